Source: an optimization exercise on an open RTL-to-GDS flow (aim: small area). Production flows keep margins and buffers that such runs may drop.
RTL that was checked went through simulation tests only; none was proved equivalent to the original.
The runs stand in the order in which they began. Some may have run side by side, so a run need not build on the results above it, and the first need not be the original design.
The series may have gaps, and a smaller design here may also do less where the tests do not look.
Function not checked in runs 2, 4 to 8, 18 and 21: the RTL went through the layout flow alone.
Power is estimated from default activity; no workload was simulated.

## flow/config.mk

```make
export PLATFORM = sky130hd
export DESIGN_NAME = pcap_multi_capture
export DESIGN_NICKNAME = pcap_multi_capture
export VERILOG_FILES = /design/flow/design.v
export SDC_FILE = /design/flow/constraint.sdc
export NUM_CORES = 4
export LEC_CHECK = 0
export CAP_MARGIN = 20
export CORE_MARGIN = 2
export CORE_UTILIZATION = 40
export SLEW_MARGIN = 40
```

## flow/constraint.sdc

```tcl
create_clock -name core_clock -period 10.0 [get_ports {clk_i}]
set_input_delay 2.0000 -clock core_clock [delete_from_list [all_inputs] [get_ports {clk_i}]]
set_output_delay 2.0000 -clock core_clock [all_outputs]
set_load 0.01 [all_outputs]
```

## flow/design.v

```verilog
module pcap_multi_capture #(
    parameter int NCHAN = 4,
    parameter int DW    = 32,
    parameter int ACC_W = 64
) (
    input  logic                  clk_i,
    input  logic                  reset_i,
    input  logic                  arm_i,
    input  logic                  disarm_i,
    input  logic [1:0]            capture_edge_i,
    input  logic [5:0]            shift_sum_i,
    input  logic [2*NCHAN-1:0]    chan_mode_i,
    input  logic                  enable_i,
    input  logic                  gate_i,
    input  logic                  capture_i,
    input  logic [NCHAN*DW-1:0]   posbus_i,
    output logic [DW-1:0]         dat_o,
    output logic                  dat_valid_o,
    input  logic                  dat_ready_i,
    output logic                  actv_o,
    output logic                  done_o,
    output logic [1:0]            status_o,
    output logic [1:0]            health_o
);
    localparam int            IW       = (NCHAN > 1) ? $clog2(NCHAN) : 1;
    localparam logic [IW-1:0] LAST_IDX = IW'(NCHAN - 1);
    typedef enum logic [1:0] {
        ST_IDLE  = 2'd0,
        ST_ARMED = 2'd1,
        ST_RUN   = 2'd2,
        ST_DRAIN = 2'd3
    } state_t;
    state_t           state_q, state_d;
    logic             enable_q, enable_d, capture_q, capture_d;
    logic [NCHAN-1:0][DW-1:0]    prev_q;
    logic [NCHAN-1:0][DW-1:0]    prev_d;
    logic [NCHAN-1:0][ACC_W-1:0] acc_q;
    logic [NCHAN-1:0][ACC_W-1:0] acc_d;
    logic [NCHAN-1:0][DW-1:0]    shadow_q;
    logic [NCHAN-1:0][DW-1:0]    shadow_d;
    logic [IW-1:0]    idx_q, idx_d;
    logic [DW-1:0]    dat_q, dat_d;
    logic             dat_valid_q, dat_valid_d;
    logic             actv_q, actv_d, done_q, done_d;
    logic [1:0]       status_q, status_d, health_q, health_d, pend_q, pend_d;
    logic [DW-1:0]           sample_s   [NCHAN];
    logic [ACC_W-1:0]        sext_s     [NCHAN];
    logic [NCHAN-1:0][ACC_W-1:0]        sum_full_s;
    logic signed [ACC_W-1:0] sum_sh_s   [NCHAN];
    logic [DW-1:0]           word_s     [NCHAN];
    logic [NCHAN-1:0]        ovf_s;
    logic                    edge_s, cap_s, accept_s, frame_free_s, start_s, too_close_s;
    logic                    en_rise_s, en_fall_s, end_req_s;
    logic [1:0]              end_status_s;
    logic [IW-1:0]           nxt_idx_s;
    always_comb begin
        for (int n = 0; n < NCHAN; n++) begin
            sample_s[n]   = posbus_i[n*DW +: DW];
            sext_s[n]     = {{(ACC_W-DW){sample_s[n][DW-1]}}, sample_s[n]};
            sum_full_s[n] = acc_q[n] + (gate_i ? sext_s[n] : {ACC_W{1'b0}});
            sum_sh_s[n]   = $signed(sum_full_s[n]) >>> shift_sum_i;
            ovf_s[n]      = 1'b0;
            case (chan_mode_i[2*n +: 2])
                2'd1:    word_s[n] = sample_s[n] - prev_q[n];
                2'd2: begin
                    word_s[n] = sum_sh_s[n][DW-1:0];
                    ovf_s[n]  = (sum_sh_s[n][ACC_W-1:DW-1] != {(ACC_W-DW+1){sum_sh_s[n][DW-1]}});
                end
                default: word_s[n] = sample_s[n];
            endcase
        end
    end
    always_comb begin
        case (capture_edge_i)
            2'd1:    edge_s = ~capture_i & capture_q;
            2'd2:    edge_s = capture_i ^ capture_q;
            default: edge_s = capture_i & ~capture_q;
        endcase
        en_rise_s    = enable_i & ~enable_q;
        en_fall_s    = ~enable_i & enable_q;
        cap_s        = (state_q == ST_RUN) & enable_i & edge_s & ~disarm_i;
        accept_s     = dat_valid_q & dat_ready_i;
        frame_free_s = ~dat_valid_q | (accept_s & (idx_q == LAST_IDX));
        start_s      = cap_s & frame_free_s;
        too_close_s  = cap_s & ~frame_free_s;
        nxt_idx_s    = idx_q + 1'b1;
    end
    always_comb begin
        state_d      = state_q;
        enable_d     = enable_i;
        capture_d    = capture_i;
        prev_d       = prev_q;
        acc_d        = acc_q;
        shadow_d     = shadow_q;
        idx_d        = idx_q;
        dat_d        = dat_q;
        dat_valid_d  = dat_valid_q;
        done_d       = 1'b0;
        status_d     = status_q;
        health_d     = health_q;
        pend_d       = pend_q;
        end_req_s    = 1'b0;
        end_status_s = 2'd0;
        if (accept_s) begin
            if (idx_q == LAST_IDX) begin
                dat_valid_d = 1'b0;
            end else begin
                idx_d = nxt_idx_s;
                dat_d = shadow_q[nxt_idx_s];
            end
        end else begin
            dat_valid_d = dat_valid_q;
        end
        if (start_s) begin
            for (int n = 0; n < NCHAN; n++) begin
                shadow_d[n] = word_s[n];
                if (chan_mode_i[2*n +: 2] == 2'd1) begin
                    prev_d[n] = sample_s[n];
                end else begin
                    prev_d[n] = prev_q[n];
                end
            end
            dat_valid_d = 1'b1;
            idx_d       = '0;
            dat_d       = word_s[0];
            if ((|ovf_s) && (health_q != 2'd1)) begin
                health_d = 2'd2;
            end else begin
                health_d = health_q;
            end
        end else if (too_close_s) begin
            health_d = 2'd1;
        end else begin
            health_d = health_q;
        end
        if (state_q == ST_RUN) begin
            for (int n = 0; n < NCHAN; n++) begin
                if (start_s) begin
                    acc_d[n] = '0;
                end else if (gate_i) begin
                    acc_d[n] = acc_q[n] + sext_s[n];
                end else begin
                    acc_d[n] = acc_q[n];
                end
            end
        end else begin
            acc_d = acc_q;
        end
        case (state_q)
            ST_IDLE: begin
                if (arm_i) begin
                    state_d  = ST_ARMED;
                    health_d = 2'd0;
                    status_d = 2'd0;
                end else begin
                    state_d = ST_IDLE;
                end
            end
            ST_ARMED: begin
                if (disarm_i) begin
                    end_req_s    = 1'b1;
                    end_status_s = 2'd1;
                end else if (en_rise_s) begin
                    state_d = ST_RUN;
                    for (int n = 0; n < NCHAN; n++) begin
                        acc_d[n]  = '0;
                        prev_d[n] = sample_s[n];
                    end
                end else begin
                    state_d = ST_ARMED;
                end
            end
            ST_RUN: begin
                if (disarm_i) begin
                    end_req_s    = 1'b1;
                    end_status_s = 2'd1;
                end else if (too_close_s) begin
                    end_req_s    = 1'b1;
                    end_status_s = 2'd2;
                end else if (en_fall_s) begin
                    end_req_s    = 1'b1;
                    end_status_s = 2'd0;
                end else begin
                    state_d = ST_RUN;
                end
            end
            ST_DRAIN: begin
                end_req_s    = 1'b1;
                end_status_s = pend_q;
            end
            default: state_d = ST_IDLE;
        endcase
        if (end_req_s) begin
            if (dat_valid_d) begin
                state_d = ST_DRAIN;
                pend_d  = end_status_s;
            end else begin
                state_d  = ST_IDLE;
                done_d   = 1'b1;
                status_d = end_status_s;
            end
        end else begin
            pend_d = pend_q;
        end
        actv_d = (state_d != ST_IDLE);
    end
    always_ff @(posedge clk_i or posedge reset_i) begin
        if (reset_i) begin
            state_q     <= ST_IDLE;
            enable_q    <= 1'b0;
            capture_q   <= 1'b0;
            idx_q       <= '0;
            dat_q       <= '0;
            dat_valid_q <= 1'b0;
            actv_q      <= 1'b0;
            done_q      <= 1'b0;
            status_q    <= 2'd0;
            health_q    <= 2'd0;
            pend_q      <= 2'd0;
            for (int n = 0; n < NCHAN; n++) begin
                prev_q[n]   <= '0;
                acc_q[n]    <= '0;
                shadow_q[n] <= '0;
            end
        end else begin
            state_q     <= state_d;
            enable_q    <= enable_d;
            capture_q   <= capture_d;
            idx_q       <= idx_d;
            dat_q       <= dat_d;
            dat_valid_q <= dat_valid_d;
            actv_q      <= actv_d;
            done_q      <= done_d;
            status_q    <= status_d;
            health_q    <= health_d;
            pend_q      <= pend_d;
            for (int n = 0; n < NCHAN; n++) begin
                prev_q[n]   <= prev_d[n];
                acc_q[n]    <= acc_d[n];
                shadow_q[n] <= shadow_d[n];
            end
        end
    end
    assign dat_o       = dat_q;
    assign dat_valid_o = dat_valid_q;
    assign actv_o      = actv_q;
    assign done_o      = done_q;
    assign status_o    = status_q;
    assign health_o    = health_q;
endmodule
```

## flow/run.sh

```bash
#!/bin/bash
# synth_recipe.tcl (not shown) runs the flow's synth.tcl, then flattens the netlist and writes it again
# the make line also repeats each setting of config.mk as NAME=value (left out here)
make -C /OpenROAD-flow-scripts/flow DESIGN_CONFIG=/design/flow/config.mk WORK_HOME=/design/flow/orfs CLKGATE_MAP_FILE= SYNTH_SCRIPT=/design/flow/synth_recipe.tcl finish
```

==> impl_metrics.csv, run 1 <==
group,metric,value,unit
global_routing,grt_pass1_vias,81820,
clock_network,cts_resized,0,
place,hpwl,282.1,mm
synth,avgSynthCellArea,7.502,sq um
critical_path,r2r_end,"health_q[1]",
power_and_ir_drop,powerDensity,240.1,nW/um^2
clock_network,clk_pin_slew_worst_paths,60,ps
timing,relSlewSlack,0.3950,
clock_network,clk_latency,770,ps
clock_network,clock-sinks,559,
timing,fin_ws,1308,ps
floorplanning,fp.dieW,454.9,um
critical_path,path_cells,"clkdlybuf4s50_1 > nand2_1 > inv_1 > ha_1 > a211oi_1 > o21ai_0 > o2111a_1 > o21a_1 > o21ai_0 > o21ai_1 > a21oi_1 > xnor3_1 > nor3_1 > nor4b_1 > mux2i_1 > o21ai_0 > nand2_1 > nor4b_1 > a31o_2 > a41oi_1 > o311a_1 > a311o_1",
floorplanning,start_util,0.4024,
timing,rsz0062_at_grt,"false",
critical_path,crit_path_end,"health_q[1]",
detailed_routing,drt-total-wl,363.3,mm
critical_path,slowest_stage,"clkdlybuf4s50_1",
synth,synth_top_area_share,0.1720,
clock_network,cts_tree,"done",
detailed_routing,ant_nets,0,
finish,drive_above_1_share,0.08382,
detailed_routing,drc,0,
floorplanning,core-area,202100,sq um
power_and_ir_drop,leakagePower,37.90,nW
place,dp_slack,761.3,ps
critical_path,r2r_start,"acc_q[128]",
timing,worst_pin_slew,884.6,ps
timing,hold_viol,0,
timing,finalCriticalPeriod,8692,ps
place,gp_congestion,1.018,
run_status,outcome,"complete, no violations",
detailed_routing,vias_per_cell,6.487,
global_routing,overflow,0,
critical_path,crit_type,"input pin to flop",
finish,area_growth,8.636,%
synth,synth-edff-count,0,
run,maxCapViolCount,0,
critical_path,r2r_cells,21,
detailed_routing,post_drt_wl_per_cell,27.25,um
critical_path,critical_path.startpoint,"posbus_i[97]",
clock_network,cts_setup_buffers,0,
synth,synth_cells,10840,
power_and_ir_drop,ir_drop,154.2,uV
finish,fill_cells,20440,
timing,slew_violations,0,
floorplanning,io_pins,191,
critical_path,crit_arrival,9290,ps
timing,setup_viol,0,
synth,synth_seq_cells,559,
worst_hold_path,hp-class,"flop to flop",
clock_network,ctsHoldBuffers,0,
synth,netlist_area,81320,sq um
timing,fmax,115.0,MHz
global_routing,grtUsageTotal,0.3383,
timing,skew,62.03,ps
critical_path,critical_path.max_stage_delay,720,ps
synth,syn_nets,11520,
global_routing,grt_pass1_wl,536.5,mm
synth,yosysSeqAreaShare,0.1720,
finish,fin_nets,11260,
floorplanning,die_h,454.9,um
floorplanning,rows,165,
synth,synth_cell_types,136,
timing,timing.final.crit_share,0.8692,
global_routing,antenna_found_initial,42,
synth,synthTopCellsByArea,"dfrtp_1 17%, ha_1 7.9%, nand2_1 5.7%, o21ai_0 5.6%, mux2i_1 5.3%",
place,port_buffers,190,
critical_path,end_kind,"flop",
detailed_routing,first_iter_violations,9427,
clock_network,cts-root-buf,"clkbuf_16",
floorplanning,die_area,206900,sq um
synth,synth-async-reset-ratio,1.000,
clock_network,cts_htree_levels,3,
synth,synth_ff_type,"dfrtp_1",
critical_path,crit_required,10590,ps
critical_path,crit_path_max_fanout,8,
timing,fin_tns_setup,0,ps
clock_network,clockBufferDepth,3,
global_routing,grt_max_degree,150,
detailed_routing,num_vias,86500,
finish,register_area,13990,sq um
clock_network,cts_made_buffers,80,
critical_path,crit_path_frequent_cell,"o21ai_0",
synth,yosysWarningCount,5,
detailed_routing,drtPass1Iterations,9,
synth,synth.largest_area_cell,"dfrtp_1",
finish,multi_input_area,63410,sq um
critical_path,rrSetupSlack,3010,ps
critical_path,start_kind,"input pin",
through the flow:
stage / std cells / util / hold WS [ps] / power, mW / instance area (sq um)
2_1_floorplan: 10840 / - / 433.4 / 13.71 / 81330
3_3_place_gp: 13170 / 0.4223 / 455.6 / 17.63 / 85340
3_5_place_dp: 13170 / 0.4230 / 460.7 / 17.81 / 85490
4_1_cts: 13310 / 0.4362 / 474.3 / 20.95 / 88160
5_1_grt: 13330 / 0.4370 / 494.6 / 22.64 / 88320
6_report: 13330 / 0.4371 / 471.1 / 21.21 / 88350
cells by family (layout without fill, tap and decap cells):
kind of cell | Yosys count | count (layout) | share of synthesized area
buffers and inverters | 1064 | 866 | 0.05170
other | 0 | 20 | 0
multiplexers | 747 | 747 | 0.1115
XOR/XNOR | 606 | 606 | 0.06694
flip-flops | 559 | 559 | 0.1720
AO/OA/AOI/OAI | 3653 | 3653 | 0.2973
adder cells (fa/ha/maj) | 526 | 526 | 0.08201
AND/OR/NAND/NOR | 3685 | 3685 | 0.2185
layout make-up:
type | count | share of cell area
antenna | 20 | 0.0005665
clock buffer | 102 | 0.02463
clock inverter | 38 | 0.005552
inverter | 342 | 0.01497
multi-input combinational | 9217 | 0.7178
sequential | 559 | 0.1584
tap | 2672 | 0.03784
timing repair buffer | 384 | 0.04029
where the power goes:
group	switching [mW]	internal, mW
clock	1.32	1.71
sequential	1.27	3.05
combinational	8.32	5.54
total	10.9	10.3
cells in the mapped netlist (115+ instances only):
cell / count
and2_1: 236
o211ai_1: 141
nor2_1: 839
clkbuf_1: 511
nand2b_1: 126
nor3_1: 214
buf_1: 115
a211oi_1: 221
o21a_1: 120
a21o_1: 264
a21oi_1: 802
a31oi_1: 122
xor2_1: 200
nand2_1: 1230
o21ai_0: 915
mux2i_1: 427
inv_1: 337
ha_1: 513
xnor2_1: 396
nand3_1: 271
dfrtp_1: 559
mux2_2: 212
critical path: cells and delay by family:
kind	cells	cell delay (ps)
simple gates	5	1220
fa+ha+maj	1	230
compound gates	12	4460
buf+inv	2	810
xor+xnor	1	260
mux	1	290
how the worst min path moves through the flow:
| stage | startpoint | to | cells past startpoint |
|---|---|---|---|
| 2_1_floorplan | shadow_q[96] | shadow_q[96] | 2 |
| 3_3_place_gp | shadow_q[23] | shadow_q[23] | 2 |
| 6_report | shadow_q[20] | shadow_q[20] | 1 |
| 3_5_place_dp | shadow_q[18] | shadow_q[18] | 2 |
| 5_1_grt | shadow_q[24] | shadow_q[24] | 2 |
| 4_1_cts | shadow_q[32] | shadow_q[32] | 2 |
routing by layer:
metal  global-route usage  part of all wire  vias up
met1               0.4390              0.42    42100
li1                     -                 -    39920
met3              0.05375             0.074      759
met2               0.5352              0.45     3715
met5                    0           0.00019        -
met4               0.1877             0.062       10
placed cells by master (no fill, tap or decap), types with 71 or more instances in the layout:
cell | Yosys | final
nor2b_1 | 86 | 85
o21a_1 | 120 | 120
mux4_2 | 105 | 105
ha_1 | 513 | 512
clkdlybuf4s50_1 | 0 | 179
nand4_1 | 112 | 112
nand3_1 | 271 | 271
and3_1 | 114 | 114
nor3_1 | 214 | 214
nor4_1 | 87 | 81
nand2_1 | 1230 | 1223
o31ai_1 | 90 | 87
mux2i_1 | 427 | 426
a21o_1 | 264 | 264
xnor2_1 | 396 | 394
a31oi_1 | 122 | 122
o211ai_1 | 141 | 141
o21ai_0 | 915 | 910
a211oi_1 | 221 | 220
buf_4 | 6 | 175
xor2_1 | 200 | 200
mux2_2 | 212 | 212
nand2b_1 | 126 | 125
or3_1 | 97 | 97
clkbuf_16 | 0 | 81
nor2_1 | 839 | 822
a21oi_1 | 802 | 794
and2_1 | 236 | 231
o21bai_1 | 76 | 76
inv_1 | 337 | 333
a221oi_1 | 71 | 71
dfrtp_1 | 559 | 558
sequential cells by signal (all words and copies together), names as in the netlist, 2 cells and up:
| signal | flops |
|---|---|
| pend_q | 2 |
| dat_q | 32 |
| idx_q | 2 |
| shadow_q | 128 |
| health_q | 2 |
| state_q | 2 |
| acc_q | 256 |
| prev_q | 128 |
| status_q | 2 |
==> inputs of run 2 (changes only) <==
==> flow/design.v (replaced) <==
module pcap_multi_capture #(
    parameter int NCHAN = 4,
    parameter int DW    = 32,
    parameter int ACC_W = 64
) (
    input  logic                  clk_i,
    input  logic                  reset_i,
    input  logic                  arm_i,
    input  logic                  disarm_i,
    input  logic [1:0]            capture_edge_i,
    input  logic [5:0]            shift_sum_i,
    input  logic [2*NCHAN-1:0]    chan_mode_i,
    input  logic                  enable_i,
    input  logic                  gate_i,
    input  logic                  capture_i,
    input  logic [NCHAN*DW-1:0]   posbus_i,
    output logic [DW-1:0]         dat_o,
    output logic                  dat_valid_o,
    input  logic                  dat_ready_i,
    output logic                  actv_o,
    output logic                  done_o,
    output logic [1:0]            status_o,
    output logic [1:0]            health_o
);
    localparam int            IW       = (NCHAN > 1) ? $clog2(NCHAN) : 1;
    localparam logic [IW-1:0] LAST_IDX = IW'(NCHAN - 1);
    localparam logic [1:0] ST_IDLE  = 2'd0;
    localparam logic [1:0] ST_ARMED = 2'd1;
    localparam logic [1:0] ST_RUN   = 2'd2;
    localparam logic [1:0] ST_DRAIN = 2'd3;
    logic [1:0]    state_q, state_d;
    logic          dat_valid_q, dat_valid_d;
    logic          actv_q, done_q, done_d;
    logic [1:0]    status_q, status_d, health_q, health_d;
    logic          enable_q, capture_q;
    logic [IW-1:0] idx_q;
    logic [1:0]    pend_q;
    logic          zf_q;                        
    logic [NCHAN-1:0][DW-1:0]    prev_q;
    logic [NCHAN-1:0][ACC_W-1:0] acc_q;
    logic [NCHAN-1:0][ACC_W-1:0] res_q;         
    logic [NCHAN-1:0]            res_sum_q;     
    logic [5:0]                  sh_q;          
    logic                    edge_s, run_s, cap_s, accept_s, last_s, frame_free_s, start_s, too_close_s;
    logic                    en_rise_s, en_fall_s, end_req_s;
    logic [1:0]              end_status_s;
    logic [NCHAN-1:0][ACC_W-1:0] sum_s;
    logic [NCHAN-1:0]        ovf_s;
    always_comb begin
        case (capture_edge_i)
            2'd1:    edge_s = ~capture_i & capture_q;
            2'd2:    edge_s = capture_i ^ capture_q;
            default: edge_s = capture_i & ~capture_q;
        endcase
        run_s        = (state_q == ST_RUN);
        en_rise_s    = enable_i & ~enable_q;
        en_fall_s    = ~enable_i & enable_q;
        cap_s        = run_s & enable_i & edge_s & ~disarm_i;
        accept_s     = dat_valid_q & dat_ready_i;
        last_s       = (idx_q == LAST_IDX);
        frame_free_s = ~dat_valid_q | (accept_s & last_s);
        start_s      = cap_s & frame_free_s;
        too_close_s  = cap_s & ~frame_free_s;
    end
    logic [DW-1:0] keep_s;
    always_comb begin
        for (int i = 0; i < DW; i++) keep_s[i] = (5'(i) >= shift_sum_i[4:0]);
    end
    always_comb begin
        for (int n = 0; n < NCHAN; n++) begin
            logic [1:0]       mode;
            logic             use_acc, use_ref, use_smp;
            logic [ACC_W-1:0] a, b;
            logic [DW-1:0]    smp;
            mode    = chan_mode_i[2*n +: 2];
            smp     = posbus_i[n*DW +: DW];
            use_ref = cap_s & (mode == 2'd1);
            use_acc = ~zf_q & ~(cap_s & (mode != 2'd2));
            use_smp = gate_i | (cap_s & (mode != 2'd2));
            a[DW-1:0]     = use_acc ? acc_q[n][DW-1:0] : (use_ref ? ~prev_q[n] : '0);
            a[ACC_W-1:DW] = zf_q ? '0 : acc_q[n][ACC_W-1:DW];
            b             = use_smp ? {{(ACC_W-DW){smp[DW-1]}}, smp} : '0;
            sum_s[n]      = a + b + {{(ACC_W-1){1'b0}}, use_ref};
            ovf_s[n]      = (mode == 2'd2) & ~shift_sum_i[5] &
                            (|((sum_s[n][ACC_W-2:DW-1] ^ sum_s[n][ACC_W-1:DW]) & keep_s));
        end
    end
    always_comb begin
        state_d      = state_q;
        dat_valid_d  = dat_valid_q;
        done_d       = 1'b0;
        status_d     = status_q;
        health_d     = health_q;
        end_req_s    = 1'b0;
        end_status_s = 2'd0;
        if (accept_s & last_s) dat_valid_d = 1'b0;
        if (start_s) begin
            dat_valid_d = 1'b1;
            if ((|ovf_s) && (health_q != 2'd1)) health_d = 2'd2;
        end else if (too_close_s) begin
            health_d = 2'd1;
        end
        case (state_q)
            ST_IDLE: begin
                if (arm_i) begin
                    state_d  = ST_ARMED;
                    health_d = 2'd0;
                    status_d = 2'd0;
                end
            end
            ST_ARMED: begin
                if (disarm_i) begin
                    end_req_s    = 1'b1;
                    end_status_s = 2'd1;
                end else if (en_rise_s) begin
                    state_d = ST_RUN;
                end
            end
            ST_RUN: begin
                if (disarm_i) begin
                    end_req_s    = 1'b1;
                    end_status_s = 2'd1;
                end else if (too_close_s) begin
                    end_req_s    = 1'b1;
                    end_status_s = 2'd2;
                end else if (en_fall_s) begin
                    end_req_s    = 1'b1;
                    end_status_s = 2'd0;
                end
            end
            default: begin
                end_req_s    = 1'b1;
                end_status_s = pend_q;
            end
        endcase
        if (end_req_s) begin
            if (dat_valid_d) begin
                state_d = ST_DRAIN;
            end else begin
                state_d  = ST_IDLE;
                done_d   = 1'b1;
                status_d = end_status_s;
            end
        end
    end
    always_ff @(posedge clk_i or posedge reset_i) begin
        if (reset_i) begin
            state_q     <= ST_IDLE;
            dat_valid_q <= 1'b0;
            actv_q      <= 1'b0;
            done_q      <= 1'b0;
            status_q    <= 2'd0;
            health_q    <= 2'd0;
        end else begin
            state_q     <= state_d;
            dat_valid_q <= dat_valid_d;
            actv_q      <= (state_d != ST_IDLE);
            done_q      <= done_d;
            status_q    <= status_d;
            health_q    <= health_d;
        end
    end
    always_ff @(posedge clk_i) begin
        enable_q  <= enable_i;
        capture_q <= capture_i;
        zf_q      <= ~run_s | cap_s;
        if (end_req_s) pend_q <= end_status_s;
        if (start_s) idx_q <= '0;
        else if (accept_s) idx_q <= idx_q + 1'b1;
        acc_q <= sum_s;
        for (int n = 0; n < NCHAN; n++) begin
            if (~run_s | (start_s & (chan_mode_i[2*n +: 2] == 2'd1)))
                prev_q[n] <= posbus_i[n*DW +: DW];
        end
        if (frame_free_s) begin
            res_q <= sum_s;
            sh_q  <= shift_sum_i;
            for (int n = 0; n < NCHAN; n++)
                res_sum_q[n] <= (chan_mode_i[2*n +: 2] == 2'd2);
        end
    end
    logic [ACC_W-1:0] out_res_s, out_sh_s;
    always_comb begin
        out_res_s = res_q[idx_q];
        out_sh_s  = $signed(out_res_s) >>> (res_sum_q[idx_q] ? sh_q : 6'd0);
    end
    assign dat_o       = out_sh_s[DW-1:0];
    assign dat_valid_o = dat_valid_q;
    assign actv_o      = actv_q;
    assign done_o      = done_q;
    assign status_o    = status_q;
    assign health_o    = health_q;
endmodule
==> impl_metrics.csv, run 2 <==
group,metric,value,unit
run,maxCapViolCount,0,
finish,final_cell_mix,"500 x nand2_1, 396 x edfxtp_1, 362 x a21oi_1",
synth,synth-async-reset-ratio,0.01351,
critical_path,r2r_start,"capture_q",
timing,skew,40.54,ps
clock_network,clock-sinks,666,
synth,synthTopCellsByArea,"edfxtp_1 27%, dfxtp_1 12%, ha_1 7.3%, mux2i_1 4.6%, nand2_1 4.3%",
global_routing,grtUsageMet3,0.04857,
finish,stdcell_count,6190,
floorplanning,die_area,112000,sq um
global_routing,overflow,0,
run_status,outcome,"complete, no violations",
critical_path,start_kind,"input pin",
synth,synth.largest_area_cell,"edfxtp_1",
floorplanning,io_pins,191,
floorplanning,start_util,0.4025,
synth,avgSynthCellArea,9.584,sq um
finish,fin_util,0.4622,
finish,register_area,17350,sq um
critical_path,crit_path_max_fanout,31,
timing,rsz0062_at_grt,"false",
power_and_ir_drop,leakagePower,20.76,nW
detailed_routing,vias_per_cell,5.960,
synth,yosysSeqAreaShare,0.3964,
critical_path,crit_required,10530,ps
global_routing,grt_pass1_vias,35160,
finish,final_common_cell,"nand2_1",
timing,setup_viol,0,
clock_network,cts_made_buffers,79,
detailed_routing,num_vias,36890,
synth,synth_top_area_share,0.2718,
finish,top_regs,"acc_q (256), res_q (256), prev_q (128)",
global_routing,top_usage_layer,"met1",
finish,area_growth,14.84,%
finish,fin_nets,5125,
power_and_ir_drop,powerDensity,298.0,nW/um^2
clock_network,cts_setup_buffers,0,
clock_network,cts-root-buf,"clkbuf_16",
synth,synth_seq_cells,666,
place,placed_cells,6044,
synth,syn_nets,4978,
global_routing,use_met2,0.3791,
critical_path,end_kind,"flop",
floorplanning,fp.dieW,334.7,um
critical_path,rrSetupSlack,2510,ps
clock_network,clk_pin_slew_worst_paths,60,ps
clock_network,cts_tree,"done",
detailed_routing,drt-total-wl,151.8,mm
finish,drive_above_1_share,0.08251,
global_routing,grt_max_degree,105,
synth,synth_cell_types,106,
timing,finalCriticalPeriod,9101,ps
timing,relSlewSlack,0.3530,
critical_path,critical_path.startpoint,"capture_i",
place,hpwl,118.5,mm
detailed_routing,ant_nets,0,
worst_hold_path,hp-class,"flop to flop",
floorplanning,die_h,334.7,um
finish,fill_cells,10400,
synth,synth-edff-count,396,
global_routing,use_met1,0.4010,
timing,fmax,109.9,MHz
critical_path,crit_arrival,9630,ps
clock_network,clockBufferDepth,3,
timing,hold_viol,0,
synth,synth.top_cells.by_count,"505 x nand2_1, 396 x edfxtp_1, 362 x a21oi_1",
global_routing,antenna_found_initial,14,
detailed_routing,drc,0,
worst_hold_path,worstHoldStart,"health_q[1]",
synth,yosysWarningCount,1,
timing,fin_tns_setup,0,ps
synth,netlist_area,43750,sq um
timing,worst_pin_slew,960.4,ps
global_routing,grt_pass1_wl,225.2,mm
floorplanning,rows,121,
synth,synthMostInstantiatedCell,"nand2_1",
clock_network,cts_resized,0,
timing,timing.final.crit_share,0.9101,
detailed_routing,first_iter_violations,3946,
clock_network,clk_latency,670,ps
timing,slew_violations,0,
place,port_buffers,190,
detailed_routing,post_drt_wl_per_cell,24.53,um
global_routing,grtUsageTotal,0.2649,
clock_network,ctsHoldBuffers,0,
floorplanning,core-area,108700,sq um
detailed_routing,drtPass1Iterations,5,
synth,synth_cells,4565,
finish,multi_input_area,25360,sq um
critical_path,crit_type,"input pin to flop",
synth,synth_ff_type,"edfxtp_1",
clock_network,cts_htree_levels,3,
power_and_ir_drop,ir_drop,133.2,uV
place,gp_congestion,0.9839,
==> run 2: cell types whose count changed after synthesis, moves of 256 or more <==
cell,before,now
nand2_1,1230,505
ha_1,513,257
clkbuf_1,511,170
dfxtp_1,0,261
o21ai_0,915,310
dfrtp_1,559,9
nor2_1,839,272
edfxtp_1,0,396
a21oi_1,802,362
==> run 2: final timing paths <==
| kind | cells past startpoint | end |
|---|---|---|
| worst max-delay path | 28 | health_q[1] |
| worst min-delay path | 1 | health_q[0] |
| worst max register to register | 26 | health_q[1] |
| worst min register to register | 1 | health_q[0] |
| max in group asynchronous | 2 | dat_valid_q |
| min in group asynchronous | 2 | done_q |
==> run 2: layout make-up <==
class | count | area share
Antenna cell | 1 | 0.00004981
Clock buffer | 102 | 0.04286
Clock inverter | 42 | 0.009837
Inverter | 84 | 0.006276
Multi-Input combinational cell | 3592 | 0.5048
Sequential cell | 666 | 0.3453
Tap cell | 1414 | 0.03521
Timing Repair Buffer | 289 | 0.05568
==> run 2: report_power, final <==
group	switching [mW]	internal, mW	leakage (nW)
Combinational	4.45	2.76	13.0
Clock	1.25	1.76	1.28
Sequential	0.581	4.18	6.53
Total	6.28	8.70	20.8
==> run 2: logic make-up (layout without fill, tap and decap cells) <==
family / count (synthesis) / count (layout) / synth area share
AOI/OAI and AO/OA: 1313 / 1313 / 0.1935
xor gates and xnor gates: 308 / 308 / 0.06406
adders and majority gates: 261 / 261 / 0.07533
buffers and inverters: 307 / 517 / 0.02768
DFF: 666 / 666 / 0.3964
muxes: 282 / 282 / 0.08483
other: 0 / 1 / 0
and+or+nand+nor: 1428 / 1428 / 0.1582
==> run 2: per-stage QoR <==
stage          setup slack [ps]  instance area, sq um  hold WS (ps)  power, mW
4_1_cts                   979.5                 50210         521.6      14.90
6_report                  898.5                 50240         516.8      14.97
2_1_floorplan              1480                 43750         511.9      8.953
3_3_place_gp              338.3                 47420         503.8      11.81
3_5_place_dp              305.5                 47560         512.2      11.85
5_1_grt                   543.8                 50240         555.0      15.68
==> run 2: worst max-delay path: stages <==
cell             delay [ps]
clkdlybuf4s50_1         500
inv_1                    60
ha_1                    190
and2_1                  170
o311ai_4                730
nor2_1                  180
nor2_2                  150
buf_4                   400
nor2b_2                 150
buf_4                   290
ha_1                    450
a21oi_1                 250
o21ai_0                 170
a221oi_1                520
and2_1                  220
o211ai_1                320
a31o_2                  350
a22oi_1                 530
xnor2_1                 200
nor2_1                   50
a2111oi_0               390
o2111ai_1               170
nor4_1                  270
buf_4                   180
o21a_1                  110
nand3_1                 140
buf_4                   210
a22o_1                  190
==> run 2: layer usage <==
metal	up-vias	share of wire
met5	-	0.00014
met4	4	0.032
met3	224	0.087
met1	17920	0.47
li1	17290	-
met2	1455	0.41
==> inputs of run 3 (changes only) <==
--- a/flow/design.v
+++ b/flow/design.v
@@ -64,6 +64,12 @@
     end
     logic [DW-1:0] keep_s;
-    always_comb begin
-        for (int i = 0; i < DW; i++) keep_s[i] = (5'(i) >= shift_sum_i[4:0]);
+    logic          chk_q;                       
+    logic [1:0]    health_s;                    
+    always_comb begin
+        for (int i = 0; i < DW; i++) keep_s[i] = (5'(i) >= sh_q[4:0]);
+        for (int n = 0; n < NCHAN; n++)
+            ovf_s[n] = res_sum_q[n] & ~sh_q[5] &
+                       (|((res_q[n][ACC_W-2:DW-1] ^ res_q[n][ACC_W-1:DW]) & keep_s));
+        health_s = (chk_q & (|ovf_s) & (health_q != 2'd1)) ? 2'd2 : health_q;
     end
     always_comb begin
@@ -73,4 +79,5 @@
             logic [ACC_W-1:0] a, b;
             logic [DW-1:0]    smp;
+            logic             c32, sb, ao, az;
             mode    = chan_mode_i[2*n +: 2];
             smp     = posbus_i[n*DW +: DW];
@@ -81,7 +88,33 @@
             a[ACC_W-1:DW] = zf_q ? '0 : acc_q[n][ACC_W-1:DW];
             b             = use_smp ? {{(ACC_W-DW){smp[DW-1]}}, smp} : '0;
-            sum_s[n]      = a + b + {{(ACC_W-1){1'b0}}, use_ref};
-            ovf_s[n]      = (mode == 2'd2) & ~shift_sum_i[5] &
-                            (|((sum_s[n][ACC_W-2:DW-1] ^ sum_s[n][ACC_W-1:DW]) & keep_s));
+            c32 = use_ref;
+            for (int j = 0; j < DW / 8; j++) begin
+                logic co, t;
+                co = (j == 0) ? use_ref : 1'b0;
+                for (int i = 8*j; i < 8*j + 8; i++) begin
+                    sum_s[n][i] = a[i] ^ b[i] ^ co;
+                    co          = (a[i] & b[i]) | (a[i] & co) | (b[i] & co);
+                end
+                if (j == 0) begin
+                    c32 = co;
+                end else begin
+                    t = 1'b1;
+                    for (int i = 8*j; i < 8*j + 8; i++) begin
+                        logic s0;
+                        s0          = sum_s[n][i];
+                        sum_s[n][i] = s0 ^ (c32 & t);
+                        t           = t & s0;
+                    end
+                    c32 = co | (c32 & t);
+                end
+            end
+            sb  = b[DW-1];
+            ao  = 1'b1;
+            az  = 1'b1;
+            for (int i = DW; i < ACC_W; i++) begin
+                sum_s[n][i] = a[i] ^ ((c32 & ~sb & ao) | (~c32 & sb & az));
+                ao = ao & a[i];
+                az = az & ~a[i];
+            end
         end
     end
@@ -91,5 +124,5 @@
         done_d       = 1'b0;
         status_d     = status_q;
-        health_d     = health_q;
+        health_d     = health_s;
         end_req_s    = 1'b0;
         end_status_s = 2'd0;
@@ -97,5 +130,4 @@
         if (start_s) begin
             dat_valid_d = 1'b1;
-            if ((|ovf_s) && (health_q != 2'd1)) health_d = 2'd2;
         end else if (too_close_s) begin
             health_d = 2'd1;
@@ -152,4 +184,5 @@
             status_q    <= 2'd0;
             health_q    <= 2'd0;
+            chk_q       <= 1'b0;
         end else begin
             state_q     <= state_d;
@@ -159,4 +192,5 @@
             status_q    <= status_d;
             health_q    <= health_d;
+            chk_q       <= start_s;
         end
     end
@@ -190,4 +224,4 @@
     assign done_o      = done_q;
     assign status_o    = status_q;
-    assign health_o    = health_q;
+    assign health_o    = health_s;
 endmodule
--- a/flow/config.mk
+++ b/flow/config.mk
@@ -9,3 +9,4 @@
 export CORE_MARGIN = 2
 export CORE_UTILIZATION = 40
+export CTS_BUF_LIST = sky130_fd_sc_hd__clkbuf_4 sky130_fd_sc_hd__clkbuf_8
 export SLEW_MARGIN = 40
==> impl_metrics.csv, run 3 <==
group,metric,value,unit
place,port_buffers,190,
synth,netlist_area,36610,sq um
power_and_ir_drop,net-switching-power,6.940,mW
finish,fin_nets,4087,
finish,final_common_cell,"edfxtp_1",
timing,hold_viol,0,
clock_network,cts_tree,"done",
place,dp_slack,-794.0,ps
timing,relSlewSlack,0.3753,
critical_path,end_kind,"flop",
power_and_ir_drop,leakagePower,17.44,nW
timing,timing.final.crit_share,0.9623,
synth,yosysSeqAreaShare,0.4744,
finish,top_regs,"acc_q (256), res_q (256), prev_q (128)",
timing,worst_pin_slew,933.5,ps
critical_path,critical_path.max_stage_delay,530,ps
power_and_ir_drop,p_int,9.229,mW
power_and_ir_drop,seqPwrFrac,0.354,
place,gp_congestion,1.001,
synth,yosysWarningCount,1,
clock_network,cts_htree_levels,3,
synth,synth-edff-count,396,
synth,synthMostInstantiatedCell,"edfxtp_1",
critical_path,crit_required,10520,ps
timing,slew_violations,0,
synth,synth_seq_cells,667,
synth,synth_top_area_share,0.3248,
global_routing,grtUsageTotal,0.2361,
timing,skew,111.7,ps
place,placed_cells,4820,
clock_network,clk_pin_slew_worst_paths,50,ps
power_and_ir_drop,ir_drop,210.2,uV
finish,fill_cells,8236,
clock_network,clockBufferDepth,3,
timing,fmax,103.9,MHz
floorplanning,rows,110,
place,hpwl,85.84,mm
detailed_routing,num_vias,28790,
finish,drive_above_1_share,0.1889,
floorplanning,fp.dieW,306.5,um
critical_path,crit_arrival,10140,ps
global_routing,grt_pass1_wl,169.2,mm
floorplanning,die_area,93950,sq um
synth,synth_cell_types,83,
synth,synth.top_cells.by_count,"396 x edfxtp_1, 326 x nand2_1, 265 x nor2_1",
synth,synth.largest_area_cell,"edfxtp_1",
power_and_ir_drop,powerDensity,361.8,nW/um^2
synth,avgSynthCellArea,10.79,sq um
detailed_routing,drtPass1Iterations,6,
finish,fin_util,0.4950,
global_routing,antenna_found_initial,8,
detailed_routing,drt-total-wl,113.2,mm
power_and_ir_drop,combPwrFrac,0.476,
clock_network,ctsHoldBuffers,0,
global_routing,grt_max_degree,166,
detailed_routing,post_drt_wl_per_cell,22.38,um
timing,fin_ws,377.2,ps
timing,finalCriticalPeriod,9623,ps
clock_network,clock-sinks,667,
floorplanning,io_pins,191,
critical_path,slowest_stage,"or4_4",
worst_hold_path,hp-class,"flop to flop",
synth,synthTopCellsByArea,"edfxtp_1 32%, dfxtp_1 14%, fa_1 6.3%, mux4_2 4.4%, mux2i_1 3.9%",
power_and_ir_drop,p_sw_frac,0.4292,
detailed_routing,first_iter_violations,3079,
critical_path,crit_path_frequent_cell,"fa_1",
synth,synth-async-reset-ratio,0.01499,
global_routing,grt_pass1_vias,27160,
synth,synth_cells,3392,
power_and_ir_drop,power.clock.fraction,0.170,
clock_network,clk_latency,810,ps
detailed_routing,ant_nets,0,
detailed_routing,drc,0,
finish,stdcell_count,5057,
floorplanning,die_h,306.5,um
run,maxCapViolCount,0,
timing,rsz0062_at_grt,"false",
critical_path,crit_type,"input pin to flop",
detailed_routing,vias_per_cell,5.693,
run_status,outcome,"complete, no violations",
clock_network,cts-root-buf,"clkbuf_8",
critical_path,start_kind,"input pin",
global_routing,overflow,0,
finish,final_cell_mix,"396 x edfxtp_1, 321 x nand2_1, 258 x dfxtp_1",
clock_network,cts_made_buffers,114,
finish,area_growth,22.08,%
synth,syn_nets,3701,
synth,synth_ff_type,"edfxtp_1",
floorplanning,core-area,90290,sq um
critical_path,crit_path_max_fanout,8,
timing,setup_viol,0,
floorplanning,start_util,0.4054,
-- run 3: cell types whose count changed in the layout (fill, tap and decap cells not counted), moves of 62 or more --
cell / before / now
xnor2_1: 189 / 127
buf_4: 86 / 249
fa_1: 4 / 81
nor2b_1: 280 / 27
o21ai_0: 305 / 173
a21o_1: 113 / 17
ha_1: 257 / 30
a21oi_1: 362 / 184
clkbuf_8: 9 / 138
nand2_1: 500 / 321
clkbuf_16: 79 / 1
-- run 3: final timing paths --
path	from	depth (start not counted)	end	slack, ps
setup / recovery	enable_i	36	res_q[124]	380
hold / removal	acc_q[118]	1	acc_q[118]	510
max in group asynchronous	reset_i	2	chk_q	7940
setup reg to reg	state_q[1]	36	res_q[124]	1380
hold reg to reg	acc_q[118]	1	acc_q[118]	510
min in group asynchronous	reset_i	2	actv_q	1590
-- run 3: cell type report --
cell class | instances | area, sq um | share of cell area
diodes | 1 | 2.502 | 0.00005600
clock buffers | 175 | 2177 | 0.04872
clock inverters | 43 | 449.2 | 0.01005
inverters | 98 | 367.9 | 0.008231
multi-input cells | 2446 | 18840 | 0.4216
flip-flops and latches | 667 | 17380 | 0.3888
well taps | 1176 | 1471 | 0.03293
repair buffers | 451 | 4006 | 0.08965
-- run 3: through the flow --
stage,power [mW],cell area (sq um),hold WS [ps],setup TNS [ps]
2_1_floorplan,10.12,36930,464.5,-40.52
3_3_place_gp,13.15,41470,500.4,-59740
3_5_place_dp,13.18,41560,503.3,-78590
4_1_cts,16.01,44180,516.0,0
5_1_grt,17.04,44690,549.2,0
6_report,16.17,44690,513.5,0
-- run 3: cells by family after synthesis --
| logic type | after synthesis | synth area share |
|---|---|---|
| AO/OA/AOI/OAI | 750 | 0.1308 |
| XOR/XNOR | 224 | 0.05359 |
| adder cells (fa/ha/maj) | 157 | 0.07745 |
| buffers and inverters | 280 | 0.02950 |
| flip-flops | 667 | 0.4744 |
| multiplexers | 235 | 0.08921 |
| AND/OR/NAND/NOR | 1079 | 0.1451 |
-- run 3: power by group through the flow --
stage	logic (mW)	registers (mW)	clock network [mW]
after floorplan	5.05	5.07	0
after global placement	7.45	5.70	0
after detailed placement	7.50	5.67	0
after CTS	7.54	5.65	2.81
after global routing	8.29	5.82	2.94
final	7.70	5.72	2.75
-- run 3: worst max-delay path, delay by kind of cell --
family	cells	cell delay (ps)
buffers and inverters	9	1410
AND/OR/NAND/NOR	9	2770
AO/OA/AOI/OAI	9	1630
adder cells (fa/ha/maj)	9	2320
-- run 3: layer usage --
metal,global-route usage,routed length (um)
met2,0.3346,47260
met1,0.3637,53370
met4,0.06578,2778
met3,0.04631,9672
met5,0,74
-- run 3: repair_timing --
| action | in CTS | in global routing |
|---|---|---|
| resized for setup | 0 | 91 |
| endpoints found under the hold margin | 0 | 0 |
| endpoints found under the setup margin | 0 | 114 |
| setup buffers | 0 | 14 |
==> inputs of run 4 (changes only) <==
--- a/flow/design.v
+++ b/flow/design.v
@@ -214,10 +214,29 @@
         end
     end
-    logic [ACC_W-1:0] out_res_s, out_sh_s;
+    logic [ACC_W-1:0] out_res_s;
+    logic [5:0]       out_sh_s;
+    logic [3:0]       d54, d32, d10;
+    logic [47:0]      st1_s;
+    logic [35:0]      st2_s;
+    logic [DW-1:0]    word_s;
     always_comb begin
         out_res_s = res_q[idx_q];
-        out_sh_s  = $signed(out_res_s) >>> (res_sum_q[idx_q] ? sh_q : 6'd0);
-    end
-    assign dat_o       = out_sh_s[DW-1:0];
+        out_sh_s  = res_sum_q[idx_q] ? sh_q : 6'd0;
+        d54 = 4'b0001 << out_sh_s[5:4];
+        d32 = 4'b0001 << out_sh_s[3:2];
+        d10 = 4'b0001 << out_sh_s[1:0];
+        for (int i = 0; i < 48; i++)
+            st1_s[i] = (d54[0] & out_res_s[i]) |
+                       (d54[1] & out_res_s[(i + 16 < ACC_W) ? i + 16 : ACC_W - 1]) |
+                       (d54[2] & out_res_s[(i + 32 < ACC_W) ? i + 32 : ACC_W - 1]) |
+                       (d54[3] & out_res_s[(i + 48 < ACC_W) ? i + 48 : ACC_W - 1]);
+        for (int i = 0; i < 36; i++)
+            st2_s[i] = (d32[0] & st1_s[i]) | (d32[1] & st1_s[i + 4]) |
+                       (d32[2] & st1_s[i + 8]) | (d32[3] & st1_s[(i + 12 < 48) ? i + 12 : 47]);
+        for (int i = 0; i < DW; i++)
+            word_s[i] = (d10[0] & st2_s[i]) | (d10[1] & st2_s[i + 1]) |
+                        (d10[2] & st2_s[i + 2]) | (d10[3] & st2_s[i + 3]);
+    end
+    assign dat_o       = word_s;
     assign dat_valid_o = dat_valid_q;
     assign actv_o      = actv_q;
==> impl_metrics.csv, run 4 <==
group,metric,value,unit
global_routing,grt_pass1_wl,184.4,mm
worst_hold_path,worstHoldStart,"status_q[0]",
finish,fill_cells,8372,
global_routing,grt_max_degree,83,
finish,drive_above_1_share,0.1922,
critical_path,slowest_stage,"or4_4",
finish,fin_nets,4149,
synth,synth.top_cells.by_count,"396 x edfxtp_1, 323 x nand2_1, 299 x nor2_1",
synth,avgSynthCellArea,10.74,sq um
place,gp_congestion,1.035,
timing,rsz0062_at_grt,"true",
detailed_routing,post_drt_wl_per_cell,24.14,um
timing,fmax,102.9,MHz
finish,fin_util,0.4921,
critical_path,crit_type,"input pin to flop",
timing,slew_violations,0,
floorplanning,die_area,95610,sq um
clock_network,ctsHoldBuffers,0,
critical_path,crit_path_frequent_cell,"fa_2",
critical_path,crit_path_max_fanout,7,
power_and_ir_drop,ir_drop,165.5,uV
place,port_buffers,190,
detailed_routing,vias_per_cell,5.775,
power_and_ir_drop,net-switching-power,7.061,mW
worst_hold_path,hp-class,"flop to flop",
floorplanning,io_pins,191,
global_routing,antenna_found_initial,4,
clock_network,cts-root-buf,"clkbuf_8",
power_and_ir_drop,p_int,9.028,mW
clock_network,clk_pin_slew_worst_paths,50,ps
detailed_routing,ant_nets,0,
detailed_routing,first_iter_violations,3446,
timing,skew,61.93,ps
critical_path,r2r_start,"state_q[1]",
clock_network,clk_latency,780,ps
synth,synth_cell_types,103,
timing,relSlewSlack,0.3963,
finish,final_cell_mix,"396 x edfxtp_1, 322 x nand2_1, 286 x nor2_1",
power_and_ir_drop,p_sw_frac,0.4389,
timing,hold_viol,0,
floorplanning,rows,111,
critical_path,crit_arrival,10160,ps
power_and_ir_drop,seqPwrFrac,0.366,
power_and_ir_drop,power.clock.fraction,0.174,
power_and_ir_drop,leakagePower,17.02,nW
detailed_routing,drtPass1Iterations,6,
synth,netlist_area,37260,sq um
run,maxCapViolCount,0,
clock_network,cts_tree,"done",
synth,yosysSeqAreaShare,0.4661,
place,place_area,42020,sq um
clock_network,clockBufferDepth,3,
finish,fin_area,45240,sq um
critical_path,critical_path.startpoint,"capture_i",
synth,synth_cells,3471,
floorplanning,die_h,309.2,um
detailed_routing,drt-total-wl,125.2,mm
timing,setup_viol,0,
synth,synth-edff-count,396,
place,hpwl,94.99,mm
synth,synth_seq_cells,667,
clock_network,clock-sinks,667,
synth,synth_top_area_share,0.3191,
critical_path,critical_path.max_stage_delay,530,ps
finish,final_common_cell,"edfxtp_1",
global_routing,grt_pass1_vias,28490,
run_status,outcome,"complete, no violations",
timing,finalCriticalPeriod,9717,ps
critical_path,crit_required,10450,ps
timing,worst_pin_slew,893.8,ps
critical_path,end_kind,"flop",
synth,synthMostInstantiatedCell,"edfxtp_1",
power_and_ir_drop,combPwrFrac,0.461,
global_routing,overflow,0,
finish,top_regs,"acc_q (256), res_q (256), prev_q (128)",
global_routing,grtUsageTotal,0.2577,
critical_path,rrSetupSlack,1530,ps
detailed_routing,num_vias,29940,
critical_path,start_kind,"input pin",
detailed_routing,drc,0,
floorplanning,start_util,0.4053,
synth,syn_nets,3780,
power_and_ir_drop,powerDensity,355.6,nW/um^2
synth,synth-async-reset-ratio,0.01499,
floorplanning,fp.dieW,309.2,um
clock_network,cts_htree_levels,3,
clock_network,cts_made_buffers,111,
synth,synth_ff_type,"edfxtp_1",
floorplanning,core-area,91940,sq um
timing,timing.final.crit_share,0.9717,
synth,yosysWarningCount,1,
synth,synth.largest_area_cell,"edfxtp_1",
finish,area_growth,21.41,%
timing,hold_ws,533.3,ps
synth,synthTopCellsByArea,"edfxtp_1 32%, dfxtp_1 14%, fa_1 6.2%, mux4_2 4.7%, nand2_1 3.3%",
## run 4: power by group through the flow
| stage | Sequential (mW) | Combinational, mW | Clock (mW) |
|---|---|---|---|
| 2_1_floorplan | 5.09 | 4.83 | 0 |
| 3_3_place_gp | 5.88 | 7.07 | 0 |
| 3_5_place_dp | 5.86 | 7.11 | 0 |
| 4_1_cts | 5.84 | 7.15 | 2.84 |
| 5_1_grt | 5.95 | 7.91 | 2.96 |
| 6_report | 5.88 | 7.41 | 2.79 |
## run 4: kinds of logic after synthesis
group,synth area share
multiplexers,0.06316
AND/OR/NAND/NOR,0.1559
AO/OA/AOI/OAI,0.1505
buffers and inverters,0.03603
adder cells (fa/ha/maj),0.07636
XOR/XNOR,0.05195
flip-flops,0.4661
## run 4: through the flow
step                setup slack, ps  instances  power, mW  setup TNS, ps
floorplan                    -74.26       3471      9.919         -119.5
global route                 -66.17       5184      16.82         -256.4
CTS                           2.793       5165      15.83              0
finish                        283.1       5185      16.09              0
detailed placement           -898.5       4951      12.97        -103830
global placement             -788.1       4949      12.95         -80880
## run 4: metal layers
layer | part of all wire | track usage
met5 | 0 | 0
met4 | 0.035 | 0.08636
met3 | 0.092 | 0.05438
met2 | 0.43 | 0.3771
met1 | 0.45 | 0.3781
## run 4: path summary, 6_finish.rpt
path,to,cells past startpoint
min,status_q[0],2
max,res_q[54],34
min in group asynchronous,health_q[0],2
min reg2reg,status_q[0],2
max in group asynchronous,state_q[0],2
max reg2reg,res_q[54],32
## run 4: timing repair
action | 4_1_cts | 5_1_grt
endpoints found under the setup margin | 11 | 176
pin swaps | 2 | 47
gates resized for setup | 4 | 109
endpoints found under the hold margin | 0 | 0
setup buffers | 2 | 16
## run 4: final cells by class
cell class	count	area, sq um	share of cell area
Antenna cell	3	7.507	0.0001659
Multi-Input combinational cell	2495	19260	0.4257
Clock buffer	175	2165	0.04785
Inverter	111	416.7	0.009210
Timing Repair Buffer	454	3995	0.08831
Tap cell	1243	1555	0.03438
Clock inverter	37	465.4	0.01029
Sequential cell	667	17380	0.3841
## run 4: critical path: cells and delay by family
family / cells / cell delay, ps
AO/OA/AOI/OAI: 7 / 1170
XOR/XNOR: 1 / 100
buffers and inverters: 7 / 1150
adder cells (fa/ha/maj): 9 / 2900
AND/OR/NAND/NOR: 10 / 2810
==> inputs of run 5 (changes only) <==
--- a/flow/config.mk
+++ b/flow/config.mk
@@ -10,3 +10,4 @@
 export CORE_UTILIZATION = 40
 export CTS_BUF_LIST = sky130_fd_sc_hd__clkbuf_4 sky130_fd_sc_hd__clkbuf_8
+export GPL_TIMING_DRIVEN = 0
 export SLEW_MARGIN = 40
==> impl_metrics.csv, run 5 <==
group,metric,value,unit
power_and_ir_drop,powerDensity,370.9,nW/um^2
critical_path,crit_path_frequent_cell,"fa_2",
synth,synth-async-reset-ratio,0.01499,
timing,finalCriticalPeriod,9749,ps
detailed_routing,drt-total-wl,147.5,mm
finish,fin_util,0.4957,
place,hpwl,113.8,mm
finish,stdcell_count,5204,
timing,setup_viol,0,
synth,synth_cells,3471,
synth,synth_cell_types,103,
global_routing,grt_max_degree,70,
clock_network,clk_latency,820,ps
clock_network,clockBufferDepth,3,
detailed_routing,drtPass1Iterations,6,
synth,yosysWarningCount,1,
synth,syn_nets,3780,
timing,relSlewSlack,0.3605,
global_routing,overflow,0,
detailed_routing,num_vias,31210,
run_status,outcome,"complete, no violations",
detailed_routing,ant_nets,0,
critical_path,crit_arrival,10190,ps
timing,hold_ws,525.8,ps
timing,hold_viol,0,
critical_path,start_kind,"input pin",
finish,fin_nets,4168,
finish,fill_cells,8434,
floorplanning,core-area,91940,sq um
synth,synth_top_area_share,0.3191,
floorplanning,rows,111,
synth,synth-edff-count,396,
finish,top_regs,"acc_q (256), res_q (256), prev_q (128)",
global_routing,antenna_found_initial,14,
global_routing,grtUsageTotal,0.3041,
critical_path,end_kind,"flop",
power_and_ir_drop,ir_drop,146.1,uV
timing,slew_violations,0,
clock_network,cts-root-buf,"clkbuf_8",
power_and_ir_drop,leakagePower,17.11,nW
finish,fin_area,45580,sq um
synth,synth.largest_area_cell,"edfxtp_1",
place,gp_congestion,1.047,
worst_hold_path,hp-class,"flop to flop",
finish,drive_above_1_share,0.1876,
finish,register_area,17370,sq um
finish,multi_input_area,19620,sq um
global_routing,grt_pass1_vias,29370,
finish,final_common_cell,"edfxtp_1",
timing,fin_tns_setup,0,ps
clock_network,cts_htree_levels,3,
clock_network,clock-sinks,667,
clock_network,cts_made_buffers,114,
critical_path,slowest_stage,"fa_2",
finish,final_cell_mix,"396 x edfxtp_1, 322 x nand2_1, 283 x nor2_1",
clock_network,cts_tree,"done",
floorplanning,die_h,309.2,um
synth,yosysSeqAreaShare,0.4661,
critical_path,crit_path_max_fanout,6,
critical_path,crit_type,"input pin to flop",
place,placed_cells,4919,
floorplanning,io_pins,191,
synth,synth.top_cells.by_count,"396 x edfxtp_1, 323 x nand2_1, 299 x nor2_1",
detailed_routing,drc,0,
synth,avgSynthCellArea,10.74,sq um
clock_network,clk_pin_slew_worst_paths,60,ps
synth,synthMostInstantiatedCell,"edfxtp_1",
global_routing,grt_pass1_wl,209.0,mm
timing,fmax,102.6,MHz
detailed_routing,first_iter_violations,4092,
critical_path,critical_path.max_stage_delay,510,ps
synth,synth_ff_type,"edfxtp_1",
synth,synthTopCellsByArea,"edfxtp_1 32%, dfxtp_1 14%, fa_1 6.2%, mux4_2 4.7%, nand2_1 3.3%",
timing,skew,75.39,ps
finish,area_growth,22.32,%
timing,worst_pin_slew,935.1,ps
place,port_buffers,190,
synth,synth_seq_cells,667,
synth,netlist_area,37260,sq um
floorplanning,fp.dieW,309.2,um
floorplanning,die_area,95610,sq um
timing,timing.final.crit_share,0.9749,
floorplanning,start_util,0.4053,
detailed_routing,post_drt_wl_per_cell,28.35,um
detailed_routing,vias_per_cell,5.997,
run,maxCapViolCount,0,
critical_path,crit_required,10440,ps
place,place_area,41370,sq um
[run 5: cell counts after synthesis]
Identical to the previous run, type by type.
[run 5: through the flow]
stage | power (mW) | worst slack [ps]
after floorplan | 9.919 | -74.26
after global placement | 13.55 | -4183
after detailed placement | 13.52 | -2992
after CTS | 16.61 | 0.7363
after global routing | 17.57 | -20.72
final | 16.90 | 251.3
[run 5: area by class of cell]
| class | count | share of cell area |
|---|---|---|
| buffer | 188 | 0.02413 |
| antenna | 1 | 0.00005490 |
| multi-input combinational | 2495 | 0.4304 |
| inverter | 111 | 0.009141 |
| timing repair buffer | 282 | 0.06031 |
| clock buffer | 178 | 0.04812 |
| tap | 1243 | 0.03412 |
| sequential | 667 | 0.3810 |
| clock inverter | 39 | 0.01271 |
[run 5: logic make-up (layout without fill, tap and decap cells)]
kind of cell | after synthesis | after routing | synth area share
AO/OA/AOI/OAI | 827 | 827 | 0.1505
XOR/XNOR | 221 | 221 | 0.05195
adder cells (fa/ha/maj) | 158 | 158 | 0.07636
buffers and inverters | 309 | 798 | 0.03603
flip-flops | 667 | 667 | 0.4661
multiplexers | 121 | 121 | 0.06316
other | 0 | 1 | 0
AND/OR/NAND/NOR | 1168 | 1168 | 0.1559
[run 5: path summary, 6_finish.rpt]
kind	slack (ps)	depth (start not counted)	to	start
worst max register to register	460	37	res_q[113]	zf_q
worst max-delay path	250	33	res_q[63]	enable_i
min in group asynchronous	1540	2	dat_valid_q	reset_i
worst min-delay path	530	2	acc_q[99]	acc_q[99]
max in group asynchronous	8180	2	status_q[1]	reset_i
worst min register to register	530	2	acc_q[99]	acc_q[99]
[run 5: what timing repair did]
item / in CTS / in global routing
resized for setup: 135 / 104
setup endpoints to repair: 249 / 163
setup buffers: 49 / 28
pin swaps: 49 / 45
hold buffers: 0 / 0
gates cloned: 0 / 0
[run 5: where the power goes]
part	switching, mW	leakage, nW	internal, mW	total (mW)
Clock	1.24	1.45	1.71	2.94
Sequential	1.35	6.48	4.44	5.79
Combinational	5.12	9.18	3.05	8.17
Total	7.71	17.1	9.20	16.9
[run 5: metal layers]
| layer | vias up | track usage | wire, um |
|---|---|---|---|
| li1 | 13670 | - | - |
| met1 | 15490 | 0.4337 | 62680 |
| met2 | 1718 | 0.4545 | 63800 |
| met3 | 328 | 0.06107 | 14480 |
| met4 | 2 | 0.1188 | 6555 |
| met5 | - | 0 | 13 |
[run 5: critical path: cells and delay by family]
kind | cells | cell delay (ps)
buf+inv | 7 | 1390
simple gates | 11 | 2620
compound gates | 7 | 1600
fa+ha+maj | 8 | 2560
==> inputs of run 6 (changes only) <==
--- a/flow/design.v
+++ b/flow/design.v
@@ -88,30 +88,10 @@
             a[ACC_W-1:DW] = zf_q ? '0 : acc_q[n][ACC_W-1:DW];
             b             = use_smp ? {{(ACC_W-DW){smp[DW-1]}}, smp} : '0;
-            c32 = use_ref;
-            for (int j = 0; j < DW / 8; j++) begin
-                logic co, t;
-                co = (j == 0) ? use_ref : 1'b0;
-                for (int i = 8*j; i < 8*j + 8; i++) begin
-                    sum_s[n][i] = a[i] ^ b[i] ^ co;
-                    co          = (a[i] & b[i]) | (a[i] & co) | (b[i] & co);
-                end
-                if (j == 0) begin
-                    c32 = co;
-                end else begin
-                    t = 1'b1;
-                    for (int i = 8*j; i < 8*j + 8; i++) begin
-                        logic s0;
-                        s0          = sum_s[n][i];
-                        sum_s[n][i] = s0 ^ (c32 & t);
-                        t           = t & s0;
-                    end
-                    c32 = co | (c32 & t);
-                end
-            end
+            {c32, sum_s[n][DW-1:0]} = {1'b0, a[DW-1:0]} + {1'b0, b[DW-1:0]} + {{DW{1'b0}}, use_ref};
             sb  = b[DW-1];
             ao  = 1'b1;
             az  = 1'b1;
             for (int i = DW; i < ACC_W; i++) begin
-                sum_s[n][i] = a[i] ^ ((c32 & ~sb & ao) | (~c32 & sb & az));
+                sum_s[n][i] = a[i] ^ ((c32 ^ sb) & (sb ? az : ao));
                 ao = ao & a[i];
                 az = az & ~a[i];
--- a/flow/config.mk
+++ b/flow/config.mk
@@ -10,4 +10,3 @@
 export CORE_UTILIZATION = 40
 export CTS_BUF_LIST = sky130_fd_sc_hd__clkbuf_4 sky130_fd_sc_hd__clkbuf_8
-export GPL_TIMING_DRIVEN = 0
 export SLEW_MARGIN = 40
==> impl_metrics.csv, run 6 <==
group,metric,value,unit
clock_network,cts_resized,0,
critical_path,start_kind,"input pin",
critical_path,crit_path_max_fanout,33,
clock_network,cts_tree,"done",
place,port_buffers,190,
worst_hold_path,hp-class,"flop to flop",
detailed_routing,post_drt_wl_per_cell,23.55,um
timing,skew,57.62,ps
timing,rsz0062_at_grt,"false",
power_and_ir_drop,power.clock.fraction,0.190,
timing,setup_viol,0,
clock_network,cts_htree_levels,3,
detailed_routing,ant_nets,0,
timing,fmax,123.2,MHz
timing,finalCriticalPeriod,8117,ps
timing,fin_tns_setup,0,ps
critical_path,end_kind,"flop",
global_routing,grt_pass1_wl,194.3,mm
clock_network,clockBufferDepth,3,
synth,yosysSeqAreaShare,0.4496,
power_and_ir_drop,powerDensity,349.8,nW/um^2
synth,avgSynthCellArea,9.682,sq um
clock_network,cts_setup_buffers,0,
synth,synth.largest_area_cell,"edfxtp_1",
power_and_ir_drop,p_int,8.813,mW
synth,synth_ff_type,"edfxtp_1",
finish,final_common_cell,"edfxtp_1",
run_status,outcome,"complete, no violations",
global_routing,grt_pass1_vias,30700,
synth,synth-edff-count,396,
global_routing,overflow,0,
power_and_ir_drop,p_sw_frac,0.4368,
synth,netlist_area,38630,sq um
finish,area_growth,15.79,%
critical_path,crit_type,"input pin to flop",
synth,synth.top_cells.by_count,"396 x edfxtp_1, 383 x nand2_1, 331 x nor2_1",
run,maxCapViolCount,0,
synth,synth_top_area_share,0.3078,
timing,worst_pin_slew,881.8,ps
global_routing,grtUsageMet3,0.05059,
floorplanning,die_h,314.8,um
clock_network,clk_pin_slew_worst_paths,60,ps
clock_network,cts_made_buffers,116,
synth,synth_seq_cells,667,
synth,synthTopCellsByArea,"edfxtp_1 31%, dfxtp_1 14%, ha_1 4.2%, o21ai_0 4.1%, a21oi_1 3.8%",
timing,slew_violations,0,
synth,yosysWarningCount,1,
place,hpwl,97.05,mm
global_routing,top_usage_layer,"met1",
floorplanning,core-area,95290,sq um
power_and_ir_drop,ir_drop,156.7,uV
floorplanning,fp.dieW,314.8,um
power_and_ir_drop,leakagePower,17.24,nW
timing,timing.final.crit_share,0.8117,
floorplanning,start_util,0.4054,
power_and_ir_drop,seqPwrFrac,0.366,
finish,final_cell_mix,"396 x edfxtp_1, 382 x nand2_1, 329 x nor2_1",
synth,synth-async-reset-ratio,0.01499,
timing,hold_viol,0,
clock_network,ctsHoldBuffers,0,
synth,syn_nets,4279,
floorplanning,io_pins,191,
global_routing,antenna_found_initial,11,
clock_network,clk_latency,820,ps
finish,top_regs,"acc_q (256), res_q (256), prev_q (128)",
critical_path,crit_arrival,8660,ps
finish,fill_cells,9092,
synth,synth_cells,3990,
detailed_routing,drc,0,
finish,fin_nets,4447,
floorplanning,die_area,99080,sq um
floorplanning,rows,113,
clock_network,clock-sinks,667,
detailed_routing,drtPass1Iterations,8,
detailed_routing,num_vias,33050,
global_routing,grt_max_degree,114,
global_routing,grtUsageTotal,0.2575,
finish,drive_above_1_share,0.09972,
power_and_ir_drop,combPwrFrac,0.445,
place,placed_cells,5305,
detailed_routing,first_iter_violations,3489,
power_and_ir_drop,net-switching-power,6.834,mW
global_routing,use_met2,0.3764,
timing,relSlewSlack,0.4122,
critical_path,crit_required,10540,ps
synth,synth_cell_types,96,
finish,stdcell_count,5528,
synth,synthMostInstantiatedCell,"edfxtp_1",
global_routing,use_met1,0.3789,
detailed_routing,vias_per_cell,5.979,
place,gp_congestion,0.9796,
detailed_routing,drt-total-wl,130.2,mm
clock_network,cts-root-buf,"clkbuf_8",
==> run 6: changes by cell type after synthesis, moves of 60 or more <==
| cell | change |
|---|---|
| a21oi_1 | +106 |
| fa_1 | -108 |
| ha_1 | +88 |
| nand2_1 | +60 |
| nor2b_1 | +130 |
| o21ai_0 | +142 |
==> run 6: path summary, 6_finish.rpt <==
path / start / to / slack [ps] / cells past startpoint
worst max register to register: state_q[1] / res_q[230] / 2800 / 20
min in group asynchronous: reset_i / status_q[1] / 1500 / 2
worst min register to register: status_q[0] / status_q[0] / 510 / 2
max in group asynchronous: reset_i / chk_q / 8160 / 2
worst max-delay path: capture_i / res_q[113] / 1880 / 22
worst min-delay path: status_q[0] / status_q[0] / 510 / 2
==> run 6: cell type report <==
type                            instances  area [sq um]  share of cell area
Inverter                              105         396.6            0.008867
Multi-Input combinational cell       3030         20250              0.4527
Sequential cell                       667         17380              0.3884
Tap cell                             1265          1583             0.03538
Antenna cell                            1         2.502          0.00005594
Clock inverter                         47         645.6             0.01443
Timing Repair Buffer                  238          2344             0.05239
Clock buffer                          175          2133             0.04769
==> run 6: per-layer routing <==
metal | vias up | wire length (um)
met1 | 15990 | 59780
met4 | 2 | 4450
li1 | 15280 | -
met2 | 1532 | 54700
met3 | 248 | 11230
met5 | - | 13
==> run 6: logic make-up after synthesis <==
| family | after synthesis | share of synthesized area |
|---|---|---|
| buffers and inverters | 293 | 0.02977 |
| adder cells (fa/ha/maj) | 137 | 0.04593 |
| XOR/XNOR | 257 | 0.05846 |
| flip-flops | 667 | 0.4496 |
| AO/OA/AOI/OAI | 1180 | 0.1980 |
| multiplexers | 93 | 0.04548 |
| AND/OR/NAND/NOR | 1363 | 0.1728 |
==> run 6: power groups by stage <==
stage | combinational [mW] | clock, mW | sequential [mW]
global placement | 6.68 | 0 | 5.70
detailed placement | 6.78 | 0 | 5.67
CTS | 6.81 | 3.04 | 5.65
global route | 7.47 | 3.15 | 5.80
floorplan | 4.62 | 0 | 5.00
finish | 6.96 | 2.97 | 5.72
==> run 6: worst max-delay path, stage by stage <==
cell and delay (ps):
clkdlybuf4s50_1 500, inv_1 50, ha_1 270, inv_1 40, a221o_1 450, nand2_1 380
or2_2 640, nor2_1 90, a21oi_1 190, fa_1 190, inv_1 70, fa_1 480
a211oi_1 300, o21ai_0 180, nor4b_1 180, o31ai_1 360, nand3_1 270, a21boi_2 560
o21ai_1 310, nor2_1 560, a21oi_1 170, a311o_1 390
==> run 6: per-stage QoR <==
stage | utilization | setup slack [ps] | area [sq um] | total power [mW] | hold WS, ps
detailed placement | 0.4401 | 1095 | 41940 | 12.45 | 497.8
finish | 0.4694 | 1883 | 44730 | 15.65 | 505.8
CTS | 0.4692 | 1930 | 44720 | 15.49 | 509.1
global placement | 0.4385 | 1227 | 41780 | 12.38 | 472.6
floorplan | - | 1381 | 38630 | 9.619 | 450.1
global route | 0.4694 | 1409 | 44730 | 16.42 | 543.5
==> inputs of run 7 (changes only) <==
--- a/flow/config.mk
+++ b/flow/config.mk
@@ -10,3 +10,4 @@
 export CORE_UTILIZATION = 40
 export CTS_BUF_LIST = sky130_fd_sc_hd__clkbuf_4 sky130_fd_sc_hd__clkbuf_8
+export GPL_TIMING_DRIVEN = 0
 export SLEW_MARGIN = 40
==> impl_metrics.csv, run 7 <==
group,metric,value,unit
detailed_routing,first_iter_violations,4121,
timing,hold_viol,0,
place,placed_cells,5458,
detailed_routing,drt-total-wl,149.1,mm
finish,area_growth,17.41,%
critical_path,cp_num_buf_inv,10,
synth,synthMostInstantiatedCell,"edfxtp_1",
floorplanning,die_h,314.8,um
critical_path,crit_required,10580,ps
power_and_ir_drop,p_sw_frac,0.4513,
synth,avgSynthCellArea,9.682,sq um
global_routing,grtUsageTotal,0.2955,
floorplanning,fp.dieW,314.8,um
finish,drive_above_1_share,0.09807,
clock_network,clockBufferDepth,3,
global_routing,antenna_found_initial,11,
timing,slew_violations,0,
power_and_ir_drop,p_int,8.945,mW
place,port_buffers,190,
synth,yosysSeqAreaShare,0.4496,
detailed_routing,post_drt_wl_per_cell,26.24,um
timing,timing.final.crit_share,0.9629,
power_and_ir_drop,ir_drop,176.6,uV
timing,worst_pin_slew,960.3,ps
synth,synth.largest_area_cell,"edfxtp_1",
finish,fill_cells,9075,
power_and_ir_drop,combPwrFrac,0.471,
timing,fmax,103.9,MHz
finish,fin_nets,4601,
finish,final_common_cell,"edfxtp_1",
clock_network,clk_latency,820,ps
finish,final_cell_mix,"396 x edfxtp_1, 382 x nand2_1, 327 x nor2_1",
synth,synth_seq_cells,667,
global_routing,grt_pass1_wl,216.3,mm
clock_network,cts_tree,"done",
critical_path,start_kind,"flop",
detailed_routing,ant_nets,0,
finish,multi_input_area,20270,sq um
run_status,outcome,"complete, no violations",
place,dp_slack,396.6,ps
timing,rsz0062_at_grt,"false",
detailed_routing,num_vias,34380,
power_and_ir_drop,power.clock.fraction,0.185,
global_routing,grt_max_degree,67,
clock_network,clock-sinks,667,
critical_path,critical_path.max_stage_delay,860,ps
finish,fin_util,0.4759,
synth,synth-edff-count,396,
synth,syn_nets,4279,
synth,synth.top_cells.by_count,"396 x edfxtp_1, 383 x nand2_1, 331 x nor2_1",
detailed_routing,drtPass1Iterations,8,
floorplanning,core-area,95290,sq um
clock_network,cts-root-buf,"clkbuf_8",
timing,finalCriticalPeriod,9629,ps
power_and_ir_drop,net-switching-power,7.357,mW
critical_path,slowest_stage,"dfxtp_1",
critical_path,crit_arrival,10210,ps
detailed_routing,drc,0,
place,place_area,42510,sq um
synth,synth_cell_types,96,
finish,register_area,17370,sq um
timing,skew,61.92,ps
critical_path,crit_path_max_fanout,10,
clock_network,ctsHoldBuffers,0,
floorplanning,die_area,99080,sq um
timing,relSlewSlack,0.3530,
synth,yosysWarningCount,1,
clock_network,cts_made_buffers,117,
global_routing,overflow,0,
synth,synth_top_area_share,0.3078,
critical_path,end_kind,"flop",
synth,synthTopCellsByArea,"edfxtp_1 31%, dfxtp_1 14%, ha_1 4.2%, o21ai_0 4.1%, a21oi_1 3.8%",
global_routing,grt_pass1_vias,31930,
run,maxCapViolCount,0,
finish,stdcell_count,5682,
critical_path,crit_family,"buffers and inverters",
critical_path,crit_type,"flop to flop",
power_and_ir_drop,powerDensity,359.5,nW/um^2
clock_network,cts_htree_levels,3,
floorplanning,rows,113,
power_and_ir_drop,leakagePower,17.49,nW
synth,synth_ff_type,"edfxtp_1",
clock_network,clk_pin_slew_worst_paths,60,ps
synth,synth-async-reset-ratio,0.01499,
finish,fin_area,45350,sq um
place,hpwl,114.6,mm
timing,fin_ws,370.9,ps
place,gp_congestion,1.053,
synth,netlist_area,38630,sq um
critical_path,crit_path_frequent_cell,"buf_2",
floorplanning,start_util,0.4054,
synth,synth_cells,3990,
power_and_ir_drop,seqPwrFrac,0.345,
finish,top_regs,"acc_q (256), res_q (256), prev_q (128)",
timing,setup_viol,0,
critical_path,path_cells,"clkbuf_2 > buf_2 > buf_2 > buf_2 > clkbuf_2 > buf_2 > a21oi_1 > clkbuf_1 > a21oi_1 > fa_1 > inv_1 > fa_1 > a21o_1 > a21oi_1 > nand2b_1 > a211oi_1 > o21ai_0 > o211ai_1 > a21o_1 > buf_1 > nor2_2 > nand2_1 > clkbuf_1 > o211ai_1",
detailed_routing,vias_per_cell,6.051,
worst_hold_path,hp-class,"flop to flop",
floorplanning,io_pins,191,
## run 7: cell count changes in the layout (fill, tap and decap cells not counted), sizes merged
cell / change
buf: +12
diode: +1
clkinv: +9
bufinv: +4
clkbuf: +123
clkinvlp: +5
## run 7: metrics by stage
step           hold WS (ps)  setup TNS [ps]  power, mW
6_report              503.2               0      16.30
5_1_grt               516.8               0      16.96
4_1_cts               499.3               0      16.04
3_5_place_dp          493.2               0      12.97
3_3_place_gp          476.4         -596170      12.98
2_1_floorplan         450.1               0      9.619
## run 7: layout make-up
type / instances / area share
sequential: 667 / 0.3829
multi-input combinational: 3030 / 0.4468
antenna: 2 / 0.0001104
timing repair buffer: 203 / 0.04723
inverter: 105 / 0.008745
clock buffer: 157 / 0.04433
clock inverter: 65 / 0.01766
tap: 1265 / 0.03490
buffer: 188 / 0.01727
## run 7: repair_timing
| action | in CTS | in global routing |
|---|---|---|
| resized for setup | 0 | 1 |
| endpoints found under the setup margin | 0 | 1 |
| setup buffers | 0 | 0 |
## run 7: logic make-up after synthesis
kind of cell,synth area share
buffers and inverters,0.02977
flip-flops,0.4496
AND/OR/NAND/NOR,0.1728
adder cells (fa/ha/maj),0.04593
multiplexers,0.04548
AO/OA/AOI/OAI,0.1980
XOR/XNOR,0.05846
## run 7: worst paths after layout
kind                             from  slack (ps)  cells past startpoint          end
max in group asynchronous     reset_i        8190                      2  health_q[1]
min reg2reg                acc_q[127]         500                      1   acc_q[127]
min in group asynchronous     reset_i        1470                      2   state_q[0]
max reg2reg                      zf_q         370                     24    res_q[37]
min                        acc_q[127]         500                      1   acc_q[127]
max                              zf_q         370                     24    res_q[37]
## run 7: metal layers
metal,track usage,vias to the layer above,part of all wire
li1,-,15580,-
met1,0.4294,16560,0.44
met2,0.4277,1921,0.42
met3,0.06058,325,0.11
met4,0.1179,0,0.041
met5,0,-,0
## run 7: power groups by stage
stage,sequential [mW],combinational [mW],clock [mW]
finish,5.62,7.67,3.01
global route,5.66,8.12,3.18
CTS,5.53,7.44,3.07
detailed placement,5.56,7.41,0
global placement,5.73,7.25,0
floorplan,5.00,4.62,0
## run 7: worst register-to-register path, stage by stage (launching register included)
cell and delay [ps]:
dfxtp_1 860, clkbuf_2 560, buf_2 510, buf_2 480, buf_2 520, clkbuf_2 570, buf_2 620, a21oi_1 290
clkbuf_1 340, a21oi_1 270, fa_1 230, inv_1 70, fa_1 460, a21o_1 190, a21oi_1 220, nand2b_1 190
a211oi_1 100, o21ai_0 580, o211ai_1 420, a21o_1 330, buf_1 280, nor2_2 420, nand2_1 290, clkbuf_1 390
o211ai_1 240
==> inputs of run 8 (changes only) <==
--- a/flow/design.v
+++ b/flow/design.v
@@ -88,5 +88,25 @@
             a[ACC_W-1:DW] = zf_q ? '0 : acc_q[n][ACC_W-1:DW];
             b             = use_smp ? {{(ACC_W-DW){smp[DW-1]}}, smp} : '0;
-            {c32, sum_s[n][DW-1:0]} = {1'b0, a[DW-1:0]} + {1'b0, b[DW-1:0]} + {{DW{1'b0}}, use_ref};
+            c32 = use_ref;
+            for (int j = 0; j < DW / 4; j++) begin
+                logic co, t;
+                co = (j == 0) ? use_ref : 1'b0;
+                for (int i = 4*j; i < 4*j + 4; i++) begin
+                    sum_s[n][i] = a[i] ^ b[i] ^ co;
+                    co          = (a[i] & b[i]) | (a[i] & co) | (b[i] & co);
+                end
+                if (j == 0) begin
+                    c32 = co;
+                end else begin
+                    t = 1'b1;
+                    for (int i = 4*j; i < 4*j + 4; i++) begin
+                        logic s0;
+                        s0          = sum_s[n][i];
+                        sum_s[n][i] = s0 ^ (c32 & t);
+                        t           = t & s0;
+                    end
+                    c32 = co | (c32 & t);
+                end
+            end
             sb  = b[DW-1];
             ao  = 1'b1;
==> flow/flow/run.sh (new file) <==
#!/bin/bash
set -e
export BUFFER_PORTS_ARGS="-buffer_cell sky130_fd_sc_hd__buf_1"
export CTS_ARGS="-sink_clustering_enable -repair_clock_nets -dont_use_dummy_load -buf_list {sky130_fd_sc_hd__clkbuf_4 sky130_fd_sc_hd__clkbuf_8}"
bash standard.sh > flow_run.log 2>&1
==> flow/standard.sh (new file) <==
#!/bin/bash
# synth_recipe.tcl (not shown) runs the flow's synth.tcl, then flattens the netlist and writes it again
# the make line also repeats each setting of config.mk as NAME=value (left out here)
make -C /OpenROAD-flow-scripts/flow DESIGN_CONFIG=/design/flow/config.mk WORK_HOME=/design/flow/orfs CLKGATE_MAP_FILE= SYNTH_SCRIPT=/design/flow/synth_recipe.tcl "${@:-finish}"
--- a/flow/config.mk
+++ b/flow/config.mk
@@ -10,4 +10,3 @@
 export CORE_UTILIZATION = 40
 export CTS_BUF_LIST = sky130_fd_sc_hd__clkbuf_4 sky130_fd_sc_hd__clkbuf_8
-export GPL_TIMING_DRIVEN = 0
 export SLEW_MARGIN = 40
removed: flow/run.sh
==> impl_metrics.csv, run 8 <==
group,metric,value,unit
timing,skew,91.82,ps
place,gp_congestion,1.029,
synth,syn_nets,4061,
place,hpwl,102.8,mm
synth,synth-simple-area-share,0.1726,
timing,fmax,124.7,MHz
detailed_routing,drtPass1Iterations,6,
synth,synth_xor_area_frac,0.04849,
floorplanning,fp.dieW,314.9,um
synth,yosysWarningCount,1,
synth,synthMostInstantiatedCell,"nand2_1",
critical_path,crit_required,10400,ps
clock_network,clk_latency,790,ps
critical_path,start_kind,"input pin",
clock_network,cts_made_buffers,114,
finish,fin_nets,4235,
clock_network,cts-root-buf,"clkbuf_8",
floorplanning,die_h,314.9,um
timing,hold_viol,0,
floorplanning,core-area,96280,sq um
detailed_routing,vias_per_cell,6.078,
global_routing,grt_max_degree,105,
run,maxCapViolCount,0,
clock_network,clock-sinks,667,
timing,slew_violations,0,
synth,synth-async-reset-ratio,0.01499,
timing,worst_pin_slew,895.6,ps
critical_path,end_kind,"flop",
synth,synth_cells,3748,
detailed_routing,first_iter_violations,3632,
synth,netlist_area,38650,sq um
clock_network,cts_resized,0,
timing,timing.final.crit_share,0.8022,
place,placed_cells,5081,
finish,top_regs,"acc_q (256), res_q (256), prev_q (128)",
synth,synth_compound_area_frac,0.1639,
clock_network,clk_pin_slew_worst_paths,60,ps
detailed_routing,post_drt_wl_per_cell,26.16,um
timing,relSlewSlack,0.3948,
floorplanning,die_area,99130,sq um
critical_path,r2r_end,"res_q[45]",
clock_network,cts_tree,"done",
synth,synth_top_area_share,0.3077,
synth,synth_comb_area_leader,"simple AND/OR/NAND/NOR gates",
run_status,outcome,"complete, no violations",
clock_network,cts_htree_levels,3,
synth,synth.area.mux_share,0.05545,
synth,synth.largest_area_cell,"edfxtp_1",
global_routing,grt_pass1_vias,29930,
floorplanning,rows,114,
finish,final_cell_mix,"397 x nand2_1, 396 x edfxtp_1, 258 x dfxtp_1",
timing,rsz0062_at_grt,"false",
global_routing,overflow,0,
power_and_ir_drop,leakagePower,15.94,nW
timing,setup_viol,0,
finish,multi_input_area,19910,sq um
finish,drive_above_1_share,0.09184,
worst_hold_path,hp-class,"flop to flop",
power_and_ir_drop,ir_drop,151.4,uV
finish,register_area,17380,sq um
global_routing,antenna_found_initial,12,
synth,synthAdderAreaFrac,0.07154,
critical_path,crit_type,"input pin to flop",
global_routing,grtUsageTotal,0.2712,
critical_path,r2r_cells,19,
worst_hold_path,worstHoldPathCells,1,
synth,yosysSeqAreaShare,0.4493,
clock_network,clockBufferDepth,3,
worst_hold_path,worstHoldStart,"acc_q[63]",
critical_path,crit_path_max_fanout,33,
worst_hold_path,worstHoldEndpoint,"acc_q[63]",
synth,synth-edff-count,396,
finish,fill_cells,9196,
place,port_buffers,190,
floorplanning,start_util,0.4015,
synth,synth_seq_cells,667,
finish,area_growth,9.614,%
synth,synthTopCellsByArea,"edfxtp_1 31%, dfxtp_1 14%, fa_1 5.2%, nand2_1 3.9%, mux4_2 3.3%",
global_routing,grt_pass1_wl,200.2,mm
finish,stdcell_count,5200,
clock_network,ctsHoldBuffers,0,
detailed_routing,num_vias,31600,
synth,synth_cell_types,123,
place,dp_slack,1242,ps
critical_path,r2r_start,"state_q[0]",
synth,synth.top_cells.by_count,"398 x nand2_1, 396 x edfxtp_1, 261 x dfxtp_1",
timing,fin_tns_setup,0,ps
timing,finalCriticalPeriod,8022,ps
critical_path,rrSetupSlack,3180,ps
detailed_routing,drc,0,
finish,final_common_cell,"nand2_1",
critical_path,crit_arrival,8420,ps
synth,avgSynthCellArea,10.31,sq um
detailed_routing,drt-total-wl,136.1,mm
power_and_ir_drop,powerDensity,347.3,nW/um^2
timing,fin_ws,1978,ps
floorplanning,io_pins,191,
clock_network,cts_setup_buffers,0,
synth,synth_ff_type,"edfxtp_1",
detailed_routing,ant_nets,0,
==> run 8: changes by cell type after synthesis, moves of 21 or more <==
cell and change:
o21ai_0 -152, nor2b_1 -128, a21oi_1 -111, and2_1 +108, fa_1 +92, nor2_1 -78, ha_1 -68, inv_1 +57
xnor2_1 -56, a21o_1 -34, a22oi_1 +32, mux2i_1 +27, o21a_1 -22, buf_2 +21
==> run 8: worst max path at each step <==
| stage | from | end | slack (ps) | cells after the start |
|---|---|---|---|---|
| global placement | capture_i | res_q[246] | 1440 | 22 |
| CTS | capture_edge_i[0] | res_q[61] | 2030 | 22 |
| detailed placement | capture_edge_i[0] | res_q[246] | 1240 | 22 |
| finish | capture_i | res_q[45] | 1980 | 22 |
| global route | capture_edge_i[0] | res_q[61] | 1600 | 22 |
| floorplan | dat_ready_i | prev_q[0] | 1830 | 5 |
==> run 8: worst max-delay path, stage by stage <==
cell,delay [ps]
buf_1,140
inv_1,60
ha_1,280
nand2b_1,170
a211o_1,550
or2_2,650
o21ai_0,330
fa_1,220
inv_1,60
fa_1,410
inv_1,80
fa_1,170
inv_1,50
fa_1,450
and4bb_1,350
a32o_2,180
a32o_2,200
nand3_2,170
a211o_1,610
a2111oi_4,710
a31oi_1,180
mux2_1,370
==> run 8: cell type report <==
cell class                      count  share of cell area
Multi-Input combinational cell   2723              0.4698
Inverter                          162             0.01444
Clock buffer                      114             0.03703
Tap cell                         1276             0.03768
Antenna cell                        4           0.0002363
Sequential cell                   667              0.4102
Timing Repair Buffer              254             0.03059
==> run 8: power by group <==
| part | switching, mW | internal, mW |
|---|---|---|
| sequential | 1.42 | 4.44 |
| combinational | 4.40 | 2.46 |
| clock | 1.00 | 0.992 |
| total | 6.82 | 7.89 |
==> run 8: per-layer routing <==
layer	up-vias	share of wire	GRT usage
li1	14140	-	-
met1	15540	0.44	0.3945
met2	1634	0.43	0.3972
met3	277	0.093	0.05427
met4	4	0.039	0.1023
met5	-	0.00020	0
==> run 8: cells by family after synthesis <==
logic type | after synthesis
simple gates | 1309
compound gates | 903
flops | 667
buf+inv | 358
xor+xnor | 214
fa+ha+maj | 161
mux | 136
==> run 8: metrics by stage <==
step           utilization  area [sq um]  power, mW  hold slack, ps
2_1_floorplan            -         38660      9.733           464.2
3_3_place_gp        0.4216         40590      12.42           480.4
3_5_place_dp        0.4234         40760      12.45           484.9
4_1_cts             0.4396         42330      14.51           506.8
5_1_grt             0.4400         42360      15.41           532.7
6_report            0.4401         42370      14.71           513.6
==> inputs of run 9 (changes only) <==
==> flow/design.v: back to that of run 3 <==
--- a/flow/config.mk
+++ b/flow/config.mk
@@ -8,5 +8,5 @@
 export CAP_MARGIN = 20
 export CORE_MARGIN = 2
-export CORE_UTILIZATION = 40
+export CORE_UTILIZATION = 60
 export CTS_BUF_LIST = sky130_fd_sc_hd__clkbuf_4 sky130_fd_sc_hd__clkbuf_8
 export SLEW_MARGIN = 40
==> impl_metrics.csv, run 9 <==
group,metric,value,unit
run_status,outcome,"complete, no violations",
synth,synth_ff_type,"edfxtp_1",
finish,drive_above_1_share,0.1575,
worst_hold_path,hp-class,"flop to flop",
floorplanning,die_area,63000,sq um
worst_hold_path,worstHoldStart,"health_q[0]",
power_and_ir_drop,powerDensity,363.3,nW/um^2
clock_network,clk_pin_slew_worst_paths,60,ps
detailed_routing,drtPass1Iterations,6,
critical_path,critical_path.max_stage_delay,460,ps
clock_network,cts_htree_levels,3,
clock_network,clockBufferDepth,3,
timing,timing.final.crit_share,0.9757,
clock_network,cts_made_buffers,107,
critical_path,slowest_stage,"fa_1",
finish,fill_cells,4391,
critical_path,r2r_end,"res_q[252]",
synth,synth_top_area_share,0.3248,
critical_path,r2r_start,"state_q[1]",
synth,synth-async-reset-ratio,0.01499,
floorplanning,die_h,251.0,um
synth,synth.largest_area_cell,"edfxtp_1",
synth,synth_cells,3392,
power_and_ir_drop,p_sw_frac,0.4546,
clock_network,clk_latency,740,ps
global_routing,grt_pass1_vias,28080,
place,hpwl,87.11,mm
detailed_routing,ant_nets,0,
synth,synth_seq_cells,667,
run,maxCapViolCount,0,
global_routing,antenna_found_initial,6,
detailed_routing,drc,0,
finish,final_cell_mix,"396 x edfxtp_1, 320 x nand2_1, 258 x dfxtp_1",
timing,hold_ws,507.3,ps
timing,setup_viol,0,
power_and_ir_drop,power.total,15.07,mW
worst_hold_path,worstHoldEndpoint,"health_q[1]",
power_and_ir_drop,net-switching-power,6.848,mW
critical_path,rrSetupSlack,1230,ps
detailed_routing,vias_per_cell,6.551,
power_and_ir_drop,leakagePower,16.10,nW
place,gp_congestion,1.020,
finish,final_common_cell,"edfxtp_1",
timing,worst_pin_slew,882.7,ps
critical_path,crit_path_frequent_cell,"fa_2",
floorplanning,core-area,60360,sq um
power_and_ir_drop,combPwrFrac,0.491,
clock_network,cts-root-buf,"clkbuf_8",
power_and_ir_drop,seqPwrFrac,0.382,
synth,syn_nets,3701,
clock_network,ctsHoldBuffers,0,
floorplanning,fp.dieW,251.0,um
floorplanning,io_pins,191,
critical_path,end_kind,"flop",
synth,synthMostInstantiatedCell,"edfxtp_1",
timing,relSlewSlack,0.4101,
synth,avgSynthCellArea,10.79,sq um
worst_hold_path,worstHoldPathCells,1,
detailed_routing,drt-total-wl,113.9,mm
detailed_routing,post_drt_wl_per_cell,25.23,um
global_routing,grtUsageTotal,0.3567,
finish,fin_util,0.6871,
synth,synth.top_cells.by_count,"396 x edfxtp_1, 326 x nand2_1, 265 x nor2_1",
critical_path,crit_required,10450,ps
critical_path,r2r_cells,34,
timing,skew,80.46,ps
synth,netlist_area,36610,sq um
global_routing,overflow,0,
synth,yosysWarningCount,1,
global_routing,grt_max_degree,92,
critical_path,crit_type,"input pin to flop",
critical_path,start_kind,"input pin",
global_routing,grt_pass1_wl,170.0,mm
floorplanning,start_util,0.6065,
timing,finalCriticalPeriod,9757,ps
clock_network,clock-sinks,667,
critical_path,crit_arrival,10210,ps
power_and_ir_drop,ir_drop,225.6,uV
floorplanning,rows,90,
finish,top_regs,"acc_q (256), res_q (256), prev_q (128)",
synth,synthTopCellsByArea,"edfxtp_1 32%, dfxtp_1 14%, fa_1 6.3%, mux4_2 4.4%, mux2i_1 3.9%",
power_and_ir_drop,power.clock.fraction,0.127,
synth,synth-edff-count,396,
finish,area_growth,13.29,%
detailed_routing,first_iter_violations,3307,
critical_path,crit_path_max_fanout,11,
synth,yosysSeqAreaShare,0.4744,
timing,fmax,102.5,MHz
timing,hold_viol,0,
synth,synth_cell_types,83,
finish,fin_nets,4039,
clock_network,cts_tree,"done",
place,port_buffers,190,
power_and_ir_drop,p_int,8.217,mW
timing,slew_violations,0,
detailed_routing,num_vias,29560,
[run 9: changes by cell type in the layout (fill, tap and decap cells not counted), moves of 27 or more]
cell,change
ha_1,-27
nand2_1,-77
nor2b_1,-27
inv_1,-65
xnor2_1,+46
and2_1,-57
fa_2,+34
mux2i_1,+99
nand3_1,-39
buf_4,+155
xor2_1,-36
[run 9: critical path: cells and delay by family]
| family | cells | cell delay (ps) |
|---|---|---|
| AOI/OAI and AO/OA | 8 | 1430 |
| xor gates and xnor gates | 1 | 60 |
| adders and majority gates | 10 | 3190 |
| buffers and inverters | 7 | 820 |
| and+or+nand+nor | 10 | 2660 |
[run 9: through the flow]
step	worst slack (ps)	setup TNS, ps	cell area, sq um	cells
finish	243.4	0	41470	4512
global route	-81.54	-281.4	41470	4511
CTS	16.85	0	41050	4495
detailed placement	-718.3	-43030	39580	4388
global placement	-470.9	-14670	39540	4386
floorplan	-18.74	-40.52	36930	3392
[run 9: logic make-up (layout without fill, tap and decap cells)]
kind of cell,count (synthesis),after routing,synth area share
AND/OR/NAND/NOR,1079,1079,0.1451
AO/OA/AOI/OAI,750,750,0.1308
flip-flops,667,667,0.4744
buffers and inverters,280,616,0.02950
multiplexers,235,235,0.08921
XOR/XNOR,224,224,0.05359
adder cells (fa/ha/maj),157,157,0.07745
other,0,2,0
[run 9: area by class of cell]
class	count	area [sq um]	area share
multi-input cells	2445	18810	0.4536
flip-flops and latches	667	17380	0.4190
repair buffers	411	2460	0.05932
clock buffers	107	1473	0.03551
well taps	782	978.4	0.02359
inverters	98	367.9	0.008870
diodes	2	5.005	0.0001207
[run 9: routing by layer]
layer	vias up	track usage	wire, um
met5	-	0	51
met4	8	0.09014	3086
met3	227	0.08677	13330
met2	1595	0.5089	47980
met1	14640	0.5472	49410
li1	13090	-	-
[run 9: worst max path at each step]
stage / start / endpoint / cells past startpoint
6_report: capture_i / res_q[252] / 36
4_1_cts: capture_i / res_q[255] / 35
5_1_grt: capture_edge_i[0] / res_q[191] / 37
3_3_place_gp: capture_i / res_q[255] / 35
3_5_place_dp: capture_i / res_q[255] / 35
2_1_floorplan: capture_i / res_q[63] / 38
[run 9: what timing repair did]
| action | CTS | global route |
|---|---|---|
| setup endpoints to repair | 0 | 105 |
| setup buffers | 0 | 13 |
| gates resized for setup | 0 | 81 |
[run 9: power groups by stage]
stage	logic, mW	registers [mW]	clock network (mW)
after floorplan	5.05	5.07	0
after global placement	6.98	5.66	0
after detailed placement	7.09	5.70	0
after CTS	7.13	5.68	1.94
after global routing	7.87	5.84	2.04
final	7.40	5.76	1.91
==> inputs of run 10 (changes only) <==
==> flow/flow/run.sh (replaced) <==
#!/bin/bash
set -e
export BUFFER_PORTS_ARGS="-buffer_cell sky130_fd_sc_hd__buf_1"
export CTS_ARGS="-sink_clustering_enable -repair_clock_nets -dont_use_dummy_load -sink_clustering_size 14 -sink_clustering_max_diameter 80 -buf_list {sky130_fd_sc_hd__clkbuf_4 sky130_fd_sc_hd__clkbuf_8}"
bash standard.sh > flow_run.log 2>&1
--- a/flow/config.mk
+++ b/flow/config.mk
@@ -8,5 +8,5 @@
 export CAP_MARGIN = 20
 export CORE_MARGIN = 2
-export CORE_UTILIZATION = 60
+export CORE_UTILIZATION = 40
 export CTS_BUF_LIST = sky130_fd_sc_hd__clkbuf_4 sky130_fd_sc_hd__clkbuf_8
 export SLEW_MARGIN = 40
==> impl_metrics.csv, run 10 <==
group,metric,value,unit
power_and_ir_drop,power.clock.fraction,0.096,
finish,area_growth,12.08,%
timing,slew_violations,0,
finish,drive_above_1_share,0.1316,
synth,synth_ff_type,"edfxtp_1",
critical_path,critical_path.max_stage_delay,530,ps
timing,skew,106.5,ps
finish,fin_area,41030,sq um
timing,relSlewSlack,0.4539,
clock_network,clk_latency,740,ps
clock_network,cts_htree_levels,2,
detailed_routing,num_vias,28030,
floorplanning,start_util,0.4054,
critical_path,start_kind,"input pin",
synth,yosysSeqAreaShare,0.4744,
detailed_routing,ant_nets,0,
finish,register_area,17380,sq um
place,gp_congestion,1.016,
timing,hold_viol,0,
clock_network,clockBufferDepth,3,
place,dp_slack,-324.8,ps
synth,netlist_area,36610,sq um
run_status,outcome,"complete, no violations",
critical_path,crit_type,"input pin to flop",
detailed_routing,drt-total-wl,112.7,mm
critical_path,crit_path_max_fanout,11,
power_and_ir_drop,combPwrFrac,0.507,
synth,synth-edff-count,396,
worst_hold_path,hp-class,"flop to flop",
power_and_ir_drop,ir_drop,161.5,uV
detailed_routing,drc,0,
clock_network,clk_pin_slew_worst_paths,90,ps
finish,fill_cells,8516,
finish,final_cell_mix,"396 x edfxtp_1, 321 x nand2_1, 258 x dfxtp_1",
critical_path,slowest_stage,"or4_1",
timing,finalCriticalPeriod,9539,ps
synth,synth_cell_types,83,
detailed_routing,first_iter_violations,3021,
place,hpwl,87.02,mm
timing,setup_viol,0,
power_and_ir_drop,powerDensity,351.6,nW/um^2
run,maxCapViolCount,0,
detailed_routing,post_drt_wl_per_cell,23.27,um
timing,fin_ws,460.9,ps
critical_path,crit_required,10420,ps
synth,synthTopCellsByArea,"edfxtp_1 32%, dfxtp_1 14%, fa_1 6.3%, mux4_2 4.4%, mux2i_1 3.9%",
finish,multi_input_area,18640,sq um
power_and_ir_drop,seqPwrFrac,0.397,
synth,synth_top_area_share,0.3248,
timing,worst_pin_slew,819.2,ps
critical_path,crit_arrival,9950,ps
synth,synth_cells,3392,
floorplanning,rows,110,
floorplanning,core-area,90290,sq um
clock_network,cts_made_buffers,56,
timing,hold_ws,525.4,ps
detailed_routing,drtPass1Iterations,6,
floorplanning,die_h,306.5,um
place,place_area,40120,sq um
global_routing,grt_max_degree,87,
synth,yosysWarningCount,1,
synth,synth.largest_area_cell,"edfxtp_1",
floorplanning,fp.dieW,306.5,um
critical_path,rrSetupSlack,1380,ps
global_routing,grt_pass1_vias,26220,
finish,final_common_cell,"edfxtp_1",
power_and_ir_drop,net-switching-power,6.661,mW
clock_network,cts_tree,"done",
floorplanning,io_pins,191,
timing,fmax,104.8,MHz
power_and_ir_drop,p_sw_frac,0.4617,
timing,rsz0062_at_grt,"true",
synth,synth.top_cells.by_count,"396 x edfxtp_1, 326 x nand2_1, 265 x nor2_1",
synth,synth-async-reset-ratio,0.01499,
floorplanning,die_area,93950,sq um
critical_path,end_kind,"flop",
finish,top_regs,"acc_q (256), res_q (256), prev_q (128)",
power_and_ir_drop,p_int,7.766,mW
global_routing,grt_pass1_wl,167.2,mm
synth,avgSynthCellArea,10.79,sq um
finish,fin_nets,3975,
synth,synthMostInstantiatedCell,"edfxtp_1",
synth,syn_nets,3701,
global_routing,antenna_found_initial,8,
power_and_ir_drop,leakagePower,15.65,nW
place,port_buffers,190,
global_routing,overflow,0,
clock_network,clock-sinks,667,
detailed_routing,vias_per_cell,5.785,
timing,fin_tns_setup,0,ps
synth,synth_seq_cells,667,
global_routing,grtUsageTotal,0.2342,
clock_network,cts-root-buf,"clkbuf_8",
timing,timing.final.crit_share,0.9539,
## run 10: changes by cell type in the layout (fill, tap and decap cells not counted), moves of 4 or more
| cell | before | now |
|---|---|---|
| fa_2 | 34 | 17 |
| buf_4 | 209 | 195 |
| o21ai_0 | 173 | 179 |
| clkbuf_8 | 108 | 56 |
| o21ai_2 | 13 | 7 |
| nor2_4 | 6 | 2 |
| fa_1 | 82 | 99 |
## run 10: what timing repair did
item | in CTS | in global routing
hold buffers | 0 | 0
gates resized for setup | 0 | 22
setup buffers | 0 | 4
setup endpoints to repair | 0 | 24
## run 10: kinds of logic after synthesis
family | synth area share
muxes | 0.08921
buffers and inverters | 0.02950
AOI/OAI and AO/OA | 0.1308
DFF | 0.4744
adders and majority gates | 0.07745
and+or+nand+nor | 0.1451
xor gates and xnor gates | 0.05359
## run 10: critical path: cells and delay by family
kind	cells	cell delay, ps
buffers and inverters	7	670
AOI/OAI and AO/OA	7	1110
and+or+nand+nor	11	3010
adders and majority gates	10	3160
## run 10: metal layers
| layer | global-route usage | vias to the layer above | share of wire |
|---|---|---|---|
| met3 | 0.03529 | 162 | 0.078 |
| met2 | 0.3305 | 1109 | 0.41 |
| met1 | 0.3699 | 13800 | 0.49 |
| met4 | 0.06270 | 4 | 0.025 |
| li1 | - | 12950 | - |
| met5 | 0 | - | 0.00023 |
## run 10: worst paths after layout
kind / startpoint / to / depth (start not counted)
setup / recovery: capture_i / res_q[107] / 35
hold / removal: acc_q[118] / acc_q[118] / 1
setup reg to reg: state_q[1] / res_q[107] / 33
hold reg to reg: acc_q[118] / acc_q[118] / 1
max in group asynchronous: reset_i / done_q / 2
min in group asynchronous: reset_i / actv_q / 2
## run 10: area by class of cell
type | count | share of cell area
inverters | 98 | 0.009027
repair buffers | 398 | 0.05825
multi-input cells | 2445 | 0.4543
flip-flops and latches | 667 | 0.4235
well taps | 1176 | 0.03586
diodes | 5 | 0.0003050
clock buffers | 56 | 0.01879
## run 10: metrics by stage
stage,util,power (mW),std cells
after detailed placement,0.4444,12.86,4780
final,0.4544,14.43,4845
after floorplan,-,10.12,3392
after CTS,0.4529,14.27,4836
after global placement,0.4430,12.81,4774
after global routing,0.4543,15.21,4841
## run 10: power by group through the flow
| stage | clock network, mW | logic [mW] | registers, mW |
|---|---|---|---|
| CTS | 1.42 | 7.19 | 5.66 |
| global route | 1.51 | 7.87 | 5.83 |
| finish | 1.38 | 7.32 | 5.73 |
| global placement | 0 | 7.10 | 5.72 |
| detailed placement | 0 | 7.16 | 5.70 |
| floorplan | 0 | 5.05 | 5.07 |
==> inputs of run 11 (changes only) <==
==> flow/flow/run.sh (replaced) <==
#!/bin/bash
set -e
export BUFFER_PORTS_ARGS="-buffer_cell sky130_fd_sc_hd__buf_1"
export CTS_ARGS="-sink_clustering_enable -repair_clock_nets -dont_use_dummy_load -buf_list {sky130_fd_sc_hd__clkbuf_4 sky130_fd_sc_hd__clkbuf_8}"
bash standard.sh > flow_run.log 2>&1
==> impl_metrics.csv, run 11 <==
group,metric,value,unit
synth,synth_top_area_share,0.3248,
detailed_routing,num_vias,28290,
synth,synth_cells,3392,
finish,drive_above_1_share,0.1435,
critical_path,r2r_end,"res_q[107]",
floorplanning,io_pins,191,
synth,yosysWarningCount,1,
floorplanning,core-area,90290,sq um
critical_path,end_kind,"flop",
synth,avgSynthCellArea,10.79,sq um
clock_network,cts_htree_levels,3,
critical_path,crit_arrival,10020,ps
floorplanning,start_util,0.4054,
detailed_routing,post_drt_wl_per_cell,23.14,um
global_routing,grt_max_degree,87,
detailed_routing,ant_nets,0,
clock_network,clockBufferDepth,3,
floorplanning,fp.dieW,306.5,um
clock_network,cts-root-buf,"clkbuf_8",
timing,worst_pin_slew,818.0,ps
detailed_routing,drt-total-wl,113.3,mm
synth,synth.top_cells.by_count,"396 x edfxtp_1, 326 x nand2_1, 265 x nor2_1",
critical_path,crit_required,10460,ps
critical_path,crit_path_max_fanout,11,
finish,fill_cells,8456,
place,port_buffers,190,
synth,synth-edff-count,396,
synth,synth_seq_cells,667,
place,placed_cells,4780,
worst_hold_path,hp-class,"flop to flop",
timing,slew_violations,0,
finish,stdcell_count,4899,
detailed_routing,drtPass1Iterations,8,
place,place_area,40120,sq um
critical_path,critical_path.max_stage_delay,520,ps
clock_network,clock-sinks,667,
clock_network,clk_latency,800,ps
timing,setup_viol,0,
synth,syn_nets,3701,
finish,area_growth,14.10,%
worst_hold_path,worstHoldEndpoint,"health_q[1]",
synth,synth-async-reset-ratio,0.01499,
global_routing,grt_pass1_vias,26690,
synth,synthTopCellsByArea,"edfxtp_1 32%, dfxtp_1 14%, fa_1 6.3%, mux4_2 4.4%, mux2i_1 3.9%",
synth,netlist_area,36610,sq um
finish,fin_nets,4031,
timing,finalCriticalPeriod,9561,ps
critical_path,slowest_stage,"or4_1",
floorplanning,die_area,93950,sq um
timing,relSlewSlack,0.4547,
global_routing,grtUsageTotal,0.2367,
global_routing,antenna_found_initial,7,
critical_path,r2r_cells,33,
critical_path,r2r_start,"state_q[1]",
place,hpwl,87.02,mm
clock_network,clk_pin_slew_worst_paths,60,ps
detailed_routing,vias_per_cell,5.775,
power_and_ir_drop,powerDensity,359.8,nW/um^2
global_routing,grt_pass1_wl,168.4,mm
detailed_routing,first_iter_violations,3024,
finish,fin_area,41770,sq um
run,maxCapViolCount,0,
finish,final_cell_mix,"396 x edfxtp_1, 321 x nand2_1, 258 x dfxtp_1",
synth,synth_cell_types,83,
critical_path,start_kind,"input pin",
timing,skew,126.0,ps
synth,synth.largest_area_cell,"edfxtp_1",
critical_path,rrSetupSlack,1310,ps
power_and_ir_drop,ir_drop,161.3,uV
timing,hold_viol,0,
power_and_ir_drop,leakagePower,16.04,nW
floorplanning,rows,110,
floorplanning,die_h,306.5,um
timing,fmax,104.6,MHz
global_routing,overflow,0,
worst_hold_path,worstHoldStart,"health_q[0]",
critical_path,crit_type,"input pin to flop",
clock_network,cts_tree,"done",
detailed_routing,drc,0,
synth,synthMostInstantiatedCell,"edfxtp_1",
finish,top_regs,"acc_q (256), res_q (256), prev_q (128)",
clock_network,cts_made_buffers,111,
finish,final_common_cell,"edfxtp_1",
worst_hold_path,worstHoldPathCells,1,
place,gp_congestion,1.016,
run_status,outcome,"complete, no violations",
synth,yosysSeqAreaShare,0.4744,
timing,timing.final.crit_share,0.9561,
synth,synth_ff_type,"edfxtp_1",
run 11: cell counts after synthesis:
No cell type changed its count.
run 11: worst max-delay path by stage:
stage / cells after the start / slack [ps] / end / startpoint
after floorplan: 38 / -20 / res_q[63] / capture_i
after global placement: 34 / -260 / res_q[127] / capture_i
after detailed placement: 35 / -320 / res_q[127] / capture_i
after CTS: 35 / 410 / res_q[127] / capture_i
after global routing: 42 / -7 / res_q[47] / capture_edge_i[0]
final: 35 / 440 / res_q[107] / capture_i
run 11: timing repair:
item	in CTS	in global routing
setup buffers	0	5
hold buffers	0	0
setup endpoints to repair	0	15
gates resized for setup	0	18
run 11: kinds of logic after synthesis:
kind of cell               count (synthesis)  synth area share
AOI/OAI and AO/OA                        750            0.1308
muxes                                    235           0.08921
xor gates and xnor gates                 224           0.05359
adders and majority gates                157           0.07745
DFF                                      667            0.4744
and+or+nand+nor                         1079            0.1451
buffers and inverters                    280           0.02950
run 11: critical path: cells and delay by family:
family	cells	cell delay, ps
fa+ha+maj	10	3180
buf+inv	7	670
simple gates	11	2990
compound gates	7	1140
run 11: stage by stage:
step | setup slack (ps) | total power [mW] | hold WS [ps] | TNS, ps | util
final | 439.4 | 15.03 | 517.8 | 0 | 0.4626
after global routing | -6.534 | 15.82 | 543.6 | -8.852 | 0.4626
after CTS | 414.0 | 14.89 | 516.8 | 0 | 0.4613
after detailed placement | -324.8 | 12.86 | 501.5 | -12890 | 0.4444
after global placement | -257.6 | 12.81 | 500.0 | -6177 | 0.4430
after floorplan | -18.74 | 10.12 | 464.5 | -40.52 | -
run 11: power breakdown:
part	switching (mW)	internal [mW]
Clock	0.998	0.967
Sequential	1.29	4.46
Combinational	4.49	2.83
run 11: area by class of cell:
cell class,count,area [sq um],share of cell area
repair buffers,399,2397,0.05739
multi-input cells,2445,18620,0.4458
inverters,98,370.4,0.008867
diodes,3,7.507,0.0001797
well taps,1176,1471,0.03523
clock buffers,111,1528,0.03658
flip-flops and latches,667,17380,0.4160
run 11: per-layer routing:
metal	wire length (um)	part of all wire	up-vias	GRT usage
li1	-	-	13060	-
met5	28	0.00025	-	0
met2	46390	0.41	1147	0.3316
met4	3320	0.029	4	0.07410
met3	8915	0.079	204	0.03990
met1	54690	0.48	13880	0.3689
==> inputs of run 12 (changes only) <==
==> flow/flow/run.sh (replaced) <==
#!/bin/bash
set -e
export BUFFER_PORTS_ARGS="-buffer_cell sky130_fd_sc_hd__buf_1"
export CTS_ARGS="-sink_clustering_enable -repair_clock_nets -dont_use_dummy_load -sink_clustering_size 14 -sink_clustering_max_diameter 80 -buf_list {sky130_fd_sc_hd__clkbuf_4 sky130_fd_sc_hd__clkbuf_8}"
bash standard.sh > flow_run.log 2>&1
--- a/flow/config.mk
+++ b/flow/config.mk
@@ -6,7 +6,7 @@
 export NUM_CORES = 4
 export LEC_CHECK = 0
-export CAP_MARGIN = 20
+export CAP_MARGIN = 10
 export CORE_MARGIN = 2
 export CORE_UTILIZATION = 40
 export CTS_BUF_LIST = sky130_fd_sc_hd__clkbuf_4 sky130_fd_sc_hd__clkbuf_8
-export SLEW_MARGIN = 40
+export SLEW_MARGIN = 10
==> impl_metrics.csv, run 12 <==
group,metric,value,unit
detailed_routing,drtPass1Iterations,6,
synth,synth_cell_types,83,
clock_network,cts_made_buffers,56,
power_and_ir_drop,powerDensity,351.6,nW/um^2
place,place_area,40000,sq um
timing,fin_ws,319.4,ps
clock_network,clock-sinks,667,
synth,synth_ff_type,"edfxtp_1",
detailed_routing,first_iter_violations,3030,
synth,yosysWarningCount,1,
finish,final_common_cell,"edfxtp_1",
timing,fmax,103.3,MHz
detailed_routing,drt-total-wl,112.9,mm
power_and_ir_drop,power.total,14.39,mW
place,dp_slack,-333.6,ps
timing,hold_ws,502.5,ps
critical_path,crit_type,"input pin to flop",
finish,drive_above_1_share,0.1310,
global_routing,grt_pass1_vias,26350,
synth,synth_seq_cells,667,
timing,setup_viol,0,
synth,synth_top_area_share,0.3248,
floorplanning,rows,110,
detailed_routing,vias_per_cell,5.761,
synth,avgSynthCellArea,10.79,sq um
critical_path,crit_path_max_fanout,7,
clock_network,clockBufferDepth,3,
global_routing,grt_max_degree,87,
timing,hold_viol,0,
floorplanning,die_area,93950,sq um
floorplanning,io_pins,191,
finish,top_regs,"acc_q (256), res_q (256), prev_q (128)",
timing,slew_violations,0,
finish,area_growth,11.83,%
detailed_routing,post_drt_wl_per_cell,23.33,um
detailed_routing,num_vias,27880,
run_status,outcome,"complete, no violations",
clock_network,cts_htree_levels,2,
critical_path,slowest_stage,"or4_4",
critical_path,start_kind,"input pin",
detailed_routing,ant_nets,0,
floorplanning,start_util,0.4054,
clock_network,clk_latency,760,ps
place,placed_cells,4774,
power_and_ir_drop,ir_drop,194.5,uV
finish,fin_area,40940,sq um
synth,synth_cells,3392,
synth,netlist_area,36610,sq um
floorplanning,fp.dieW,306.5,um
finish,fin_nets,3974,
critical_path,end_kind,"flop",
detailed_routing,drc,0,
power_and_ir_drop,leakagePower,15.61,nW
timing,worst_pin_slew,1103,ps
critical_path,crit_path_frequent_cell,"fa_2",
critical_path,crit_arrival,10220,ps
floorplanning,die_h,306.5,um
clock_network,cts-root-buf,"clkbuf_8",
synth,synth.largest_area_cell,"edfxtp_1",
global_routing,grt_pass1_wl,166.8,mm
global_routing,antenna_found_initial,9,
floorplanning,core-area,90290,sq um
place,gp_congestion,1.016,
synth,syn_nets,3701,
synth,synthMostInstantiatedCell,"edfxtp_1",
timing,timing.final.crit_share,0.9681,
clock_network,ctsHoldBuffers,0,
timing,relSlewSlack,0.2619,
finish,final_cell_mix,"396 x edfxtp_1, 321 x nand2_1, 258 x dfxtp_1",
critical_path,critical_path.max_stage_delay,500,ps
synth,synth-edff-count,396,
clock_network,cts_tree,"done",
timing,rsz0062_at_grt,"true",
synth,synth-async-reset-ratio,0.01499,
global_routing,grtUsageTotal,0.2339,
place,hpwl,86.84,mm
critical_path,crit_required,10530,ps
global_routing,overflow,0,
clock_network,clk_pin_slew_worst_paths,100,ps
finish,stdcell_count,4840,
run,maxCapViolCount,0,
synth,synthTopCellsByArea,"edfxtp_1 32%, dfxtp_1 14%, fa_1 6.3%, mux4_2 4.4%, mux2i_1 3.9%",
place,port_buffers,190,
worst_hold_path,hp-class,"flop to flop",
timing,skew,161.9,ps
timing,finalCriticalPeriod,9681,ps
synth,yosysSeqAreaShare,0.4744,
synth,synth.top_cells.by_count,"396 x edfxtp_1, 326 x nand2_1, 265 x nor2_1",
## run 12: cell counts after synthesis
Identical to the previous run, type by type.
## run 12: cells by family (layout without fill, tap and decap cells)
| group | Yosys count | count (layout) | share of synthesized area |
|---|---|---|---|
| DFF | 667 | 667 | 0.4744 |
| muxes | 235 | 235 | 0.08921 |
| adders and majority gates | 157 | 157 | 0.07745 |
| xor gates and xnor gates | 224 | 224 | 0.05359 |
| AOI/OAI and AO/OA | 750 | 750 | 0.1308 |
| buffers and inverters | 280 | 551 | 0.02950 |
| other | 0 | 1 | 0 |
| and+or+nand+nor | 1079 | 1079 | 0.1451 |
## run 12: report_power, final
part           total (mW)  internal (mW)  switching, mW
Combinational        7.28           2.79           4.48
Sequential           5.74           4.45           1.29
Clock                1.38          0.498          0.883
Total                14.4           7.74           6.65
## run 12: metal layers
metal / track usage / wire, um / up-vias
li1: - / - / 12940
met1: 0.3667 / 54870 / 13740
met2: 0.3312 / 46300 / 1039
met3: 0.03660 / 8638 / 157
met4: 0.06452 / 3019 / 8
met5: 0 / 60 / -
## run 12: final timing paths
check / start / endpoint / slack (ps) / cells past startpoint
max reg2reg: state_q[1] / res_q[190] / 1220 / 34
min reg2reg: acc_q[118] / acc_q[118] / 500 / 1
max: capture_i / res_q[190] / 320 / 36
min in group asynchronous: reset_i / state_q[0] / 1350 / 2
min: acc_q[118] / acc_q[118] / 500 / 1
max in group asynchronous: reset_i / chk_q / 8190 / 2
## run 12: what timing repair did
action	CTS	global route
setup endpoints to repair	0	28
hold endpoints to repair	0	0
resized for setup	0	26
setup buffers	0	8
## run 12: worst max-delay path, delay by kind of cell
family	cells	cell delay [ps]
compound gates	7	950
fa+ha+maj	10	3100
buf+inv	7	790
mux	1	340
simple gates	11	3020
## run 12: layout make-up
cell class              instances  area (sq um)
fillers                      8601         49350
inverters                      98         367.9
well taps                    1176          1471
clock buffers                  56         770.7
flip-flops and latches        667         17380
multi-input cells            2445         18610
diodes                          1         2.502
repair buffers                397          2338
## run 12: stage by stage
step	utilization	TNS [ps]
3_5_place_dp	0.4430	-12390
5_1_grt	0.4534	-102.9
6_report	0.4534	0
2_1_floorplan	-	-40.52
3_3_place_gp	0.4430	-6177
4_1_cts	0.4515	0
==> inputs of run 13 (changes only) <==
==> flow/flow/run.sh (replaced) <==
#!/bin/bash
set -e
export BUFFER_PORTS_ARGS="-buffer_cell sky130_fd_sc_hd__buf_1"
export RECOVER_POWER=100
export CTS_ARGS="-sink_clustering_enable -repair_clock_nets -dont_use_dummy_load -sink_clustering_size 14 -sink_clustering_max_diameter 80 -buf_list {sky130_fd_sc_hd__clkbuf_4 sky130_fd_sc_hd__clkbuf_8}"
bash standard.sh > flow_run.log 2>&1
--- a/flow/config.mk
+++ b/flow/config.mk
@@ -6,7 +6,7 @@
 export NUM_CORES = 4
 export LEC_CHECK = 0
-export CAP_MARGIN = 10
+export CAP_MARGIN = 20
 export CORE_MARGIN = 2
 export CORE_UTILIZATION = 40
 export CTS_BUF_LIST = sky130_fd_sc_hd__clkbuf_4 sky130_fd_sc_hd__clkbuf_8
-export SLEW_MARGIN = 10
+export SLEW_MARGIN = 40
==> impl_metrics.csv, run 13 <==
group,metric,value,unit
run_status,outcome,"complete, no violations",
clock_network,clk_pin_slew_worst_paths,90,ps
finish,stdcell_count,4844,
detailed_routing,first_iter_violations,3024,
clock_network,clk_latency,740,ps
detailed_routing,ant_nets,0,
finish,top_regs,"acc_q (256), res_q (256), prev_q (128)",
clock_network,cts_tree,"done",
timing,fin_tns_setup,0,ps
floorplanning,rows,110,
timing,relSlewSlack,0.4506,
clock_network,clockBufferDepth,3,
finish,drive_above_1_share,0.1313,
global_routing,antenna_found_initial,8,
clock_network,ctsHoldBuffers,0,
timing,fmax,104.8,MHz
critical_path,crit_family,"adder cells",
detailed_routing,drt-total-wl,112.7,mm
global_routing,overflow,0,
critical_path,crit_path_max_fanout,11,
floorplanning,io_pins,191,
critical_path,cp_num_buf_inv,7,
finish,area_growth,12.06,%
power_and_ir_drop,powerDensity,351.6,nW/um^2
place,placed_cells,4780,
timing,skew,109.3,ps
place,port_buffers,190,
timing,setup_viol,0,
power_and_ir_drop,leakagePower,15.64,nW
power_and_ir_drop,p_int,7.766,mW
detailed_routing,vias_per_cell,5.776,
critical_path,end_kind,"flop",
global_routing,grt_pass1_vias,26220,
place,gp_congestion,1.016,
synth,synth.top_cells.by_count,"396 x edfxtp_1, 326 x nand2_1, 265 x nor2_1",
clock_network,cts-root-buf,"clkbuf_8",
floorplanning,start_util,0.4054,
clock_network,cts_made_buffers,56,
finish,final_common_cell,"edfxtp_1",
synth,synth_cell_types,83,
clock_network,clock-sinks,667,
worst_hold_path,worstHoldStart,"acc_q[118]",
synth,synth-edff-count,396,
synth,netlist_area,36610,sq um
worst_hold_path,worstHoldEndpoint,"acc_q[118]",
finish,fill_cells,8516,
place,hpwl,87.02,mm
synth,synth-async-reset-ratio,0.01499,
synth,synth_seq_cells,667,
power_and_ir_drop,ir_drop,161.3,uV
synth,syn_nets,3701,
critical_path,r2r_end,"res_q[107]",
global_routing,grt_max_degree,87,
global_routing,grt_pass1_wl,167.2,mm
critical_path,start_kind,"input pin",
synth,synthMostInstantiatedCell,"edfxtp_1",
critical_path,crit_type,"input pin to flop",
finish,fin_area,41020,sq um
synth,synth_ff_type,"edfxtp_1",
power_and_ir_drop,net-switching-power,6.655,mW
synth,avgSynthCellArea,10.79,sq um
critical_path,crit_required,10410,ps
power_and_ir_drop,power.total,14.42,mW
critical_path,slowest_stage,"or4_1",
timing,worst_pin_slew,824.2,ps
floorplanning,die_area,93950,sq um
run,maxCapViolCount,0,
synth,synth_top_area_share,0.3248,
worst_hold_path,hp-class,"flop to flop",
timing,finalCriticalPeriod,9539,ps
detailed_routing,drc,0,
place,place_area,40120,sq um
detailed_routing,post_drt_wl_per_cell,23.27,um
worst_hold_path,worstHoldPathCells,1,
critical_path,crit_arrival,9950,ps
synth,yosysWarningCount,1,
synth,synth_cells,3392,
critical_path,r2r_start,"state_q[1]",
global_routing,grtUsageTotal,0.2342,
critical_path,r2r_cells,33,
finish,fin_nets,3975,
floorplanning,core-area,90290,sq um
synth,yosysSeqAreaShare,0.4744,
timing,slew_violations,0,
timing,hold_ws,525.4,ps
synth,synth.largest_area_cell,"edfxtp_1",
power_and_ir_drop,p_sw_frac,0.4615,
critical_path,rrSetupSlack,1380,ps
floorplanning,die_h,306.5,um
floorplanning,fp.dieW,306.5,um
critical_path,critical_path.max_stage_delay,530,ps
timing,rsz0062_at_grt,"true",
timing,timing.final.crit_share,0.9539,
detailed_routing,num_vias,27980,
power_and_ir_drop,combPwrFrac,0.507,
clock_network,cts_htree_levels,2,
finish,final_cell_mix,"396 x edfxtp_1, 321 x nand2_1, 258 x dfxtp_1",
power_and_ir_drop,seqPwrFrac,0.397,
timing,hold_viol,0,
synth,synthTopCellsByArea,"edfxtp_1 32%, dfxtp_1 14%, fa_1 6.3%, mux4_2 4.4%, mux2i_1 3.9%",
critical_path,cp.depth,35,
detailed_routing,drtPass1Iterations,5,
power_and_ir_drop,power.clock.fraction,0.096,
-- run 13: cell types whose count changed in the layout (fill, tap and decap cells not counted), moves of 3 or more --
| cell | before | now |
|---|---|---|
| buf_1 | 190 | 180 |
| buf_4 | 201 | 193 |
| buf_6 | 1 | 4 |
| buf_8 | 0 | 4 |
| clkbuf_1 | 0 | 11 |
| diode_2 | 1 | 4 |
| fa_1 | 96 | 99 |
| fa_2 | 20 | 17 |
| nor2_1 | 256 | 253 |
| nor2_2 | 7 | 10 |
-- run 13: area by class of cell --
class / instances / area [sq um] / area share
multi-input combinational: 2445 / 18640 / 0.4543
sequential: 667 / 17380 / 0.4236
timing repair buffer: 398 / 2386 / 0.05817
tap: 1176 / 1471 / 0.03587
clock buffer: 56 / 770.7 / 0.01879
inverter: 98 / 370.4 / 0.009029
antenna: 4 / 10.01 / 0.0002440
-- run 13: worst max path at each step --
stage | to | startpoint
after floorplan | res_q[63] | capture_i
after CTS | res_q[127] | capture_i
final | res_q[107] | capture_i
after global routing | res_q[63] | capture_edge_i[0]
after detailed placement | res_q[127] | capture_i
after global placement | res_q[127] | capture_i
-- run 13: power groups by stage --
stage	clock (mW)	combinational (mW)	sequential [mW]
2_1_floorplan	0	5.05	5.07
3_3_place_gp	0	7.10	5.72
3_5_place_dp	0	7.16	5.70
4_1_cts	1.42	7.19	5.66
5_1_grt	1.51	7.87	5.83
6_report	1.38	7.32	5.73
-- run 13: kinds of logic (layout without fill, tap and decap cells) --
kind of cell,after synthesis,count (layout),share of synthesized area
mux,235,235,0.08921
flops,667,667,0.4744
buf+inv,280,552,0.02950
xor+xnor,224,224,0.05359
fa+ha+maj,157,157,0.07745
simple gates,1079,1079,0.1451
other cells,0,4,0
compound gates,750,750,0.1308
-- run 13: repair_timing --
action	CTS	global route
resized for setup	0	22
setup buffers	0	4
endpoints found under the setup margin	0	24
-- run 13: per-stage QoR --
stage | worst slack (ps) | util
2_1_floorplan | -18.74 | -
5_1_grt | -22.43 | 0.4543
4_1_cts | 373.8 | 0.4529
6_report | 460.9 | 0.4543
3_3_place_gp | -257.6 | 0.4430
3_5_place_dp | -324.8 | 0.4444
-- run 13: layer usage --
metal  wire (um)  GRT usage  up-vias
li1            -          -    12950
met1       54910     0.3699    13800
met2       46210     0.3305     1062
met3        8722    0.03529      158
met4        2823    0.06270        6
met5          40          0        -
==> inputs of run 14 (changes only) <==
==> flow/flow/run.sh (replaced) <==
#!/bin/bash
set -e
export BUFFER_PORTS_ARGS="-buffer_cell sky130_fd_sc_hd__buf_1"
export GPL_KEEP_OVERFLOW=0
export CTS_ARGS="-sink_clustering_enable -repair_clock_nets -dont_use_dummy_load -sink_clustering_size 14 -sink_clustering_max_diameter 80 -buf_list {sky130_fd_sc_hd__clkbuf_4 sky130_fd_sc_hd__clkbuf_8}"
bash standard.sh > flow_run.log 2>&1
--- a/flow/config.mk
+++ b/flow/config.mk
@@ -6,7 +6,7 @@
 export NUM_CORES = 4
 export LEC_CHECK = 0
-export CAP_MARGIN = 20
+export CAP_MARGIN = 10
 export CORE_MARGIN = 2
 export CORE_UTILIZATION = 40
 export CTS_BUF_LIST = sky130_fd_sc_hd__clkbuf_4 sky130_fd_sc_hd__clkbuf_8
-export SLEW_MARGIN = 40
+export SLEW_MARGIN = 10
==> impl_metrics.csv, run 14 <==
group,metric,value,unit
run_status,outcome,"complete, no violations",
power_and_ir_drop,leakagePower,15.43,nW
detailed_routing,drtPass1Iterations,8,
detailed_routing,post_drt_wl_per_cell,23.71,um
critical_path,slowest_stage,"fa_1",
power_and_ir_drop,p_sw_frac,0.4606,
timing,relSlewSlack,0.1986,
floorplanning,die_area,93950,sq um
detailed_routing,drc,0,
synth,synth-edff-count,396,
floorplanning,core-area,90290,sq um
synth,synth_top_area_share,0.3248,
synth,synthMostInstantiatedCell,"edfxtp_1",
place,hpwl,81.57,mm
floorplanning,io_pins,191,
synth,synthTopCellsByArea,"edfxtp_1 32%, dfxtp_1 14%, fa_1 6.3%, mux4_2 4.4%, mux2i_1 3.9%",
finish,top_regs,"acc_q (256), res_q (256), prev_q (128)",
floorplanning,start_util,0.4054,
clock_network,clockBufferDepth,3,
critical_path,cp_num_buf_inv,7,
synth,synth.top_cells.by_count,"396 x edfxtp_1, 326 x nand2_1, 265 x nor2_1",
place,placed_cells,4596,
finish,fin_area,41030,sq um
global_routing,grt_max_degree,104,
critical_path,end_kind,"flop",
clock_network,ctsHoldBuffers,0,
clock_network,cts_htree_levels,2,
clock_network,cts-root-buf,"clkbuf_8",
critical_path,crit_family,"adder cells",
critical_path,crit_type,"input pin to flop",
worst_hold_path,hp-class,"flop to flop",
global_routing,grtUsageTotal,0.2289,
synth,synth_ff_type,"edfxtp_1",
critical_path,critical_path.max_stage_delay,480,ps
clock_network,cts_made_buffers,55,
global_routing,grt_pass1_wl,163.7,mm
power_and_ir_drop,powerDensity,351.3,nW/um^2
synth,synth.largest_area_cell,"edfxtp_1",
synth,yosysSeqAreaShare,0.4744,
critical_path,crit_required,10460,ps
power_and_ir_drop,power.clock.fraction,0.096,
power_and_ir_drop,seqPwrFrac,0.399,
place,port_buffers,190,
detailed_routing,first_iter_violations,2968,
synth,synth_seq_cells,667,
finish,final_common_cell,"edfxtp_1",
timing,worst_pin_slew,1202,ps
synth,avgSynthCellArea,10.79,sq um
finish,stdcell_count,4756,
detailed_routing,drt-total-wl,112.8,mm
clock_network,clk_pin_slew_worst_paths,100,ps
detailed_routing,vias_per_cell,5.878,
floorplanning,fp.dieW,306.5,um
power_and_ir_drop,net-switching-power,6.638,mW
critical_path,crit_path_frequent_cell,"fa_1",
critical_path,crit_arrival,10210,ps
timing,skew,134.1,ps
power_and_ir_drop,ir_drop,146.2,uV
global_routing,overflow,0,
timing,fmax,102.5,MHz
timing,hold_viol,0,
critical_path,start_kind,"input pin",
power_and_ir_drop,p_int,7.774,mW
synth,synth_cell_types,83,
synth,netlist_area,36610,sq um
timing,finalCriticalPeriod,9752,ps
global_routing,antenna_found_initial,12,
synth,yosysWarningCount,1,
clock_network,cts_tree,"done",
power_and_ir_drop,combPwrFrac,0.505,
timing,timing.final.crit_share,0.9752,
synth,synth_cells,3392,
global_routing,grt_pass1_vias,25520,
floorplanning,rows,110,
clock_network,clk_latency,770,ps
floorplanning,die_h,306.5,um
finish,drive_above_1_share,0.1250,
clock_network,clock-sinks,667,
run,maxCapViolCount,0,
place,gp_congestion,1.016,
finish,fin_nets,3888,
detailed_routing,num_vias,27960,
timing,setup_viol,0,
detailed_routing,ant_nets,0,
timing,slew_violations,0,
finish,area_growth,12.08,%
synth,synth-async-reset-ratio,0.01499,
critical_path,crit_path_max_fanout,10,
finish,final_cell_mix,"396 x edfxtp_1, 320 x nand2_1, 258 x dfxtp_1",
place,place_area,38980,sq um
timing,fin_tns_setup,0,ps
synth,syn_nets,3701,
-- run 14: cell type report --
| type | instances | area, sq um |
|---|---|---|
| fillers | 8453 | 49260 |
| multi-input cells | 2459 | 19060 |
| flip-flops and latches | 667 | 17380 |
| repair buffers | 298 | 1987 |
| well taps | 1176 | 1471 |
| clock buffers | 55 | 757.0 |
| inverters | 98 | 370.4 |
| diodes | 3 | 7.507 |
-- run 14: stage by stage --
stage	util	total power, mW	setup slack [ps]	hold slack (ps)
6_report	0.4544	14.41	248.5	522.8
5_1_grt	0.4544	15.16	-71.34	557.6
4_1_cts	0.4447	14.16	-35.57	528.3
3_5_place_dp	0.4317	12.67	-1922	504.7
3_3_place_gp	0.4250	12.72	-5918	507.2
2_1_floorplan	-	10.12	-18.74	464.5
-- run 14: logic make-up after synthesis --
group | synth area share
AOI/OAI and AO/OA | 0.1308
adders and majority gates | 0.07745
xor gates and xnor gates | 0.05359
DFF | 0.4744
and+or+nand+nor | 0.1451
muxes | 0.08921
buffers and inverters | 0.02950
-- run 14: worst register-to-register path: cells and delay by family (launching register included) --
family / cells / cell delay, ps
AOI/OAI and AO/OA: 8 / 1720
adders and majority gates: 9 / 3100
muxes: 1 / 290
buffers and inverters: 5 / 680
DFF: 1 / 500
and+or+nand+nor: 8 / 2780
-- run 14: path summary, 6_finish.rpt --
path	startpoint	to	slack, ps	cells after the start
worst max-delay path	capture_i	res_q[126]	250	34
worst min-delay path	health_q[0]	health_q[1]	520	1
worst max register to register	state_q[1]	res_q[126]	660	31
worst min register to register	health_q[0]	health_q[1]	520	1
max in group asynchronous	reset_i	dat_valid_q	8360	2
min in group asynchronous	reset_i	state_q[1]	1290	2
-- run 14: power groups by stage --
stage	sequential [mW]	combinational [mW]	clock [mW]
3_5_place_dp	5.72	6.96	0
2_1_floorplan	5.07	5.05	0
6_report	5.75	7.28	1.38
3_3_place_gp	6.02	6.70	0
4_1_cts	5.68	7.05	1.43
5_1_grt	5.86	7.79	1.51
-- run 14: what timing repair did --
action                                  in CTS  in global routing
gates cloned                                 6                  9
endpoints found under the setup margin     190                151
hold endpoints to repair                     0                  0
pin swaps                                   10                 51
setup buffers                               28                 59
gates resized for setup                     30                 79
-- run 14: routing by layer --
layer	part of all wire	GRT usage
met1	0.47	0.3572
met4	0.028	0.06110
met3	0.088	0.04149
met2	0.41	0.3227
met5	0.00060	0
==> inputs of run 15 (changes only) <==
==> flow/flow/run.sh (replaced) <==
#!/bin/bash
set -e
export BUFFER_PORTS_ARGS="-buffer_cell sky130_fd_sc_hd__buf_1"
export CTS_ARGS="-sink_clustering_enable -repair_clock_nets -dont_use_dummy_load -sink_clustering_size 14 -sink_clustering_max_diameter 80 -buf_list {sky130_fd_sc_hd__clkbuf_4 sky130_fd_sc_hd__clkbuf_8}"
bash standard.sh > flow_run.log 2>&1
--- a/flow/config.mk
+++ b/flow/config.mk
@@ -10,3 +10,4 @@
 export CORE_UTILIZATION = 40
 export CTS_BUF_LIST = sky130_fd_sc_hd__clkbuf_4 sky130_fd_sc_hd__clkbuf_8
+export PLACE_DENSITY = 0.85
 export SLEW_MARGIN = 10
==> impl_metrics.csv, run 15 <==
group,metric,value,unit
synth,syn_nets,3701,
power_and_ir_drop,powerDensity,350.8,nW/um^2
synth,netlist_area,36610,sq um
synth,synth_cells,3392,
finish,drive_above_1_share,0.1355,
critical_path,slowest_stage,"or4_4",
finish,fin_util,0.4539,
run,maxCapViolCount,0,
finish,area_growth,11.94,%
clock_network,clock-sinks,667,
power_and_ir_drop,leakagePower,15.66,nW
power_and_ir_drop,ir_drop,200.7,uV
global_routing,grt_pass1_wl,167.3,mm
timing,hold_ws,523.0,ps
place,dp_slack,-521.5,ps
finish,final_common_cell,"edfxtp_1",
floorplanning,start_util,0.4054,
finish,final_cell_mix,"396 x edfxtp_1, 320 x nand2_1, 258 x dfxtp_1",
timing,worst_pin_slew,1239,ps
finish,fin_area,40980,sq um
floorplanning,die_h,306.5,um
critical_path,start_kind,"input pin",
floorplanning,io_pins,191,
clock_network,clk_pin_slew_worst_paths,80,ps
global_routing,grt_max_degree,79,
global_routing,antenna_found_initial,9,
clock_network,cts_tree,"done",
synth,synthMostInstantiatedCell,"edfxtp_1",
synth,yosysWarningCount,1,
critical_path,crit_path_max_fanout,7,
clock_network,cts_htree_levels,2,
clock_network,ctsHoldBuffers,0,
timing,timing.final.crit_share,0.9707,
synth,synth_ff_type,"edfxtp_1",
synth,yosysSeqAreaShare,0.4744,
worst_hold_path,hp-class,"flop to flop",
detailed_routing,num_vias,29100,
synth,synth_cell_types,83,
place,place_area,39930,sq um
detailed_routing,drtPass1Iterations,8,
detailed_routing,post_drt_wl_per_cell,23.20,um
timing,fin_ws,292.9,ps
finish,top_regs,"acc_q (256), res_q (256), prev_q (128)",
floorplanning,fp.dieW,306.5,um
global_routing,grt_pass1_vias,27840,
finish,fill_cells,7990,
synth,synth-edff-count,396,
detailed_routing,drc,0,
detailed_routing,ant_nets,0,
timing,relSlewSlack,0.1712,
finish,register_area,17380,sq um
timing,hold_viol,0,
place,gp_congestion,1.024,
critical_path,crit_arrival,10260,ps
synth,synth-async-reset-ratio,0.01499,
synth,synth_top_area_share,0.3248,
global_routing,overflow,0,
synth,synth.largest_area_cell,"edfxtp_1",
timing,finalCriticalPeriod,9707,ps
synth,synth_seq_cells,667,
clock_network,clockBufferDepth,3,
run_status,outcome,"complete, no violations",
floorplanning,die_area,93950,sq um
timing,slew_violations,0,
critical_path,crit_path_frequent_cell,"fa_2",
critical_path,end_kind,"flop",
critical_path,critical_path.max_stage_delay,630,ps
floorplanning,rows,110,
global_routing,grtUsageTotal,0.2317,
critical_path,crit_required,10560,ps
detailed_routing,drt-total-wl,112.3,mm
timing,fmax,103.0,MHz
clock_network,cts-root-buf,"clkbuf_8",
floorplanning,core-area,90290,sq um
critical_path,crit_type,"input pin to flop",
place,hpwl,87.24,mm
synth,synth.top_cells.by_count,"396 x edfxtp_1, 326 x nand2_1, 265 x nor2_1",
synth,avgSynthCellArea,10.79,sq um
finish,fin_nets,3972,
synth,synthTopCellsByArea,"edfxtp_1 32%, dfxtp_1 14%, fa_1 6.3%, mux4_2 4.4%, mux2i_1 3.9%",
clock_network,clk_latency,700,ps
detailed_routing,vias_per_cell,6.012,
timing,setup_viol,0,
detailed_routing,first_iter_violations,3525,
timing,skew,54.73,ps
clock_network,cts_made_buffers,55,
place,port_buffers,190,
finish,multi_input_area,18710,sq um
run 15: cell counts after synthesis:
Identical to the previous run, type by type.
run 15: area by class of cell:
cell class,count,area share
repair buffers,396,0.05582
multi-input cells,2445,0.4566
clock buffers,55,0.01847
well taps,1176,0.03591
diodes,3,0.0001832
inverters,98,0.008977
flip-flops and latches,667,0.4240
run 15: worst paths after layout:
path / endpoint / cells after the start / startpoint / slack (ps)
max in group asynchronous: chk_q / 2 / reset_i / 8300
min in group asynchronous: health_q[1] / 2 / reset_i / 1310
max reg2reg: res_q[190] / 33 / state_q[1] / 1260
min reg2reg: health_q[1] / 1 / health_q[0] / 520
min: health_q[1] / 1 / health_q[0] / 520
max: res_q[190] / 35 / capture_i / 290
run 15: routing by layer:
| layer | up-vias | wire length, um | global-route usage |
|---|---|---|---|
| met4 | 10 | 4729 | 0.08493 |
| met5 | - | 66 | 0 |
| met3 | 268 | 12790 | 0.05569 |
| met2 | 1612 | 48680 | 0.3509 |
| met1 | 14280 | 46030 | 0.3234 |
| li1 | 12930 | - | - |
run 15: logic make-up (layout without fill, tap and decap cells):
family,Yosys count,after routing,synth area share
flip-flops,667,667,0.4744
AO/OA/AOI/OAI,750,750,0.1308
multiplexers,235,235,0.08921
AND/OR/NAND/NOR,1079,1079,0.1451
buffers and inverters,280,549,0.02950
XOR/XNOR,224,224,0.05359
adder cells (fa/ha/maj),157,157,0.07745
other,0,3,0
run 15: what timing repair did:
action                                  4_1_cts  5_1_grt
endpoints found under the setup margin        0       78
gates resized for setup                       0       53
setup buffers                                 0       13
run 15: power by group:
| part | internal (mW) | total [mW] | switching (mW) |
|---|---|---|---|
| clock network | 0.489 | 1.35 | 0.864 |
| logic | 2.79 | 7.32 | 4.53 |
| registers | 4.45 | 5.70 | 1.26 |
| total | 7.73 | 14.4 | 6.65 |
run 15: through the flow:
step	total power, mW	setup TNS, ps	instances
global route	15.07	-50.95	4839
finish	14.37	0	4840
CTS	14.10	0	4824
detailed placement	12.74	-32730	4769
global placement	12.59	-6537	4769
floorplan	10.12	-40.52	3392
run 15: critical path: cells and delay by family:
family	cells	cell delay (ps)
buf+inv	6	670
mux	1	310
compound gates	6	880
simple gates	13	3500
fa+ha+maj	9	2900
==> inputs of run 16 (changes only) <==
--- a/flow/design.v
+++ b/flow/design.v
@@ -79,5 +79,5 @@
             logic [ACC_W-1:0] a, b;
             logic [DW-1:0]    smp;
-            logic             c32, sb, ao, az;
+            logic             c32, sb, ao;
             mode    = chan_mode_i[2*n +: 2];
             smp     = posbus_i[n*DW +: DW];
@@ -89,8 +89,8 @@
             b             = use_smp ? {{(ACC_W-DW){smp[DW-1]}}, smp} : '0;
             c32 = use_ref;
-            for (int j = 0; j < DW / 8; j++) begin
+            for (int j = 0; j < DW / 4; j++) begin
                 logic co, t;
                 co = (j == 0) ? use_ref : 1'b0;
-                for (int i = 8*j; i < 8*j + 8; i++) begin
+                for (int i = 4*j; i < 4*j + 4; i++) begin
                     sum_s[n][i] = a[i] ^ b[i] ^ co;
                     co          = (a[i] & b[i]) | (a[i] & co) | (b[i] & co);
@@ -100,5 +100,5 @@
                 end else begin
                     t = 1'b1;
-                    for (int i = 8*j; i < 8*j + 8; i++) begin
+                    for (int i = 4*j; i < 4*j + 4; i++) begin
                         logic s0;
                         s0          = sum_s[n][i];
@@ -111,9 +111,7 @@
             sb  = b[DW-1];
             ao  = 1'b1;
-            az  = 1'b1;
             for (int i = DW; i < ACC_W; i++) begin
-                sum_s[n][i] = a[i] ^ ((c32 & ~sb & ao) | (~c32 & sb & az));
-                ao = ao & a[i];
-                az = az & ~a[i];
+                sum_s[n][i] = a[i] ^ ((c32 ^ sb) & ao);
+                ao = ao & (a[i] ^ sb);
             end
         end
@@ -214,10 +212,29 @@
         end
     end
-    logic [ACC_W-1:0] out_res_s, out_sh_s;
+    logic [ACC_W-1:0] out_res_s;
+    logic [5:0]       out_sh_s;
+    logic [3:0]       d54, d32, d10;
+    logic [47:0]      st1_s;
+    logic [35:0]      st2_s;
+    logic [DW-1:0]    word_s;
     always_comb begin
         out_res_s = res_q[idx_q];
-        out_sh_s  = $signed(out_res_s) >>> (res_sum_q[idx_q] ? sh_q : 6'd0);
-    end
-    assign dat_o       = out_sh_s[DW-1:0];
+        out_sh_s  = res_sum_q[idx_q] ? sh_q : 6'd0;
+        d54 = 4'b0001 << out_sh_s[5:4];
+        d32 = 4'b0001 << out_sh_s[3:2];
+        d10 = 4'b0001 << out_sh_s[1:0];
+        for (int i = 0; i < 48; i++)
+            st1_s[i] = (d54[0] & out_res_s[i]) |
+                       (d54[1] & out_res_s[(i + 16 < ACC_W) ? i + 16 : ACC_W - 1]) |
+                       (d54[2] & out_res_s[(i + 32 < ACC_W) ? i + 32 : ACC_W - 1]) |
+                       (d54[3] & out_res_s[(i + 48 < ACC_W) ? i + 48 : ACC_W - 1]);
+        for (int i = 0; i < 36; i++)
+            st2_s[i] = (d32[0] & st1_s[i]) | (d32[1] & st1_s[i + 4]) |
+                       (d32[2] & st1_s[i + 8]) | (d32[3] & st1_s[(i + 12 < 48) ? i + 12 : 47]);
+        for (int i = 0; i < DW; i++)
+            word_s[i] = (d10[0] & st2_s[i]) | (d10[1] & st2_s[i + 1]) |
+                        (d10[2] & st2_s[i + 2]) | (d10[3] & st2_s[i + 3]);
+    end
+    assign dat_o       = word_s;
     assign dat_valid_o = dat_valid_q;
     assign actv_o      = actv_q;
--- a/flow/config.mk
+++ b/flow/config.mk
@@ -10,4 +10,3 @@
 export CORE_UTILIZATION = 40
 export CTS_BUF_LIST = sky130_fd_sc_hd__clkbuf_4 sky130_fd_sc_hd__clkbuf_8
-export PLACE_DENSITY = 0.85
 export SLEW_MARGIN = 10
==> impl_metrics.csv, run 16 <==
group,metric,value,unit
synth,syn_nets,3972,
synth,synthTopCellsByArea,"edfxtp_1 31%, dfxtp_1 14%, fa_1 5.3%, mux4_2 4.7%, nand2_1 4.0%",
finish,fin_nets,4079,
detailed_routing,drc,0,
timing,worst_pin_slew,1276,ps
global_routing,grt_max_degree,64,
clock_network,clockBufferDepth,3,
critical_path,crit_arrival,8950,ps
synth,synth_cells,3659,
detailed_routing,drt-total-wl,130.8,mm
floorplanning,start_util,0.4019,
floorplanning,die_area,97510,sq um
timing,hold_viol,0,
timing,fmax,118.7,MHz
global_routing,grt_pass1_vias,28470,
critical_path,path_cells,"buf_1 > inv_1 > ha_1 > nor2b_1 > or3_1 > or3_1 > o21ai_0 > fa_1 > fa_1 > fa_1 > inv_1 > fa_1 > and4bb_2 > a32o_1 > a21oi_1 > o21ai_0 > a21oi_2 > xnor2_1 > or2_2 > or3_1 > o22ai_1",
detailed_routing,drtPass1Iterations,6,
critical_path,crit_required,10530,ps
run_status,outcome,"complete, no violations",
place,gp_congestion,1.063,
synth,synth.top_cells.by_count,"409 x nand2_1, 396 x edfxtp_1, 294 x nor2_1",
critical_path,start_kind,"input pin",
detailed_routing,first_iter_violations,4185,
clock_network,clock-sinks,667,
clock_network,cts-root-buf,"clkbuf_8",
synth,synth_ff_type,"edfxtp_1",
place,dp_slack,1005,ps
clock_network,cts_setup_buffers,0,
clock_network,cts_made_buffers,55,
detailed_routing,vias_per_cell,6.109,
critical_path,critical_path.max_stage_delay,580,ps
detailed_routing,num_vias,30730,
critical_path,slowest_stage,"a21oi_2",
detailed_routing,post_drt_wl_per_cell,26.00,um
place,port_buffers,190,
finish,fill_cells,9135,
worst_hold_path,worstHoldPathCells,2,
synth,synth-edff-count,396,
critical_path,crit_path_max_fanout,14,
clock_network,ctsHoldBuffers,0,
critical_path,end_kind,"flop",
synth,synth_seq_cells,667,
clock_network,cts_htree_levels,2,
power_and_ir_drop,powerDensity,310.3,nW/um^2
global_routing,overflow,0,
timing,slew_violations,0,
finish,register_area,17380,sq um
synth,synth_top_area_share,0.3128,
power_and_ir_drop,leakagePower,14.89,nW
timing,rsz0062_at_grt,"false",
timing,finalCriticalPeriod,8421,ps
floorplanning,rows,113,
floorplanning,die_h,312.3,um
synth,yosysSeqAreaShare,0.4569,
floorplanning,io_pins,191,
critical_path,r2r_cells,20,
finish,area_growth,7.238,%
timing,fin_tns_setup,0,ps
timing,skew,108.9,ps
timing,timing.final.crit_share,0.8421,
timing,setup_viol,0,
synth,netlist_area,38010,sq um
clock_network,clk_pin_slew_worst_paths,60,ps
finish,multi_input_area,19450,sq um
critical_path,crit_type,"input pin to flop",
power_and_ir_drop,ir_drop,187.9,uV
critical_path,crit_path_frequent_cell,"fa_1",
synth,avgSynthCellArea,10.39,sq um
clock_network,cts_resized,0,
global_routing,antenna_found_initial,6,
timing,fin_ws,1579,ps
worst_hold_path,hp-class,"flop to flop",
global_routing,grtUsageTotal,0.2622,
synth,yosysWarningCount,1,
synth,synthMostInstantiatedCell,"nand2_1",
synth,synth_cell_types,99,
clock_network,cts_tree,"done",
clock_network,clk_latency,770,ps
synth,synth.largest_area_cell,"edfxtp_1",
place,hpwl,99.97,mm
timing,relSlewSlack,0.1401,
detailed_routing,ant_nets,0,
global_routing,grt_pass1_wl,192.1,mm
finish,final_common_cell,"nand2_1",
finish,final_cell_mix,"408 x nand2_1, 396 x edfxtp_1, 292 x nor2_1",
finish,top_regs,"acc_q (256), res_q (256), prev_q (128)",
synth,synth-async-reset-ratio,0.01499,
floorplanning,fp.dieW,312.3,um
finish,drive_above_1_share,0.07519,
floorplanning,core-area,94590,sq um
run,maxCapViolCount,0,
run 16: cells by family after synthesis:
group / share of synthesized area
multiplexers: 0.05984
AND/OR/NAND/NOR: 0.1542
adder cells (fa/ha/maj): 0.07275
AO/OA/AOI/OAI: 0.1651
flip-flops: 0.4569
buffers and inverters: 0.03384
XOR/XNOR: 0.05737
run 16: area by class of cell:
| class | count | area share |
|---|---|---|
| flip-flops and latches | 667 | 0.4263 |
| diodes | 2 | 0.0001228 |
| clock buffers | 55 | 0.01857 |
| well taps | 1265 | 0.03883 |
| multi-input cells | 2671 | 0.4772 |
| inverters | 129 | 0.01188 |
| repair buffers | 242 | 0.02707 |
run 16: report_power, final:
| group | leakage (nW) | internal [mW] | switching [mW] |
|---|---|---|---|
| combinational | 8.01 | 2.07 | 3.85 |
| sequential | 6.49 | 4.21 | 1.12 |
| clock | 0.395 | 0.489 | 0.895 |
| total | 14.9 | 6.77 | 5.87 |
run 16: critical path: cells and delay by family:
kind                       cells  cell delay [ps]
and+or+nand+nor                6             2440
AOI/OAI and AO/OA              6             2000
adders and majority gates      5             1850
xor gates and xnor gates       1              380
buffers and inverters          3              270
run 16: path summary, 6_finish.rpt:
| check | slack (ps) | end | from |
|---|---|---|---|
| setup / recovery | 1580 | res_q[181] | capture_edge_i[0] |
| hold / removal | 530 | status_q[0] | status_q[0] |
| setup reg to reg | 2730 | res_q[181] | capture_q |
| hold reg to reg | 530 | status_q[0] | status_q[0] |
| max in group asynchronous | 8450 | chk_q | reset_i |
| min in group asynchronous | 1240 | state_q[1] | reset_i |
run 16: through the flow:
step | utilization | hold slack (ps) | area (sq um) | instances | total power [mW]
floorplan | - | 475.6 | 38010 | 3659 | 8.699
global placement | 0.4229 | 518.3 | 40000 | 4974 | 11.05
detailed placement | 0.4229 | 523.0 | 40000 | 4974 | 11.06
CTS | 0.4309 | 535.0 | 40760 | 5029 | 12.47
global route | 0.4309 | 561.5 | 40760 | 5030 | 13.17
finish | 0.4310 | 534.7 | 40760 | 5031 | 12.65
run 16: metal layers:
metal,track usage,routed length [um]
met3,0.04506,12990
met2,0.3799,54570
met5,0,11
met4,0.09222,5331
met1,0.3930,57890
==> inputs of run 17 (changes only) <==
--- a/flow/config.mk
+++ b/flow/config.mk
@@ -6,4 +6,5 @@
 export NUM_CORES = 4
 export LEC_CHECK = 0
+export ABC_AREA = 1
 export CAP_MARGIN = 10
 export CORE_MARGIN = 2
==> impl_metrics.csv, run 17 <==
group,metric,value,unit
detailed_routing,vias_per_cell,5.351,
finish,final_cell_mix,"804 x nand2_1, 549 x inv_1, 396 x edfxtp_1",
synth,synth_cells,4237,
synth,synth_ff_type,"edfxtp_1",
clock_network,ctsHoldBuffers,0,
global_routing,grt_pass1_vias,27290,
finish,fin_nets,4657,
timing,fin_ws,2116,ps
synth,synthTopCellsByArea,"edfxtp_1 32%, dfxtp_1 14%, nand2_1 8.2%, inv_1 5.6%, fa_1 5.4%",
timing,setup_viol,0,
critical_path,critical_path.max_stage_delay,540,ps
synth,synth_xor_area_frac,0.04593,
finish,drive_above_1_share,0.05159,
finish,top_regs,"acc_q (256), res_q (256), prev_q (128)",
floorplanning,io_pins,191,
critical_path,crit_required,10440,ps
synth,synth.top_cells.by_count,"805 x nand2_1, 549 x inv_1, 396 x edfxtp_1",
timing,skew,150.5,ps
floorplanning,core-area,91390,sq um
detailed_routing,drc,0,
detailed_routing,first_iter_violations,3016,
place,place_area,38540,sq um
clock_network,cts_setup_buffers,0,
place,gp_congestion,0.9962,
critical_path,r2r_start,"state_q[0]",
detailed_routing,drt-total-wl,110.2,mm
synth,synth-simple-area-share,0.2112,
synth,netlist_area,36810,sq um
power_and_ir_drop,leakagePower,16.63,nW
critical_path,critical_path.startpoint,"capture_i",
synth,synth.area.mux_share,0.0003060,
clock_network,cts_tree,"done",
finish,area_growth,6.779,%
floorplanning,start_util,0.4027,
global_routing,grt_max_degree,89,
clock_network,clock-sinks,667,
critical_path,start_kind,"input pin",
detailed_routing,post_drt_wl_per_cell,19.94,um
detailed_routing,ant_nets,0,
clock_network,clockBufferDepth,3,
timing,slew_violations,0,
critical_path,crit_path_frequent_cell,"nand2_1",
critical_path,crit_arrival,8320,ps
timing,fmax,126.8,MHz
critical_path,end_kind,"flop",
worst_hold_path,hp-class,"flop to flop",
detailed_routing,drtPass1Iterations,7,
synth,synth_cell_types,67,
clock_network,cts_htree_levels,2,
global_routing,grt_pass1_wl,166.1,mm
synth,synth-async-reset-ratio,0.01499,
synth,synth_compound_area_frac,0.1177,
timing,relSlewSlack,0.1639,
global_routing,grtUsageTotal,0.2295,
clock_network,clk_latency,730,ps
synth,yosysSeqAreaShare,0.4719,
timing,rsz0062_at_grt,"false",
power_and_ir_drop,power.total,11.41,mW
timing,timing.final.crit_share,0.7884,
detailed_routing,num_vias,29580,
finish,final_common_cell,"nand2_1",
global_routing,overflow,0,
run,maxCapViolCount,0,
synth,avgSynthCellArea,8.687,sq um
timing,hold_viol,0,
synth,synth.largest_area_cell,"edfxtp_1",
synth,synthAdderAreaFrac,0.07513,
run_status,outcome,"complete, no violations",
place,port_buffers,190,
floorplanning,fp.dieW,307.3,um
critical_path,crit_path_max_fanout,21,
floorplanning,die_area,94450,sq um
synth,synth_comb_area_leader,"simple AND/OR/NAND/NOR gates",
place,placed_cells,5473,
synth,synth_seq_cells,667,
finish,stdcell_count,5529,
synth,syn_nets,4550,
place,hpwl,82.84,mm
synth,synth_top_area_share,0.3231,
finish,fin_area,39300,sq um
floorplanning,die_h,307.3,um
synth,synthMostInstantiatedCell,"nand2_1",
critical_path,crit_type,"input pin to flop",
clock_network,cts_made_buffers,55,
timing,finalCriticalPeriod,7884,ps
worst_hold_path,worstHoldStart,"acc_q[59]",
clock_network,cts-root-buf,"clkbuf_8",
timing,fin_tns_setup,0,ps
power_and_ir_drop,powerDensity,290.4,nW/um^2
place,dp_slack,1459,ps
clock_network,cts_resized,0,
global_routing,antenna_found_initial,6,
clock_network,clk_pin_slew_worst_paths,90,ps
critical_path,slowest_stage,"nand2_1",
power_and_ir_drop,ir_drop,127.1,uV
synth,synth-edff-count,396,
floorplanning,rows,111,
timing,worst_pin_slew,1241,ps
synth,yosysWarningCount,1,
==> run 17: cell count changes after synthesis, sizes merged, moves of 33 or more <==
| cell | previous run | this run |
|---|---|---|
| inv | 125 | 562 |
| nand2 | 410 | 836 |
| nand3 | 64 | 291 |
| nor2 | 294 | 415 |
| and2 | 114 | 0 |
| xnor2 | 116 | 15 |
| o21ai | 263 | 357 |
| mux4 | 80 | 0 |
| a21oi | 165 | 236 |
| nand4 | 19 | 88 |
| nor2b | 53 | 0 |
| xor2 | 133 | 178 |
| nor3 | 54 | 15 |
| o211ai | 44 | 11 |
==> run 17: layout make-up <==
type	count	area, sq um
Inverter	565	2131
Fill cell	9108	52090
Antenna cell	1	2.502
Sequential cell	667	17370
Timing Repair Buffer	222	965.9
Clock buffer	55	757.0
Multi-Input combinational cell	2833	16590
Tap cell	1186	1484
==> run 17: power breakdown <==
group,internal [mW],leakage (nW),switching (mW)
combinational,1.49,9.64,3.84
sequential,4.04,6.59,0.687
clock,0.489,0.395,0.870
==> run 17: worst paths after layout <==
| kind | to | slack (ps) | cells past startpoint |
|---|---|---|---|
| worst min-delay path | acc_q[59] | 480 | 2 |
| worst max register to register | res_q[119] | 3260 | 33 |
| min in group asynchronous | health_q[1] | 1330 | 2 |
| worst max-delay path | res_q[119] | 2120 | 36 |
| worst min register to register | acc_q[59] | 480 | 2 |
| max in group asynchronous | dat_valid_q | 8400 | 2 |
==> run 17: kinds of logic after synthesis <==
logic type | after synthesis
xor gates and xnor gates | 193
and+or+nand+nor | 1719
buffers and inverters | 737
muxes | 1
DFF | 667
AOI/OAI and AO/OA | 759
adders and majority gates | 161
==> run 17: worst max-delay path: cells and delay by family <==
| kind | cells | cell delay [ps] |
|---|---|---|
| AOI/OAI and AO/OA | 2 | 630 |
| xor gates and xnor gates | 1 | 170 |
| adders and majority gates | 5 | 1370 |
| buffers and inverters | 6 | 860 |
| and+or+nand+nor | 22 | 3250 |
==> run 17: per-stage QoR <==
| step | utilization | hold slack [ps] |
|---|---|---|
| after floorplan | - | 456.7 |
| after global placement | 0.4217 | 473.7 |
| after detailed placement | 0.4217 | 477.4 |
| after CTS | 0.4300 | 488.0 |
| after global routing | 0.4301 | 505.5 |
| final | 0.4301 | 483.2 |
==> run 17: per-layer routing <==
layer,vias to the layer above,GRT usage,routed length (um)
met5,-,0,26
met4,4,0.05967,2777
met3,146,0.03007,8297
met1,14130,0.3489,52740
li1,14250,-,-
met2,1056,0.3424,46400
==> inputs of run 18 (changes only) <==
--- a/flow/design.v
+++ b/flow/design.v
@@ -88,24 +88,26 @@
             a[ACC_W-1:DW] = zf_q ? '0 : acc_q[n][ACC_W-1:DW];
             b             = use_smp ? {{(ACC_W-DW){smp[DW-1]}}, smp} : '0;
-            c32 = use_ref;
-            for (int j = 0; j < DW / 4; j++) begin
-                logic co, t;
-                co = (j == 0) ? use_ref : 1'b0;
-                for (int i = 4*j; i < 4*j + 4; i++) begin
-                    sum_s[n][i] = a[i] ^ b[i] ^ co;
-                    co          = (a[i] & b[i]) | (a[i] & co) | (b[i] & co);
-                end
-                if (j == 0) begin
-                    c32 = co;
-                end else begin
-                    t = 1'b1;
-                    for (int i = 4*j; i < 4*j + 4; i++) begin
-                        logic s0;
-                        s0          = sum_s[n][i];
-                        sum_s[n][i] = s0 ^ (c32 & t);
-                        t           = t & s0;
+            begin
+                logic [DW-1:0] g, p, gg, pp, cc;
+                for (int i = 0; i < DW; i++) begin
+                    g[i] = a[i] & b[i];
+                    p[i] = a[i] ^ b[i];
+                end
+                g[0] = g[0] | (p[0] & use_ref);
+                gg = g;
+                pp = p;
+                for (int l = 1; l < DW; l = l * 2)
+                    for (int i = 2*l - 1; i < DW; i += 2*l) begin
+                        gg[i] = gg[i] | (pp[i] & gg[i - l]);
+                        pp[i] = pp[i] & pp[i - l];
                     end
-                    c32 = co | (c32 & t);
-                end
+                for (int l = DW / 4; l >= 1; l = l / 2)
+                    for (int i = 3*l - 1; i < DW; i += 2*l) begin
+                        gg[i] = gg[i] | (pp[i] & gg[i - l]);
+                        pp[i] = pp[i] & pp[i - l];
+                    end
+                sum_s[n][0] = p[0] ^ use_ref;
+                for (int i = 1; i < DW; i++) sum_s[n][i] = p[i] ^ gg[i-1];
+                c32 = gg[DW-1];
             end
             sb  = b[DW-1];
==> impl_metrics.csv, run 18 <==
group,metric,value,unit
clock_network,cts_resized,0,
synth,synth_cell_types,69,
synth,synth.largest_area_cell,"edfxtp_1",
timing,setup_viol,0,
detailed_routing,num_vias,29870,
clock_network,ctsHoldBuffers,0,
global_routing,antenna_found_initial,9,
timing,finalCriticalPeriod,7413,ps
clock_network,clk_pin_slew_worst_paths,100,ps
timing,relSlewSlack,0.2254,
floorplanning,fp.dieW,306.9,um
synth,synth_seq_cells,667,
synth,avgSynthCellArea,8.547,sq um
finish,drive_above_1_share,0.03954,
detailed_routing,drtPass1Iterations,6,
floorplanning,io_pins,191,
finish,fin_nets,4773,
timing,timing.final.crit_share,0.7413,
synth,synth_cells,4295,
detailed_routing,ant_nets,0,
place,port_buffers,190,
clock_network,cts-root-buf,"clkbuf_8",
clock_network,cts_tree,"done",
synth,synth-edff-count,396,
clock_network,cts_setup_buffers,0,
place,gp_congestion,0.9654,
clock_network,clockBufferDepth,3,
timing,hold_viol,0,
critical_path,crit_type,"flop to output pin",
synth,yosysSeqAreaShare,0.4731,
clock_network,cts_made_buffers,56,
finish,area_growth,7.209,%
critical_path,start_kind,"flop",
synth,synth-async-reset-ratio,0.01499,
floorplanning,rows,111,
synth,synthMostInstantiatedCell,"nand2_1",
finish,fin_util,0.4313,
clock_network,cts_htree_levels,2,
worst_hold_path,hp-class,"flop to flop",
synth,synthTopCellsByArea,"edfxtp_1 32%, dfxtp_1 14%, nand2_1 10%, inv_1 5.4%, o21ai_0 4.6%",
timing,fmax,134.9,MHz
timing,slew_violations,0,
floorplanning,die_area,94220,sq um
global_routing,grt_pass1_vias,27690,
clock_network,clk_latency,730,ps
critical_path,crit_path_max_fanout,45,
run,maxCapViolCount,0,
synth,netlist_area,36710,sq um
global_routing,grt_max_degree,105,
synth,yosysWarningCount,1,
detailed_routing,post_drt_wl_per_cell,19.50,um
global_routing,overflow,0,
critical_path,end_kind,"output pin",
finish,top_regs,"acc_q (256), res_q (256), prev_q (128)",
timing,worst_pin_slew,1158,ps
place,hpwl,82.74,mm
floorplanning,start_util,0.4023,
power_and_ir_drop,ir_drop,143.6,uV
detailed_routing,first_iter_violations,3675,
global_routing,grtUsageTotal,0.2293,
power_and_ir_drop,powerDensity,287.3,nW/um^2
finish,final_cell_mix,"1002 x nand2_1, 526 x inv_1, 396 x edfxtp_1",
timing,rsz0062_at_grt,"false",
timing,skew,117.8,ps
power_and_ir_drop,leakagePower,17.19,nW
synth,syn_nets,4640,
synth,synth.top_cells.by_count,"1003 x nand2_1, 528 x inv_1, 396 x edfxtp_1",
detailed_routing,drt-total-wl,109.5,mm
timing,fin_tns_setup,0,ps
run_status,outcome,"complete, no violations",
detailed_routing,drc,0,
critical_path,crit_arrival,5410,ps
critical_path,crit_required,8000,ps
global_routing,grt_pass1_wl,166.4,mm
synth,synth_top_area_share,0.3239,
finish,final_common_cell,"nand2_1",
clock_network,clock-sinks,667,
detailed_routing,vias_per_cell,5.319,
floorplanning,core-area,91250,sq um
synth,synth_ff_type,"edfxtp_1",
floorplanning,die_h,306.9,um
-- run 18: changes by cell type after synthesis, sizes merged, moves of 18 or more --
| cell | previous run | this run |
|---|---|---|
| buf | 73 | 42 |
| fa | 100 | 68 |
| inv | 562 | 530 |
| nand2 | 836 | 1013 |
| o211ai | 11 | 29 |
| nor3b | 25 | 5 |
| xnor2 | 15 | 46 |
| ha | 61 | 125 |
| xor2 | 178 | 150 |
| a21oi | 236 | 265 |
| nand3 | 291 | 145 |
-- run 18: stage by stage --
stage | power [mW] | instance area, sq um | instances | hold WS (ps) | worst slack (ps)
after global placement | 9.790 | 38580 | 5556 | 472.6 | 2274
final | 11.31 | 39360 | 5616 | 492.8 | 2587
after global routing | 11.99 | 39350 | 5613 | 520.7 | 2179
after floorplan | 7.833 | 36710 | 4295 | 456.8 | 1332
after detailed placement | 9.803 | 38580 | 5556 | 480.9 | 2148
after CTS | 11.22 | 39350 | 5612 | 493.8 | 2682
-- run 18: path summary, 6_finish.rpt --
check / from / end / slack, ps / cells after the start
max: idx_q[0] / dat_o[10] / 2590 / 16
min: acc_q[126] / acc_q[126] / 490 / 2
max reg2reg: state_q[0] / res_q[242] / 3900 / 24
min reg2reg: acc_q[126] / acc_q[126] / 490 / 2
max in group asynchronous: reset_i / done_q / 8410 / 2
min in group asynchronous: reset_i / chk_q / 1290 / 2
-- run 18: cell families (layout without fill, tap and decap cells) --
kind of cell    after synthesis  after routing  share of synthesized area
buf+inv                     690            821                    0.07270
other cells                   0              4                          0
xor+xnor                    196            196                    0.04697
mux                           2              2                  0.0006135
flops                       667            667                     0.4731
fa+ha+maj                   193            193                    0.07969
simple gates               1709           1709                     0.1941
compound gates              838            838                     0.1329
-- run 18: final cells by class --
cell class	count	area, sq um
fill	8955	51890
sequential	667	17370
multi-input combinational	2938	16720
inverter	542	2043
tap	1186	1484
timing repair buffer	223	960.9
clock buffer	56	770.7
antenna	4	10.01
-- run 18: power by group --
part / switching [mW] / internal [mW] / leakage (nW) / total [mW]
Sequential: 0.709 / 4.04 / 6.59 / 4.75
Combinational: 3.73 / 1.46 / 10.2 / 5.18
Clock: 0.880 / 0.497 / 0.403 / 1.38
-- run 18: metal layers --
metal	up-vias	wire, um	global-route usage
li1	14520	-	-
met1	14160	52480	0.3499
met2	1054	46000	0.3428
met3	130	8363	0.02757
met4	2	2684	0.05791
met5	-	13	0
-- run 18: critical path: stages (launching register included) --
cell      delay, ps
dfxtp_2         890
buf_4           540
nand2_1         100
nand3_1         110
nand2_1         230
inv_1           220
nand2_1         120
nor2_2          640
nand2_1         510
nand2_1         200
a221oi_1        140
o21ai_0         250
a21oi_1          60
o21ai_0         280
nand2_1         110
nand4_1         130
buf_1           150
==> inputs of run 19 (changes only) <==
--- a/flow/design.v
+++ b/flow/design.v
@@ -88,26 +88,24 @@
             a[ACC_W-1:DW] = zf_q ? '0 : acc_q[n][ACC_W-1:DW];
             b             = use_smp ? {{(ACC_W-DW){smp[DW-1]}}, smp} : '0;
-            begin
-                logic [DW-1:0] g, p, gg, pp, cc;
-                for (int i = 0; i < DW; i++) begin
-                    g[i] = a[i] & b[i];
-                    p[i] = a[i] ^ b[i];
-                end
-                g[0] = g[0] | (p[0] & use_ref);
-                gg = g;
-                pp = p;
-                for (int l = 1; l < DW; l = l * 2)
-                    for (int i = 2*l - 1; i < DW; i += 2*l) begin
-                        gg[i] = gg[i] | (pp[i] & gg[i - l]);
-                        pp[i] = pp[i] & pp[i - l];
+            c32 = use_ref;
+            for (int j = 0; j < DW / 4; j++) begin
+                logic co, t;
+                co = (j == 0) ? use_ref : 1'b0;
+                for (int i = 4*j; i < 4*j + 4; i++) begin
+                    sum_s[n][i] = a[i] ^ b[i] ^ co;
+                    co          = (a[i] & b[i]) | (a[i] & co) | (b[i] & co);
+                end
+                if (j == 0) begin
+                    c32 = co;
+                end else begin
+                    t = 1'b1;
+                    for (int i = 4*j; i < 4*j + 4; i++) begin
+                        logic s0;
+                        s0          = sum_s[n][i];
+                        sum_s[n][i] = s0 ^ (c32 & t);
+                        t           = t & s0;
                     end
-                for (int l = DW / 4; l >= 1; l = l / 2)
-                    for (int i = 3*l - 1; i < DW; i += 2*l) begin
-                        gg[i] = gg[i] | (pp[i] & gg[i - l]);
-                        pp[i] = pp[i] & pp[i - l];
-                    end
-                sum_s[n][0] = p[0] ^ use_ref;
-                for (int i = 1; i < DW; i++) sum_s[n][i] = p[i] ^ gg[i-1];
-                c32 = gg[DW-1];
+                    c32 = co | (c32 & t);
+                end
             end
             sb  = b[DW-1];
==> impl_metrics.csv, run 19 <==
group,metric,value,unit
floorplanning,fp.dieW,307.3,um
clock_network,cts_htree_levels,2,
clock_network,ctsHoldBuffers,0,
place,gp_congestion,0.9962,
floorplanning,rows,111,
timing,hold_viol,0,
finish,multi_input_area,16590,sq um
critical_path,crit_required,10440,ps
critical_path,slowest_stage,"nand2_1",
place,hpwl,82.84,mm
power_and_ir_drop,ir_drop,127.1,uV
detailed_routing,drc,0,
critical_path,crit_path_max_fanout,21,
place,port_buffers,190,
floorplanning,die_h,307.3,um
synth,synth_seq_cells,667,
finish,final_common_cell,"nand2_1",
finish,final_cell_mix,"804 x nand2_1, 549 x inv_1, 396 x edfxtp_1",
clock_network,clk_latency,730,ps
floorplanning,core-area,91390,sq um
timing,slew_violations,0,
synth,syn_nets,4550,
critical_path,start_kind,"input pin",
timing,fmax,126.8,MHz
clock_network,cts_tree,"done",
finish,register_area,17370,sq um
finish,fill_cells,9108,
timing,skew,150.5,ps
clock_network,clk_pin_slew_worst_paths,90,ps
synth,synth_ff_type,"edfxtp_1",
global_routing,grt_max_degree,89,
timing,timing.final.crit_share,0.7884,
synth,synth-edff-count,396,
detailed_routing,drtPass1Iterations,7,
timing,rsz0062_at_grt,"false",
detailed_routing,vias_per_cell,5.351,
detailed_routing,ant_nets,0,
synth,synth_cell_types,67,
finish,top_regs,"acc_q (256), res_q (256), prev_q (128)",
clock_network,clockBufferDepth,3,
detailed_routing,drt-total-wl,110.2,mm
clock_network,cts-root-buf,"clkbuf_8",
detailed_routing,post_drt_wl_per_cell,19.94,um
floorplanning,io_pins,191,
critical_path,crit_path_frequent_cell,"nand2_1",
synth,yosysWarningCount,1,
finish,fin_util,0.4301,
timing,hold_ws,483.2,ps
floorplanning,start_util,0.4027,
global_routing,grt_pass1_vias,27290,
timing,worst_pin_slew,1241,ps
synth,avgSynthCellArea,8.687,sq um
critical_path,crit_type,"input pin to flop",
power_and_ir_drop,leakagePower,16.63,nW
run_status,outcome,"complete, no violations",
critical_path,end_kind,"flop",
global_routing,grtUsageTotal,0.2295,
global_routing,antenna_found_initial,6,
critical_path,critical_path.max_stage_delay,540,ps
synth,synthMostInstantiatedCell,"nand2_1",
synth,yosysSeqAreaShare,0.4719,
clock_network,cts_resized,0,
synth,synth-async-reset-ratio,0.01499,
synth,synth.largest_area_cell,"edfxtp_1",
worst_hold_path,hp-class,"flop to flop",
synth,synth.top_cells.by_count,"805 x nand2_1, 549 x inv_1, 396 x edfxtp_1",
finish,area_growth,6.779,%
floorplanning,die_area,94450,sq um
critical_path,crit_arrival,8320,ps
detailed_routing,num_vias,29580,
global_routing,grt_pass1_wl,166.1,mm
clock_network,cts_setup_buffers,0,
synth,synthTopCellsByArea,"edfxtp_1 32%, dfxtp_1 14%, nand2_1 8.2%, inv_1 5.6%, fa_1 5.4%",
timing,finalCriticalPeriod,7884,ps
global_routing,overflow,0,
run,maxCapViolCount,0,
detailed_routing,first_iter_violations,3016,
finish,drive_above_1_share,0.05159,
power_and_ir_drop,powerDensity,290.4,nW/um^2
finish,fin_nets,4657,
clock_network,clock-sinks,667,
timing,relSlewSlack,0.1639,
synth,netlist_area,36810,sq um
timing,setup_viol,0,
clock_network,cts_made_buffers,55,
synth,synth_cells,4237,
timing,fin_tns_setup,0,ps
synth,synth_top_area_share,0.3231,
-- run 19: cells by family after synthesis --
group                    count (synthesis)  synth area share
adder cells (fa/ha/maj)                161           0.07513
flip-flops                             667            0.4719
multiplexers                             1         0.0003059
AND/OR/NAND/NOR                       1719            0.2112
buffers and inverters                  737           0.07788
AO/OA/AOI/OAI                          759            0.1177
XOR/XNOR                               193           0.04593
-- run 19: path summary, 6_finish.rpt --
path                             from           to  slack, ps  depth (start not counted)
max reg2reg                state_q[0]   res_q[119]       3260                         33
min reg2reg                 acc_q[59]    acc_q[59]        480                          2
max                         capture_i   res_q[119]       2120                         36
min                         acc_q[59]    acc_q[59]        480                          2
max in group asynchronous     reset_i  dat_valid_q       8400                          2
min in group asynchronous     reset_i  health_q[1]       1330                          2
-- run 19: final cells by class --
cell class,instances,share of cell area
clock buffers,55,0.01926
well taps,1186,0.03776
multi-input cells,2833,0.4222
repair buffers,222,0.02458
diodes,1,0.00006367
flip-flops and latches,667,0.4420
inverters,565,0.05422
-- run 19: per-stage QoR --
step	total power, mW	instances	worst slack (ps)	instance area, sq um
after floorplan	7.983	4237	514.9	36810
after global placement	9.917	5473	1569	38540
after detailed placement	9.920	5473	1459	38540
after CTS	11.31	5528	2210	39300
after global routing	12.07	5529	1563	39300
final	11.41	5529	2116	39300
-- run 19: power breakdown --
part	internal, mW	switching (mW)	total [mW]
registers	4.04	0.687	4.72
clock network	0.489	0.870	1.36
logic	1.49	3.84	5.33
total	6.02	5.39	11.4
-- run 19: critical path: cells and delay by family --
family	cells	cell delay [ps]
compound gates	2	630
simple gates	22	3250
buf+inv	6	860
xor+xnor	1	170
fa+ha+maj	5	1370
-- run 19: per-layer routing --
layer  wire length (um)  global-route usage  share of wire
met1              52740              0.3489           0.48
met2              46400              0.3424           0.42
met3               8297             0.03007          0.075
met4               2777             0.05967          0.025
met5                 26                   0        0.00024
==> inputs of run 20 (changes only) <==
--- a/flow/design.v
+++ b/flow/design.v
@@ -79,5 +79,5 @@
             logic [ACC_W-1:0] a, b;
             logic [DW-1:0]    smp;
-            logic             c32, sb, ao;
+            logic             c32, sb, ao, az;
             mode    = chan_mode_i[2*n +: 2];
             smp     = posbus_i[n*DW +: DW];
@@ -89,8 +89,8 @@
             b             = use_smp ? {{(ACC_W-DW){smp[DW-1]}}, smp} : '0;
             c32 = use_ref;
-            for (int j = 0; j < DW / 4; j++) begin
+            for (int j = 0; j < DW / 8; j++) begin
                 logic co, t;
                 co = (j == 0) ? use_ref : 1'b0;
-                for (int i = 4*j; i < 4*j + 4; i++) begin
+                for (int i = 8*j; i < 8*j + 8; i++) begin
                     sum_s[n][i] = a[i] ^ b[i] ^ co;
                     co          = (a[i] & b[i]) | (a[i] & co) | (b[i] & co);
@@ -100,5 +100,5 @@
                 end else begin
                     t = 1'b1;
-                    for (int i = 4*j; i < 4*j + 4; i++) begin
+                    for (int i = 8*j; i < 8*j + 8; i++) begin
                         logic s0;
                         s0          = sum_s[n][i];
@@ -111,7 +111,9 @@
             sb  = b[DW-1];
             ao  = 1'b1;
+            az  = 1'b1;
             for (int i = DW; i < ACC_W; i++) begin
-                sum_s[n][i] = a[i] ^ ((c32 ^ sb) & ao);
-                ao = ao & (a[i] ^ sb);
+                sum_s[n][i] = a[i] ^ ((c32 ^ sb) & (sb ? az : ao));
+                ao = ao & a[i];
+                az = az & ~a[i];
             end
         end
==> impl_metrics.csv, run 20 <==
group,metric,value,unit
clock_network,clockBufferDepth,3,
synth,yosysSeqAreaShare,0.4779,
synth,netlist_area,36340,sq um
synth,yosysWarningCount,1,
worst_hold_path,worstHoldStart,"acc_q[190]",
detailed_routing,first_iter_violations,3013,
power_and_ir_drop,ir_drop,234.2,uV
worst_hold_path,hp-class,"flop to flop",
synth,synthTopCellsByArea,"edfxtp_1 33%, dfxtp_1 14%, nand2_1 9.3%, fa_1 6.4%, inv_1 6.1%",
synth,synth-edff-count,396,
floorplanning,core-area,90010,sq um
clock_network,ctsHoldBuffers,0,
finish,final_cell_mix,"896 x nand2_1, 593 x inv_1, 398 x nor2_1",
critical_path,crit_family,"adder cells",
detailed_routing,drtPass1Iterations,8,
power_and_ir_drop,leakagePower,16.21,nW
detailed_routing,post_drt_wl_per_cell,19.32,um
synth,avgSynthCellArea,8.702,sq um
synth,synth_cell_types,67,
synth,synth_compound_area_frac,0.1220,
clock_network,clk_latency,760,ps
clock_network,cts-root-buf,"clkbuf_8",
global_routing,grtUsageTotal,0.2240,
synth,synth_xor_area_frac,0.05399,
critical_path,crit_type,"input pin to flop",
critical_path,crit_path_max_fanout,15,
timing,hold_viol,0,
clock_network,cts_setup_buffers,0,
finish,fin_util,0.4336,
synth,synthMostInstantiatedCell,"nand2_1",
finish,final_common_cell,"nand2_1",
power_and_ir_drop,powerDensity,314.9,nW/um^2
clock_network,cts_made_buffers,57,
timing,fin_tns_setup,0,ps
floorplanning,io_pins,191,
power_and_ir_drop,power.total,12.29,mW
timing,worst_pin_slew,993.5,ps
critical_path,rrSetupSlack,2380,ps
clock_network,cts_resized,0,
floorplanning,die_area,93270,sq um
timing,setup_viol,0,
global_routing,antenna_found_initial,12,
floorplanning,rows,110,
critical_path,critical_path.max_stage_delay,390,ps
synth,synth-simple-area-share,0.1922,
timing,timing.final.crit_share,0.8620,
critical_path,r2r_cells,39,
critical_path,slowest_stage,"fa_1",
synth,synth_ff_type,"edfxtp_1",
synth,synth_top_area_share,0.3272,
synth,synth_cells,4176,
synth,synth.top_cells.by_count,"897 x nand2_1, 593 x inv_1, 399 x nor2_1",
clock_network,cts_tree,"done",
synth,synth_seq_cells,667,
clock_network,cts_htree_levels,2,
floorplanning,die_h,305.4,um
finish,area_growth,7.413,%
synth,synth.area.mux_share,0.0003099,
critical_path,crit_arrival,9020,ps
detailed_routing,drt-total-wl,106.3,mm
timing,relSlewSlack,0.3377,
worst_hold_path,worstHoldEndpoint,"acc_q[190]",
floorplanning,fp.dieW,305.4,um
global_routing,grt_pass1_wl,161.1,mm
detailed_routing,ant_nets,0,
critical_path,r2r_start,"state_q[0]",
timing,rsz0062_at_grt,"false",
finish,top_regs,"acc_q (256), res_q (256), prev_q (128)",
timing,slew_violations,0,
run,maxCapViolCount,0,
global_routing,grt_max_degree,162,
floorplanning,start_util,0.4037,
detailed_routing,num_vias,28780,
critical_path,crit_path_frequent_cell,"fa_1",
critical_path,cp_num_buf_inv,8,
worst_hold_path,worstHoldPathCells,2,
synth,synthAdderAreaFrac,0.07389,
critical_path,r2r_end,"res_q[255]",
critical_path,end_kind,"flop",
critical_path,start_kind,"input pin",
detailed_routing,drc,0,
global_routing,overflow,0,
critical_path,crit_required,10400,ps
place,gp_congestion,0.9536,
clock_network,clock-sinks,667,
synth,synth-async-reset-ratio,0.01499,
global_routing,grt_pass1_vias,26850,
timing,hold_ws,512.2,ps
finish,drive_above_1_share,0.05459,
synth,synth_comb_area_leader,"simple AND/OR/NAND/NOR gates",
run_status,outcome,"complete, no violations",
timing,skew,120.1,ps
clock_network,clk_pin_slew_worst_paths,90,ps
timing,finalCriticalPeriod,8620,ps
synth,synth.largest_area_cell,"edfxtp_1",
finish,fin_nets,4622,
synth,syn_nets,4473,
timing,fmax,116.0,MHz
place,port_buffers,190,
detailed_routing,vias_per_cell,5.232,
place,hpwl,80.05,mm
## run 20: cells by family after synthesis
logic type,Yosys count
and+or+nand+nor,1626
AOI/OAI and AO/OA,766
buffers and inverters,747
DFF,667
xor gates and xnor gates,224
adders and majority gates,145
muxes,1
## run 20: stage by stage
stage | worst slack, ps | std cells | area [sq um]
final | 1380 | 5501 | 39030
after detailed placement | 601.4 | 5442 | 38240
after global routing | 711.3 | 5500 | 39030
after floorplan | 530.7 | 4176 | 36340
after CTS | 1319 | 5499 | 39030
after global placement | 727.1 | 5442 | 38240
## run 20: routing by layer
| metal | share of wire | track usage |
|---|---|---|
| met5 | 0.00055 | 0 |
| met4 | 0.023 | 0.05659 |
| met3 | 0.083 | 0.03564 |
| met2 | 0.42 | 0.3283 |
| met1 | 0.48 | 0.3426 |
## run 20: report_power, final
group,switching (mW),internal (mW),total [mW]
Combinational,4.25,1.70,5.94
Clock,0.887,0.506,1.39
Sequential,0.726,4.23,4.96
## run 20: worst min-delay path, cell delays in order (launching register included)
cell,delay (ps)
dfxtp_1,330
nand3_1,80
nand2_1,60
## run 20: how the worst max path moves through the flow
stage	cells past startpoint	startpoint	endpoint
2_1_floorplan	6	dat_ready_i	prev_q[0]
3_3_place_gp	39	capture_i	res_q[174]
3_5_place_dp	40	capture_i	res_q[183]
4_1_cts	39	capture_i	res_q[172]
5_1_grt	39	capture_i	res_q[172]
6_report	40	capture_edge_i[0]	res_q[255]
## run 20: layout make-up
| cell class | instances | area [sq um] |
|---|---|---|
| Antenna cell | 2 | 5.005 |
| Multi-Input combinational cell | 2762 | 16090 |
| Fill cell | 9003 | 50980 |
| Tap cell | 1176 | 1471 |
| Inverter | 608 | 2288 |
| Clock buffer | 57 | 784.5 |
| Timing Repair Buffer | 229 | 1018 |
| Sequential cell | 667 | 17370 |
==> inputs of run 21 (changes only) <==
--- a/flow/design.v
+++ b/flow/design.v
@@ -89,8 +89,8 @@
             b             = use_smp ? {{(ACC_W-DW){smp[DW-1]}}, smp} : '0;
             c32 = use_ref;
-            for (int j = 0; j < DW / 8; j++) begin
+            for (int j = 0; j < DW / 16; j++) begin
                 logic co, t;
                 co = (j == 0) ? use_ref : 1'b0;
-                for (int i = 8*j; i < 8*j + 8; i++) begin
+                for (int i = 16*j; i < 16*j + 16; i++) begin
                     sum_s[n][i] = a[i] ^ b[i] ^ co;
                     co          = (a[i] & b[i]) | (a[i] & co) | (b[i] & co);
@@ -100,5 +100,5 @@
                 end else begin
                     t = 1'b1;
-                    for (int i = 8*j; i < 8*j + 8; i++) begin
+                    for (int i = 16*j; i < 16*j + 16; i++) begin
                         logic s0;
                         s0          = sum_s[n][i];
==> impl_metrics.csv, run 21 <==
group,metric,value,unit
critical_path,critical_path.max_stage_delay,510,ps
floorplanning,core-area,88370,sq um
place,gp_congestion,0.9438,
synth,synth_top_area_share,0.3337,
critical_path,end_kind,"flop",
synth,synthTopCellsByArea,"edfxtp_1 33%, dfxtp_1 15%, nand2_1 8.4%, fa_1 7.0%, inv_1 5.9%",
timing,rsz0062_at_grt,"true",
clock_network,clockBufferDepth,3,
timing,fin_ws,-272.1,ps
worst_hold_path,worstHoldPathCells,2,
synth,syn_nets,4315,
synth,synth-edff-count,396,
synth,synth_ff_type,"edfxtp_1",
detailed_routing,ant_nets,0,
timing,timing.final.crit_share,1.027,
finish,area_growth,15.42,%
critical_path,crit_type,"input pin to flop",
critical_path,crit_path_frequent_cell,"fa_2",
detailed_routing,drtPass1Iterations,8,
global_routing,overflow,0,
synth,synthMostInstantiatedCell,"nand2_1",
clock_network,clk_latency,750,ps
global_routing,antenna_found_initial,4,
critical_path,start_kind,"input pin",
critical_path,crit_required,10360,ps
worst_hold_path,worstHoldStart,"pend_q[1]",
critical_path,r2r_cells,38,
clock_network,ctsHoldBuffers,0,
synth,avgSynthCellArea,8.850,sq um
synth,synth.largest_area_cell,"edfxtp_1",
floorplanning,rows,109,
power_and_ir_drop,ir_drop,250.9,uV
timing,hold_ws,529.4,ps
floorplanning,die_h,302.5,um
run_status,violations,"setup timing",
detailed_routing,drt-total-wl,106.9,mm
synth,synth-async-reset-ratio,0.01499,
timing,fin_tns_setup,-6425,ps
floorplanning,start_util,0.4032,
timing,setup_viol,67,
clock_network,cts-root-buf,"clkbuf_8",
detailed_routing,num_vias,28760,
global_routing,grt_pass1_vias,26810,
clock_network,cts_tree,"done",
synth,synth_cells,4026,
power_and_ir_drop,leakagePower,16.81,nW
worst_hold_path,hp-class,"flop to flop",
finish,fin_nets,4620,
finish,final_cell_mix,"740 x nand2_1, 521 x inv_1, 429 x nor2_1",
place,port_buffers,190,
critical_path,crit_path_max_fanout,8,
critical_path,rrSetupSlack,510,ps
worst_hold_path,worstHoldEndpoint,"status_q[1]",
finish,multi_input_area,16860,sq um
detailed_routing,vias_per_cell,5.233,
global_routing,grtUsageTotal,0.2276,
clock_network,clock-sinks,667,
timing,finalCriticalPeriod,10270,ps
clock_network,cts_made_buffers,56,
place,hpwl,80.40,mm
clock_network,clk_pin_slew_worst_paths,90,ps
floorplanning,io_pins,191,
global_routing,grt_max_degree,168,
detailed_routing,first_iter_violations,3124,
synth,netlist_area,35630,sq um
clock_network,cts_htree_levels,2,
run,maxCapViolCount,0,
detailed_routing,drc,0,
finish,drive_above_1_share,0.1656,
timing,worst_pin_slew,1179,ps
critical_path,r2r_start,"state_q[0]",
run_status,outcome,"failed layout checks",
synth,yosysSeqAreaShare,0.4874,
critical_path,r2r_end,"res_q[253]",
synth,synth.top_cells.by_count,"802 x nand2_1, 557 x inv_1, 442 x nor2_1",
finish,register_area,17370,sq um
timing,hold_viol,0,
finish,top_regs,"acc_q (256), res_q (256), prev_q (128)",
timing,slew_violations,0,
timing,relSlewSlack,0.2132,
floorplanning,fp.dieW,302.5,um
power_and_ir_drop,powerDensity,308.4,nW/um^2
timing,skew,141.2,ps
timing,fmax,97.35,MHz
finish,final_common_cell,"nand2_1",
critical_path,crit_arrival,10630,ps
finish,fill_cells,8542,
detailed_routing,post_drt_wl_per_cell,19.45,um
global_routing,grt_pass1_wl,159.4,mm
synth,synth_seq_cells,667,
floorplanning,die_area,91480,sq um
synth,synth_cell_types,69,
synth,yosysWarningCount,1,
critical_path,slowest_stage,"fa_1",
run 21: changes by cell type after synthesis, sizes merged, moves of 19 or more:
cell / delta
xor2: -48
xnor2: +21
inv: -41
nand3: -21
clkbuf: +26
o2111ai: -19
o22ai: +51
nor2: +63
nand2: -103
nand4: -41
buf: -29
a21oi: -44
a221oi: +22
run 21: repair_timing:
| action | CTS | global route |
|---|---|---|
| setup buffers | 0 | 40 |
| hold endpoints to repair | 0 | 0 |
| endpoints found under the setup margin | 121 | 257 |
| cloned | 0 | 2 |
| gates resized for setup | 9 | 316 |
| pin swaps | 2 | 110 |
run 21: worst max-delay path by stage:
stage	slack [ps]	startpoint	cells after the start	end
floorplan	-60	capture_edge_i[0]	42	res_q[100]
global placement	-840	capture_edge_i[0]	46	res_q[247]
detailed placement	-940	capture_edge_i[0]	46	res_q[247]
CTS	-20	capture_edge_i[0]	45	res_q[247]
global route	-490	capture_edge_i[0]	41	res_q[253]
finish	-270	capture_edge_i[0]	41	res_q[253]
run 21: cell families after synthesis:
logic type      count (synthesis)  synth area share
simple gates                 1546            0.1859
buf+inv                       708           0.07771
mux                             1         0.0003160
fa+ha+maj                     137           0.07424
flops                         667            0.4874
compound gates                770            0.1260
xor+xnor                      197           0.04843
run 21: area by class of cell:
cell class / instances / area share
diodes: 1 / 0.00006085
repair inverters: 1 / 0.0001825
repair buffers: 382 / 0.05991
multi-input cells: 2651 / 0.4099
flip-flops and latches: 667 / 0.4224
inverters: 572 / 0.05340
clock buffers: 56 / 0.01874
well taps: 1165 / 0.03544
run 21: routing by layer:
layer | part of all wire | up-vias | global-route usage
met2 | 0.42 | 1061 | 0.3309
met5 | 0.00025 | - | 0
met3 | 0.082 | 145 | 0.03208
met4 | 0.026 | 4 | 0.05700
met1 | 0.47 | 13760 | 0.3543
li1 | - | 13780 | -
run 21: metrics by stage:
step	cells	power (mW)	utilization	worst slack [ps]	area [sq um]
after floorplan	4026	8.797	-	-58.18	36080
after global placement	5397	10.87	0.4395	-843.6	38840
after detailed placement	5397	10.92	0.4395	-943.9	38840
after CTS	5453	12.32	0.4485	-22.78	39640
after global routing	5495	13.46	0.4653	-494.1	41120
final	5495	12.68	0.4653	-272.1	41120
run 21: power breakdown:
group / internal [mW] / switching (mW) / total, mW
clock: 0.497 / 0.878 / 1.38
combinational: 1.94 / 4.42 / 6.36
sequential: 4.23 / 0.721 / 4.95
total: 6.66 / 6.02 / 12.7
run 21: critical path: cells and delay by family:
| family | cells | cell delay (ps) |
|---|---|---|
| and+or+nand+nor | 8 | 920 |
| xor gates and xnor gates | 1 | 150 |
| buffers and inverters | 11 | 970 |
| AOI/OAI and AO/OA | 4 | 350 |
| adders and majority gates | 17 | 6210 |

-- separate check: timing with driven ports --
No port has a modelled driver above. Below, the same layouts with a new extraction and two added sets of constraints. Step 1 assumes that a clkbuf_16 drives the clock port and a buf_2 every other input. Step 2 times the ports against the registers' clock, not the clock port: input delays grow and output delays shrink by t, the midpoint of the rising clock arrivals with the driver on. a / b / c = ideal / step 1 / step 2; a / b = the first two.
| run | t (ns) | setup WS [ns] | worst data-port slew with drivers (ns) |
|---|---|---|---|
| run 1 | 0.831 | 1.308 / 1.240 / 0.409 | 0.16 |
| run 2 | 0.722 | 0.899 / 0.938 / 0.216 | 0.10 |
| run 3 | 0.813 | 0.377 / 0.411 / -0.402 | 0.15 |
| run 4 | 0.826 | 0.283 / 0.327 / -0.499 | 0.06 |
| run 5 | 0.847 | 0.251 / 0.287 / -0.559 | 0.06 |
| run 6 | 0.849 | 1.883 / 1.910 / 1.061 | 0.06 |
| run 7 | 0.849 | 0.371 / 0.371 / 0.311 | 0.07 |
| run 8 | 0.796 | 1.978 / 2.027 / 1.231 | 0.22 |
| run 9 | 0.760 | 0.243 / 0.281 / -0.478 | 0.06 |
| run 10 | 0.751 | 0.461 / 0.499 / -0.252 | 0.14 |
| run 11 | 0.800 | 0.439 / 0.477 / -0.323 | 0.13 |
| run 12 | 0.742 | 0.319 / 0.359 / -0.384 | 0.14 |
| run 13 | 0.750 | 0.461 / 0.499 / -0.251 | 0.14 |
| run 14 | 0.760 | 0.248 / 0.284 / -0.476 | 0.17 |
| run 15 | 0.734 | 0.293 / 0.326 / -0.408 | 0.11 |
| run 16 | 0.795 | 1.579 / 1.632 / 0.837 | 0.18 |
| run 17 | 0.719 | 2.116 / 2.165 / 1.446 | 0.21 |
| run 18 | 0.738 | 2.587 / 2.521 / 2.166 | 0.14 |
| run 19 | 0.719 | 2.116 / 2.165 / 1.446 | 0.21 |
| run 20 | 0.756 | 1.380 / 1.417 / 0.660 | 0.15 |
| run 21 | 0.744 | -0.272 / -0.261 / -1.006 | 0.12 |
Met with ideal ports but missed after step 2: setup timing in 10 of these runs. The setup slack of run 1, which loses most, moves by -0.068 ns with the drivers and by -0.899 ns with both steps.
